Background: an optimization exercise with open tools, aiming at small area and a short achievable clock period. Do not read the settings as production practice. At most, simulation tests tie the RTL to the original design; equivalence was not proved. Order is by start time. A run may have started before the one above it ended, and the first run may already hold edits. Some runs may be left out. An edit can pass the tests and still lose a function that they never use. Function not checked in runs 1 to 4: the RTL went through the layout flow alone.

## flow/run.sh

```bash
#!/bin/bash
# synth_recipe.tcl (not shown) runs the flow's synth.tcl, then flattens the netlist and writes it again
# the make line also repeats each setting of config.mk as NAME=value (left out here)
make -C /OpenROAD-flow-scripts/flow DESIGN_CONFIG=/design/flow/config.mk WORK_HOME=/design/flow/orfs CLKGATE_MAP_FILE= SYNTH_SCRIPT=/design/flow/synth_recipe.tcl finish
```

## flow/config.mk

```make
export PLATFORM = sky130hd
export DESIGN_NAME = ap_ctrl_txn_monitor
export DESIGN_NICKNAME = ap_ctrl_txn_monitor
export VERILOG_FILES = /design/flow/design.v
export SDC_FILE = /design/flow/constraint.sdc
export NUM_CORES = 4
export LEC_CHECK = 0
export CAP_MARGIN = 20
export CORE_MARGIN = 2
export CORE_UTILIZATION = 40
export SLEW_MARGIN = 20
```

## flow/constraint.sdc

```tcl
create_clock -name core_clock -period 5.5 [get_ports {clock}]
set_input_delay 1.1000 -clock core_clock [delete_from_list [all_inputs] [get_ports {clock}]]
set_output_delay 1.1000 -clock core_clock [all_outputs]
set_load 0.01 [all_outputs]
```

## flow/design.v

```verilog
module ap_ctrl_txn_monitor #(
    parameter int N_CH      = 8,
    parameter int CNT_W     = 16,
    parameter int TXN_DEPTH = 4,
    parameter int CH_W      = (N_CH > 1) ? $clog2(N_CH) : 1
) (
    input  logic              clock,
    input  logic              reset,
    input  logic              finish,
    input  logic [N_CH-1:0]   ap_start,
    input  logic [N_CH-1:0]   ap_ready,
    input  logic [N_CH-1:0]   ap_done,
    input  logic [N_CH-1:0]   ap_continue,
    input  logic [N_CH-1:0]   clr,
    input  logic              rd_en,
    input  logic [CH_W-1:0]   rd_ch,
    input  logic [2:0]        rd_sel,
    output logic              rd_valid,
    output logic [CNT_W-1:0]  rd_data,
    output logic [N_CH-1:0]   busy,
    output logic [N_CH-1:0]   err,
    output logic              frozen
);
    localparam int PTR_W = $clog2(TXN_DEPTH);
    localparam int OCC_W = PTR_W + 1;
    localparam int RD_N  = 2 ** CH_W;
    localparam logic [OCC_W-1:0] OCC_FULL = OCC_W'(TXN_DEPTH);
    localparam logic [OCC_W-1:0] OCC_ONE  = OCC_W'(1);
    localparam logic [PTR_W-1:0] PTR_ONE  = PTR_W'(1);
    typedef enum logic [1:0] {
        ST_IDLE   = 2'd0,
        ST_ACTIVE = 2'd1,
        ST_FULL   = 2'd2,
        ST_ERR    = 2'd3
    } ch_state_e;
    function automatic logic [CNT_W-1:0] sat_inc(input logic [CNT_W-1:0] v);
        sat_inc = (v == {CNT_W{1'b1}}) ? v : v + CNT_W'(1);
    endfunction
    logic [CNT_W-1:0] ts_q;
    logic             frozen_q;
    logic             rd_valid_q;
    logic [CNT_W-1:0] rd_data_q;
    logic [CNT_W-1:0] rd_val [RD_N];
    always_ff @(posedge clock) begin
        if (!reset) begin
            ts_q     <= '0;
            frozen_q <= 1'b0;
        end else begin
            if (!frozen_q) ts_q <= ts_q + CNT_W'(1);
            if (finish) frozen_q <= 1'b1;
        end
    end
    for (genvar g = 0; g < N_CH; g++) begin : g_ch
        logic [CNT_W-1:0] fifo_q [TXN_DEPTH];
        logic [PTR_W-1:0] wr_ptr_q, wr_ptr_d, rd_ptr_q, rd_ptr_d;
        logic [OCC_W-1:0] occ_q, occ_d;
        logic [CNT_W-1:0] txn_q, txn_d, last_q, last_d, min_q, min_d;
        logic [CNT_W-1:0] max_q, max_d, stall_q, stall_d;
        logic             ovf_q, ovf_d, unf_q, unf_d;
        ch_state_e        state_q;
        logic             start_ev, done_ev, push, pop, upd;
        logic [CNT_W-1:0] lat;
        logic [CNT_W-1:0] ch_val;
        always_comb begin
            start_ev = ap_start[g] & ap_ready[g];
            done_ev  = ap_done[g] & ap_continue[g];
            push     = 1'b0;
            pop      = 1'b0;
            upd      = 1'b0;
            lat      = '0;
            wr_ptr_d = wr_ptr_q;
            rd_ptr_d = rd_ptr_q;
            occ_d    = occ_q;
            txn_d    = txn_q;
            last_d   = last_q;
            min_d    = min_q;
            max_d    = max_q;
            stall_d  = stall_q;
            ovf_d    = ovf_q;
            unf_d    = unf_q;
            if (start_ev && done_ev) begin
                upd = 1'b1;
                if (occ_q != '0) begin
                    push = 1'b1;
                    pop  = 1'b1;
                    lat  = ts_q - fifo_q[rd_ptr_q];
                end
            end else if (start_ev) begin
                if (occ_q == OCC_FULL) begin
                    ovf_d = 1'b1;
                end else begin
                    push  = 1'b1;
                    occ_d = occ_q + OCC_ONE;
                end
            end else if (done_ev) begin
                if (occ_q == '0) begin
                    unf_d = 1'b1;
                end else begin
                    pop   = 1'b1;
                    upd   = 1'b1;
                    lat   = ts_q - fifo_q[rd_ptr_q];
                    occ_d = occ_q - OCC_ONE;
                end
            end
            if (push) wr_ptr_d = wr_ptr_q + PTR_ONE;
            if (pop)  rd_ptr_d = rd_ptr_q + PTR_ONE;
            if (upd) begin
                txn_d  = sat_inc(txn_q);
                last_d = lat;
                if (lat < min_q) min_d = lat;
                if (lat > max_q) max_d = lat;
            end
            if (ap_done[g] && !ap_continue[g]) stall_d = sat_inc(stall_q);
        end
        always_ff @(posedge clock) begin
            if (!reset || (clr[g] && !frozen_q)) begin
                wr_ptr_q <= '0;
                rd_ptr_q <= '0;
                occ_q    <= '0;
                txn_q    <= '0;
                last_q   <= '0;
                min_q    <= '1;
                max_q    <= '0;
                stall_q  <= '0;
                ovf_q    <= 1'b0;
                unf_q    <= 1'b0;
                state_q  <= ST_IDLE;
            end else if (!frozen_q) begin
                if (push) fifo_q[wr_ptr_q] <= ts_q;
                wr_ptr_q <= wr_ptr_d;
                rd_ptr_q <= rd_ptr_d;
                occ_q    <= occ_d;
                txn_q    <= txn_d;
                last_q   <= last_d;
                min_q    <= min_d;
                max_q    <= max_d;
                stall_q  <= stall_d;
                ovf_q    <= ovf_d;
                unf_q    <= unf_d;
                if (ovf_d || unf_d)        state_q <= ST_ERR;
                else if (occ_d == '0)      state_q <= ST_IDLE;
                else if (occ_d == OCC_FULL) state_q <= ST_FULL;
                else                       state_q <= ST_ACTIVE;
            end
        end
        always_comb begin
            ch_val = '0;
            case (rd_sel)
                3'd0: ch_val = txn_q;
                3'd1: ch_val = last_q;
                3'd2: ch_val = min_q;
                3'd3: ch_val = max_q;
                3'd4: ch_val = stall_q;
                3'd5: ch_val = CNT_W'(occ_q);
                3'd6: ch_val = {{(CNT_W-2){1'b0}}, unf_q, ovf_q};
                default: ch_val = ts_q;
            endcase
        end
        assign rd_val[g] = ch_val;
        assign busy[g]   = (state_q == ST_ACTIVE) || (state_q == ST_FULL);
        assign err[g]    = ovf_q | unf_q;
    end
    for (genvar u = N_CH; u < RD_N; u++) begin : g_pad
        assign rd_val[u] = '0;
    end
    always_ff @(posedge clock) begin
        if (!reset) begin
            rd_valid_q <= 1'b0;
            rd_data_q  <= '0;
        end else begin
            rd_valid_q <= rd_en;
            if (rd_en) rd_data_q <= rd_val[rd_ch];
        end
    end
    assign rd_valid = rd_valid_q;
    assign rd_data  = rd_data_q;
    assign frozen   = frozen_q;
endmodule
```

==> notes.md, run 1 <==
* Status: timing/DRC/antenna clean
* Fin Setup TNS at 0 ns
* Number of synthesized register bits at 1290
* Global placer's final weighted congestion at 0.946
* H-tree levels at 4
* Min cycle time layout at 5.11 ns
* Synthesized instance count at 7061
* Final wirelength at 223000 um
* Clk root buf: clkbuf_16
* Hold Crit Class: flip-flop to flip-flop
* Post-synth EDFFs at 512
* Final period utilization at 0.928
* CTS clock-pin slew for the worst setup and hold paths at 0.06 ns
* Clock buffer depth at 3
* Starting DRT DRC Count at 4957
* P&R area growth vs syn at 13.8%
* FFs w/ async S/R, synth at 0
* Crit path capture type: flip-flop
* Critical path class: flip-flop to flip-flop
* Synth warn at 2
* Die footprint at 0.178 mm2
* Dpl hpwl at 163000 um
* Worst skew pair latency at 0.79 ns
* Initial Utilization at 0.402
* CTS Buf Count at 147
* Worst Path Max Fanout at 12
* Die height at 422 um
* Chip Width at 422 um
* Max-slew violation total from the final report at 0
* Worst Path Buf+Inv at 3
* Via count at 55226
* Top delay family on crit path: compound AO/OA/AOI/OAI gates
* Pin count of the biggest net entering global routing at 76
* Fmax at 196 MHz
* WL per Instance at 23.0 um
* Io pins at 84
* GRT overflow at 0
* Postcts setup bufs at 0
* Gr usage total at 0.245
* Worst setup SP type: flip-flop
* Share of cells above drive strength 1 at 0.113
* Post-synthesis sequential area ratio at 0.444
* Number of global-route vias before repair at 53255
* RSZ-0062 raised after global routing: false
* First-pass GRT wire length at 335000 um
* DRC Markers at 0
* Antenna violations before repair at 7
* Yosys cell types at 102
* Top FF cell, synth: dfxtp_1
* Syn_area_per_cell at 9.88 um2
* DRT Pass-1 Iters at 6
* Worst EP required at 6.17 ns
* Vias/cell at 5.70
* Worst Skew at 0.0313 ns
* Synthesized cell area at 0.0698 mm2
* PortBufs at 83
* Nets at 7736
* Rows at 153
* Setup violators final at 0
* Crit-path cells: mux4_2 -> inv_1 -> ha_1 -> a21o_1 -> a221o_1 -> a31o_2 -> a21oi_1 -> xor2_1 -> nor2_1 -> ha_1 -> nand4_1 -> or2_2 -> or4_1 -> o211ai_1 -> buf_4 -> or3_1 -> inv_1 -> a32o_1
* Floorplan Core Area at 0.174 mm2
* WP data arrival at 5.77 ns
* Final Hold Fails at 0
* Max-cap violations at 0
* Syn_nets at 7563
* Relative slew slack at 0.170
* CTS tree: done
* Final ANT Viol Nets at 0
* Most frequent cells in the layout: dfxtp_1 (759), nor2_1 (736), nand2_1 (603)
* Worst slew pin tran at 1.24 ns
* CP peak stage delay at 0.55 ns
* Most common cell after layout, fill and taps aside: dfxtp_1
* CTS sink count at 1290
* Crit path max-delay cell type: mux4_2
[kinds of logic after synthesis]
kind of cell	share of synthesized area
and+or+nand+nor	0.144
adders and majority gates	0.0819
xor gates and xnor gates	0.0420
DFF	0.444
buffers and inverters	0.0489
muxes	0.0939
AOI/OAI and AO/OA	0.146
[cell usage after synthesis, types with 16 or more instances]
| cell type | instances | area, um2 |
|---|---|---|
| dfxtp_1 | 778 | 15600 |
| nor2_1 | 738 | 2770 |
| nand2_1 | 603 | 2260 |
| edfxtp_1 | 512 | 15400 |
| inv_1 | 509 | 1910 |
| ha_1 | 444 | 5560 |
| a21oi_1 | 439 | 2200 |
| o21ai_0 | 317 | 1590 |
| mux2i_1 | 211 | 2110 |
| nand3_1 | 200 | 1000 |
| clkbuf_1 | 188 | 706 |
| mux4_2 | 188 | 4230 |
| xnor2_1 | 169 | 1480 |
| xor2_1 | 164 | 1440 |
| nor3_1 | 117 | 586 |
| nand4_1 | 98 | 613 |
| buf_2 | 95 | 475 |
| a21o_1 | 88 | 661 |
| and2_1 | 88 | 551 |
| a22oi_1 | 76 | 571 |
| o211ai_1 | 69 | 518 |
| a211oi_1 | 64 | 480 |
| o221ai_1 | 56 | 490 |
| or3_1 | 56 | 350 |
| nor2b_1 | 55 | 344 |
| a31oi_1 | 52 | 325 |
| o21a_1 | 52 | 390 |
| and3_1 | 44 | 275 |
| o31ai_1 | 41 | 308 |
| o311ai_0 | 40 | 350 |
| and4_1 | 37 | 324 |
| or2_2 | 31 | 194 |
| a221oi_1 | 29 | 254 |
| nand2b_1 | 27 | 169 |
| buf_1 | 25 | 93.8 |
| o22ai_1 | 22 | 138 |
| buf_4 | 21 | 158 |
| nor4_1 | 20 | 125 |
| mux2_2 | 18 | 203 |
| a211o_1 | 16 | 140 |
[metal layers]
| metal | track usage | share of wire |
|---|---|---|
| met5 | 0 | 0.000072 |
| met1 | 0.328 | 0.43 |
| met4 | 0.109 | 0.047 |
| met2 | 0.394 | 0.46 |
| met3 | 0.0354 | 0.061 |
[cell type report]
cell class	count	area, um2
Antenna cell	7	17.5
Clock buffer	210	4240
Clock inverter	54	616
Fill cell	16200	94300
Inverter	509	1910
Multi-Input combinational cell	4927	35600
Sequential cell	1290	31000
Tap cell	2325	2910
Timing Repair Buffer	359	3060
[sequential cells by signal, summed over array words and instances, names as in the netlist, named ones only]
register / count
ts_q: 16
g_ch.last_q: 128
g_ch.fifo_q: 512
g_ch.state_q: 16
g_ch.wr_ptr_q: 16
rd_valid_q: 1
g_ch.occ_q: 24
g_ch.stall_q: 128
rd_data_q: 16
g_ch.rd_ptr_q: 16
g_ch.unf_q: 8
g_ch.ovf_q: 8
frozen_q: 1
g_ch.txn_q: 128
g_ch.max_q: 128
g_ch.min_q: 128
[repair_timing]
action | CTS | global route
endpoints found under the setup margin | 0 | 25
resized for setup | 0 | 6
hold buffers | 0 | 0
[final timing paths]
check,from,to,slack [ns],depth (start not counted)
setup / recovery,flip-flop,g_ch[5].max_q[12]$_SDFFE_PP0P_,0.39,18
setup reg to reg,flip-flop,g_ch[5].max_q[12]$_SDFFE_PP0P_,0.39,18
hold reg to reg,g_ch[5].last_q[12]$_SDFFE_PP0P_,g_ch[5].last_q[12]$_SDFFE_PP0P_,0.45,2
hold / removal,g_ch[5].last_q[12]$_SDFFE_PP0P_,g_ch[5].last_q[12]$_SDFFE_PP0P_,0.45,2
[through the flow]
step                      setup slack [ns]  area [um2]  instances  hold slack (ns)   util
after floorplan                      0.201       69800       7061            0.428      -
after global placement               0.404       74400       9410            0.436  0.429
after detailed placement             0.345       74400       9410            0.445  0.429
after CTS                            0.295       79300       9674            0.454  0.457
after global routing                0.0285       79400       9677            0.464  0.457
final                                0.394       79400       9681            0.452  0.457
[worst min-delay path, delay by kind of cell, from the launching register on]
family	cells	cell delay, ns
flops	1	0.31
simple gates	2	0.10
Power of run 1 is not shown: the default activity estimate is doubtful for this run.
==> run 2: changes to the inputs <==
==> flow/design.v (replaced) <==
module ap_ctrl_txn_monitor #(
    parameter int N_CH      = 8,
    parameter int CNT_W     = 16,
    parameter int TXN_DEPTH = 4,
    parameter int CH_W      = (N_CH > 1) ? $clog2(N_CH) : 1
) (
    input  logic              clock,
    input  logic              reset,
    input  logic              finish,
    input  logic [N_CH-1:0]   ap_start,
    input  logic [N_CH-1:0]   ap_ready,
    input  logic [N_CH-1:0]   ap_done,
    input  logic [N_CH-1:0]   ap_continue,
    input  logic [N_CH-1:0]   clr,
    input  logic              rd_en,
    input  logic [CH_W-1:0]   rd_ch,
    input  logic [2:0]        rd_sel,
    output logic              rd_valid,
    output logic [CNT_W-1:0]  rd_data,
    output logic [N_CH-1:0]   busy,
    output logic [N_CH-1:0]   err,
    output logic              frozen
);
    localparam int RD_N = 2 ** CH_W;
    logic [CNT_W-1:0] ts_q;       
    logic [CNT_W-1:0] tsn_q;      
    logic             frozen_q;
    logic             rd_valid_q;
    logic [CNT_W-1:0] rd_data_q;
    logic [CNT_W-1:0] rd_val [RD_N];
    always_ff @(posedge clock) begin
        if (!reset) begin
            ts_q     <= '0;
            tsn_q    <= CNT_W'(1);
            frozen_q <= 1'b0;
        end else begin
            if (!frozen_q) begin
                ts_q  <= tsn_q;
                tsn_q <= tsn_q + CNT_W'(1);
            end
            if (finish) frozen_q <= 1'b1;
        end
    end
    for (genvar g = 0; g < N_CH; g++) begin : g_ch
        logic [CNT_W-1:0] fifo_q [4];
        logic [1:0]       rd_ptr_q;
        logic [2:0]       occ_q;
        logic [CNT_W-1:0] hlat_q;     
        logic [CNT_W-1:0] txn_q, last_q, min_q, max_q, stall_q;
        logic             ovf_q, unf_q;
        logic             st, dn, empty, full, one;
        logic             push, pop, upd, push_only, pop_only, ovf_set, unf_set;
        logic [1:0]       wr_ptr, rd_nxt;
        logic [CNT_W-1:0] lat, nh, hlat_d;
        logic             ch_rst;
        logic [CNT_W:0]   txn_inc, stall_inc;
        logic [CNT_W-1:0] ch_val;
        assign st    = ap_start[g] & ap_ready[g];
        assign dn    = ap_done[g] & ap_continue[g];
        assign empty = (occ_q == 3'd0);
        assign full  = occ_q[2];
        assign one   = (occ_q == 3'd1);
        assign push_only = st & ~dn & ~full;
        assign ovf_set   = st & ~dn & full;
        assign pop_only  = dn & ~st & ~empty;
        assign unf_set   = dn & ~st & empty;
        assign upd       = (st & dn) | pop_only;
        assign pop       = dn & ~empty;           
        assign push      = push_only | (st & dn & ~empty);
        assign wr_ptr = rd_ptr_q + occ_q[1:0];
        assign rd_nxt = rd_ptr_q + 2'd1;
        assign nh     = fifo_q[rd_nxt];
        assign lat    = empty ? '0 : hlat_q;
        always_comb begin
            if (empty || (one && pop)) hlat_d = CNT_W'(1);
            else if (pop)              hlat_d = tsn_q - nh;
            else                       hlat_d = hlat_q + CNT_W'(1);
        end
        assign txn_inc   = {1'b0, txn_q} + 1'b1;
        assign stall_inc = {1'b0, stall_q} + 1'b1;
        assign ch_rst    = !reset || (clr[g] && !frozen_q);
        always_ff @(posedge clock) begin
            if (!frozen_q && push) fifo_q[wr_ptr] <= ts_q;
            if (!frozen_q) hlat_q <= hlat_d;
        end
        always_ff @(posedge clock) begin
            if (ch_rst) begin
                rd_ptr_q <= '0;
                occ_q    <= '0;
                txn_q    <= '0;
                last_q   <= '0;
                min_q    <= '1;
                max_q    <= '0;
                stall_q  <= '0;
                ovf_q    <= 1'b0;
                unf_q    <= 1'b0;
            end else if (!frozen_q) begin
                if (pop) rd_ptr_q <= rd_nxt;
                if (push_only) occ_q <= occ_q + 3'd1;
                else if (pop_only) occ_q <= occ_q - 3'd1;
                if (upd) begin
                    txn_q  <= txn_inc[CNT_W-1:0] | {CNT_W{txn_inc[CNT_W]}};
                    last_q <= lat;
                    if (lat < min_q) min_q <= lat;
                    if (lat > max_q) max_q <= lat;
                end
                if (ap_done[g] && !ap_continue[g])
                    stall_q <= stall_inc[CNT_W-1:0] | {CNT_W{stall_inc[CNT_W]}};
                if (ovf_set) ovf_q <= 1'b1;
                if (unf_set) unf_q <= 1'b1;
            end
        end
        always_comb begin
            case (rd_sel)
                3'd0: ch_val = txn_q;
                3'd1: ch_val = last_q;
                3'd2: ch_val = min_q;
                3'd3: ch_val = max_q;
                3'd4: ch_val = stall_q;
                3'd5: ch_val = CNT_W'(occ_q);
                3'd6: ch_val = {{(CNT_W-2){1'b0}}, unf_q, ovf_q};
                default: ch_val = ts_q;
            endcase
        end
        assign rd_val[g] = ch_val;
        assign busy[g]   = ~empty & ~ovf_q & ~unf_q;
        assign err[g]    = ovf_q | unf_q;
    end
    for (genvar u = N_CH; u < RD_N; u++) begin : g_pad
        assign rd_val[u] = '0;
    end
    always_ff @(posedge clock) begin
        if (!reset) begin
            rd_valid_q <= 1'b0;
            rd_data_q  <= '0;
        end else begin
            rd_valid_q <= rd_en;
            if (rd_en) rd_data_q <= rd_val[rd_ch];
        end
    end
    assign rd_valid = rd_valid_q;
    assign rd_data  = rd_data_q;
    assign frozen   = frozen_q;
endmodule
==> notes.md, run 2 <==
* Status: timing/DRC/antenna clean
* CTS clock-pin slew for the worst setup and hold paths at 0.06 ns (about the same)
* Antenna violations before repair at 16 (+9)
* Proportion of netlist area held by the largest area contributor at 0.257 (+0.0338)
* Max FFs per register at 512 (unchanged)
* Chip Width at 436 um (+3.5%)
* WP data arrival at 4.94 ns (-0.83 ns)
* Worst Skew at 0.0300 ns (-0.00130 ns)
* Syn_area_per_cell at 10.0 um2 (+1.3%)
* Fin Setup TNS at 0 ns (unchanged)
* Most frequent cells in the layout: nor2_1 (738), dfxtp_1 (732), edfxtp_1 (640)
* Die height at 436 um (+3.5%)
* Gr usage total at 0.253 (+0.00838)
* Top FF cell, synth: dfxtp_1
* P&R area growth vs syn at 12.5%
* Synth area leaders: edfxtp_1 (26%), dfxtp_1 (20%), ha_1 (6.8%)
* DRT Pass-1 Iters at 9 (+3)
* Synthesized cell area at 0.0748 mm2 (+7.2%)
* Max-slew violation total from the final report at 0 (unchanged)
* Top reg by flops: g_ch.fifo_q
* Vias/cell at 5.88 (+3.1%)
* Final wirelength at 247000 um (+11%)
* PortBufs at 83 (unchanged)
* Io pins at 84 (unchanged)
* Most common cell after layout, fill and taps aside: nor2_1
* Clock buffer depth at 3 (unchanged)
* Die footprint at 0.190 mm2 (+7.1%)
* FFs w/ async S/R, synth at 0 (unchanged)
* Initial Utilization at 0.403 (+0.000958)
* Post-synth EDFFs at 640 (+25%)
* Synthesized instance count at 7470 (+5.8%)
* Fmax at 235 MHz (+20%)
* Starting DRT DRC Count at 7302 (+47%)
* Final core occ at 0.453 (-0.00394)
* CTS tree: done
* Synth warn at 2 (unchanged)
* Max-cap violations at 0 (unchanged)
* First-pass GRT wire length at 365000 um (+9.0%)
* Post-synthesis sequential area ratio at 0.457 (+0.0132)
* Via count at 59546 (+7.8%)
* Hold Crit Class: flip-flop to flip-flop
* Finished Layout Cells at 10126 (+4.6%)
* Worst setup SP type: flip-flop
* Number of global-route vias before repair at 55326 (+3.9%)
* Final Hold Fails at 0 (unchanged)
* DRC Markers at 0 (unchanged)
* Dpl hpwl at 177000 um (+8.1%)
* Final period utilization at 0.775 (-0.153)
* Final ANT Viol Nets at 0 (unchanged)
* Hold_buf cts at 0 (unchanged)
* Syn_nets at 7937 (+4.9%)
* Crit path capture type: flip-flop
* Inst Count DP at 9834 (+4.5%)
* Rows at 158 (+3.3%)
* CTS Buf Count at 153 (+4.1%)
* Post_cts resized at 0 (unchanged)
* Worst skew pair latency at 0.82 ns (+0.03 ns)
* Area leader, netlist: edfxtp_1
* Worst EP required at 6.18 ns (about the same)
* CTS sink count at 1386 (+7.4%)
* Count leader, synth: dfxtp_1
* GRT overflow at 0 (unchanged)
* RSZ-0062 raised after global routing: false
* Share of cells above drive strength 1 at 0.102 (-0.0107)
* Worst slew pin tran at 1.17 ns (-0.0702 ns)
* Relative slew slack at 0.222 (+0.0518)
* H-tree levels at 4 (unchanged)
* Global placer's final weighted congestion at 0.996 (+5.2%)
* Clk root buf: clkbuf_16
* Pin count of the biggest net entering global routing at 73 (-3.9%)
* Synth cell count leaders: dfxtp_1 (746), nor2_1 (741), edfxtp_1 (640)
* Worst Path Max Fanout at 19 (+7)
* WL per Instance at 24.4 um (+6.3%)
* Nets at 7981 (+3.2%)
* Yosys cell types at 87 (-15%)
* Postcts setup bufs at 0 (unchanged)
* Min cycle time layout at 4.26 ns (-0.842 ns)
* Floorplan Core Area at 0.186 mm2 (+6.9%)
* Number of synthesized register bits at 1386 (+7.4%)
* Setup violators final at 0 (unchanged)
* Critical path class: flip-flop to flip-flop
==> run 2: layout make-up <==
| class | count | area [um2] |
|---|---|---|
| multi-input combinational | 5260 | 37700 |
| timing repair buffer | 268 | 2310 |
| clock buffer | 214 | 4440 |
| fill | 17301 | 102000 |
| clock inverter | 67 | 706 |
| inverter | 445 | 1680 |
| sequential | 1386 | 34200 |
| tap | 2480 | 3100 |
| antenna | 6 | 15.0 |
==> run 2: final timing paths <==
check / start / slack, ns / to / cells past startpoint
worst min-delay path: g_ch[2].last_q[9]$_SDFFE_PP0P_ / 0.46 / g_ch[2].last_q[9]$_SDFFE_PP0P_ / 2
worst max register to register: g_ch[1].occ_q[0]$_SDFFE_PP0P_ / 1.24 / g_ch[1].min_q[5]$_SDFFE_PP1P_ / 14
worst min register to register: g_ch[2].last_q[9]$_SDFFE_PP0P_ / 0.46 / g_ch[2].last_q[9]$_SDFFE_PP0P_ / 2
worst max-delay path: g_ch[1].occ_q[0]$_SDFFE_PP0P_ / 1.24 / g_ch[1].min_q[5]$_SDFFE_PP1P_ / 14
==> run 2: through the flow <==
| step | area, um2 | setup slack [ns] | hold slack, ns |
|---|---|---|---|
| 6_report | 84100 | 1.24 | 0.456 |
| 5_1_grt | 84100 | 0.975 | 0.469 |
| 4_1_cts | 84000 | 1.27 | 0.455 |
| 3_5_place_dp | 78900 | 1.11 | 0.447 |
| 3_3_place_gp | 78900 | 1.15 | 0.439 |
| 2_1_floorplan | 74800 | 1.60 | 0.433 |
==> run 2: per-layer routing <==
layer / up-vias / GRT usage / routed length (um)
li1: 27425 / - / -
met1: 29167 / 0.359 / 108000
met2: 2512 / 0.376 / 108000
met3: 432 / 0.0444 / 20300
met4: 10 / 0.115 / 11700
met5: - / 0 / 68
==> run 2: worst max-delay path, stage by stage (launching register included) <==
cell and delay (ns):
dfxtp_1 0.47, inv_1 0.12, ha_1 0.24, nand2b_1 0.54, and2_1 0.39, ha_1 0.31, a21o_1 0.17, a21o_1 0.19
a21oi_1 0.15, nor2_1 0.05, a2111oi_0 0.69, o31ai_4 0.32, buf_8 0.25, nor3_1 0.16, a31oi_1 0.07
==> run 2: kinds of logic after synthesis <==
logic type	share of synthesized area
buffers and inverters	0.0435
AOI/OAI and AO/OA	0.146
muxes	0.0921
xor gates and xnor gates	0.0481
DFF	0.457
adders and majority gates	0.0712
and+or+nand+nor	0.143
Power of run 2 is not shown: the default activity estimate is doubtful for this run.
==> run 3: changes to the inputs <==
--- a/flow/design.v
+++ b/flow/design.v
@@ -57,2 +57,3 @@
         logic [CNT_W-1:0] ch_val;
+        logic             lt, gt;
         assign st    = ap_start[g] & ap_ready[g];
@@ -73,2 +74,4 @@
         assign lat    = empty ? '0 : hlat_q;
+        assign lt     = hlat_q < min_q;
+        assign gt     = hlat_q > max_q;
         always_comb begin
@@ -103,4 +106,4 @@
                     last_q <= lat;
-                    if (lat < min_q) min_q <= lat;
-                    if (lat > max_q) max_q <= lat;
+                    if (empty || lt) min_q <= lat;
+                    if (!empty && gt) max_q <= hlat_q;
                 end
--- a/flow/config.mk
+++ b/flow/config.mk
@@ -7,5 +7,7 @@
 export LEC_CHECK = 0
+export ABC_CLOCK_PERIOD_IN_PS = 2800
 export CAP_MARGIN = 20
 export CORE_MARGIN = 2
-export CORE_UTILIZATION = 40
+export CORE_UTILIZATION = 55
+export SETUP_SLACK_MARGIN = 2.6
 export SLEW_MARGIN = 20
==> notes.md, run 3 <==
* CTS tree: done
* Syn_nets at 7867 (-0.88%)
* Final wirelength at 275000 um (+11%)
* Synthesized cell area at 0.0746 mm2 (-0.20%)
* Status: timing/DRC/antenna clean
* Nets at 8071 (+1.1%)
* CTS Buf Count at 153 (unchanged)
* Share of cells above drive strength 1 at 0.173 (+0.0706)
* Die footprint at 0.139 mm2 (-27%)
* Area of the multi-input gates at 0.0398 mm2 (+5.5%)
* Post-synth EDFFs at 640 (unchanged)
* CTS clock-pin slew for the worst setup and hold paths at 0.06 ns (about the same)
* Final Hold Fails at 0 (unchanged)
* Fin Setup TNS at 0 ns (unchanged)
* WP data arrival at 3.61 ns (-1.33 ns)
* Pin count of the biggest net entering global routing at 88 (+21%)
* Yosys cell types at 94 (+8.0%)
* Syn_area_per_cell at 10.1 um2 (+1.3%)
* Initial Utilization at 0.552 (+0.149)
* Seq. cell area at 0.0344 mm2 (+0.60%)
* Worst EP required at 6.00 ns (-0.18 ns)
* PortBufs at 83 (unchanged)
* Worst setup SP type: flip-flop
* Post-Route M1 WL at 111000 um (+3.2%)
* Synth area leaders: edfxtp_1 (26%), dfxtp_1 (20%), ha_1 (7.5%)
* Met3 wire len at 29600 um (+46%)
* Fmax at 321 MHz (+37%)
* Max FFs per register at 512 (unchanged)
* Dpl hpwl at 186000 um (+5.0%)
* DRT Pass-1 Iters at 7 (-2)
* CTS sink count at 1386 (unchanged)
* Top delay family on crit path: compound AO/OA/AOI/OAI gates
* Crit path capture type: flip-flop
* Via count at 62356 (+4.7%)
* Worst Path Buf+Inv at 2 (unchanged)
* Hold_buf cts at 0 (unchanged)
* CP peak stage delay at 0.59 ns (-0.10 ns)
* Chip Width at 372 um (-15%)
* P&R area growth vs syn at 17.3%
* First-pass GRT wire length at 392000 um (+7.3%)
* RR Startpoint: g_ch[7].rd_ptr_q[1]$_SDFFE_PP0P_
* Floorplan Core Area at 0.135 mm2 (-27%)
* Number of synthesized register bits at 1386 (unchanged)
* Critical path class: flip-flop to flip-flop
* Most common cell after layout, fill and taps aside: dfxtp_1
* Antenna violations before repair at 24 (+8)
* Max-cap violations at 0 (unchanged)
* Worst Skew at 0.0288 ns (-0.00122 ns)
* Worst skew pair latency at 0.81 ns (about the same)
* Io pins at 84 (unchanged)
* Crit path max-delay cell type: mux4_2
* Filler cells at 10784 (-38%)
* Rows at 135 (-15%)
* WL per Instance at 29.0 um (+19%)
* Setup violators final at 0 (unchanged)
* HP Start: g_ch[5].max_q[4]$_SDFFE_PP0P_
* Hold Crit Class: flip-flop to flip-flop
* DRC Markers at 0 (unchanged)
* Gr usage total at 0.386 (+0.132)
* Crit-path cells: mux4_2 -> inv_2 -> ha_4 -> a2111o_1 -> o211ai_1 -> buf_4 -> a211oi_4 -> a311oi_2 -> xnor2_1 -> a211oi_1
* Synth warn at 2 (unchanged)
* Count leader, synth: dfxtp_1
* Top reg by flops: g_ch.fifo_q
* FFs w/ async S/R, synth at 0 (unchanged)
* GRT overflow at 0 (unchanged)
* Post-synthesis sequential area ratio at 0.458 (+0.000927)
* Highest Signal Layer: met5
* Clock buffer depth at 3 (unchanged)
* Max-slew violation total from the final report at 0 (unchanged)
* Die height at 372 um (-15%)
* Worst Path Max Fanout at 6 (-13)
* Synthesized instance count at 7360 (-1.5%)
* H-tree levels at 4 (unchanged)
* Most frequent cells in the layout: dfxtp_1 (669), edfxtp_1 (640), nor2_1 (623)
* RSZ-0062 raised after global routing: true
* Critical Path Source: g_ch[7].rd_ptr_q[1]$_SDFFE_PP0P_
* Starting DRT DRC Count at 7767 (+6.4%)
* Number of global-route vias before repair at 57412 (+3.8%)
* Min cycle time layout at 3.11 ns (-1.15 ns)
* Finished Layout Cells at 9480 (-6.4%)
* Final period utilization at 0.566 (-0.209)
* Final ANT Viol Nets at 0 (unchanged)
* Proportion of netlist area held by the largest area contributor at 0.258 (+0.000522)
* Top FF cell, synth: dfxtp_1
* Synth cell count leaders: dfxtp_1 (746), nor2_1 (646), edfxtp_1 (640)
* Clk root buf: clkbuf_16
* Met2 Wirelength at 119000 um (+11%)
* Area leader, netlist: edfxtp_1
* Inst Count DP at 8966 (-8.8%)
* Global placer's final weighted congestion at 0.993 (-0.26%)
* Vias/cell at 6.58 (+12%)
* Relative slew slack at 0.183 (-0.0396)
* Worst slew pin tran at 1.22 ns (+0.0539 ns)
==> run 3: cell count changes in the layout (fill, tap and decap cells not counted), sizes merged, moves of 77 or more <==
cell,delta
a221o,+91
nand3,+94
nand2,-122
buf,+195
nor2,-94
a31oi,-109
a22oi,+77
and2,-103
==> run 3: cell families (layout without fill, tap and decap cells) <==
| logic type | count (synthesis) | after routing | synth area share |
|---|---|---|---|
| simple gates | 2022 | 2026 | 0.130 |
| buf+inv | 879 | 1207 | 0.0461 |
| flops | 1386 | 1386 | 0.458 |
| xor+xnor | 396 | 396 | 0.0465 |
| fa+ha+maj | 457 | 457 | 0.0774 |
| compound gates | 1881 | 1881 | 0.169 |
| mux | 339 | 339 | 0.0737 |
| other cells | 0 | 7 | 0 |
==> run 3: worst paths after layout <==
path / endpoint / slack (ns) / depth (start not counted)
setup / recovery: g_ch[7].hlat_q[15]$_SDFFCE_PP0N_ / 2.39 / 10
hold / removal: g_ch[5].max_q[4]$_SDFFE_PP0P_ / 0.48 / 2
setup reg to reg: g_ch[7].hlat_q[15]$_SDFFCE_PP0N_ / 2.39 / 10
hold reg to reg: g_ch[5].max_q[4]$_SDFFE_PP0P_ / 0.48 / 2
==> run 3: layout make-up <==
cell class	count	share of cell area
antenna	7	0.000200
clock buffer	192	0.0467
clock inverter	91	0.0111
inverter	466	0.0207
multi-input combinational	5099	0.454
sequential	1386	0.393
tap	1781	0.0255
timing repair buffer	458	0.0486
==> run 3: metal layers <==
metal  global-route usage  vias to the layer above
li1                     -                    27798
met5                    0                        -
met3               0.0865                      616
met4                0.176                       10
met2                0.577                     3179
met1                0.534                    30753
==> run 3: worst register-to-register path: cells and delay by family, from the launching register on <==
family	cells	cell delay, ns
mux	1	0.60
buf+inv	2	0.29
xor+xnor	1	0.21
compound gates	5	1.10
flops	1	0.42
fa+ha+maj	1	0.20
==> run 3: through the flow <==
stage	cell area (um2)	setup WS (ns)	hold WS (ns)	util
after global placement	77700	1.35	0.461	0.575
after CTS	85400	2.35	0.479	0.632
after detailed placement	77700	1.30	0.472	0.575
after floorplan	75100	2.20	0.442	-
final	87500	2.39	0.477	0.648
after global routing	87500	2.32	0.510	0.647
==> run 3: timing repair <==
item                       CTS  global route
pin swaps                  119           144
gates cloned                 5             2
gates resized for setup    450           268
setup endpoints to repair  523           564
setup buffers              133            82
Power of run 3 is not shown: the default activity estimate is doubtful for this run.
==> run 4: changes to the inputs <==
--- a/flow/design.v
+++ b/flow/design.v
@@ -24,2 +24,16 @@
     localparam int RD_N = 2 ** CH_W;
+    function automatic logic [CNT_W:0] add_pf(input logic [CNT_W-1:0] a,
+                                              input logic [CNT_W-1:0] b, input logic cin);
+        logic [CNT_W-1:0] p, gg, pp;
+        p  = a ^ b;
+        gg = a & b;
+        pp = p;
+        gg[0] = gg[0] | (p[0] & cin);
+        for (int l = 0; (1 << l) < CNT_W; l++)
+            for (int i = CNT_W - 1; i >= (1 << l); i--) begin
+                gg[i] = gg[i] | (pp[i] & gg[i - (1 << l)]);
+                pp[i] = pp[i] & pp[i - (1 << l)];
+            end
+        add_pf = {gg[CNT_W-1], p ^ {gg[CNT_W-2:0], cin}};
+    endfunction
     logic [CNT_W-1:0] ts_q;       
@@ -27,5 +41,7 @@
     logic             frozen_q;
+    logic [CNT_W:0]   tsn_w;
     logic             rd_valid_q;
     logic [CNT_W-1:0] rd_data_q;
-    logic [CNT_W-1:0] rd_val [RD_N];
+    logic [CNT_W-1:0] rd_val [N_CH];
+    assign tsn_w = add_pf(tsn_q, '0, 1'b1);
     always_ff @(posedge clock) begin
@@ -38,3 +54,3 @@
                 ts_q  <= tsn_q;
-                tsn_q <= tsn_q + CNT_W'(1);
+                tsn_q <= tsn_w[CNT_W-1:0];
             end
@@ -44,4 +60,4 @@
     for (genvar g = 0; g < N_CH; g++) begin : g_ch
-        logic [CNT_W-1:0] fifo_q [4];
-        logic [1:0]       rd_ptr_q;
+        logic [CNT_W-1:0] fifo_q [4];     
+        logic             busy_q, err_q;
         logic [2:0]       occ_q;
@@ -52,4 +68,4 @@
         logic             push, pop, upd, push_only, pop_only, ovf_set, unf_set;
-        logic [1:0]       wr_ptr, rd_nxt;
-        logic [CNT_W-1:0] lat, nh, hlat_d;
+        logic             popf, wr_here [4];
+        logic [CNT_W-1:0] lat, hlat_d;
         logic             ch_rst;
@@ -70,19 +86,30 @@
         assign push      = push_only | (st & dn & ~empty);
-        assign wr_ptr = rd_ptr_q + occ_q[1:0];
-        assign rd_nxt = rd_ptr_q + 2'd1;
-        assign nh     = fifo_q[rd_nxt];
+        assign popf   = pop & ~frozen_q;
         assign lat    = empty ? '0 : hlat_q;
-        assign lt     = hlat_q < min_q;
-        assign gt     = hlat_q > max_q;
+        logic [CNT_W:0] lt_w, gt_w, sub_w, inc_w;
+        assign lt_w   = add_pf(hlat_q, ~min_q, 1'b1);    
+        assign gt_w   = add_pf(max_q, ~hlat_q, 1'b1);    
+        assign lt     = ~lt_w[CNT_W];
+        assign gt     = ~gt_w[CNT_W];
+        assign sub_w  = add_pf(tsn_q, ~fifo_q[1], 1'b1);
+        assign inc_w  = add_pf(hlat_q, '0, !frozen_q);
         always_comb begin
-            if (empty || (one && pop)) hlat_d = CNT_W'(1);
-            else if (pop)              hlat_d = tsn_q - nh;
-            else                       hlat_d = hlat_q + CNT_W'(1);
+            if (empty || (one && popf)) hlat_d = CNT_W'(1);
+            else if (popf)              hlat_d = sub_w[CNT_W-1:0];
+            else                        hlat_d = inc_w[CNT_W-1:0];
         end
-        assign txn_inc   = {1'b0, txn_q} + 1'b1;
-        assign stall_inc = {1'b0, stall_q} + 1'b1;
+        for (genvar i = 0; i < 4; i++) begin : g_wr
+            assign wr_here[i] = push && (pop ? (occ_q == 3'(i + 1)) : (occ_q == 3'(i)));
+        end
+        assign txn_inc   = add_pf(txn_q, '0, 1'b1);
+        assign stall_inc = add_pf(stall_q, '0, 1'b1);
         assign ch_rst    = !reset || (clr[g] && !frozen_q);
         always_ff @(posedge clock) begin
-            if (!frozen_q && push) fifo_q[wr_ptr] <= ts_q;
-            if (!frozen_q) hlat_q <= hlat_d;
+            hlat_q <= hlat_d;
+            if (!frozen_q) begin
+                for (int i = 0; i < 3; i++)
+                    if (pop && !wr_here[i]) fifo_q[i] <= fifo_q[i + 1];
+                    else if (wr_here[i])    fifo_q[i] <= ts_q;
+                if (pop || wr_here[3]) fifo_q[3] <= ts_q;
+            end
         end
@@ -90,3 +117,4 @@
             if (ch_rst) begin
-                rd_ptr_q <= '0;
+                busy_q   <= 1'b0;
+                err_q    <= 1'b0;
                 occ_q    <= '0;
@@ -100,3 +128,4 @@
             end else if (!frozen_q) begin
-                if (pop) rd_ptr_q <= rd_nxt;
+                err_q  <= err_q | ovf_set | unf_set;
+                busy_q <= ~(err_q | ovf_set | unf_set) & (push_only | (~empty & ~(pop_only & one)));
                 if (push_only) occ_q <= occ_q + 3'd1;
@@ -115,20 +144,21 @@
         end
+        logic chs;
+        assign chs = (rd_ch == CH_W'(g));
         always_comb begin
-            case (rd_sel)
-                3'd0: ch_val = txn_q;
-                3'd1: ch_val = last_q;
-                3'd2: ch_val = min_q;
-                3'd3: ch_val = max_q;
-                3'd4: ch_val = stall_q;
-                3'd5: ch_val = CNT_W'(occ_q);
-                3'd6: ch_val = {{(CNT_W-2){1'b0}}, unf_q, ovf_q};
-                default: ch_val = ts_q;
-            endcase
+            ch_val = ({CNT_W{chs & (rd_sel == 3'd0)}} & txn_q)
+                   | ({CNT_W{chs & (rd_sel == 3'd1)}} & last_q)
+                   | ({CNT_W{chs & (rd_sel == 3'd2)}} & min_q)
+                   | ({CNT_W{chs & (rd_sel == 3'd3)}} & max_q)
+                   | ({CNT_W{chs & (rd_sel == 3'd4)}} & stall_q)
+                   | ({CNT_W{chs & (rd_sel == 3'd5)}} & CNT_W'(occ_q))
+                   | ({CNT_W{chs & (rd_sel == 3'd6)}} & {{(CNT_W-2){1'b0}}, unf_q, ovf_q});
         end
         assign rd_val[g] = ch_val;
-        assign busy[g]   = ~empty & ~ovf_q & ~unf_q;
-        assign err[g]    = ovf_q | unf_q;
+        assign busy[g]   = busy_q;
+        assign err[g]    = err_q;
     end
-    for (genvar u = N_CH; u < RD_N; u++) begin : g_pad
-        assign rd_val[u] = '0;
+    logic [CNT_W-1:0] rd_or;
+    always_comb begin
+        rd_or = (rd_sel == 3'd7 && int'(rd_ch) < N_CH) ? ts_q : '0;
+        for (int i = 0; i < N_CH; i++) rd_or = rd_or | rd_val[i];
     end
@@ -140,3 +170,3 @@
             rd_valid_q <= rd_en;
-            if (rd_en) rd_data_q <= rd_val[rd_ch];
+            if (rd_en) rd_data_q <= rd_or;
         end
--- a/flow/config.mk
+++ b/flow/config.mk
@@ -7,7 +7,6 @@
 export LEC_CHECK = 0
-export ABC_CLOCK_PERIOD_IN_PS = 2800
 export CAP_MARGIN = 20
 export CORE_MARGIN = 2
-export CORE_UTILIZATION = 55
-export SETUP_SLACK_MARGIN = 2.6
+export CORE_UTILIZATION = 50
+export SETUP_SLACK_MARGIN = 2.7
 export SLEW_MARGIN = 20
==> notes.md, run 4 <==
* Area of the multi-input gates at 0.0363 mm2 (-8.8%)
* WP data arrival at 3.66 ns (+0.05 ns)
* Count leader, synth: dfxtp_1
* Final Hold Fails at 0 (unchanged)
* Synth area leaders: dfxtp_1 (26%), edfxtp_1 (17%), ha_1 (8.3%)
* Min cycle time layout at 2.92 ns (-0.199 ns)
* Worst skew pair latency at 0.81 ns (about the same)
* Fmax at 343 MHz (+6.8%)
* Synth cell count leaders: dfxtp_1 (874), nor2_1 (769), ha_1 (441)
* Floorplan Core Area at 0.132 mm2 (-2.5%)
* Worst slew pin tran at 1.29 ns (+0.0644 ns)
* Worst setup SP type: flip-flop
* Final ANT Viol Nets at 0 (unchanged)
* DRT Pass-1 Iters at 6 (-1)
* Gr usage total at 0.416 (+0.0301)
* Max-slew violation total from the final report at 0 (unchanged)
* Critical path class: flip-flop to flip-flop
* Seq. cell area at 0.0291 mm2 (-15%)
* Synthesized instance count at 6902 (-6.2%)
* Filler cells at 11316 (+4.9%)
* Number of synthesized register bits at 1258 (-9.2%)
* Final wirelength at 291000 um (+5.9%)
* Starting DRT DRC Count at 8077 (+4.0%)
* Top delay family on crit path: compound AO/OA/AOI/OAI gates
* P&R area growth vs syn at 15.8%
* Chip Width at 369 um (-0.94%)
* Clk root buf: clkbuf_16
* CP peak stage delay at 0.42 ns (-0.17 ns)
* Fin Setup TNS at 0 ns (unchanged)
* Dpl hpwl at 223000 um (+20%)
* First-pass GRT wire length at 401000 um (+2.4%)
* FFs w/ async S/R, synth at 0 (unchanged)
* Hold Crit Class: flip-flop to flip-flop
* Worst Path Max Fanout at 9 (+3)
* CTS Buf Count at 139 (-9.2%)
* CTS sink count at 1258 (-9.2%)
* DRC Markers at 0 (unchanged)
* Relative slew slack at 0.143 (-0.0393)
* H-tree levels at 4 (unchanged)
* GRT overflow at 0 (unchanged)
* Proportion of netlist area held by the largest area contributor at 0.263 (+0.00533)
* Crit path capture type: flip-flop
* Vias/cell at 6.50 (-1.3%)
* Yosys cell types at 89 (-5.3%)
* Crit-path cells: inv_8 -> ha_1 -> fa_2 -> nor2b_1 -> o21ai_1 -> a21boi_2 -> a211oi_2 -> o41ai_4 -> a2111oi_1 -> a41o_1 -> a211o_1 -> a21oi_1
* Most common cell after layout, fill and taps aside: dfxtp_1
* Syn_area_per_cell at 9.64 um2 (-4.9%)
* Syn_nets at 7401 (-5.9%)
* Synthesized cell area at 0.0666 mm2 (-11%)
* Post-synth EDFFs at 384 (-40%)
* Post-Place Setup Slack at 1.02 ns (-0.279 ns)
* Worst Path Buf+Inv at 1 (-1)
* Synth warn at 18 (+16)
* Status: timing/DRC/antenna clean
* Max FFs per register at 384 (-25%)
* Final period utilization at 0.530 (-0.0362)
* Finished Layout Cells at 8910 (-6.0%)
* Via count at 57872 (-7.2%)
* PortBufs at 83 (unchanged)
* CTS tree: done
* Number of global-route vias before repair at 51695 (-10%)
* Rows at 133 (-1.5%)
* Share of cells above drive strength 1 at 0.160 (-0.0124)
* WL per Instance at 32.6 um (+13%)
* Die height at 369 um (-0.94%)
* Clock buffer depth at 3 (unchanged)
* Initial Utilization at 0.505 (-0.0472)
* Io pins at 84 (unchanged)
* Reg2Reg Setup Slack at 2.58 ns (+0.20 ns)
* Max-cap violations at 0 (unchanged)
* RSZ-0062 raised after global routing: true
* Most frequent cells in the layout: dfxtp_1 (827), nor2_1 (715), ha_1 (430)
* Antenna violations before repair at 34 (+42%)
* Global placer's final weighted congestion at 1.12 (+13%)
* Crit path max-delay cell type: fa_2
* Post-synthesis sequential area ratio at 0.436 (-0.0216)
* Top reg by flops: g_ch.fifo_q
* Top FF cell, synth: dfxtp_1
* Worst Skew at 0.0461 ns (+0.0173 ns)
* Setup violators final at 0 (unchanged)
* Nets at 7537 (-6.6%)
* CTS clock-pin slew for the worst setup and hold paths at 0.06 ns (about the same)
* Area leader, netlist: dfxtp_1
* Min setup slack post-route at 2.58 ns (+0.199 ns)
* Pin count of the biggest net entering global routing at 87 (-1.1%)
* Worst EP required at 6.24 ns (+0.24 ns)
* Die footprint at 0.136 mm2 (-1.9%)
* Inst Count DP at 8521 (-5.0%)
-- run 4: final cells by class --
type,count,area share
diodes,11,0.000357
clock buffers,193,0.0505
clock inverters,54,0.0100
inverters,419,0.0207
multi-input cells,4865,0.471
flip-flops and latches,1258,0.378
well taps,1755,0.0285
repair buffers,355,0.0416
-- run 4: worst paths after layout --
path	start	end	cells after the start
max	tsn_q[0]$_SDFFE_PN1N_	g_ch[6].hlat_q[14]$_SDFF_PP0_	12
max reg2reg	tsn_q[0]$_SDFFE_PN1N_	g_ch[6].hlat_q[14]$_SDFF_PP0_	12
min reg2reg	g_ch[3].busy_q$_SDFFE_PP0N_	g_ch[3].busy_q$_SDFFE_PP0N_	2
min	g_ch[3].busy_q$_SDFFE_PP0N_	g_ch[3].busy_q$_SDFFE_PP0N_	2
-- run 4: repair_timing --
item	in CTS	in global routing
hold buffers	0	0
setup buffers	78	48
endpoints found under the setup margin	800	652
cloned	3	0
pin swaps	62	67
gates resized for setup	238	213
-- run 4: worst register-to-register path, delay by kind of cell (launching register included) --
kind	cells	cell delay [ns]
adders and majority gates	2	0.67
buffers and inverters	1	0.09
AOI/OAI and AO/OA	8	1.59
DFF	1	0.38
and+or+nand+nor	1	0.13
-- run 4: metal layers --
layer / wire length [um] / vias to the layer above / GRT usage
li1: - / 25528 / -
met1: 121000 / 28484 / 0.575
met2: 117000 / 3128 / 0.580
met3: 29100 / 708 / 0.0943
met4: 22900 / 24 / 0.271
met5: 244 / - / 0.00534
-- run 4: logic make-up (layout without fill, tap and decap cells) --
kind of cell             Yosys count  count (layout)  share of synthesized area
multiplexers                     411             411                     0.0666
adder cells (fa/ha/maj)          449             449                     0.0853
buffers and inverters            781            1021                     0.0466
flip-flops                      1258            1258                      0.436
AND/OR/NAND/NOR                 1984            1986                      0.141
XOR/XNOR                         364             364                     0.0479
AO/OA/AOI/OAI                   1655            1655                      0.177
other                              0              11                          0
-- run 4: through the flow --
step,utilization,area (um2),hold WS (ns)
floorplan,-,66900,0.432
global placement,0.529,69700,0.449
detailed placement,0.529,69700,0.456
CTS,0.575,75800,0.463
global route,0.585,77100,0.499
finish,0.585,77100,0.459
Power of run 4 is not shown: the default activity estimate is doubtful for this run.
==> run 5: changes to the inputs <==
--- a/flow/design.v
+++ b/flow/design.v
@@ -38,2 +38,6 @@
     endfunction
+    function automatic logic [CNT_W-1:0] low_ones(input logic [CNT_W-1:0] v);
+        low_ones[0] = 1'b1;
+        for (int i = 1; i < CNT_W; i++) low_ones[i] = low_ones[i-1] & v[i-1];
+    endfunction
     logic [CNT_W-1:0] ts_q;       
@@ -71,3 +75,2 @@
         logic             ch_rst;
-        logic [CNT_W:0]   txn_inc, stall_inc;
         logic [CNT_W-1:0] ch_val;
@@ -88,3 +91,5 @@
         assign lat    = empty ? '0 : hlat_q;
-        logic [CNT_W:0] lt_w, gt_w, sub_w, inc_w;
+        logic [CNT_W:0] lt_w, gt_w, sub_w;
+        logic [CNT_W-1:0] hpre, tpre, spre;
+        logic           tsat, ssat;
         assign lt_w   = add_pf(hlat_q, ~min_q, 1'b1);    
@@ -94,3 +99,3 @@
         assign sub_w  = add_pf(tsn_q, ~fifo_q[1], 1'b1);
-        assign inc_w  = add_pf(hlat_q, '0, !frozen_q);
+        assign hpre   = low_ones(hlat_q);
         always_comb begin
@@ -98,3 +103,3 @@
             else if (popf)              hlat_d = sub_w[CNT_W-1:0];
-            else                        hlat_d = inc_w[CNT_W-1:0];
+            else                        hlat_d = hlat_q ^ ({CNT_W{!frozen_q}} & hpre);
         end
@@ -103,4 +108,6 @@
         end
-        assign txn_inc   = add_pf(txn_q, '0, 1'b1);
-        assign stall_inc = add_pf(stall_q, '0, 1'b1);
+        assign tpre = low_ones(txn_q);
+        assign spre = low_ones(stall_q);
+        assign tsat = tpre[CNT_W-1] & txn_q[CNT_W-1];
+        assign ssat = spre[CNT_W-1] & stall_q[CNT_W-1];
         assign ch_rst    = !reset || (clr[g] && !frozen_q);
@@ -133,3 +140,3 @@
                 if (upd) begin
-                    txn_q  <= txn_inc[CNT_W-1:0] | {CNT_W{txn_inc[CNT_W]}};
+                    txn_q  <= txn_q ^ ({CNT_W{~tsat}} & tpre);
                     last_q <= lat;
@@ -139,3 +146,3 @@
                 if (ap_done[g] && !ap_continue[g])
-                    stall_q <= stall_inc[CNT_W-1:0] | {CNT_W{stall_inc[CNT_W]}};
+                    stall_q <= stall_q ^ ({CNT_W{~ssat}} & spre);
                 if (ovf_set) ovf_q <= 1'b1;
--- a/flow/config.mk
+++ b/flow/config.mk
@@ -9,3 +9,6 @@
 export CORE_MARGIN = 2
-export CORE_UTILIZATION = 50
+export CORE_UTILIZATION = 40
+export CTS_BUF_LIST = sky130_fd_sc_hd__clkbuf_16
+export CTS_CLUSTER_DIAMETER = 80
+export CTS_CLUSTER_SIZE = 25
 export SETUP_SLACK_MARGIN = 2.7
==> notes.md, run 5 <==
* Via count at 54885 (-5.2%)
* GRT overflow at 0 (unchanged)
* H-tree levels at 3 (-1)
* Fin Setup TNS at 0 ns (unchanged)
* Starting DRT DRC Count at 6902 (-15%)
* CTS sink count at 1258 (unchanged)
* CTS tree: done
* Synth cell count leaders: dfxtp_1 (874), nor2_1 (855), ha_1 (433)
* CP peak stage delay at 0.46 ns (+0.04 ns)
* Setup violators final at 0 (unchanged)
* Synthesized cell area at 0.0660 mm2 (-0.87%)
* DRT Pass-1 Iters at 8 (+2)
* Min setup slack post-route at 2.40 ns (-0.183 ns)
* WP data arrival at 3.70 ns (+0.04 ns)
* Syn_nets at 7213 (-2.5%)
* Clk root buf: clkbuf_16
* Min cycle time layout at 3.10 ns (+0.183 ns)
* Worst skew pair latency at 0.76 ns (-0.05 ns)
* Floorplan Core Area at 0.164 mm2 (+25%)
* Final period utilization at 0.563 (+0.0334)
* Nets at 7397 (-1.9%)
* Crit-path cells: clkinvlp_4 -> buf_6 -> buf_12 -> ha_4 -> fa_2 -> nor2b_2 -> o21ai_2 -> a21boi_2 -> or4_4 -> a41oi_4 -> a21oi_4 -> a31oi_4 -> xor2_4 -> a211oi_2
* Max-slew violation total from the final report at 0 (unchanged)
* Worst Skew at 0.0446 ns (-0.00148 ns)
* Worst setup SP type: flip-flop
* Reg2Reg Setup Slack at 2.40 ns (-0.18 ns)
* Status: timing/DRC/antenna clean
* WL per Instance at 33.0 um (+1.0%)
* Clock buffer depth at 3 (unchanged)
* Dpl hpwl at 232000 um (+4.2%)
* Post-synthesis sequential area ratio at 0.440 (+0.00385)
* Global placer's final weighted congestion at 1.06 (-5.5%)
* Synth area leaders: dfxtp_1 (27%), edfxtp_1 (17%), ha_1 (8.2%)
* RSZ-0062 raised after global routing: true
* HP Start: g_ch[5].busy_q$_SDFFE_PP0N_
* Most common cell after layout, fill and taps aside: dfxtp_1
* Crit path capture type: flip-flop
* Worst EP required at 6.10 ns (-0.14 ns)
* FFs w/ async S/R, synth at 0 (unchanged)
* Top FF cell, synth: dfxtp_1
* Final ANT Viol Nets at 0 (unchanged)
* Area leader, netlist: dfxtp_1
* Reg2reg path depth at 14 (+2)
* Io pins at 84 (unchanged)
* CTS Buf Count at 86 (-38%)
* Finished Layout Cells at 9172 (+2.9%)
* Initial Utilization at 0.401 (-0.104)
* Final wirelength at 302000 um (+4.0%)
* Crit path max-delay cell type: or4_4
* Share of cells above drive strength 1 at 0.183 (+0.0224)
* Number of global-route vias before repair at 48649 (-5.9%)
* RR Endpoint: g_ch[1].hlat_q[14]$_SDFF_PP0_
* Die height at 410 um (+11%)
* Relative slew slack at 0.318 (+0.175)
* WHS Path Cells at 2 (unchanged)
* Rows at 149 (+12%)
* Worst Path Buf+Inv at 3 (+2)
* Worst slew pin tran at 1.02 ns (-0.262 ns)
* Number of synthesized register bits at 1258 (unchanged)
* Chip Width at 410 um (+11%)
* Die footprint at 0.168 mm2 (+24%)
* First-pass GRT wire length at 406000 um (+1.1%)
* CTS clock-pin slew for the worst setup and hold paths at 0.09 ns (+0.03 ns)
* Final core occ at 0.468 (-0.117)
* Proportion of netlist area held by the largest area contributor at 0.265 (+0.00232)
* Synth warn at 18 (unchanged)
* Inst Count DP at 8820 (+3.5%)
* RR Startpoint: tsn_q[0]$_SDFFE_PN1N_
* Post-synth EDFFs at 384 (unchanged)
* DRC Markers at 0 (unchanged)
* Fmax at 323 MHz (-5.9%)
* Critical path class: flip-flop to flip-flop
* Synthesized instance count at 6722 (-2.6%)
* Yosys cell types at 97 (+9.0%)
* Count leader, synth: dfxtp_1
* Post-Place Setup Slack at 0.771 ns (-0.250 ns)
* P&R area growth vs syn at 16.7%
* Max-cap violations at 0 (unchanged)
* Min-Delay Endpoint: g_ch[5].busy_q$_SDFFE_PP0N_
* Syn_area_per_cell at 9.81 um2 (+1.8%)
* Pin count of the biggest net entering global routing at 88 (+1.1%)
* Worst Path Max Fanout at 3 (-6)
* Antenna violations before repair at 34 (unchanged)
* Final Hold Fails at 0 (unchanged)
* Top reg by flops: g_ch.fifo_q
* Hold Crit Class: flip-flop to flip-flop
* Vias/cell at 5.98 (-7.9%)
* PortBufs at 83 (unchanged)
* Most frequent cells in the layout: dfxtp_1 (823), nor2_1 (821), inv_1 (421)
* Max FFs per register at 384 (unchanged)
* Top delay family on crit path: compound AO/OA/AOI/OAI gates
* Hold_buf cts at 0 (unchanged)
* Gr usage total at 0.346 (-0.0701)
run 5: changes by cell type after synthesis, moves of 20 or more:
cell | before | now
a211oi_1 | 97 | 134
a21oi_1 | 382 | 264
a22oi_1 | 305 | 273
a31oi_1 | 65 | 29
and3_1 | 106 | 50
buf_2 | 45 | 70
clkbuf_1 | 269 | 199
nand3_1 | 248 | 192
nand4_1 | 130 | 110
nor2_1 | 769 | 855
o211a_1 | 23 | 0
o21ai_0 | 151 | 122
xor2_1 | 125 | 172
run 5: layer usage:
metal / part of all wire / global-route usage
met1: 0.45 / 0.492
met2: 0.42 / 0.509
met3: 0.071 / 0.0507
met4: 0.059 / 0.172
met5: 0.00045 / 0
run 5: cell families after synthesis:
family                   Yosys count  synth area share
AO/OA/AOI/OAI                   1435             0.158
XOR/XNOR                         416            0.0552
adder cells (fa/ha/maj)          441            0.0845
buffers and inverters            763            0.0469
flip-flops                      1258             0.440
multiplexers                     423            0.0690
AND/OR/NAND/NOR                 1986             0.146
run 5: worst max path at each step:
stage	startpoint	endpoint	slack, ns	depth (start not counted)
detailed placement	rd_ch[0]	rd_data_q[14]$_SDFFE_PN0P_	0.77	10
global placement	rd_ch[0]	rd_data_q[14]$_SDFFE_PN0P_	0.80	10
CTS	tsn_q[0]$_SDFFE_PN1N_	g_ch[1].hlat_q[14]$_SDFF_PP0_	2.47	14
floorplan	ap_start[6]	g_ch[6].txn_q[9]$_SDFFE_PP0P_	2.66	11
finish	tsn_q[0]$_SDFFE_PN1N_	g_ch[1].hlat_q[14]$_SDFF_PP0_	2.40	14
global route	tsn_q[0]$_SDFFE_PN1N_	g_ch[1].hlat_q[14]$_SDFF_PP0_	2.38	14
run 5: tightest hold or removal path, delay by kind of cell (launching register included):
kind	cells	cell delay (ns)
AO/OA/AOI/OAI	1	0.05
flip-flops	1	0.32
AND/OR/NAND/NOR	1	0.06
run 5: timing repair:
| item | in CTS | in global routing |
|---|---|---|
| gates cloned | 2 | 4 |
| setup buffers | 90 | 90 |
| resized for setup | 377 | 247 |
| setup endpoints to repair | 782 | 680 |
| pin swaps | 88 | 129 |
run 5: layout make-up:
cell class | instances | area, um2
antenna | 8 | 20.0
clock buffer | 91 | 2280
clock inverter | 66 | 895
fill | 15394 | 87400
inverter | 424 | 1610
multi-input combinational | 4703 | 36300
sequential | 1258 | 29100
tap | 2189 | 2740
timing repair buffer | 433 | 4030
run 5: through the flow:
step	hold slack (ns)	cell area (um2)
6_report	0.467	77000
3_3_place_gp	0.452	69600
5_1_grt	0.487	77000
4_1_cts	0.468	75000
3_5_place_dp	0.457	69600
2_1_floorplan	0.437	66100
Power of run 5 is not shown: the default activity estimate is doubtful for this run.
==> run 6: changes to the inputs <==
--- a/flow/design.v
+++ b/flow/design.v
@@ -43,5 +43,3 @@
     logic [CNT_W-1:0] ts_q;       
-    logic [CNT_W-1:0] tsn_q;      
     logic             frozen_q;
-    logic [CNT_W:0]   tsn_w;
     logic             rd_valid_q;
@@ -49,3 +47,2 @@
     logic [CNT_W-1:0] rd_val [N_CH];
-    assign tsn_w = add_pf(tsn_q, '0, 1'b1);
     always_ff @(posedge clock) begin
@@ -53,3 +50,2 @@
             ts_q     <= '0;
-            tsn_q    <= CNT_W'(1);
             frozen_q <= 1'b0;
@@ -57,4 +53,3 @@
             if (!frozen_q) begin
-                ts_q  <= tsn_q;
-                tsn_q <= tsn_w[CNT_W-1:0];
+                ts_q  <= ts_q ^ low_ones(ts_q);
             end
@@ -64,6 +59,5 @@
     for (genvar g = 0; g < N_CH; g++) begin : g_ch
-        logic [CNT_W-1:0] fifo_q [4];     
+        logic [CNT_W-1:0] age_q [4];
         logic             busy_q, err_q;
         logic [2:0]       occ_q;
-        logic [CNT_W-1:0] hlat_q;     
         logic [CNT_W-1:0] txn_q, last_q, min_q, max_q, stall_q;
@@ -72,4 +66,6 @@
         logic             push, pop, upd, push_only, pop_only, ovf_set, unf_set;
-        logic             popf, wr_here [4];
-        logic [CNT_W-1:0] lat, hlat_d;
+        logic             popf, pushf, run;
+        logic [3:0]       wr_here;
+        logic [CNT_W-1:0] age_inc [4];
+        logic [CNT_W-1:0] lat;
         logic             ch_rst;
@@ -82,2 +78,3 @@
         assign one   = (occ_q == 3'd1);
+        assign run   = !frozen_q;
         assign push_only = st & ~dn & ~full;
@@ -89,20 +86,23 @@
         assign push      = push_only | (st & dn & ~empty);
-        assign popf   = pop & ~frozen_q;
-        assign lat    = empty ? '0 : hlat_q;
-        logic [CNT_W:0] lt_w, gt_w, sub_w;
-        logic [CNT_W-1:0] hpre, tpre, spre;
+        assign popf      = pop & run;
+        assign pushf     = push & run;
+        assign lat    = empty ? '0 : age_q[0];
+        logic [CNT_W:0] lt_w, gt_w;
+        logic [CNT_W-1:0] tpre, spre;
         logic           tsat, ssat;
-        assign lt_w   = add_pf(hlat_q, ~min_q, 1'b1);    
-        assign gt_w   = add_pf(max_q, ~hlat_q, 1'b1);    
+        assign lt_w   = add_pf(age_q[0], ~min_q, 1'b1);    
+        assign gt_w   = add_pf(max_q, ~age_q[0], 1'b1);    
         assign lt     = ~lt_w[CNT_W];
         assign gt     = ~gt_w[CNT_W];
-        assign sub_w  = add_pf(tsn_q, ~fifo_q[1], 1'b1);
-        assign hpre   = low_ones(hlat_q);
-        always_comb begin
-            if (empty || (one && popf)) hlat_d = CNT_W'(1);
-            else if (popf)              hlat_d = sub_w[CNT_W-1:0];
-            else                        hlat_d = hlat_q ^ ({CNT_W{!frozen_q}} & hpre);
+        for (genvar i = 0; i < 4; i++) begin : g_age
+            logic [CNT_W-1:0] pre;
+            assign wr_here[i] = pushf && (pop ? (occ_q == 3'(i + 1)) : (occ_q == 3'(i)));
+            assign pre        = low_ones(age_q[i]);
+            assign age_inc[i] = age_q[i] ^ ({CNT_W{run}} & pre);
         end
-        for (genvar i = 0; i < 4; i++) begin : g_wr
-            assign wr_here[i] = push && (pop ? (occ_q == 3'(i + 1)) : (occ_q == 3'(i)));
+        always_ff @(posedge clock) begin
+            for (int i = 0; i < 4; i++)
+                if (wr_here[i])           age_q[i] <= CNT_W'(1);
+                else if (popf && i < 3)   age_q[i] <= age_inc[(i + 1) % 4];
+                else                      age_q[i] <= age_inc[i];
         end
@@ -113,11 +113,2 @@
         assign ch_rst    = !reset || (clr[g] && !frozen_q);
-        always_ff @(posedge clock) begin
-            hlat_q <= hlat_d;
-            if (!frozen_q) begin
-                for (int i = 0; i < 3; i++)
-                    if (pop && !wr_here[i]) fifo_q[i] <= fifo_q[i + 1];
-                    else if (wr_here[i])    fifo_q[i] <= ts_q;
-                if (pop || wr_here[3]) fifo_q[3] <= ts_q;
-            end
-        end
         always_ff @(posedge clock) begin
@@ -143,3 +134,3 @@
                     if (empty || lt) min_q <= lat;
-                    if (!empty && gt) max_q <= hlat_q;
+                    if (!empty && gt) max_q <= age_q[0];
                 end
==> notes.md, run 6 <==
* Syn_area_per_cell at 8.50 um2 (-13%)
* Most common cell after layout, fill and taps aside: dfxtp_1
* DP Area at 0.0682 mm2 (-2.0%)
* Filler cells at 15550 (+1.0%)
* Area of the multi-input gates at 0.0380 mm2 (+4.8%)
* Yosys cell types at 85 (-12%)
* DRT Pass-1 Iters at 6 (-2)
* First-pass GRT wire length at 400000 um (-1.5%)
* Count leader, synth: dfxtp_1
* Max-slew violation total from the final report at 0 (unchanged)
* Area leader, netlist: dfxtp_1
* Die height at 405 um (-1.2%)
* Reg2Reg Setup Slack at 2.60 ns (+0.20 ns)
* Top FF cell, synth: dfxtp_1
* Most used cell, CP: buf_4
* Critical Path Sink: rd_data_q[7]$_SDFFE_PN0P_
* Dpl hpwl at 222000 um (-4.4%)
* RSZ-0062 raised after global routing: true
* Min cycle time layout at 2.90 ns (-0.198 ns)
* Finished Layout Cells at 9851 (+7.4%)
* Final wirelength at 288000 um (-4.9%)
* Met3 global-route usage at 0.0503 (-0.000434)
* Pin count of the biggest net entering global routing at 88 (unchanged)
* Floorplan Core Area at 0.160 mm2 (-2.6%)
* Inst Count DP at 9562 (+8.4%)
* Proportion of netlist area held by the largest area contributor at 0.386 (+0.121)
* Most frequent cells in the layout: dfxtp_1 (1185), nor2_1 (1068), nand2_1 (465)
* Multiplexer area fraction after synthesis at 0.0183 (-0.0507)
* Worst skew pair latency at 0.76 ns (about the same)
* Worst Path Max Fanout at 15 (+12)
* RR Startpoint: ts_q[1]$_SDFFE_PN0N_
* PortBufs at 83 (unchanged)
* Final period utilization at 0.528 (-0.0359)
* FFs w/ async S/R, synth at 0 (unchanged)
* Nets at 8007 (+8.2%)
* Final ANT Viol Nets at 0 (unchanged)
* Antenna violations before repair at 30 (-12%)
* Simple-gate portion of the synthesized area at 0.211 (+0.0645)
* Max FFs per register at 512 (+33%)
* Worst EP required at 6.08 ns (-0.02 ns)
* Final Hold Fails at 0 (unchanged)
* Number of global-route vias before repair at 53380 (+9.7%)
* Critical Path Source: rd_sel[2]
* Fmax at 345 MHz (+6.8%)
* Max-cap violations at 0 (unchanged)
* Fin Setup TNS at 0 ns (unchanged)
* Gr usage total at 0.339 (-0.00732)
* Die footprint at 0.164 mm2 (-2.3%)
* Initial Utilization at 0.402 (+0.00108)
* GR Util met1 at 0.472 (-0.0202)
* GRT overflow at 0 (unchanged)
* WL per Instance at 29.2 um (-11%)
* Io pins at 84 (unchanged)
* Number of synthesized register bits at 1242 (-1.3%)
* Crit-path cells: buf_4 -> nand3b_1 -> buf_4 -> nor2_1 -> buf_4 -> a22o_1 -> a221oi_2 -> nand3_2 -> nor4_2 -> a21oi_1
* Synthesized instance count at 7585 (+13%)
* Share of cells above drive strength 1 at 0.104 (-0.0789)
* Largest family of logic cells by synthesized area: simple AND/OR/NAND/NOR gates
* Rows at 147 (-1.3%)
* Setup violators final at 0 (unchanged)
* Seq. cell area at 0.0250 mm2 (-14%)
* Relative slew slack at 0.228 (-0.0898)
* Worst Skew at 0.0539 ns (+0.00924 ns)
* Crit path max-delay cell type: nor4_2
* Starting DRT DRC Count at 6588 (-4.5%)
* DRC Markers at 0 (unchanged)
* Post-synthesis compound-gate area fraction at 0.183 (+0.0246)
* CP peak stage delay at 0.37 ns (-0.09 ns)
* WP data arrival at 3.48 ns (-0.22 ns)
* Top reg by flops: g_ch.age_q
* Synthesized cell area at 0.0645 mm2 (-2.3%)
* Status: timing/DRC/antenna clean
* Global placer's final weighted congestion at 1.11 (+4.7%)
* Worst slew pin tran at 1.13 ns (+0.105 ns)
* Synth warn at 18 (unchanged)
* Vias/cell at 5.93 (-0.85%)
* Layer carrying the most global-route usage: met2
* Reg2reg path depth at 17 (+3)
* Crit path capture type: flip-flop
* Clock buffer depth at 3 (unchanged)
* RR Endpoint: ts_q[15]$_SDFFE_PN0N_
* Final Instance Area at 0.0737 mm2 (-4.2%)
* P&R area growth vs syn at 14.4%
* Post-synthesis sequential area ratio at 0.386 (-0.0542)
* Clk root buf: clkbuf_16
* CTS tree: done
* Adder-cell share of the synthesized area at 0.0679 (-0.0166)
* Worst setup SP type: input pin
* H-tree levels at 3 (unchanged)
* Post-synth EDFFs at 0 (-100%)
* Via count at 58449 (+6.5%)
* CTS clock-pin slew for the worst setup and hold paths at 0.08 ns (about the same)
* CTS Buf Count at 88 (+2.3%)
* Hold Crit Class: flip-flop to flip-flop
* GR Util met2 at 0.512 (+0.00254)
* Synth area leaders: dfxtp_1 (39%), ha_1 (6.8%), nor2_1 (6.5%)
* Syn_nets at 7985 (+11%)
* Chip Width at 405 um (-1.2%)
* Critical path class: input pin to flip-flop
* CTS sink count at 1242 (-1.3%)
* Synth cell count leaders: dfxtp_1 (1242), nor2_1 (1109), nand2_1 (473)
* Xor/xnor share of the synthesized area at 0.0862 (+0.0309)
[run 6: worst min-delay path by stage]
stage,from,end,depth (start not counted)
5_1_grt,g_ch[2].busy_q$_SDFFE_PP0N_,g_ch[2].busy_q$_SDFFE_PP0N_,2
6_report,g_ch[2].busy_q$_SDFFE_PP0N_,g_ch[2].busy_q$_SDFFE_PP0N_,2
4_1_cts,g_ch[2].busy_q$_SDFFE_PP0N_,g_ch[2].busy_q$_SDFFE_PP0N_,2
3_5_place_dp,g_ch[2].busy_q$_SDFFE_PP0N_,g_ch[2].busy_q$_SDFFE_PP0N_,2
3_3_place_gp,g_ch[2].busy_q$_SDFFE_PP0N_,g_ch[2].busy_q$_SDFFE_PP0N_,2
2_1_floorplan,g_ch[6].last_q[10]$_SDFFE_PP0P_,g_ch[6].last_q[10]$_SDFFE_PP0P_,2
[run 6: worst max-delay path: cells and delay by family]
kind / cells / cell delay (ns)
buf+inv: 3 / 0.70
compound gates: 3 / 0.70
simple gates: 4 / 0.94
[run 6: cells by family (layout without fill, tap and decap cells)]
kind of cell | Yosys count | after routing
other | 0 | 11
AND/OR/NAND/NOR | 2785 | 2786
flip-flops | 1242 | 1242
adder cells (fa/ha/maj) | 350 | 350
multiplexers | 118 | 118
AO/OA/AOI/OAI | 1661 | 1666
XOR/XNOR | 634 | 634
buffers and inverters | 795 | 884
[run 6: repair_timing]
action,4_1_cts,5_1_grt
setup buffers,64,37
hold buffers,0,0
cloned,7,7
gates resized for setup,224,113
pin swaps,22,29
setup endpoints to repair,554,546
[run 6: stage by stage]
| step | setup slack [ns] | utilization | hold WS [ns] |
|---|---|---|---|
| floorplan | 2.64 | - | 0.431 |
| global placement | 0.653 | 0.426 | 0.455 |
| global route | 2.52 | 0.460 | 0.481 |
| detailed placement | 0.693 | 0.426 | 0.461 |
| finish | 2.60 | 0.460 | 0.467 |
| CTS | 2.59 | 0.455 | 0.471 |
[run 6: layer usage]
layer | routed length (um) | share of wire | vias to the layer above
met2 | 123000 | 0.43 | 1936
met3 | 18900 | 0.066 | 365
met5 | 115 | 0.00040 | -
met1 | 130000 | 0.45 | 28862
li1 | - | - | 27270
met4 | 14800 | 0.051 | 16
[run 6: cell type report]
cell class,instances,share of cell area
repair buffers,358,0.0454
multi-input cells,5554,0.516
well taps,2160,0.0367
inverters,363,0.0187
flip-flops and latches,1242,0.339
clock buffers,90,0.0306
diodes,11,0.000373
clock inverters,73,0.0137
Power of run 6 is not shown: the default activity estimate is doubtful for this run.
==> run 7: changes to the inputs <==
--- a/flow/design.v
+++ b/flow/design.v
@@ -24,9 +24,8 @@
     localparam int RD_N = 2 ** CH_W;
-    function automatic logic [CNT_W:0] add_pf(input logic [CNT_W-1:0] a,
-                                              input logic [CNT_W-1:0] b, input logic cin);
-        logic [CNT_W-1:0] p, gg, pp;
-        p  = a ^ b;
+    function automatic logic add_cout(input logic [CNT_W-1:0] a,
+                                      input logic [CNT_W-1:0] b, input logic cin);
+        logic [CNT_W-1:0] gg, pp;
         gg = a & b;
-        pp = p;
-        gg[0] = gg[0] | (p[0] & cin);
+        pp = a | b;
+        gg[0] = gg[0] | (pp[0] & cin);
         for (int l = 0; (1 << l) < CNT_W; l++)
@@ -36,7 +35,10 @@
             end
-        add_pf = {gg[CNT_W-1], p ^ {gg[CNT_W-2:0], cin}};
+        add_cout = gg[CNT_W-1];
     endfunction
     function automatic logic [CNT_W-1:0] low_ones(input logic [CNT_W-1:0] v);
-        low_ones[0] = 1'b1;
-        for (int i = 1; i < CNT_W; i++) low_ones[i] = low_ones[i-1] & v[i-1];
+        logic [CNT_W-1:0] pa;
+        pa = {v[CNT_W-2:0], 1'b1};
+        for (int l = 0; (1 << l) < CNT_W; l++)
+            for (int i = CNT_W - 1; i >= (1 << l); i--) pa[i] = pa[i] & pa[i - (1 << l)];
+        low_ones = pa;
     endfunction
@@ -89,9 +91,6 @@
         assign lat    = empty ? '0 : age_q[0];
-        logic [CNT_W:0] lt_w, gt_w;
         logic [CNT_W-1:0] tpre, spre;
         logic           tsat, ssat;
-        assign lt_w   = add_pf(age_q[0], ~min_q, 1'b1);    
-        assign gt_w   = add_pf(max_q, ~age_q[0], 1'b1);    
-        assign lt     = ~lt_w[CNT_W];
-        assign gt     = ~gt_w[CNT_W];
+        assign lt     = ~add_cout(age_q[0], ~min_q, 1'b1);    
+        assign gt     = ~add_cout(max_q, ~age_q[0], 1'b1);    
         for (genvar i = 0; i < 4; i++) begin : g_age
--- a/flow/config.mk
+++ b/flow/config.mk
@@ -13,3 +13,3 @@
 export CTS_CLUSTER_SIZE = 25
-export SETUP_SLACK_MARGIN = 2.7
+export SETUP_SLACK_MARGIN = 3.0
 export SLEW_MARGIN = 20
==> notes.md, run 7 <==
* Status: timing/DRC/antenna clean
* Worst Path Max Fanout at 8 (-7)
* CTS Buf Count at 80 (-9.1%)
* Most used cell, CP: maj3_2
* Nets at 7892 (-1.4%)
* Hold Crit Class: flip-flop to flip-flop
* Worst skew pair latency at 0.74 ns (-0.02 ns)
* DRC Markers at 0 (unchanged)
* CTS tree: done
* Synth warn at 18 (unchanged)
* Max-slew violation total from the final report at 0 (unchanged)
* Max FFs per register at 512 (unchanged)
* Top delay family on crit path: compound AO/OA/AOI/OAI gates
* Number of global-route vias before repair at 53089 (-0.55%)
* Io pins at 84 (unchanged)
* P&R area growth vs syn at 29.5%
* Antenna violations before repair at 31 (+3.3%)
* Count leader, synth: dfxtp_1
* Synthesized instance count at 7294 (-3.8%)
* Final wirelength at 290000 um (+0.79%)
* Die height at 396 um (-2.4%)
* Top FF cell, synth: dfxtp_1
* Number of synthesized register bits at 1242 (unchanged)
* Seq. cell area at 0.0254 mm2 (+1.6%)
* Chip Width at 396 um (-2.4%)
* Reg2Reg Setup Slack at 2.51 ns (-0.09 ns)
* Post-synth EDFFs at 0 (unchanged)
* Hold_buf cts at 0 (unchanged)
* Clk root buf: clkbuf_16
* Via count at 58593 (+0.25%)
* Worst slew pin tran at 0.972 ns (-0.156 ns)
* WP data arrival at 3.60 ns (+0.12 ns)
* Vias/cell at 5.95 (+0.32%)
* Proportion of netlist area held by the largest area contributor at 0.405 (+0.0194)
* CP peak stage delay at 0.42 ns (+0.05 ns)
* First-pass GRT wire length at 398000 um (-0.45%)
* DRT Pass-1 Iters at 8 (+2)
* WL per Instance at 29.5 um (+0.86%)
* Global placer's final weighted congestion at 1.07 (-3.2%)
* RSZ-0062 raised after global routing: true
* CTS sink count at 1242 (unchanged)
* Starting DRT DRC Count at 5752 (-13%)
* Post-synthesis sequential area ratio at 0.405 (+0.0194)
* Max-cap violations at 0 (unchanged)
* Floorplan Core Area at 0.152 mm2 (-5.1%)
* Most common cell after layout, fill and taps aside: nor2_1
* Relative slew slack at 0.352 (+0.124)
* Syn_area_per_cell at 8.41 um2 (-0.99%)
* Pin count of the biggest net entering global routing at 88 (unchanged)
* Final ANT Viol Nets at 0 (unchanged)
* Worst EP required at 6.12 ns (+0.04 ns)
* Worst Skew at 0.0439 ns (-0.00995 ns)
* Worst setup SP type: flip-flop
* Setup violators final at 0 (unchanged)
* Final period utilization at 0.543 (+0.0156)
* CTS clock-pin slew for the worst setup and hold paths at 0.10 ns (+0.02 ns)
* Most frequent cells in the layout: nor2_1 (1053), dfxtp_1 (1050), nand2_1 (535)
* Min cycle time layout at 2.99 ns (+0.0858 ns)
* Syn_nets at 7441 (-6.8%)
* Crit path capture type: flip-flop
* Crit path max-delay cell type: a221o_1
* Fmax at 335 MHz (-2.9%)
* Worst Path Buf+Inv at 1 (-2)
* Area of the multi-input gates at 0.0398 mm2 (+4.7%)
* Rows at 143 (-2.7%)
* FFs w/ async S/R, synth at 0 (unchanged)
* Final Hold Fails at 0 (unchanged)
* Synthesized cell area at 0.0614 mm2 (-4.8%)
* Initial Utilization at 0.403 (+0.00117)
* H-tree levels at 3 (unchanged)
* Share of cells above drive strength 1 at 0.262 (+0.158)
* Fin Setup TNS at 0 ns (unchanged)
* Gr usage total at 0.351 (+0.0124)
* Dpl hpwl at 211000 um (-4.8%)
* PortBufs at 83 (unchanged)
* GRT overflow at 0 (unchanged)
* Yosys cell types at 96 (+13%)
* Synth area leaders: dfxtp_1 (41%), nor2_1 (7.1%), xnor2_1 (5.4%)
* Critical path class: flip-flop to flip-flop
* Synth cell count leaders: dfxtp_1 (1242), nor2_1 (1163), nand2_1 (594)
* Top reg by flops: g_ch.age_q
* Filler cells at 13883 (-11%)
* Die footprint at 0.157 mm2 (-4.7%)
* Crit-path cells: and2b_1 -> o21ai_1 -> maj3_2 -> maj3_2 -> maj3_2 -> o31a_1 -> a211oi_4 -> buf_6 -> o21ai_4 -> a221o_1
* Clock buffer depth at 3 (unchanged)
* Area leader, netlist: dfxtp_1
run 7: logic make-up after synthesis:
| group | count (synthesis) | synth area share |
|---|---|---|
| AOI/OAI and AO/OA | 1477 | 0.178 |
| xor gates and xnor gates | 712 | 0.102 |
| adders and majority gates | 161 | 0.0304 |
| buffers and inverters | 678 | 0.0441 |
| DFF | 1242 | 0.405 |
| muxes | 101 | 0.0165 |
| and+or+nand+nor | 2923 | 0.224 |
run 7: worst register-to-register path: stages (launching register included):
cell	delay [ns]
dfxtp_4	0.38
and2b_1	0.22
o21ai_1	0.08
maj3_2	0.31
maj3_2	0.31
maj3_2	0.33
o31a_1	0.34
a211oi_4	0.22
buf_6	0.16
o21ai_4	0.11
a221o_1	0.42
run 7: area by class of cell:
type,count,share of cell area
clock buffers,84,0.0264
repair buffers,801,0.0992
diodes,10,0.000315
multi-input cells,5393,0.501
well taps,2030,0.0320
flip-flops and latches,1242,0.319
repair inverters,1,0.000142
inverters,226,0.0113
clock inverters,57,0.0106
run 7: what timing repair did:
item,4_1_cts,5_1_grt
endpoints found under the setup margin,1049,677
pin swaps,321,421
setup buffers,350,238
gates cloned,29,17
gates resized for setup,941,678
run 7: worst paths after layout:
kind                                   end  cells past startpoint                      startpoint
min            g_ch[0].busy_q$_SDFFE_PP0N_                      2     g_ch[0].busy_q$_SDFFE_PP0N_
max          g_ch[7].min_q[2]$_SDFFE_PP1P_                     10  g_ch[7].age_q[0][9]$_SDFF_PP0_
min reg2reg    g_ch[0].busy_q$_SDFFE_PP0N_                      2     g_ch[0].busy_q$_SDFFE_PP0N_
max reg2reg  g_ch[7].min_q[2]$_SDFFE_PP1P_                     10  g_ch[7].age_q[0][9]$_SDFF_PP0_
run 7: per-stage QoR:
step / std cells / hold WS, ns / util / setup WS (ns) / instance area, um2
global route: 9834 / 0.482 / 0.522 / 2.48 / 79500
detailed placement: 9059 / 0.462 / 0.426 / 0.833 / 64900
finish: 9844 / 0.471 / 0.523 / 2.51 / 79500
global placement: 9057 / 0.455 / 0.426 / 0.796 / 64800
CTS: 9579 / 0.476 / 0.488 / 2.62 / 74200
floorplan: 7294 / 0.431 / - / 2.63 / 62700
run 7: metal layers:
layer | wire length, um | part of all wire | GRT usage
met3 | 20200 | 0.070 | 0.0603
met1 | 126000 | 0.43 | 0.479
met5 | 115 | 0.00040 | 0
met4 | 17500 | 0.060 | 0.166
met2 | 127000 | 0.44 | 0.537
Power of run 7 is not shown: the default activity estimate is doubtful for this run.
==> run 8: changes to the inputs <==
--- a/flow/design.v
+++ b/flow/design.v
@@ -63,3 +63,4 @@
         logic             busy_q, err_q;
-        logic [2:0]       occ_q;
+        logic [4:0]       occ_q;      
+        logic [2:0]       occ_bin;
         logic [CNT_W-1:0] txn_q, last_q, min_q, max_q, stall_q;
@@ -77,5 +78,6 @@
         assign dn    = ap_done[g] & ap_continue[g];
-        assign empty = (occ_q == 3'd0);
-        assign full  = occ_q[2];
-        assign one   = (occ_q == 3'd1);
+        assign empty = occ_q[0];
+        assign one   = occ_q[1];
+        assign full  = occ_q[4];
+        assign occ_bin = {occ_q[4], occ_q[2] | occ_q[3], occ_q[1] | occ_q[3]};
         assign run   = !frozen_q;
@@ -97,3 +99,3 @@
             logic [CNT_W-1:0] pre;
-            assign wr_here[i] = pushf && (pop ? (occ_q == 3'(i + 1)) : (occ_q == 3'(i)));
+            assign wr_here[i] = pushf && (pop ? occ_q[i + 1] : occ_q[i]);
             assign pre        = low_ones(age_q[i]);
@@ -116,3 +118,3 @@
                 err_q    <= 1'b0;
-                occ_q    <= '0;
+                occ_q    <= 5'b00001;
                 txn_q    <= '0;
@@ -127,4 +129,4 @@
                 busy_q <= ~(err_q | ovf_set | unf_set) & (push_only | (~empty & ~(pop_only & one)));
-                if (push_only) occ_q <= occ_q + 3'd1;
-                else if (pop_only) occ_q <= occ_q - 3'd1;
+                if (push_only) occ_q <= {occ_q[3:0], 1'b0};
+                else if (pop_only) occ_q <= {1'b0, occ_q[4:1]};
                 if (upd) begin
@@ -149,3 +151,3 @@
                    | ({CNT_W{chs & (rd_sel == 3'd4)}} & stall_q)
-                   | ({CNT_W{chs & (rd_sel == 3'd5)}} & CNT_W'(occ_q))
+                   | ({CNT_W{chs & (rd_sel == 3'd5)}} & CNT_W'(occ_bin))
                    | ({CNT_W{chs & (rd_sel == 3'd6)}} & {{(CNT_W-2){1'b0}}, unf_q, ovf_q});
--- a/flow/config.mk
+++ b/flow/config.mk
@@ -13,3 +13,4 @@
 export CTS_CLUSTER_SIZE = 25
-export SETUP_SLACK_MARGIN = 3.0
+export SETUP_SLACK_MARGIN = 3.6
 export SLEW_MARGIN = 20
+export TNS_END_PERCENT = 0
==> notes.md, run 8 <==
* Yosys cell types at 101 (+5.2%)
* Critical path class: input pin to flip-flop
* Post-synthesis sequential area ratio at 0.410 (+0.00432)
* Proportion of netlist area held by the largest area contributor at 0.410 (+0.00432)
* Final Hold Fails at 0 (unchanged)
* PortBufs at 83 (unchanged)
* Clock buffer depth at 3 (unchanged)
* Post-synth EDFFs at 0 (unchanged)
* RSZ-0062 raised after global routing: true
* Count leader, synth: nor2_1
* Floorplan Core Area at 0.152 mm2 (+0.12%)
* Top reg by flops: g_ch.age_q
* Area leader, netlist: dfxtp_1
* Max-cap violations at 0 (unchanged)
* Setup violators final at 0 (unchanged)
* Synthesized instance count at 7366 (+0.99%)
* WL per Instance at 29.1 um (-1.2%)
* Top FF cell, synth: dfxtp_1
* Pin count of the biggest net entering global routing at 91 (+3.4%)
* Worst Skew at 0.0430 ns (-0.000930 ns)
* Hold Crit Class: flip-flop to flip-flop
* Most common cell after layout, fill and taps aside: nor2_1
* Most used cell, CP: buf_4
* Global placer's final weighted congestion at 1.07 (+0.14%)
* Max FFs per register at 512 (unchanged)
* Antenna violations before repair at 36 (+16%)
* Max-slew violation total from the final report at 0 (unchanged)
* Hold_buf cts at 0 (unchanged)
* GRT overflow at 0 (unchanged)
* Crit path capture type: flip-flop
* WP data arrival at 3.46 ns (-0.14 ns)
* Relative slew slack at 0.227 (-0.125)
* Fmax at 352 MHz (+5.2%)
* CTS clock-pin slew for the worst setup and hold paths at 0.10 ns (about the same)
* Vias/cell at 5.93 (-0.40%)
* Worst skew pair latency at 0.76 ns (+0.02 ns)
* Clk root buf: clkbuf_16
* Crit path max-delay cell type: a221oi_2
* CTS Buf Count at 82 (+2.5%)
* Worst EP required at 6.12 ns (about the same)
* Synth cell count leaders: nor2_1 (1284), dfxtp_1 (1258), nand2_1 (550)
* Io pins at 84 (unchanged)
* DRT Pass-1 Iters at 6 (-2)
* Chip Width at 396 um (+0.11%)
* Number of global-route vias before repair at 51569 (-2.9%)
* Die footprint at 0.157 mm2 (+0.22%)
* Final ANT Viol Nets at 0 (unchanged)
* Worst slew pin tran at 1.16 ns (+0.188 ns)
* Syn_nets at 7465 (+0.32%)
* Die height at 396 um (+0.11%)
* Worst setup SP type: input pin
* H-tree levels at 3 (unchanged)
* FFs w/ async S/R, synth at 0 (unchanged)
* P&R area growth vs syn at 14.7%
* Initial Utilization at 0.404 (+0.000413)
* First-pass GRT wire length at 387000 um (-2.8%)
* Min cycle time layout at 2.84 ns (-0.147 ns)
* DRC Markers at 0 (unchanged)
* CTS sink count at 1258 (+1.3%)
* Gr usage total at 0.340 (-0.0105)
* Synth warn at 18 (unchanged)
* Fin Setup TNS at 0 ns (unchanged)
* Via count at 56151 (-4.2%)
* Number of synthesized register bits at 1258 (+1.3%)
* Starting DRT DRC Count at 5248 (-8.8%)
* Synth area leaders: dfxtp_1 (41%), nor2_1 (7.8%), xnor2_1 (5.2%)
* Status: timing/DRC/antenna clean
* Most frequent cells in the layout: nor2_1 (1233), dfxtp_1 (1200), nand2_1 (532)
* Dpl hpwl at 212000 um (+0.36%)
* Crit-path cells: buf_4 -> nand3b_1 -> buf_6 -> nor2_1 -> buf_4 -> a221oi_2 -> nand4_1 -> nor3_1 -> a21oi_1
* CTS tree: done
* Syn_area_per_cell at 8.35 um2 (-0.76%)
* Share of cells above drive strength 1 at 0.111 (-0.151)
* Final period utilization at 0.516 (-0.0267)
* Nets at 7465 (-5.4%)
* Final wirelength at 276000 um (-5.0%)
* CP peak stage delay at 0.57 ns (+0.15 ns)
* Worst Path Max Fanout at 13 (+5)
* Rows at 143 (unchanged)
* Synthesized cell area at 0.0615 mm2 (+0.22%)
-- run 8: area by class of cell --
class | count | area [um2]
Antenna cell | 12 | 30.0
Inverter | 251 | 955
Sequential cell | 1258 | 25300
Tap cell | 2030 | 2540
Fill cell | 14844 | 81700
Clock buffer | 82 | 2050
Clock inverter | 66 | 951
Multi-Input combinational cell | 5409 | 35300
Timing Repair Buffer | 364 | 3450
-- run 8: final timing paths --
check                                startpoint                         endpoint  slack, ns  depth (start not counted)
hold / removal    g_ch[3].min_q[1]$_SDFFE_PP1P_    g_ch[3].min_q[1]$_SDFFE_PP1P_       0.47                          1
hold reg to reg   g_ch[3].min_q[1]$_SDFFE_PP1P_    g_ch[3].min_q[1]$_SDFFE_PP1P_       0.47                          1
setup reg to reg          frozen_q$_SDFFE_PN0P_  g_ch[7].age_q[0][15]$_SDFF_PP0_       2.90                          9
setup / recovery                      rd_sel[0]        rd_data_q[6]$_SDFFE_PN0P_       2.66                          9
-- run 8: what timing repair did --
action	4_1_cts	5_1_grt
cloned	3	1
gates resized for setup	317	192
hold endpoints to repair	0	0
endpoints found under the setup margin	1290	1283
setup buffers	89	60
pin swaps	48	55
-- run 8: logic make-up after synthesis --
group                    share of synthesized area
XOR/XNOR                                    0.0995
AO/OA/AOI/OAI                                0.183
AND/OR/NAND/NOR                              0.225
multiplexers                                0.0161
flip-flops                                   0.410
buffers and inverters                       0.0460
adder cells (fa/ha/maj)                     0.0202
-- run 8: stage by stage --
stage	cell area, um2	std cells	hold WS [ns]	setup WS (ns)	utilization
2_1_floorplan	61600	7366	0.432	2.70	-
3_3_place_gp	64300	9157	0.451	0.822	0.422
3_5_place_dp	64300	9159	0.450	0.811	0.422
4_1_cts	69200	9399	0.471	2.85	0.455
5_1_grt	70500	9460	0.507	2.80	0.463
6_report	70600	9472	0.471	2.66	0.463
-- run 8: critical path: cells and delay by family --
kind | cells | cell delay (ns)
compound gates | 2 | 0.69
simple gates | 4 | 1.04
buf+inv | 3 | 0.63
-- run 8: per-layer routing --
metal,vias up,global-route usage,routed length [um],share of wire
li1,26034,-,-,-
met1,27769,0.462,122000,0.44
met2,1889,0.518,118000,0.43
met3,435,0.0597,18300,0.066
met4,24,0.170,16700,0.061
met5,-,0,144,0.00052
Power of run 8 is not shown: the default activity estimate is doubtful for this run.
==> run 9: changes to the inputs <==
--- a/flow/config.mk
+++ b/flow/config.mk
@@ -13,2 +13,3 @@
 export CTS_CLUSTER_SIZE = 25
+export PLACE_DENSITY = 0.75
 export SETUP_SLACK_MARGIN = 3.6
==> notes.md, run 9 <==
* Final Hold Fails at 0 (unchanged)
* Clock buffer depth at 3 (unchanged)
* Max-slew violation total from the final report at 0 (unchanged)
* Number of synthesized register bits at 1258 (unchanged)
* Antenna violations before repair at 42 (+17%)
* Share of cells above drive strength 1 at 0.102 (-0.00862)
* Status: timing/DRC/antenna clean
* Hold Crit Class: flip-flop to flip-flop
* Worst Path Buf+Inv at 2 (-1)
* Worst EP required at 6.09 ns (-0.03 ns)
* Crit path max-delay cell type: a221oi_1
* Number of global-route vias before repair at 52222 (+1.3%)
* WL per Instance at 28.9 um (-0.72%)
* DRC Markers at 0 (unchanged)
* Synth area leaders: dfxtp_1 (41%), nor2_1 (7.8%), xnor2_1 (5.2%)
* Top delay family on crit path: simple AND/OR/NAND/NOR gates
* CTS Buf Count at 78 (-4.9%)
* Worst Skew at 0.0587 ns (+0.0157 ns)
* CTS clock-pin slew for the worst setup and hold paths at 0.10 ns (about the same)
* Count leader, synth: nor2_1
* Max-cap violations at 0 (unchanged)
* Clk root buf: clkbuf_16
* Starting DRT DRC Count at 6649 (+27%)
* Final ANT Viol Nets at 0 (unchanged)
* Top reg by flops: g_ch.age_q
* Min cycle time layout at 2.73 ns (-0.112 ns)
* Post-synthesis sequential area ratio at 0.410 (unchanged)
* Syn_nets at 7465 (unchanged)
* Chip Width at 396 um (unchanged)
* Die height at 396 um (unchanged)
* WHS Path Cells at 1 (unchanged)
* Critical path class: input pin to flip-flop
* Synth warn at 18 (unchanged)
* Io pins at 84 (unchanged)
* Relative slew slack at 0.339 (+0.113)
* Post-synth EDFFs at 0 (unchanged)
* First-pass GRT wire length at 382000 um (-1.2%)
* GRT overflow at 0 (unchanged)
* CP peak stage delay at 0.44 ns (-0.13 ns)
* Vias/cell at 6.03 (+1.8%)
* Proportion of netlist area held by the largest area contributor at 0.410 (unchanged)
* Worst skew pair latency at 0.77 ns (about the same)
* Initial Utilization at 0.404 (unchanged)
* Setup violators final at 0 (unchanged)
* Global placer's final weighted congestion at 1.13 (+5.5%)
* Syn_area_per_cell at 8.35 um2 (unchanged)
* Crit path capture type: flip-flop
* Dpl hpwl at 209000 um (-1.7%)
* Final wirelength at 272000 um (-1.2%)
* Final period utilization at 0.496 (-0.0203)
* Fin Setup TNS at 0 ns (unchanged)
* DRT Pass-1 Iters at 9 (+3)
* Area leader, netlist: dfxtp_1
* Rows at 143 (unchanged)
* Via count at 56891 (+1.3%)
* PortBufs at 83 (unchanged)
* CTS sink count at 1258 (unchanged)
* Crit-path cells: buf_4 -> nor2_1 -> nand2_2 -> nor2_1 -> buf_6 -> a221oi_1 -> nand3_1 -> nor4_2 -> a31oi_1
* Most frequent cells in the layout: nor2_1 (1231), dfxtp_1 (1199), nand2_1 (530)
* Max FFs per register at 512 (unchanged)
* Floorplan Core Area at 0.152 mm2 (unchanged)
* Yosys cell types at 101 (unchanged)
* Hold_buf cts at 0 (unchanged)
* Fmax at 366 MHz (+4.1%)
* WP data arrival at 3.32 ns (-0.14 ns)
* Worst setup SP type: input pin
* Worst slew pin tran at 0.990 ns (-0.171 ns)
* Most used cell, CP: nor2_1
* Synthesized instance count at 7366 (unchanged)
* H-tree levels at 3 (unchanged)
* WP depth at 9 (unchanged)
* P&R area growth vs syn at 13.4%
* RSZ-0062 raised after global routing: true
* CTS tree: done
* FFs w/ async S/R, synth at 0 (unchanged)
* Nets at 7433 (-0.43%)
* Most common cell after layout, fill and taps aside: nor2_1
* Synth cell count leaders: nor2_1 (1284), dfxtp_1 (1258), nand2_1 (550)
* Die footprint at 0.157 mm2 (unchanged)
* Synthesized cell area at 0.0615 mm2 (unchanged)
* Gr usage total at 0.336 (-0.00400)
* Reg2reg path depth at 8 (-1)
* Worst Path Max Fanout at 13 (unchanged)
* Pin count of the biggest net entering global routing at 91 (unchanged)
* Top FF cell, synth: dfxtp_1
==> run 9: cell counts after synthesis <==
Identical to the previous run, type by type.
==> run 9: routing by layer <==
metal  GRT usage  routed length [um]  vias up  part of all wire
met4       0.181               17300       22             0.064
met3      0.0539               21500      450             0.079
met2       0.524              120000     2430              0.44
met5           0                 155        -           0.00057
met1       0.446              114000    28003              0.42
li1            -                   -    25986                 -
==> run 9: metrics by stage <==
stage	instance area (um2)	setup WS, ns	std cells	utilization	hold slack (ns)
floorplan	61600	2.70	7366	-	0.432
global placement	64200	0.899	9151	0.422	0.446
detailed placement	64200	1.01	9151	0.422	0.455
CTS	69200	2.94	9403	0.455	0.478
global route	69700	2.73	9422	0.458	0.491
finish	69700	2.77	9428	0.458	0.481
==> run 9: logic make-up after synthesis <==
group / synth area share
XOR/XNOR: 0.0995
AO/OA/AOI/OAI: 0.183
buffers and inverters: 0.0460
adder cells (fa/ha/maj): 0.0202
AND/OR/NAND/NOR: 0.225
flip-flops: 0.410
multiplexers: 0.0161
==> run 9: final timing paths <==
check,startpoint,end,slack [ns]
setup / recovery,rd_sel[1],rd_data_q[5]$_SDFFE_PN0P_,2.77
hold / removal,g_ch[3].min_q[1]$_SDFFE_PP1P_,g_ch[3].min_q[1]$_SDFFE_PP1P_,0.48
setup reg to reg,g_ch[5].min_q[3]$_SDFFE_PP1P_,g_ch[5].min_q[15]$_SDFFE_PP1P_,2.80
hold reg to reg,g_ch[3].min_q[1]$_SDFFE_PP1P_,g_ch[3].min_q[1]$_SDFFE_PP1P_,0.48
==> run 9: worst register-to-register path: stages, from the launching register on <==
cell and delay, ns:
dfxtp_1 0.73, inv_1 0.16, a211oi_1 0.39, a2111oi_4 0.08
o41a_1 0.51, nand3_4 0.13, o21ai_2 0.11, buf_6 0.18
a221o_1 0.29
==> run 9: area by class of cell <==
type	count	area (um2)
Clock inverter	59	781
Multi-Input combinational cell	5410	35000
Sequential cell	1258	25300
Tap cell	2030	2540
Timing Repair Buffer	333	3180
Inverter	251	958
Clock buffer	78	1950
Timing Repair inverter	2	17.5
Antenna cell	7	17.5
Fill cell	14484	82600
==> run 9: timing repair <==
action | 4_1_cts | 5_1_grt
setup endpoints to repair | 1272 | 1278
resized for setup | 382 | 76
pin swaps | 54 | 21
cloned | 9 | 0
setup buffers | 106 | 17
Power of run 9 is not shown: the default activity estimate is doubtful for this run.
==> run 10: changes to the inputs <==
--- a/flow/config.mk
+++ b/flow/config.mk
@@ -9,3 +9,3 @@
 export CORE_MARGIN = 2
-export CORE_UTILIZATION = 40
+export CORE_UTILIZATION = 55
 export CTS_BUF_LIST = sky130_fd_sc_hd__clkbuf_16
==> notes.md, run 10 <==
* CTS Buf Count at 67 (-14%)
* Number of global-route vias before repair at 53551 (+2.5%)
* CTS clock-pin slew for the worst setup and hold paths at 0.10 ns (about the same)
* Max-slew violation total from the final report at 0 (unchanged)
* Area leader, netlist: dfxtp_1
* Top FF cell, synth: dfxtp_1
* Number of synthesized register bits at 1258 (unchanged)
* DRC Markers at 0 (unchanged)
* PortBufs at 83 (unchanged)
* Die height at 338 um (-15%)
* CTS tree: done
* Worst EP required at 6.09 ns (about the same)
* Antenna violations before repair at 39 (-7.1%)
* Worst Path Max Fanout at 6 (-7)
* Worst setup SP type: flip-flop
* Hold_buf cts at 0 (unchanged)
* Initial Utilization at 0.555 (+0.151)
* Fmax at 361 MHz (-1.4%)
* Critical path class: flip-flop to flip-flop
* Post-synthesis sequential area ratio at 0.410 (unchanged)
* Final Hold Fails at 0 (unchanged)
* Final period utilization at 0.503 (+0.00705)
* Crit path max-delay cell type: dfxtp_4
* Hold Crit Class: flip-flop to flip-flop
* First-pass GRT wire length at 376000 um (-1.6%)
* FFs w/ async S/R, synth at 0 (unchanged)
* Relative slew slack at 0.281 (-0.0584)
* Die footprint at 0.115 mm2 (-27%)
* Top reg by flops: g_ch.age_q
* Dpl hpwl at 199000 um (-4.5%)
* Nets at 7437 (+0.054%)
* Pin count of the biggest net entering global routing at 90 (-1.1%)
* Crit-path cells: buf_12 -> buf_16 -> buf_12 -> and4b_2 -> and4_4 -> nand4_1 -> nor3_4 -> buf_4 -> nand3_4 -> xnor2_4 -> nor2_2 -> a211oi_2
* Starting DRT DRC Count at 7679 (+15%)
* Share of cells above drive strength 1 at 0.101 (-0.00106)
* Proportion of netlist area held by the largest area contributor at 0.410 (unchanged)
* Highest Signal Layer: met5
* Synthesized cell area at 0.0615 mm2 (unchanged)
* GRT overflow at 0 (unchanged)
* Status: timing/DRC/antenna clean
* Syn_nets at 7465 (unchanged)
* Io pins at 84 (unchanged)
* Floorplan Core Area at 0.111 mm2 (-27%)
* Filler cells at 8911 (-38%)
* DRT Pass-1 Iters at 7 (-2)
* Post-Route M1 WL at 108000 um (-5.4%)
* Global placer's final weighted congestion at 1.11 (-1.8%)
* Synth area leaders: dfxtp_1 (41%), nor2_1 (7.8%), xnor2_1 (5.2%)
* RSZ-0062 raised after global routing: true
* WL per Instance at 29.9 um (+3.6%)
* Final wirelength at 265000 um (-2.5%)
* CTS sink count at 1258 (unchanged)
* Most common cell after layout, fill and taps aside: nor2_1
* Most used cell, CP: buf_12
* Worst slew pin tran at 1.07 ns (+0.0806 ns)
* H-tree levels at 3 (unchanged)
* Met2 Wirelength at 115000 um (-4.1%)
* Final ANT Viol Nets at 0 (unchanged)
* Synthesized instance count at 7366 (unchanged)
* Rows at 122 (-15%)
* Clk root buf: clkbuf_16
* Post-synth EDFFs at 0 (unchanged)
* Chip Width at 338 um (-15%)
* Count leader, synth: nor2_1
* Met3 wire len at 24700 um (+15%)
* Fin Setup TNS at 0 ns (unchanged)
* Crit path capture type: flip-flop
* Max-cap violations at 0 (unchanged)
* P&R area growth vs syn at 11.9%
* Max FFs per register at 512 (unchanged)
* Via count at 58229 (+2.4%)
* Most frequent cells in the layout: nor2_1 (1232), dfxtp_1 (1218), nand2_1 (530)
* Synth cell count leaders: nor2_1 (1284), dfxtp_1 (1258), nand2_1 (550)
* Synth warn at 18 (unchanged)
* CP peak stage delay at 0.37 ns (-0.07 ns)
* Yosys cell types at 101 (unchanged)
* Gr usage total at 0.446 (+0.110)
* Setup violators final at 0 (unchanged)
* Worst skew pair latency at 0.71 ns (-0.06 ns)
* Min cycle time layout at 2.77 ns (+0.0388 ns)
* WP data arrival at 3.36 ns (+0.04 ns)
* Worst Skew at 0.0436 ns (-0.0151 ns)
* Syn_area_per_cell at 8.35 um2 (unchanged)
* Vias/cell at 6.57 (+8.8%)
* Clock buffer depth at 3 (unchanged)
[run 10: cell types whose count changed in the layout (fill, tap and decap cells not counted), moves of 8 or more]
cell           delta
dfxtp_1          +19
dfxtp_2          -15
inv_6            -15
buf_4            +14
diode_2          +11
dlygate4sd2_1    +10
buf_12            +9
clkbuf_16         -9
xnor2_1           -9
xnor2_2           +8
[run 10: what timing repair did]
item,4_1_cts,5_1_grt
gates cloned,5,2
endpoints found under the setup margin,1286,1275
setup buffers,110,38
pin swaps,73,36
gates resized for setup,384,77
[run 10: layer usage]
layer | vias up | track usage
li1 | 25940 | -
met1 | 28534 | 0.589
met2 | 3081 | 0.680
met3 | 644 | 0.0865
met4 | 30 | 0.261
met5 | - | 0
[run 10: layout make-up]
class / instances / area [um2] / share of cell area
well taps: 1488 / 1860 / 0.0270
multi-input cells: 5410 / 35200 / 0.512
inverters: 251 / 955 / 0.0139
diodes: 18 / 45.0 / 0.000654
clock buffers: 68 / 1700 / 0.0247
flip-flops and latches: 1258 / 25200 / 0.367
repair buffers: 350 / 3420 / 0.0497
clock inverters: 23 / 378 / 0.00549
[run 10: logic make-up (layout without fill, tap and decap cells)]
logic type                 Yosys count  count (layout)  synth area share
muxes                               99              99            0.0161
xor gates and xnor gates           699             699            0.0995
buffers and inverters              700             692            0.0460
and+or+nand+nor                   2976            2977             0.225
AOI/OAI and AO/OA                 1524            1525             0.183
DFF                               1258            1258             0.410
adders and majority gates          110             110            0.0202
other                                0              18                 0
[run 10: critical path, delay by kind of cell, from the launching register on]
family                 cells  cell delay [ns]
AND/OR/NAND/NOR            6             1.13
XOR/XNOR                   1             0.20
flip-flops                 1             0.37
AO/OA/AOI/OAI              1             0.26
buffers and inverters      4             0.67
[run 10: stage by stage]
step | std cells | util | setup WS, ns | hold WS, ns | area, um2
after floorplan | 7366 | - | 2.70 | 0.432 | 61600
after CTS | 8808 | 0.614 | 2.89 | 0.487 | 68100
after global routing | 8850 | 0.621 | 2.64 | 0.515 | 68800
final | 8866 | 0.621 | 2.73 | 0.489 | 68800
after detailed placement | 8602 | 0.573 | 0.942 | 0.466 | 63500
after global placement | 8601 | 0.573 | 0.948 | 0.447 | 63500
[run 10: path summary, 6_finish.rpt]
path	slack [ns]	from	cells past startpoint	to
setup / recovery	2.73	frozen_q$_SDFFE_PN0P_	12	g_ch[1].age_q[2][14]$_SDFF_PP0_
hold / removal	0.49	g_ch[7].busy_q$_SDFFE_PP0N_	2	g_ch[7].busy_q$_SDFFE_PP0N_
setup reg to reg	2.73	frozen_q$_SDFFE_PN0P_	12	g_ch[1].age_q[2][14]$_SDFF_PP0_
hold reg to reg	0.49	g_ch[7].busy_q$_SDFFE_PP0N_	2	g_ch[7].busy_q$_SDFFE_PP0N_
Power of run 10 is not shown: the default activity estimate is doubtful for this run.
==> run 11: changes to the inputs <==
--- a/flow/config.mk
+++ b/flow/config.mk
@@ -9,3 +9,3 @@
 export CORE_MARGIN = 2
-export CORE_UTILIZATION = 55
+export CORE_UTILIZATION = 40
 export CTS_BUF_LIST = sky130_fd_sc_hd__clkbuf_16
@@ -13,3 +13,3 @@
 export CTS_CLUSTER_SIZE = 25
-export PLACE_DENSITY = 0.75
+export PLACE_DENSITY = 0.85
 export SETUP_SLACK_MARGIN = 3.6
==> notes.md, run 11 <==
* Final Hold Fails at 0 (unchanged)
* Pin count of the biggest net entering global routing at 91 (+1.1%)
* Filler cells at 14163 (+59%)
* Worst skew pair latency at 0.74 ns (+0.03 ns)
* Max-slew violation total from the final report at 0 (unchanged)
* Worst Path Max Fanout at 10 (+4)
* Share of cells above drive strength 1 at 0.113 (+0.0117)
* GRT overflow at 0 (unchanged)
* CTS sink count at 1258 (unchanged)
* Area of the multi-input gates at 0.0353 mm2 (+0.21%)
* Nets at 7480 (+0.58%)
* DRC Markers at 0 (unchanged)
* Worst Path Buf+Inv at 3 (-1)
* Seq. cell area at 0.0253 mm2 (+0.12%)
* CP peak stage delay at 1.01 ns (+0.64 ns)
* Chip Width at 396 um (+17%)
* Proportion of netlist area held by the largest area contributor at 0.410 (unchanged)
* Post-synth EDFFs at 0 (unchanged)
* Clk root buf: clkbuf_16
* Relative slew slack at 0.207 (-0.0739)
* Floorplan Core Area at 0.152 mm2 (+37%)
* DRT Pass-1 Iters at 6 (-1)
* Crit-path cells: clkbuf_4 -> or3b_4 -> nor2_2 -> buf_6 -> a222oi_1 -> nand4_1 -> buf_6 -> nor2_2 -> nor2_1
* RSZ-0062 raised after global routing: true
* Clock buffer depth at 3 (unchanged)
* Top reg by flops: g_ch.age_q
* Io pins at 84 (unchanged)
* Die height at 396 um (+17%)
* Global placer's final weighted congestion at 1.11 (-0.16%)
* Max-cap violations at 0 (unchanged)
* Post-synthesis sequential area ratio at 0.410 (unchanged)
* WL per Instance at 29.5 um (-1.3%)
* Area leader, netlist: dfxtp_1
* Yosys cell types at 101 (unchanged)
* Crit path max-delay cell type: a222oi_1
* Syn_area_per_cell at 8.35 um2 (unchanged)
* Most common cell after layout, fill and taps aside: nor2_1
* PortBufs at 83 (unchanged)
* FFs w/ async S/R, synth at 0 (unchanged)
* Final wirelength at 280000 um (+5.4%)
* Starting DRT DRC Count at 6289 (-18%)
* Final period utilization at 0.503 (about the same)
* Top FF cell, synth: dfxtp_1
* Count leader, synth: nor2_1
* Syn_nets at 7465 (unchanged)
* Synth area leaders: dfxtp_1 (41%), nor2_1 (7.8%), xnor2_1 (5.2%)
* Worst Skew at 0.0459 ns (+0.00229 ns)
* Number of global-route vias before repair at 53423 (-0.24%)
* Synth cell count leaders: nor2_1 (1284), dfxtp_1 (1258), nand2_1 (550)
* Critical path class: input pin to flip-flop
* Die footprint at 0.157 mm2 (+37%)
* Worst setup SP type: input pin
* Synth warn at 18 (unchanged)
* Number of synthesized register bits at 1258 (unchanged)
* Hold Crit Class: flip-flop to flip-flop
* WP data arrival at 3.39 ns (+0.03 ns)
* Top delay family on crit path: compound AO/OA/AOI/OAI gates
* Final ANT Viol Nets at 0 (unchanged)
* First-pass GRT wire length at 390000 um (+3.8%)
* CTS Buf Count at 75 (+12%)
* H-tree levels at 3 (unchanged)
* Worst EP required at 6.12 ns (+0.03 ns)
* Setup violators final at 0 (unchanged)
* Antenna violations before repair at 38 (-2.6%)
* Vias/cell at 6.10 (-7.2%)
* Rows at 143 (+17%)
* Most frequent cells in the layout: nor2_1 (1227), dfxtp_1 (1201), nand2_1 (529)
* Dpl hpwl at 215000 um (+7.8%)
* Fin Setup TNS at 0 ns (unchanged)
* Initial Utilization at 0.404 (-0.151)
* P&R area growth vs syn at 14.2%
* Crit path capture type: flip-flop
* Min cycle time layout at 2.76 ns (-0.00264 ns)
* Status: timing/DRC/antenna clean
* Hold_buf cts at 0 (unchanged)
* Gr usage total at 0.344 (-0.102)
* Worst slew pin tran at 1.19 ns (+0.119 ns)
* Synthesized instance count at 7366 (unchanged)
* CTS tree: done
* Via count at 57742 (-0.84%)
* Fmax at 362 MHz (about the same)
* CTS clock-pin slew for the worst setup and hold paths at 0.09 ns (about the same)
* Max FFs per register at 512 (unchanged)
* Synthesized cell area at 0.0615 mm2 (unchanged)
==> run 11: cell counts after synthesis <==
Identical to the previous run, type by type.
==> run 11: cells by family after synthesis <==
kind of cell               Yosys count  share of synthesized area
AOI/OAI and AO/OA                 1524                      0.183
xor gates and xnor gates           699                     0.0995
adders and majority gates          110                     0.0202
buffers and inverters              700                     0.0460
DFF                               1258                      0.410
muxes                               99                     0.0161
and+or+nand+nor                   2976                      0.225
==> run 11: per-stage QoR <==
step / hold WS (ns) / area, um2 / util / worst slack, ns / std cells
4_1_cts: 0.475 / 68800 / 0.452 / 2.85 / 9378
3_5_place_dp: 0.461 / 64300 / 0.422 / 0.869 / 9154
5_1_grt: 0.504 / 70200 / 0.461 / 2.76 / 9456
6_report: 0.467 / 70200 / 0.461 / 2.74 / 9470
2_1_floorplan: 0.432 / 61600 / - / 2.70 / 7366
3_3_place_gp: 0.448 / 64200 / 0.422 / 0.863 / 9154
==> run 11: final timing paths <==
check             slack, ns                            from                        endpoint  depth (start not counted)
setup / recovery       2.74                        rd_ch[2]       rd_data_q[4]$_SDFFE_PN0P_                          9
hold reg to reg        0.47     g_ch[7].busy_q$_SDFFE_PP0N_     g_ch[7].busy_q$_SDFFE_PP0N_                          2
hold / removal         0.47     g_ch[7].busy_q$_SDFFE_PP0N_     g_ch[7].busy_q$_SDFFE_PP0N_                          2
setup reg to reg       2.83  g_ch[2].min_q[15]$_SDFFE_PP1P_  g_ch[2].min_q[15]$_SDFFE_PP1P_                          9
==> run 11: final cells by class <==
type	instances	area share
antenna	16	0.000570
clock buffer	77	0.0274
clock inverter	43	0.00793
inverter	251	0.0136
multi-input combinational	5410	0.503
sequential	1258	0.360
tap	2030	0.0362
timing repair buffer	385	0.0515
==> run 11: what timing repair did <==
item / 4_1_cts / 5_1_grt
gates cloned: 5 / 2
resized for setup: 329 / 190
setup buffers: 99 / 74
pin swaps: 48 / 51
setup endpoints to repair: 1274 / 1281
==> run 11: tightest hold or removal path: stages, from the launching register on <==
cell,delay [ns]
dfxtp_1,0.32
nand2_1,0.06
a21oi_1,0.05
==> run 11: routing by layer <==
metal	global-route usage	part of all wire	vias up
met3	0.0588	0.078	578
li1	-	-	26057
met2	0.534	0.44	2685
met5	0	0.00041	-
met1	0.456	0.42	28406
met4	0.181	0.066	16
Power of run 11 is not shown: the default activity estimate is doubtful for this run.
==> run 12: changes to the inputs <==
--- a/flow/design.v
+++ b/flow/design.v
@@ -144,3 +144,3 @@
         logic chs;
-        assign chs = (rd_ch == CH_W'(g));
+        assign chs = rd_en & (rd_ch == CH_W'(g));    
         always_comb begin
@@ -160,3 +160,4 @@
     always_comb begin
-        rd_or = (rd_sel == 3'd7 && int'(rd_ch) < N_CH) ? ts_q : '0;
+        rd_or = (rd_en && rd_sel == 3'd7 && int'(rd_ch) < N_CH) ? ts_q : '0;
+        rd_or = rd_or | ({CNT_W{~rd_en}} & rd_data_q);    
         for (int i = 0; i < N_CH; i++) rd_or = rd_or | rd_val[i];
@@ -169,3 +170,3 @@
             rd_valid_q <= rd_en;
-            if (rd_en) rd_data_q <= rd_or;
+            rd_data_q  <= rd_or;
         end
--- a/flow/config.mk
+++ b/flow/config.mk
@@ -13,3 +13,3 @@
 export CTS_CLUSTER_SIZE = 25
-export PLACE_DENSITY = 0.85
+export PLACE_DENSITY = 0.75
 export SETUP_SLACK_MARGIN = 3.6
==> notes.md, run 12 <==
* Status: timing/DRC/antenna clean
* Synthesized instance count at 7322 (-0.60%)
* Gr usage total at 0.336 (-0.00776)
* Most frequent cells in the layout: dfxtp_1 (1202), nor2_1 (1115), nand2_1 (442)
* GRT overflow at 0 (unchanged)
* Top reg by flops: g_ch.age_q
* First-pass GRT wire length at 382000 um (-1.9%)
* Setup violators final at 0 (unchanged)
* Most used cell, CP: buf_4
* WP data arrival at 3.41 ns (+0.02 ns)
* Floorplan Core Area at 0.152 mm2 (unchanged)
* Top FF cell, synth: dfxtp_1
* Worst skew pair latency at 0.74 ns (about the same)
* Min cycle time layout at 2.82 ns (+0.0525 ns)
* Vias/cell at 6.15 (+0.92%)
* Pin count of the biggest net entering global routing at 90 (-1.1%)
* Number of global-route vias before repair at 51829 (-3.0%)
* Synth area leaders: dfxtp_1 (41%), nor2_1 (7.2%), xnor2_1 (5.3%)
* Count leader, synth: dfxtp_1
* Final Hold Fails at 0 (unchanged)
* Final core occ at 0.460 (-0.000862)
* Most common cell after layout, fill and taps aside: dfxtp_1
* H-tree levels at 3 (unchanged)
* Initial Utilization at 0.403 (-0.000542)
* WL per Instance at 29.4 um (-0.43%)
* Global placer's final weighted congestion at 1.10 (-0.67%)
* Hold Crit Class: flip-flop to flip-flop
* Max-cap violations at 0 (unchanged)
* Worst setup SP type: input pin
* CTS tree: done
* Met3 wire len at 20600 um (-6.1%)
* Via count at 57875 (+0.23%)
* Syn_nets at 7421 (-0.59%)
* Clock buffer depth at 3 (unchanged)
* Top delay family on crit path: simple AND/OR/NAND/NOR gates
* Fin Setup TNS at 0 ns (unchanged)
* Post-Route M1 WL at 118000 um (+0.50%)
* Relative slew slack at 0.277 (+0.0694)
* Final ANT Viol Nets at 0 (unchanged)
* Max FFs per register at 512 (unchanged)
* PortBufs at 83 (unchanged)
* Post-synthesis sequential area ratio at 0.410 (+0.000551)
* Rows at 143 (unchanged)
* CTS Buf Count at 76 (+1.3%)
* Synth cell count leaders: dfxtp_1 (1258), nor2_1 (1173), nand2_1 (463)
* CP peak stage delay at 0.32 ns (-0.69 ns)
* Syn_area_per_cell at 8.39 um2 (+0.47%)
* Max-slew violation total from the final report at 0 (unchanged)
* Post-synth EDFFs at 0 (unchanged)
* Proportion of netlist area held by the largest area contributor at 0.410 (+0.000551)
* Crit-path cells: buf_2 -> nand2b_4 -> or2_4 -> buf_4 -> nor2_2 -> buf_4 -> a22o_1 -> a221oi_1 -> nand3_1 -> nor3_2 -> a31oi_1
* P&R area growth vs syn at 14.1% (about the same)
* Antenna violations before repair at 31 (-18%)
* Worst slew pin tran at 1.08 ns (-0.111 ns)
* Met2 Wirelength at 120000 um (-1.5%)
* Worst Skew at 0.0398 ns (-0.00605 ns)
* FFs w/ async S/R, synth at 0 (unchanged)
* Starting DRT DRC Count at 6948 (+10%)
* Final period utilization at 0.512 (+0.00954)
* Fmax at 355 MHz (-1.9%)
* Io pins at 84 (unchanged)
* Highest Signal Layer: met5
* Hold_buf cts at 0 (unchanged)
* CTS sink count at 1258 (unchanged)
* Yosys cell types at 97 (-4.0%)
* DRC Markers at 0 (unchanged)
* Die height at 396 um (about the same)
* Dpl hpwl at 212000 um (-1.5%)
* Number of synthesized register bits at 1258 (unchanged)
* CTS clock-pin slew for the worst setup and hold paths at 0.10 ns (about the same)
* Critical path class: input pin to flip-flop
* Synthesized cell area at 0.0614 mm2 (-0.13%)
* Synth warn at 18 (unchanged)
* Worst Path Buf+Inv at 3 (unchanged)
* Final wirelength at 277000 um (-1.1%)
* RSZ-0062 raised after global routing: true
* Crit path max-delay cell type: a22o_1
* Chip Width at 396 um (about the same)
* Area leader, netlist: dfxtp_1
* DRT Pass-1 Iters at 8 (+2)
* Crit path capture type: flip-flop
* Worst EP required at 6.09 ns (-0.03 ns)
* Share of cells above drive strength 1 at 0.116 (+0.00275)
* Clk root buf: clkbuf_16
* Worst Path Max Fanout at 16 (+6)
* Nets at 7409 (-0.95%)
* Die footprint at 0.157 mm2 (-0.13%)
* Filler cells at 14504 (+2.4%)
==> run 12: cell count changes after synthesis, moves of 16 or more <==
cell       change
o2bb2ai_1     -66
nand3b_1      -27
a222oi_1      +20
a21oi_1       +74
nor2_1       -111
clkbuf_1      +42
nand2_1       -87
o21ai_0       +81
mux2i_1       -52
a221o_1       +53
a221oi_1      +16
buf_2         -25
nand4_1       -23
and3_1        +25
==> run 12: cell type report <==
type                       count  area [um2]  area share
clock inverter                51         708      0.0101
sequential                  1258       25300       0.361
timing repair buffer         375        3500      0.0499
clock buffer                  77        1930      0.0275
multi-input combinational   5337       35100       0.501
tap                         2030        2540      0.0362
inverter                     262         998      0.0142
antenna                       15        37.5    0.000536
==> run 12: kinds of logic (layout without fill, tap and decap cells) <==
logic type	after synthesis	after routing	share of synthesized area
AOI/OAI and AO/OA	1747	1753	0.206
xor gates and xnor gates	696	696	0.0993
adders and majority gates	92	92	0.0171
buffers and inverters	733	765	0.0496
DFF	1258	1258	0.410
muxes	47	47	0.00768
other	0	15	0
and+or+nand+nor	2749	2749	0.210
==> run 12: stage by stage <==
step | worst slack [ns] | area [um2] | cells | hold slack [ns]
2_1_floorplan | 2.83 | 61800 | 7322 | 0.436
3_3_place_gp | 0.692 | 64100 | 9094 | 0.452
3_5_place_dp | 0.803 | 64100 | 9096 | 0.457
4_1_cts | 2.79 | 68500 | 9304 | 0.468
5_1_grt | 2.73 | 70000 | 9390 | 0.503
6_report | 2.68 | 70100 | 9405 | 0.465
==> run 12: worst paths after layout <==
kind                            cells after the start                             to                          start  slack (ns)
worst min-delay path                                2    g_ch[0].busy_q$_SDFFE_PP0N_    g_ch[0].busy_q$_SDFFE_PP0N_        0.47
worst max register to register                      8  g_ch[0].max_q[2]$_SDFFE_PP0P_  g_ch[0].max_q[8]$_SDFFE_PP0P_        2.81
worst min register to register                      2    g_ch[0].busy_q$_SDFFE_PP0N_    g_ch[0].busy_q$_SDFFE_PP0N_        0.47
worst max-delay path                               11       rd_data_q[14]$_SDFF_PN0_                       rd_ch[0]        2.68
==> run 12: routing by layer <==
metal / vias to the layer above / track usage
met3: 490 / 0.0532
met5: - / 0
met4: 12 / 0.182
met2: 2578 / 0.513
met1: 28581 / 0.454
li1: 26214 / -
==> run 12: tightest hold or removal path: stages (launching register included) <==
cell and delay [ns]:
dfxtp_1 0.31, nand2_1 0.06, a21oi_1 0.05
==> run 12: timing repair <==
action	4_1_cts	5_1_grt
setup buffers	74	79
pin swaps	50	68
gates cloned	6	7
setup endpoints to repair	1291	1292
gates resized for setup	334	201
Power of run 12 is not shown: the default activity estimate is doubtful for this run.
==> run 13: changes to the inputs <==
--- a/flow/design.v
+++ b/flow/design.v
@@ -62,3 +62,2 @@
         logic [CNT_W-1:0] age_q [4];
-        logic             busy_q, err_q;
         logic [4:0]       occ_q;      
@@ -116,4 +115,2 @@
             if (ch_rst) begin
-                busy_q   <= 1'b0;
-                err_q    <= 1'b0;
                 occ_q    <= 5'b00001;
@@ -127,4 +124,2 @@
             end else if (!frozen_q) begin
-                err_q  <= err_q | ovf_set | unf_set;
-                busy_q <= ~(err_q | ovf_set | unf_set) & (push_only | (~empty & ~(pop_only & one)));
                 if (push_only) occ_q <= {occ_q[3:0], 1'b0};
@@ -144,3 +139,3 @@
         logic chs;
-        assign chs = rd_en & (rd_ch == CH_W'(g));    
+        assign chs = (rd_ch == CH_W'(g));
         always_comb begin
@@ -155,4 +150,4 @@
         assign rd_val[g] = ch_val;
-        assign busy[g]   = busy_q;
-        assign err[g]    = err_q;
+        assign busy[g]   = ~empty & ~ovf_q & ~unf_q;
+        assign err[g]    = ovf_q | unf_q;
     end
@@ -160,4 +155,3 @@
     always_comb begin
-        rd_or = (rd_en && rd_sel == 3'd7 && int'(rd_ch) < N_CH) ? ts_q : '0;
-        rd_or = rd_or | ({CNT_W{~rd_en}} & rd_data_q);    
+        rd_or = (rd_sel == 3'd7 && int'(rd_ch) < N_CH) ? ts_q : '0;
         for (int i = 0; i < N_CH; i++) rd_or = rd_or | rd_val[i];
@@ -170,3 +164,3 @@
             rd_valid_q <= rd_en;
-            rd_data_q  <= rd_or;
+            if (rd_en) rd_data_q <= rd_or;
         end
==> notes.md, run 13 <==
* Status: timing/DRC/antenna clean
* Post-Place Setup Slack at 1.15 ns (+0.345 ns)
* Io pins at 84 (unchanged)
* Setup violators final at 0 (unchanged)
* Via count at 57569 (-0.53%)
* Die footprint at 0.155 mm2 (-1.3%)
* Synth area leaders: dfxtp_1 (41%), nor2_1 (6.8%), xnor2_1 (5.7%)
* Worst setup SP type: input pin
* Top reg by flops: g_ch.age_q
* Top FF cell, synth: dfxtp_1
* Post-synthesis sequential area ratio at 0.410 (about the same)
* Area leader, netlist: dfxtp_1
* GRT overflow at 0 (unchanged)
* P&R area growth vs syn at 14.9%
* Max-slew violation total from the final report at 0 (unchanged)
* Synth cell count leaders: dfxtp_1 (1242), nor2_1 (1095), nand2_1 (743)
* Crit path max-delay cell type: a222oi_1
* Nets at 7457 (+0.65%)
* Relative slew slack at 0.227 (-0.0498)
* Crit-path cells: buf_2 -> nor2_1 -> nand2_4 -> nor2_2 -> buf_4 -> a222oi_1 -> nand4_1 -> nor4_1 -> nor2_1
* Die height at 393 um (-0.66%)
* Number of synthesized register bits at 1242 (-1.3%)
* DRC Markers at 0 (unchanged)
* Synthesized instance count at 7319 (-0.041%)
* Global placer's final weighted congestion at 1.13 (+2.6%)
* Max FFs per register at 512 (unchanged)
* CP peak stage delay at 0.64 ns (+0.32 ns)
* WP data arrival at 3.39 ns (-0.02 ns)
* Most common cell after layout, fill and taps aside: dfxtp_1
* Max-cap violations at 0 (unchanged)
* Worst EP required at 6.12 ns (+0.03 ns)
* Worst Path Max Fanout at 11 (-5)
* Antenna violations before repair at 42 (+35%)
* Hold Crit Class: flip-flop to flip-flop
* Final period utilization at 0.504 (-0.00776)
* Critical path class: input pin to flip-flop
* Vias/cell at 6.10 (-0.87%)
* Worst Path Buf+Inv at 2 (-1)
* Final wirelength at 276000 um (-0.29%)
* Synth warn at 18 (unchanged)
* Gr usage total at 0.341 (+0.00509)
* Worst skew pair latency at 0.76 ns (+0.02 ns)
* Min setup slack post-route at 2.73 ns (+0.0427 ns)
* Most frequent cells in the layout: dfxtp_1 (1194), nor2_1 (1013), nand2_1 (732)
* Fin Setup TNS at 0 ns (unchanged)
* First-pass GRT wire length at 380000 um (-0.70%)
* Pin count of the biggest net entering global routing at 81 (-10%)
* Final Hold Fails at 0 (unchanged)
* Rows at 142 (-0.70%)
* Filler cells at 14333 (-1.2%)
* WL per Instance at 29.2 um (-0.62%)
* Clock buffer depth at 3 (unchanged)
* CTS clock-pin slew for the worst setup and hold paths at 0.09 ns (about the same)
* DRT Pass-1 Iters at 7 (-1)
* Yosys cell types at 100 (+3.1%)
* RSZ-0062 raised after global routing: true
* H-tree levels at 3 (unchanged)
* Crit path capture type: flip-flop
* Syn_nets at 7418 (-0.040%)
* FFs w/ async S/R, synth at 0 (unchanged)
* Floorplan Core Area at 0.150 mm2 (-1.4%)
* Chip Width at 393 um (-0.66%)
* Top delay family on crit path: simple AND/OR/NAND/NOR gates
* CTS sink count at 1242 (-1.3%)
* Post-synth EDFFs at 0 (unchanged)
* Syn_area_per_cell at 8.28 um2 (-1.3%)
* Min cycle time layout at 2.77 ns (-0.0427 ns)
* CTS Buf Count at 75 (-1.3%)
* Proportion of netlist area held by the largest area contributor at 0.410 (about the same)
* Initial Utilization at 0.404 (about the same)
* Synthesized cell area at 0.0606 mm2 (-1.3%)
* Worst slew pin tran at 1.16 ns (+0.0770 ns)
* Share of cells above drive strength 1 at 0.115 (-0.00105)
* Fmax at 360 MHz (+1.5%)
* Final ANT Viol Nets at 0 (unchanged)
* Count leader, synth: dfxtp_1
* Most used cell, CP: nor2_1
* PortBufs at 83 (unchanged)
* Worst Skew at 0.0534 ns (+0.0135 ns)
* Number of global-route vias before repair at 52257 (+0.83%)
* Starting DRT DRC Count at 6535 (-5.9%)
* CTS tree: done
* Dpl hpwl at 210000 um (-0.65%)
* Clk root buf: clkbuf_16
-- run 13: cell count changes after synthesis, sizes merged, moves of 62 or more --
cell    previous run  this run
nand2            463       743
o211ai            25       117
a221o            116        32
nor2            1173      1096
clkbuf           399       332
a22oi            260       198
-- run 13: logic make-up after synthesis --
group	synth area share
AO/OA/AOI/OAI	0.190
XOR/XNOR	0.100
adder cells (fa/ha/maj)	0.0162
buffers and inverters	0.0426
flip-flops	0.410
multiplexers	0.0137
AND/OR/NAND/NOR	0.228
-- run 13: worst register-to-register path, delay by kind of cell, from the launching register on --
| family | cells | cell delay (ns) |
|---|---|---|
| AND/OR/NAND/NOR | 6 | 1.47 |
| flip-flops | 1 | 0.72 |
| AO/OA/AOI/OAI | 1 | 0.24 |
| XOR/XNOR | 1 | 0.14 |
-- run 13: what timing repair did --
action,CTS,global route
pin swaps,34,87
gates resized for setup,311,237
setup endpoints to repair,1268,1272
hold buffers,0,0
gates cloned,1,9
setup buffers,57,116
-- run 13: stage by stage --
stage | cells | hold slack, ns | cell area, um2 | utilization
floorplan | 7319 | 0.436 | 61000 | -
global placement | 9112 | 0.461 | 63500 | 0.423
detailed placement | 9112 | 0.475 | 63500 | 0.423
CTS | 9290 | 0.486 | 67400 | 0.449
global route | 9422 | 0.501 | 69600 | 0.463
finish | 9437 | 0.489 | 69600 | 0.464
-- run 13: final cells by class --
class | count | area [um2] | share of cell area
clock buffers | 77 | 1930 | 0.0277
repair buffers | 368 | 3530 | 0.0507
multi-input cells | 5429 | 35100 | 0.504
inverters | 242 | 926 | 0.0133
diodes | 20 | 50.0 | 0.000719
clock inverters | 43 | 609 | 0.00875
flip-flops and latches | 1242 | 25000 | 0.359
well taps | 2016 | 2520 | 0.0362
-- run 13: worst paths after layout --
| path | start | endpoint | slack [ns] | depth (start not counted) |
|---|---|---|---|---|
| worst min-delay path | g_ch[1].last_q[11]$_SDFFE_PP0P_ | g_ch[1].last_q[11]$_SDFFE_PP0P_ | 0.49 | 2 |
| worst min register to register | g_ch[1].last_q[11]$_SDFFE_PP0P_ | g_ch[1].last_q[11]$_SDFFE_PP0P_ | 0.49 | 2 |
| worst max-delay path | rd_ch[1] | rd_data_q[7]$_SDFFE_PN0P_ | 2.73 | 9 |
| worst max register to register | g_ch[3].txn_q[2]$_SDFFE_PP0P_ | g_ch[3].txn_q[7]$_SDFFE_PP0P_ | 2.79 | 8 |
-- run 13: per-layer routing --
layer / wire (um) / GRT usage / vias up
li1: - / - / 26020
met1: 114000 / 0.447 / 28357
met2: 120000 / 0.526 / 2590
met3: 22900 / 0.0668 / 574
met4: 19100 / 0.186 / 28
met5: 170 / 0 / -
Power of run 13 is not shown: the default activity estimate is doubtful for this run.
==> run 14: changes to the inputs <==
--- a/flow/config.mk
+++ b/flow/config.mk
@@ -11,4 +11,4 @@
 export CTS_BUF_LIST = sky130_fd_sc_hd__clkbuf_16
-export CTS_CLUSTER_DIAMETER = 80
-export CTS_CLUSTER_SIZE = 25
+export CTS_CLUSTER_DIAMETER = 100
+export CTS_CLUSTER_SIZE = 30
 export PLACE_DENSITY = 0.75
==> notes.md, run 14 <==
* Min-Delay Endpoint: g_ch[1].last_q[11]$_SDFFE_PP0P_
* Most frequent cells in the layout: dfxtp_1 (1194), nor2_1 (1014), nand2_1 (729)
* Global placer's final weighted congestion at 1.13 (unchanged)
* Synthesized instance count at 7319 (unchanged)
* Clk root buf: clkbuf_16
* CTS clock-pin slew for the worst setup and hold paths at 0.11 ns (+0.02 ns)
* Hold_buf cts at 0 (unchanged)
* Top reg by flops: g_ch.age_q
* Final period utilization at 0.516 (+0.0114)
* Count leader, synth: dfxtp_1
* Yosys cell types at 100 (unchanged)
* RR Endpoint: g_ch[6].max_q[0]$_SDFFE_PP0P_
* Fmax at 352 MHz (-2.2%)
* Post-synth EDFFs at 0 (unchanged)
* Worst EP required at 6.10 ns (-0.02 ns)
* RR Startpoint: frozen_q$_SDFFE_PN0P_
* Synth cell count leaders: dfxtp_1 (1242), nor2_1 (1095), nand2_1 (743)
* Proportion of netlist area held by the largest area contributor at 0.410 (unchanged)
* Relative slew slack at 0.213 (-0.0138)
* Share of cells above drive strength 1 at 0.101 (-0.0139)
* Synth warn at 18 (unchanged)
* Rows at 142 (unchanged)
* Worst Path Max Fanout at 14 (+3)
* Top FF cell, synth: dfxtp_1
* Max-cap violations at 0 (unchanged)
* RSZ-0062 raised after global routing: true
* WHS Path Cells at 2 (unchanged)
* Fin Setup TNS at 0 ns (unchanged)
* Starting DRT DRC Count at 6625 (+1.4%)
* Syn_nets at 7418 (unchanged)
* H-tree levels at 2 (-1)
* Crit path max-delay cell type: clkdlybuf4s15_1
* Setup violators final at 0 (unchanged)
* CTS sink count at 1242 (unchanged)
* Top delay family on crit path: compound AO/OA/AOI/OAI gates
* Chip Width at 393 um (unchanged)
* Gr usage total at 0.340 (-0.000751)
* Area leader, netlist: dfxtp_1
* Syn_area_per_cell at 8.28 um2 (unchanged)
* HP Start: g_ch[1].last_q[11]$_SDFFE_PP0P_
* Io pins at 84 (unchanged)
* First-pass GRT wire length at 380000 um (about the same)
* Number of synthesized register bits at 1242 (unchanged)
* Nets at 7397 (-0.80%)
* Die height at 393 um (unchanged)
* Reg2reg path depth at 10 (+2)
* Synthesized cell area at 0.0606 mm2 (unchanged)
* Worst Skew at 0.0443 ns (-0.00909 ns)
* GRT overflow at 0 (unchanged)
* Final ANT Viol Nets at 0 (unchanged)
* Status: timing/DRC/antenna clean
* Post-synthesis sequential area ratio at 0.410 (unchanged)
* Number of global-route vias before repair at 51999 (-0.49%)
* WP depth at 6 (-3)
* Worst slew pin tran at 1.18 ns (+0.0206 ns)
* Hold Crit Class: flip-flop to flip-flop
* DRT Pass-1 Iters at 8 (+1)
* Critical path class: input pin to flip-flop
* P&R area growth vs syn at 12.5%
* Worst Path Buf+Inv at 1 (-1)
* WP data arrival at 3.44 ns (+0.05 ns)
* Final Hold Fails at 0 (unchanged)
* Max FFs per register at 512 (unchanged)
* FFs w/ async S/R, synth at 0 (unchanged)
* Clock buffer depth at 3 (unchanged)
* DRC Markers at 0 (unchanged)
* CTS tree: done
* Most common cell after layout, fill and taps aside: dfxtp_1
* Reg2Reg Setup Slack at 2.72 ns (-0.07 ns)
* Via count at 57204 (-0.63%)
* PortBufs at 83 (unchanged)
* CTS Buf Count at 54 (-28%)
* Initial Utilization at 0.404 (unchanged)
* Min cycle time layout at 2.84 ns (+0.0627 ns)
* Die footprint at 0.155 mm2 (unchanged)
* Final wirelength at 274000 um (-0.71%)
* Floorplan Core Area at 0.150 mm2 (unchanged)
* Crit path capture type: flip-flop
* Crit-path cells: clkdlybuf4s15_1 -> nand2_1 -> a21oi_1 -> o221ai_1 -> nor4_2 -> a21oi_1
* Dpl hpwl at 210000 um (unchanged)
* WL per Instance at 29.3 um (+0.23%)
* Antenna violations before repair at 42 (unchanged)
* Vias/cell at 6.12 (+0.30%)
* Max-slew violation total from the final report at 0 (unchanged)
* CP peak stage delay at 0.81 ns (+0.17 ns)
* Most used cell, CP: a21oi_1
* Worst skew pair latency at 0.74 ns (-0.02 ns)
* Pin count of the biggest net entering global routing at 81 (unchanged)
* Worst setup SP type: input pin
* Synth area leaders: dfxtp_1 (41%), nor2_1 (6.8%), xnor2_1 (5.7%)
[run 14: metrics by stage]
step / util / worst slack [ns] / instance area [um2] / hold WS [ns] / instances
after floorplan: - / 2.80 / 61000 / 0.436 / 7319
after global placement: 0.423 / 1.09 / 63500 / 0.461 / 9112
after detailed placement: 0.423 / 1.15 / 63500 / 0.475 / 9112
after CTS: 0.444 / 2.71 / 66700 / 0.490 / 9256
after global routing: 0.454 / 2.64 / 68100 / 0.504 / 9338
final: 0.454 / 2.66 / 68200 / 0.491 / 9349
[run 14: what timing repair did]
item	in CTS	in global routing
endpoints found under the setup margin	1268	1272
gates resized for setup	320	173
pin swaps	35	61
gates cloned	2	6
setup buffers	65	72
[run 14: cells by family after synthesis]
logic type	count (synthesis)	share of synthesized area
compound gates	1609	0.190
xor+xnor	692	0.100
fa+ha+maj	85	0.0162
buf+inv	650	0.0426
flops	1242	0.410
mux	83	0.0137
simple gates	2958	0.228
[run 14: routing by layer]
layer,track usage,routed length (um),up-vias
met5,0,241,-
met4,0.186,18200,38
met3,0.0587,21800,560
met2,0.526,119000,2415
met1,0.450,114000,28334
li1,-,-,25857
[run 14: area by class of cell]
class / count / area [um2]
clock buffers: 55 / 1380
fillers: 14492 / 82000
diodes: 14 / 35.0
inverters: 242 / 921
flip-flops and latches: 1242 / 25000
well taps: 2016 / 2520
clock inverters: 22 / 352
repair buffers: 327 / 3080
multi-input cells: 5431 / 34900
[run 14: how the worst max path moves through the flow]
stage                          startpoint                               to  slack [ns]
6_report                            rd_en        rd_data_q[2]$_SDFFE_PN0P_        2.66
5_1_grt             frozen_q$_SDFFE_PN0P_  g_ch[6].age_q[0][15]$_SDFF_PP0_        2.64
4_1_cts        g_ch[4].ovf_q$_SDFFE_PP0P_                          busy[4]        2.71
3_5_place_dp                    rd_sel[1]       rd_data_q[14]$_SDFFE_PN0P_        1.15
3_3_place_gp                    rd_sel[2]       rd_data_q[15]$_SDFFE_PN0P_        1.09
2_1_floorplan                 ap_start[5]   g_ch[5].txn_q[14]$_SDFFE_PP0P_        2.80
[run 14: tightest hold or removal path: stages, from the launching register on]
cell	delay [ns]
dfxtp_1	0.34
nand2_1	0.06
a21oi_1	0.05
Power of run 14 is not shown: the default activity estimate is doubtful for this run.
==> run 15: changes to the inputs <==
--- a/flow/design.v
+++ b/flow/design.v
@@ -62,2 +62,3 @@
         logic [CNT_W-1:0] age_q [4];
+        logic             busy_q, err_q;
         logic [4:0]       occ_q;      
@@ -115,2 +116,4 @@
             if (ch_rst) begin
+                busy_q   <= 1'b0;
+                err_q    <= 1'b0;
                 occ_q    <= 5'b00001;
@@ -124,2 +127,4 @@
             end else if (!frozen_q) begin
+                err_q  <= err_q | ovf_set | unf_set;
+                busy_q <= ~(err_q | ovf_set | unf_set) & (push_only | (~empty & ~(pop_only & one)));
                 if (push_only) occ_q <= {occ_q[3:0], 1'b0};
@@ -150,4 +155,4 @@
         assign rd_val[g] = ch_val;
-        assign busy[g]   = ~empty & ~ovf_q & ~unf_q;
-        assign err[g]    = ovf_q | unf_q;
+        assign busy[g]   = busy_q;
+        assign err[g]    = err_q;
     end
==> notes.md, run 15 <==
* Clk root buf: clkbuf_16
* CTS Buf Count at 54 (unchanged)
* Syn_area_per_cell at 8.35 um2 (+0.84%)
* Hold Crit Class: flip-flop to flip-flop
* Count leader, synth: nor2_1
* CTS clock-pin slew for the worst setup and hold paths at 0.12 ns (about the same)
* Post-synthesis sequential area ratio at 0.410 (-0.000802)
* Final Hold Fails at 0 (unchanged)
* Syn_nets at 7465 (+0.63%)
* Worst slew pin tran at 0.987 ns (-0.189 ns)
* RR Startpoint: g_ch[0].min_q[12]$_SDFFE_PP1P_
* RSZ-0062 raised after global routing: true
* Rows at 143 (+0.70%)
* Synth area leaders: dfxtp_1 (41%), nor2_1 (7.8%), xnor2_1 (5.2%)
* Setup violators final at 0 (unchanged)
* First-pass GRT wire length at 381000 um (+0.29%)
* Most frequent cells in the layout: nor2_1 (1225), dfxtp_1 (1196), nand2_1 (529)
* PortBufs at 83 (unchanged)
* Max-slew violation total from the final report at 0 (unchanged)
* Die footprint at 0.157 mm2 (+1.5%)
* Share of cells above drive strength 1 at 0.107 (+0.00645)
* Synthesized instance count at 7366 (+0.64%)
* Relative slew slack at 0.342 (+0.129)
* Min cycle time layout at 2.72 ns (-0.114 ns)
* FFs w/ async S/R, synth at 0 (unchanged)
* Antenna violations before repair at 53 (+26%)
* Initial Utilization at 0.404 (about the same)
* Worst Skew at 0.0592 ns (+0.0150 ns)
* Top reg by flops: g_ch.age_q
* Most used cell, CP: buf_4
* Die height at 396 um (+0.73%)
* Status: timing/DRC/antenna clean
* Crit path max-delay cell type: nor4_1
* Nets at 7444 (+0.64%)
* Proportion of netlist area held by the largest area contributor at 0.410 (-0.000802)
* P&R area growth vs syn at 12.8%
* HP Start: g_ch[3].min_q[1]$_SDFFE_PP1P_
* Number of synthesized register bits at 1258 (+1.3%)
* Fmax at 367 MHz (+4.2%)
* Io pins at 84 (unchanged)
* H-tree levels at 2 (unchanged)
* Worst setup SP type: input pin
* Clock buffer depth at 3 (unchanged)
* Via count at 56889 (-0.55%)
* Synth warn at 18 (unchanged)
* Worst skew pair latency at 0.75 ns (about the same)
* CTS sink count at 1258 (+1.3%)
* Global placer's final weighted congestion at 1.13 (about the same)
* Critical Path Source: rd_ch[1]
* DRC Markers at 0 (unchanged)
* Worst EP required at 6.10 ns (about the same)
* Floorplan Core Area at 0.152 mm2 (+1.4%)
* Filler cells at 14528 (+0.25%)
* Gr usage total at 0.334 (-0.00612)
* WL per Instance at 28.9 um (-1.2%)
* CP peak stage delay at 0.38 ns (-0.43 ns)
* Area leader, netlist: dfxtp_1
* Most common cell after layout, fill and taps aside: nor2_1
* Starting DRT DRC Count at 6738 (+1.7%)
* Critical path class: input pin to flip-flop
* Crit-path cells: buf_4 -> nand3b_1 -> buf_4 -> buf_4 -> nor2_2 -> buf_4 -> a22oi_1 -> nand4_1 -> nor4_1 -> a31oi_1
* Crit path capture type: flip-flop
* Final wirelength at 272000 um (-0.60%)
* Fin Setup TNS at 0 ns (unchanged)
* Top FF cell, synth: dfxtp_1
* DRT Pass-1 Iters at 8 (unchanged)
* Synthesized cell area at 0.0615 mm2 (+1.5%)
* Worst Path Max Fanout at 15 (+1)
* Hold_buf cts at 0 (unchanged)
* Synth cell count leaders: nor2_1 (1284), dfxtp_1 (1258), nand2_1 (550)
* WP data arrival at 3.32 ns (-0.12 ns)
* Post-synth EDFFs at 0 (unchanged)
* Number of global-route vias before repair at 52164 (+0.32%)
* Yosys cell types at 101 (+1.0%)
* Max FFs per register at 512 (unchanged)
* Chip Width at 396 um (+0.73%)
* Dpl hpwl at 209000 um (-0.78%)
* Max-cap violations at 0 (unchanged)
* Final ANT Viol Nets at 0 (unchanged)
* Final period utilization at 0.495 (-0.0206)
* GRT overflow at 0 (unchanged)
* Vias/cell at 6.05 (-1.2%)
* CTS tree: done
* Pin count of the biggest net entering global routing at 91 (+12%)
-- run 15: changes by cell type after synthesis, moves of 32 or more --
cell / previous run / this run
o211ai_1: 117 / 20
nor2_1: 1095 / 1284
a221o_1: 26 / 58
a22oi_1: 198 / 250
o21ai_0: 159 / 96
xor2_1: 299 / 335
a21oi_1: 291 / 247
o2bb2ai_1: 0 / 67
nand2_1: 743 / 550
-- run 15: path summary, 6_finish.rpt --
path                                          to  slack [ns]  depth (start not counted)
hold / removal     g_ch[3].min_q[1]$_SDFFE_PP1P_        0.49                          1
setup reg to reg  g_ch[0].min_q[11]$_SDFFE_PP1P_        2.78                          8
hold reg to reg    g_ch[3].min_q[1]$_SDFFE_PP1P_        0.49                          1
setup / recovery      rd_data_q[14]$_SDFFE_PN0P_        2.78                         10
-- run 15: logic make-up (layout without fill, tap and decap cells) --
logic type	after synthesis	after routing	synth area share
and+or+nand+nor	2976	2978	0.225
DFF	1258	1258	0.410
AOI/OAI and AO/OA	1524	1524	0.183
buffers and inverters	700	696	0.0460
muxes	99	99	0.0161
xor gates and xnor gates	699	699	0.0995
adders and majority gates	110	110	0.0202
other	0	13	0
-- run 15: layout make-up --
| type | instances | area, um2 | share of cell area |
|---|---|---|---|
| repair buffers | 368 | 3500 | 0.0504 |
| repair inverters | 2 | 20.0 | 0.000289 |
| diodes | 13 | 32.5 | 0.000469 |
| flip-flops and latches | 1258 | 25300 | 0.365 |
| clock buffers | 55 | 1380 | 0.0198 |
| clock inverters | 20 | 304 | 0.00438 |
| inverters | 251 | 968 | 0.0140 |
| well taps | 2030 | 2540 | 0.0366 |
| multi-input cells | 5410 | 35300 | 0.509 |
-- run 15: metrics by stage --
stage           util  std cells  hold slack [ns]  worst slack, ns  cell area (um2)
2_1_floorplan      -       7366            0.432             2.70            61600
3_3_place_gp   0.422       9151            0.446            0.899            64200
3_5_place_dp   0.422       9151            0.455             1.01            64200
4_1_cts        0.448       9343            0.480             2.92            68300
5_1_grt        0.455       9396            0.493             2.75            69300
6_report       0.456       9407            0.486             2.78            69400
-- run 15: worst max-delay path: cells and delay by family --
family                 cells  cell delay [ns]
AND/OR/NAND/NOR            4             0.99
buffers and inverters      4             0.83
AO/OA/AOI/OAI              2             0.39
-- run 15: metal layers --
| layer | up-vias | track usage | share of wire |
|---|---|---|---|
| li1 | 25952 | - | - |
| met3 | 492 | 0.0593 | 0.079 |
| met5 | - | 0 | 0.00081 |
| met1 | 28001 | 0.438 | 0.42 |
| met4 | 34 | 0.191 | 0.069 |
| met2 | 2410 | 0.516 | 0.43 |
-- run 15: what timing repair did --
action	in CTS	in global routing
cloned	8	2
pin swaps	65	67
resized for setup	399	155
endpoints found under the setup margin	1276	1279
setup buffers	109	48
Power of run 15 is not shown: the default activity estimate is doubtful for this run.

-- re-timing with driven ports --
In the flow no input, the clock included, has a driving cell. The finished layouts below were timed again as built, in two steps.
Step 1: set_driving_cell puts a clkbuf_16 on clock and a buf_2 on each other input, an assumption about the parent block.
Step 2 times the ports against the registers' clock, not the clock port: input delays grow and output delays shrink by t, the midpoint of the rising clock arrivals with the driver on.
Slacks: ideal ports / drivers / drivers and shift; pairs: ideal ports / drivers.
run	shift t [ns]	setup WS [ns]	worst setup path after step 2	clock arrival spread, ns	cell pins on the clock port's net
run 1	0.865	0.394 / 0.394 / 0.373	input to register	0.035 / 0.035	1
run 2	0.893	1.236 / 1.236 / 1.163	input to register	0.039 / 0.040	1
run 3	0.892	2.385 / 2.385 / 1.561	input to register	0.034 / 0.034	1
run 4	0.871	2.584 / 2.584 / 1.713	input to register	0.053 / 0.052	1
run 5	0.816	2.401 / 2.401 / 1.809	input to register	0.048 / 0.048	1
run 6	0.822	2.599 / 2.600 / 1.831	input to register	0.057 / 0.056	1
run 7	0.807	2.513 / 2.513 / 2.078	input to register	0.049 / 0.049	1
run 8	0.825	2.660 / 2.670 / 1.845	input to register	0.046 / 0.046	1
run 9	0.833	2.771 / 2.776 / 1.944	input to register	0.060 / 0.059	1
run 10	0.764	2.733 / 2.733 / 2.015	input to register	0.045 / 0.045	1
run 11	0.814	2.735 / 2.749 / 1.936	input to register	0.048 / 0.049	1
run 12	0.811	2.683 / 2.696 / 1.884	input to register	0.042 / 0.041	1
run 13	0.809	2.725 / 2.692 / 1.883	input to register	0.061 / 0.062	1
run 14	0.790	2.663 / 2.655 / 1.865	input to register	0.052 / 0.052	1
run 15	0.798	2.776 / 2.784 / 2.015	input to register	0.059 / 0.059	1
After both steps setup and hold are still met in every run listed. For run 4, which loses most, drivers alone change the setup slack by 0.000 ns; drivers and shift together by -0.871 ns.
